Context: an optimization exercise on an open-source flow, tuned for small area. The choices shown serve that exercise and are no tape-out recipe.
Only simulation tests tie the RTL to the original design; equivalence was not proved.
Order is by start time. A run may have started before the one above it ended, and the first run may already hold edits.
The series may have gaps, and a smaller design here may also do less where the tests do not look.

==> design/flow/design.v <==
package clock_face_pkg;
  typedef logic [9:0]          coord_t;   
  typedef logic [5:0]          tick_t;    
  typedef logic signed [17:0]  trig_t;    
  typedef logic [23:0]         rgb_t;     
  typedef struct packed {
    logic [4:0] hour;     
    logic [5:0] minute;
    logic [5:0] second;
  } clock_time_t;
  typedef struct packed {
    coord_t x;
    coord_t y;
  } pixel_pos_t;
  typedef struct packed {
    logic hsync;     
    logic vsync;     
    logic visible;   
  } sync_t;
  typedef struct packed {
    coord_t x;       
    coord_t y;
    coord_t len;     
    coord_t wid;     
  } hand_geom_t;
  typedef enum logic [1:0] {HAND_SECOND, HAND_MINUTE, HAND_HOUR} hand_id_t;
  localparam int SECOND_X = 270, SECOND_Y = 238, SECOND_LEN = 200, SECOND_WID = 4;
  localparam int MINUTE_X = 280, MINUTE_Y = 237, MINUTE_LEN = 200, MINUTE_WID = 6;
  localparam int HOUR_X   = 280, HOUR_Y   = 236, HOUR_LEN   = 150, HOUR_WID   = 8;
endpackage
module vga_timing (
  input  logic                      vgaclk,
  input  logic                      rst_n,
  output clock_face_pkg::pixel_pos_t pos,
  output clock_face_pkg::sync_t      sync
);
  clock_face_pkg::coord_t hcnt;       
  clock_face_pkg::coord_t vcnt;       
  logic   h_wrap;
  logic   h_vis;
  logic   v_vis;
  assign h_wrap = (hcnt == 10'(800 - 1));
  always_ff @(posedge vgaclk or negedge rst_n)
  begin
    if (!rst_n)
    begin
      hcnt <= '0;
      vcnt <= '0;
    end
    else
    begin
      hcnt <= h_wrap ? '0 : hcnt + 1'b1;
      if (h_wrap)   
      begin
        if (vcnt == 10'(525 - 1))
          vcnt <= '0;   
        else
          vcnt <= vcnt + 1'b1;
      end
    end
  end
  assign h_vis = (hcnt >= 10'(152)) &&
                 (hcnt <  10'(152 + 640));
  assign v_vis = (vcnt >= 10'(37)) &&
                 (vcnt <  10'(37 + 480));
  always_comb
  begin
    sync.hsync   = ~((hcnt >= 10'(8)) && (hcnt < 10'(104)));
    sync.vsync   = ~((vcnt >= 10'(2)) && (vcnt < 10'(4)));
    sync.visible = h_vis && v_vis;
    pos.x        = hcnt - 10'(152);   
    pos.y        = vcnt - 10'(37);
  end
endmodule
module hand_angle (
  input  logic                       vgaclk,
  input  logic                       rst_n,
  input  clock_face_pkg::clock_time_t now,
  input  clock_face_pkg::sync_t       sync,
  output clock_face_pkg::tick_t       tick_second,
  output clock_face_pkg::tick_t       tick_minute,
  output clock_face_pkg::tick_t       tick_hour
);
  logic       vsync_q;       
  logic       frame_start;   
  logic [3:0] hour12;
  clock_face_pkg::tick_t      hour_tick;
  assign frame_start = vsync_q && !sync.vsync;
  always_comb
  begin
    hour12    = 4'(now.hour % 5'd12);
    hour_tick = 6'(hour12) * 6'd5 + 6'(now.minute / 6'd12);   
  end
  always_ff @(posedge vgaclk or negedge rst_n)
  begin
    if (!rst_n)
      vsync_q <= 1'b1;   
    else
      vsync_q <= sync.vsync;
  end
  always_ff @(posedge vgaclk or negedge rst_n)
  begin
    if (!rst_n)
    begin
      tick_second <= '0;
      tick_minute <= '0;
      tick_hour   <= '0;
    end
    else if (frame_start)
    begin
      tick_second <= now.second;
      tick_minute <= now.minute;
      tick_hour   <= hour_tick;
    end
  end
endmodule
module hand_raster #(
  parameter int GEOM_X   = 0,    
  parameter int GEOM_Y   = 0,
  parameter int GEOM_LEN = 0,    
  parameter int GEOM_WID = 0     
) (
  input  logic                       vgaclk,
  input  logic                       rst_n,
  input  clock_face_pkg::pixel_pos_t pos,
  input  clock_face_pkg::tick_t      tick,
  output logic                       hit
);
  localparam logic signed [12:0] X_LO = 13'(GEOM_X);
  localparam logic signed [12:0] X_HI = 13'(GEOM_X + GEOM_LEN);
  localparam logic signed [12:0] Y_LO = 13'(GEOM_Y);
  localparam logic signed [12:0] Y_HI = 13'(GEOM_Y + GEOM_WID);
  function automatic logic signed [17:0] quarter_sin(input logic [3:0] k);
    int v;
    case (k)
      4'd0:  v = 0;
      4'd1:  v = 6850;
      4'd2:  v = 13626;
      4'd3:  v = 20252;
      4'd4:  v = 26656;
      4'd5:  v = 32768;    
      4'd6:  v = 38521;
      4'd7:  v = 43852;
      4'd8:  v = 48702;
      4'd9:  v = 53020;
      4'd10: v = 56756;
      4'd11: v = 59870;
      4'd12: v = 62329;
      4'd13: v = 64104;
      4'd14: v = 65177;
      default: v = 65536;  
    endcase
    quarter_sin = v[17:0];
  endfunction
  function automatic logic signed [17:0] sin6(input logic [5:0] t);
    logic [5:0] k;
    logic  neg;
    neg = (t > 6'd30);   
    if (t <= 6'd15)
      k = t;
    else if (t <= 6'd30)
      k = 6'd30 - t;
    else if (t <= 6'd45)
      k = t - 6'd30;
    else
      k = 6'd60 - t;
    sin6 = neg ? -quarter_sin(k[3:0]) : quarter_sin(k[3:0]);
  endfunction
  clock_face_pkg::tick_t                t_cos;        
  clock_face_pkg::trig_t                cos_v;        
  clock_face_pkg::trig_t                sin_v;        
  logic signed [11:0]   dx, dy;       
  logic signed [30:0]   xr, yr;       
  logic signed [12:0]   x0, y0;       
  logic                 in_rect;
  always_comb
  begin
    t_cos = (tick >= 6'd45) ? tick - 6'd45 : tick + 6'd15;
    cos_v = sin6(tick);    
    sin_v = sin6(t_cos);   
    dx    = 12'($signed({2'b00, pos.x}) - 320);
    dy    = 12'($signed({2'b00, pos.y}) - 240);
    xr    = dx * cos_v - dy * sin_v;
    yr    = dy * cos_v + dx * sin_v;
    x0    = 13'(xr >>> 16) + 13'(320);
    y0    = 13'(yr >>> 16) + 13'(240);
    in_rect = (x0 >= X_LO) && (x0 <= X_HI) && (y0 >= Y_LO) && (y0 <= Y_HI);
  end
  always_ff @(posedge vgaclk or negedge rst_n)
  begin
    if (!rst_n)
      hit <= 1'b0;
    else
      hit <= in_rect;
  end
endmodule
module face_composer (
  input  logic                       vgaclk,
  input  logic                       rst_n,
  input  clock_face_pkg::pixel_pos_t pos,
  input  clock_face_pkg::sync_t      sync,
  input  logic [2:0]                 hits,     
  output logic                       hsync,
  output logic                       vsync,
  output logic                       sync_b,
  output clock_face_pkg::rgb_t       rgb
);
  logic signed [11:0] dx, dy;    
  logic               in_dial;
  clock_face_pkg::sync_t              sync_q;    
  logic               dial_q;
  clock_face_pkg::rgb_t               pix;
  always_comb
  begin
    dx      = 12'($signed({2'b00, pos.x}) - 320);
    dy      = 12'($signed({2'b00, pos.y}) - 240);
    in_dial = (dx * dx + dy * dy) < (200 * 200);
  end
  always_ff @(posedge vgaclk or negedge rst_n)
  begin
    if (!rst_n)
    begin
      sync_q <= 3'b110;   
      dial_q <= 1'b0;
    end
    else
    begin
      sync_q <= sync;
      dial_q <= in_dial;
    end
  end
  always_comb
  begin
    if (hits[clock_face_pkg::HAND_SECOND])
      pix = 24'hFF_0000;
    else if (hits[clock_face_pkg::HAND_MINUTE])
      pix = 24'h00_00FF;
    else if (hits[clock_face_pkg::HAND_HOUR])
      pix = 24'h00_FF00;
    else if (dial_q)
      pix = 24'hFF_FFFF;
    else
      pix = '0;      
  end
  always_ff @(posedge vgaclk or negedge rst_n)
  begin
    if (!rst_n)
    begin
      hsync  <= 1'b1;
      vsync  <= 1'b1;
      sync_b <= 1'b1;
      rgb    <= '0;
    end
    else
    begin
      hsync  <= sync_q.hsync;
      vsync  <= sync_q.vsync;
      sync_b <= sync_q.hsync | sync_q.vsync;     
      rgb    <= sync_q.visible ? pix : '0;       
    end
  end
endmodule
module clock_face_top (
  input  logic        vgaclk,
  input  logic        rst_n,
  input  logic [16:0] now,      
  output logic        hsync,
  output logic        vsync,
  output logic        sync_b,
  output logic [23:0] rgb       
);
  clock_face_pkg::clock_time_t now_t;       
  clock_face_pkg::rgb_t        rgb_t_o;
  clock_face_pkg::pixel_pos_t  pos;         
  clock_face_pkg::sync_t       sync;        
  clock_face_pkg::tick_t       tick_second, tick_minute, tick_hour;   
  logic [2:0]  hits;        
  assign now_t = now;
  assign rgb   = rgb_t_o;
  vga_timing i_vga_timing (
    .vgaclk (vgaclk),
    .rst_n  (rst_n),
    .pos    (pos),
    .sync   (sync)
  );
  hand_angle i_hand_angle (
    .vgaclk      (vgaclk),
    .rst_n       (rst_n),
    .now         (now_t),
    .sync        (sync),
    .tick_second (tick_second),
    .tick_minute (tick_minute),
    .tick_hour   (tick_hour)
  );
  hand_raster #(
    .GEOM_X (clock_face_pkg::SECOND_X), .GEOM_Y (clock_face_pkg::SECOND_Y), .GEOM_LEN (clock_face_pkg::SECOND_LEN), .GEOM_WID (clock_face_pkg::SECOND_WID)
  ) i_hand_second (
    .vgaclk (vgaclk),
    .rst_n  (rst_n),
    .pos    (pos),
    .tick   (tick_second),
    .hit    (hits[0])
  );
  hand_raster #(
    .GEOM_X (clock_face_pkg::MINUTE_X), .GEOM_Y (clock_face_pkg::MINUTE_Y), .GEOM_LEN (clock_face_pkg::MINUTE_LEN), .GEOM_WID (clock_face_pkg::MINUTE_WID)
  ) i_hand_minute (
    .vgaclk (vgaclk),
    .rst_n  (rst_n),
    .pos    (pos),
    .tick   (tick_minute),
    .hit    (hits[1])
  );
  hand_raster #(
    .GEOM_X (clock_face_pkg::HOUR_X), .GEOM_Y (clock_face_pkg::HOUR_Y), .GEOM_LEN (clock_face_pkg::HOUR_LEN), .GEOM_WID (clock_face_pkg::HOUR_WID)
  ) i_hand_hour (
    .vgaclk (vgaclk),
    .rst_n  (rst_n),
    .pos    (pos),
    .tick   (tick_hour),
    .hit    (hits[2])
  );
  face_composer i_face_composer (
    .vgaclk (vgaclk),
    .rst_n  (rst_n),
    .pos    (pos),
    .sync   (sync),
    .hits   (hits),
    .hsync  (hsync),
    .vsync  (vsync),
    .sync_b (sync_b),
    .rgb    (rgb_t_o)
  );
endmodule
==> design/flow/run.sh <==
#!/bin/bash
# synth_recipe.tcl (not shown) runs the flow's synth.tcl, then flattens the netlist and writes it again
# the make line also repeats each setting of config.mk as NAME=value (left out here)
make -C /OpenROAD-flow-scripts/flow DESIGN_CONFIG=/design/flow/config.mk WORK_HOME=/design/flow/orfs CLKGATE_MAP_FILE= SYNTH_SCRIPT=/design/flow/synth_recipe.tcl finish
==> design/flow/config.mk <==
export PLATFORM = sky130hd
export DESIGN_NAME = clock_face_top
export DESIGN_NICKNAME = clock_face_top
export VERILOG_FILES = /design/flow/design.v
export SDC_FILE = /design/flow/constraint.sdc
export NUM_CORES = 4
export LEC_CHECK = 0
export CAP_MARGIN = 20
export CORE_MARGIN = 2
export CORE_UTILIZATION = 62
export CTS_BUF_LIST = sky130_fd_sc_hd__clkbuf_16
export CTS_CLUSTER_DIAMETER = 20
export CTS_CLUSTER_SIZE = 4
export SLEW_MARGIN = 20
==> design/flow/constraint.sdc <==
create_clock -name core_clock -period 39.7 [get_ports {vgaclk}]
set_input_delay 7.9400 -clock core_clock [delete_from_list [all_inputs] [get_ports {vgaclk}]]
set_output_delay 7.9400 -clock core_clock [all_outputs]
set_load 0.01 [all_outputs]
==> qor.yml, run 1 <==
finish:
  final_area_um2: 107000
  nets: 15000
  area_growth_pct: 3.45
  fin_cells: 13700
  layout-drive-gt1-share: 0.0421
  fill_cells: 14100
sta:
  final-setup-viol-count: 0
  max_freq_mhz: 62.0
  min_period_ns: 16.12
  clock_skew_ns: 0.0257
  fin_setup_tns_ns: 0
  hold_violations: 0
  relSlewSlack: 0.181
  slew_viol_final: 0
  tightestPinTransition_ns: 1.23
  period_share: 0.406
  rsz0062_at_grt: "false"
synthesis:
  muxShareOfSynthArea: 0.00632
  syn-num-nets: 15300
  synth_comb_area_leader: "adder cells"
  syn_area_per_cell_um2: 8.70
  synthAdderAreaFrac: 0.609
  synth-simple-area-share: 0.148
  ys.flop_type: "dfrtp_1"
  yosysSeqAreaShare: 0.0124
  synth_enable_flop_cells: 0
  synth_seq_cells: 51
  syn_inst: 11900
  async_flop_share: 1.00
  synth_area_um2: 103000
  synth_compound_area_frac: 0.0550
  synth_cell_type_count: 125
  synth-xor-area-share: 0.0382
  yosysWarnings: 6
routing:
  drc: 0
  final_antenna_net_count: 0
  drt_iter0_drc: 6272
  wirelength_mm: 318
  vias: 79600
  wire_per_inst_um: 23.1
  viasPerCell: 5.79
  dr.pass1.iters: 8
place:
  numPortBuffers: 45
  place_area_um2: 106000
  dp_cells: 13700
  place.gp.congestion: 0.962
  hpwl_mm: 245
grt:
  grt_usage: 0.393
  grt_max_degree: 58
  grt_pass1_wl_mm: 505
  overflow: 0
  grt_pass1_vias: 87500
  antenna_found_initial: 15
die:
  fp.dieW_um: 412
  die_area_um2: 170000
  dieHeight_um: 412
  pin_count: 46
  core_area_um2: 165000
  start_util: 0.625
  rows: 149
clock_network:
  cts_max_level: 2
  clockBufferDepth: 2
  cts-root-buf: "clkbuf_16"
  cts_made_buffers: 5
  cts_hold_buf: 0
  clk_latency_ns: 0.40
  clk_pin_slew_ns: 0.11
  cts_tree: "built"
  cts_setup_buffers: 0
  post_cts_resized: 0
  clock-sinks: 51
flow_run:
  drv_cap: 0
setup_path:
  cp.arrival_ns: 16.40
  endpoint_kind: "flip-flop"
  cp.required_ns: 39.98
  worstPathMaxFanout: 16
  critPathMaxStageDelay_ns: 0.96
  worst_path_most_repeated_cell: "fa_1"
  worst_path_max_delay_cell: "xor2_1"
  cp-start-kind: "flip-flop"
  crit_type: "flip-flop to flip-flop"
run_status:
  status: "complete, no violations"
min_path:
  hold_class: "flip-flop to flip-flop"
cell families (layout without fill, tap and decap cells):
| group | Yosys count | after routing |
|---|---|---|
| fa+ha+maj | 3439 | 3439 |
| xor+xnor | 446 | 446 |
| buf+inv | 3550 | 3233 |
| simple gates | 3473 | 3473 |
| other cells | 0 | 8 |
| compound gates | 839 | 839 |
| mux | 61 | 61 |
| flops | 51 | 51 |
sequential cells by signal, indices dropped and copies added (netlist names):
signal / count
i_hand_angle.tick_minute: 6
i_vga_timing.hcnt: 10
i_vga_timing.vcnt: 10
i_face_composer.sync_b: 1
i_face_composer.dial_q: 1
i_hand_angle.tick_hour: 6
i_hand_angle.tick_second: 6
i_face_composer.sync_q: 3
i_hand_minute.hit: 1
i_face_composer.hsync: 1
i_face_composer.vsync: 1
i_hand_hour.hit: 1
i_face_composer.rgb: 3
i_hand_second.hit: 1
layer usage:
metal / vias up / GRT usage / wire length [µm]
li1: 34000 / - / -
met1: 40900 / 0.496 / 117000
met2: 3750 / 0.638 / 149000
met3: 987 / 0.0916 / 31800
met4: 8 / 0.200 / 20100
met5: - / 0 / 51
final cells by class:
cell class / instances / area [µm²] / area share
inverters: 2967 / 11200 / 0.105
clock buffers: 5 / 125 / 0.00117
repair buffers: 258 / 2060 / 0.0193
diodes: 8 / 20.0 / 0.000188
flip-flops and latches: 51 / 1290 / 0.0121
well taps: 2189 / 2740 / 0.0257
clock inverters: 3 / 71.3 / 0.000668
multi-input cells: 8258 / 89200 / 0.836
critical path, delay by kind of cell (launching register included):
kind | cells | cell delay [ns]
buffers and inverters | 6 | 1.25
xor gates and xnor gates | 2 | 1.15
AOI/OAI and AO/OA | 19 | 4.78
DFF | 1 | 0.38
muxes | 1 | 0.10
adders and majority gates | 12 | 5.35
and+or+nand+nor | 14 | 2.95
path summary, 6_finish.rpt:
check | from | to | slack (ns) | cells past startpoint
worst min-delay path | i_face_composer.sync_q[2] | i_face_composer.hsync | 0.38 | 0
min in group asynchronous | rst_n | i_hand_angle.tick_second[4] | 7.46 | 1
worst max register to register | i_hand_angle.tick_second[0] | i_hand_second.hit | 23.58 | 54
worst min register to register | i_face_composer.sync_q[2] | i_face_composer.hsync | 0.38 | 0
worst max-delay path | i_hand_angle.tick_second[0] | i_hand_second.hit | 23.58 | 54
max in group asynchronous | rst_n | i_vga_timing.hcnt[2] | 30.98 | 2
Yosys cell counts (all sizes together), types with 76 or more instances:
| library cell | instances | area, µm² |
|---|---|---|
| a21oi | 217 | 1100 |
| and2 | 306 | 1920 |
| clkbuf | 516 | 1940 |
| fa | 2633 | 52700 |
| ha | 804 | 10100 |
| inv | 2960 | 11100 |
| nand2 | 1620 | 6090 |
| nand2b | 159 | 995 |
| nand3 | 85 | 430 |
| nor2 | 959 | 3600 |
| nor3 | 76 | 395 |
| o21ai | 178 | 906 |
| xnor2 | 314 | 2760 |
| xor2 | 132 | 1180 |
stage by stage:
stage | hold WS [ns] | setup slack, ns | utilization
after CTS | 0.380 | 23.71 | 0.646
after global routing | 0.385 | 22.52 | 0.646
final | 0.380 | 23.58 | 0.646
after global placement | 0.365 | 24.15 | 0.645
after floorplan | 0.351 | 25.84 | -
after detailed placement | 0.364 | 23.79 | 0.645
layout by cell type (no fill, tap or decap), types with 31 or more instances in the layout:
cell / n
mux2i_1: 31
or2_2: 51
nor4_1: 31
and2_1: 304
clkdlybuf4s50_1: 44
xnor2_1: 270
inv_1: 2940
xnor2_2: 38
buf_4: 213
nand4_1: 31
xor2_1: 96
a21oi_1: 214
nor3_1: 73
nor2b_1: 34
o21a_1: 35
dfrtp_1: 41
a21o_1: 69
ha_1: 800
o21bai_1: 31
a31oi_1: 39
nand3_1: 83
nand2b_1: 159
fa_1: 2633
o21ai_0: 151
nor2_1: 957
nand2_1: 1618
Power of run 1 is left out: the tool's default activity adds up to more than one toggle a clock period on the data nets, which glitch-free logic cannot reach.
==> run 2: changes to the inputs <==
==> design/flow/design.v (replaced) <==
package clock_face_pkg;
  typedef logic [9:0]          coord_t;   
  typedef logic [5:0]          tick_t;    
  typedef logic signed [17:0]  trig_t;    
  typedef logic [23:0]         rgb_t;     
  typedef struct packed {
    logic [4:0] hour;     
    logic [5:0] minute;
    logic [5:0] second;
  } clock_time_t;
  typedef struct packed {
    coord_t x;
    coord_t y;
  } pixel_pos_t;
  typedef struct packed {
    logic hsync;     
    logic vsync;     
    logic visible;   
  } sync_t;
  typedef struct packed {
    coord_t x;       
    coord_t y;
    coord_t len;     
    coord_t wid;     
  } hand_geom_t;
  typedef enum logic [1:0] {HAND_SECOND, HAND_MINUTE, HAND_HOUR} hand_id_t;
  localparam int SECOND_X = 270, SECOND_Y = 238, SECOND_LEN = 200, SECOND_WID = 4;
  localparam int MINUTE_X = 280, MINUTE_Y = 237, MINUTE_LEN = 200, MINUTE_WID = 6;
  localparam int HOUR_X   = 280, HOUR_Y   = 236, HOUR_LEN   = 150, HOUR_WID   = 8;
endpackage
module vga_timing (
  input  logic       vgaclk,
  input  logic       rst_n,
  output logic [9:0] hc,
  output logic [9:0] vc,        
  output logic       hsync_n,
  output logic       vsync_n,
  output logic       visible
);
  logic late;
  logic hvis, vvis;
  always_ff @(posedge vgaclk or negedge rst_n)
  begin
    if (!rst_n)
    begin
      hc <= 10'd38;               
      vc <= 10'(-277);            
    end
    else
    begin
      hc <= (hc == 10'd799) ? 10'd0 : hc + 10'd1;
      if (hc == 10'd735)
        vc <= (vc == 10'd247) ? 10'(-277) : vc + 10'd1;
    end
  end
  always_comb
  begin
    late    = (hc >= 10'd736) || (hc < 10'd40);
    hsync_n = !((hc >= 10'd48) && (hc < 10'd144));
    if (late)
      vsync_n = !((vc == 10'(-274)) || (vc == 10'(-273)));
    else
      vsync_n = !((vc == 10'(-275)) || (vc == 10'(-274)));
    hvis    = (hc >= 10'd192) || (hc < 10'd32);
    if (late)
      vvis = ($signed(vc) >= -10'sd239) && ($signed(vc) <= 10'sd240);
    else
      vvis = ($signed(vc) >= -10'sd240) && ($signed(vc) <= 10'sd239);
    visible = hvis && vvis;
  end
endmodule
module hand_angle (
  input  logic        vgaclk,
  input  logic [16:0] now,         
  input  logic        sample,
  output logic [5:0]  tick_second,
  output logic [5:0]  tick_minute,
  output logic [5:0]  tick_hour
);
  logic [16:0] now_q;
  logic [4:0]  hour12;
  always_ff @(posedge vgaclk)
    if (sample)
      now_q <= now;
  always_comb
  begin
    hour12      = (now_q[16:12] >= 5'd12) ? now_q[16:12] - 5'd12 : now_q[16:12];
    tick_second = now_q[5:0];
    tick_minute = now_q[11:6];
    tick_hour   = 6'(hour12 * 5) + 6'(now_q[11:6] / 6'd12);
  end
endmodule
module hand_raster (
  input  logic       vgaclk,
  input  logic [9:0] hc,
  input  logic [9:0] vc,
  input  logic [5:0] tick_second,
  input  logic [5:0] tick_minute,
  input  logic [5:0] tick_hour,
  output logic       hit_second,
  output logic       hit_minute,
  output logic       hit_hour
);
  function automatic logic [16:0] quarter_sin(input logic [3:0] k);
    case (k)
      4'd0:  quarter_sin = 17'd0;
      4'd1:  quarter_sin = 17'd6850;
      4'd2:  quarter_sin = 17'd13626;
      4'd3:  quarter_sin = 17'd20252;
      4'd4:  quarter_sin = 17'd26656;
      4'd5:  quarter_sin = 17'd32768;
      4'd6:  quarter_sin = 17'd38521;
      4'd7:  quarter_sin = 17'd43852;
      4'd8:  quarter_sin = 17'd48702;
      4'd9:  quarter_sin = 17'd53020;
      4'd10: quarter_sin = 17'd56756;
      4'd11: quarter_sin = 17'd59870;
      4'd12: quarter_sin = 17'd62329;
      4'd13: quarter_sin = 17'd64104;
      4'd14: quarter_sin = 17'd65177;
      default: quarter_sin = 17'd65536;
    endcase
  endfunction
  logic [4:0]  sl, st;
  logic        active, axis_x, which_x2;
  logic [1:0]  hand;            
  logic [5:0]  tick, tick15, tsel;
  logic        use_o, use15;
  logic [5:0]  k;
  logic        sneg;
  logic [16:0] mag;
  logic        o_neg, a_nonneg;
  logic        dybit;
  logic [7:0]  kmag;
  logic [16:0] op_mag;
  logic        op_neg;
  logic        clr, right, div_step;
  logic [27:0] a_in;
  logic [17:0] sum_hi;
  logic [27:0] sum;
  logic        qbit;
  logic [27:0] r;               
  logic        negf;            
  logic [9:0]  res, resx;
  logic        is_lower, wr, we_lo, we_hi, sh_lo, sh_hi;
  logic [9:0]  lo0, lo1, lo2, hi0, hi1, hi2;
  always_comb
  begin
    sl = hc[9:5];
    st = hc[4:0];
    active = (sl >= 5'd23) || (sl <= 5'd9);
    if (sl >= 5'd23)
    begin
      hand     = 2'd0;
      axis_x   = 1'b1;
      which_x2 = (sl == 5'd24);
    end
    else
    begin
      hand     = (sl <= 5'd1) ? 2'd0 : (sl <= 5'd5) ? 2'd1 : 2'd2;
      axis_x   = sl[1];
      which_x2 = sl[0];
    end
    case (hand)
      2'd0:    tick = tick_hour;
      2'd1:    tick = tick_minute;
      default: tick = tick_second;
    endcase
    tick15 = (tick >= 6'd45) ? tick - 6'd45 : tick + 6'd15;
    use_o = (st <= 5'd8);
    use15 = !(axis_x ^ use_o);
    tsel  = use15 ? tick15 : tick;
    sneg = (tsel > 6'd30);
    if (tsel <= 6'd15)
      k = tsel;
    else if (tsel <= 6'd30)
      k = 6'd30 - tsel;
    else if (tsel <= 6'd45)
      k = tsel - 6'd30;
    else
      k = 6'd60 - tsel;
    mag = quarter_sin(k[3:0]);
    o_neg    = sneg ^ axis_x;    
    a_nonneg = !sneg;
    case ({hand, axis_x, which_x2})
      4'b0010: kmag = 8'd111;    
      4'b0011: kmag = 8'd40;
      4'b0000: kmag = 8'd5;      
      4'b0001: kmag = 8'd4;
      4'b0110: kmag = 8'd161;    
      4'b0111: kmag = 8'd40;
      4'b0100: kmag = 8'd4;      
      4'b0101: kmag = 8'd3;
      4'b1010: kmag = 8'd151;    
      4'b1011: kmag = 8'd50;
      4'b1000: kmag = 8'd3;      
      default: kmag = 8'd2;
    endcase
    dybit    = (st[3:0] <= 4'd8) ? vc[st[3:0]] : 1'b0;
    clr      = (st == 5'd0);
    div_step = (st >= 5'd12);
    right    = (st <= 5'd9) || (st == 5'd11);
    if (st <= 5'd7)
    begin
      op_mag = dybit ? mag : 17'd0;
      op_neg = dybit & o_neg;
    end
    else if (st == 5'd8)
    begin
      op_mag = dybit ? mag : 17'd0;
      op_neg = dybit & !o_neg;
    end
    else if (st == 5'd9)
    begin
      op_mag = mag;
      op_neg = 1'b0;
    end
    else if (st == 5'd10)
    begin
      op_mag = {3'd0, kmag, 6'd0};
      op_neg = !which_x2;
    end
    else if (st == 5'd11)
    begin
      op_mag = 17'd0;
      op_neg = 1'b0;
    end
    else
    begin
      op_mag = mag;
      op_neg = (st == 5'd12) ? 1'b1 : r[0];
    end
    a_in   = clr ? 28'd0 : r;
    sum_hi = a_in[27:10] + ({1'b0, op_mag} ^ {18{op_neg}}) + 18'(op_neg);
    sum    = {sum_hi, a_in[9:0]};
    qbit   = div_step & !sum[27];
  end
  always_ff @(posedge vgaclk)
  begin
    if (right)
      r <= {sum[27], sum[27:1]};
    else
      r <= {sum[26:0], qbit};
    if (st == 5'd12)
      negf <= r[27];
  end
  always_comb
  begin
    res      = negf ? 10'd0 : (r[10] ? 10'h3ff : r[9:0]);
    resx     = res ^ {10{a_nonneg}};
    is_lower = a_nonneg ? which_x2 : !which_x2;
    wr       = active && (st == 5'd23);
    we_lo    = wr && is_lower && (axis_x || (resx > lo0));
    we_hi    = wr && !is_lower && (axis_x || (resx < hi0));
    sh_lo    = wr && is_lower && axis_x;
    sh_hi    = wr && !is_lower && axis_x;
  end
  always_ff @(posedge vgaclk)
  begin
    if (we_lo) lo0 <= resx;
    if (sh_lo) begin lo1 <= lo0; lo2 <= lo1; end
    if (we_hi) hi0 <= resx;
    if (sh_hi) begin hi1 <= hi0; hi2 <= hi1; end
  end
  always_comb
  begin
    hit_hour   = !active && (hc > lo2) && (hc <= hi2);
    hit_minute = !active && (hc > lo1) && (hc <= hi1);
    hit_second = !active && (hc > lo0) && (hc <= hi0);
  end
endmodule
module face_composer (
  input  logic        hsync_n,
  input  logic        vsync_n,
  input  logic        visible,
  input  logic [9:0]  hc,
  input  logic [9:0]  vc,
  input  logic        hit_second,
  input  logic        hit_minute,
  input  logic        hit_hour,
  output logic        hsync,
  output logic        vsync,
  output logic        sync_b,
  output logic [23:0] rgb
);
  logic [7:0] ady;
  logic [7:0] r1;
  logic [8:0] m;
  logic       dial;
  logic       red, green, blue;
  function automatic logic [7:0] dial_run(input logic [7:0] a);
    case (a)
      8'd0: dial_run = 8'd200;
      8'd1: dial_run = 8'd200;
      8'd2: dial_run = 8'd200;
      8'd3: dial_run = 8'd200;
      8'd4: dial_run = 8'd200;
      8'd5: dial_run = 8'd200;
      8'd6: dial_run = 8'd200;
      8'd7: dial_run = 8'd200;
      8'd8: dial_run = 8'd200;
      8'd9: dial_run = 8'd200;
      8'd10: dial_run = 8'd200;
      8'd11: dial_run = 8'd200;
      8'd12: dial_run = 8'd200;
      8'd13: dial_run = 8'd200;
      8'd14: dial_run = 8'd200;
      8'd15: dial_run = 8'd200;
      8'd16: dial_run = 8'd200;
      8'd17: dial_run = 8'd200;
      8'd18: dial_run = 8'd200;
      8'd19: dial_run = 8'd200;
      8'd20: dial_run = 8'd199;
      8'd21: dial_run = 8'd199;
      8'd22: dial_run = 8'd199;
      8'd23: dial_run = 8'd199;
      8'd24: dial_run = 8'd199;
      8'd25: dial_run = 8'd199;
      8'd26: dial_run = 8'd199;
      8'd27: dial_run = 8'd199;
      8'd28: dial_run = 8'd199;
      8'd29: dial_run = 8'd198;
      8'd30: dial_run = 8'd198;
      8'd31: dial_run = 8'd198;
      8'd32: dial_run = 8'd198;
      8'd33: dial_run = 8'd198;
      8'd34: dial_run = 8'd198;
      8'd35: dial_run = 8'd197;
      8'd36: dial_run = 8'd197;
      8'd37: dial_run = 8'd197;
      8'd38: dial_run = 8'd197;
      8'd39: dial_run = 8'd197;
      8'd40: dial_run = 8'd196;
      8'd41: dial_run = 8'd196;
      8'd42: dial_run = 8'd196;
      8'd43: dial_run = 8'd196;
      8'd44: dial_run = 8'd196;
      8'd45: dial_run = 8'd195;
      8'd46: dial_run = 8'd195;
      8'd47: dial_run = 8'd195;
      8'd48: dial_run = 8'd195;
      8'd49: dial_run = 8'd194;
      8'd50: dial_run = 8'd194;
      8'd51: dial_run = 8'd194;
      8'd52: dial_run = 8'd194;
      8'd53: dial_run = 8'd193;
      8'd54: dial_run = 8'd193;
      8'd55: dial_run = 8'd193;
      8'd56: dial_run = 8'd192;
      8'd57: dial_run = 8'd192;
      8'd58: dial_run = 8'd192;
      8'd59: dial_run = 8'd192;
      8'd60: dial_run = 8'd191;
      8'd61: dial_run = 8'd191;
      8'd62: dial_run = 8'd191;
      8'd63: dial_run = 8'd190;
      8'd64: dial_run = 8'd190;
      8'd65: dial_run = 8'd190;
      8'd66: dial_run = 8'd189;
      8'd67: dial_run = 8'd189;
      8'd68: dial_run = 8'd189;
      8'd69: dial_run = 8'd188;
      8'd70: dial_run = 8'd188;
      8'd71: dial_run = 8'd187;
      8'd72: dial_run = 8'd187;
      8'd73: dial_run = 8'd187;
      8'd74: dial_run = 8'd186;
      8'd75: dial_run = 8'd186;
      8'd76: dial_run = 8'd185;
      8'd77: dial_run = 8'd185;
      8'd78: dial_run = 8'd185;
      8'd79: dial_run = 8'd184;
      8'd80: dial_run = 8'd184;
      8'd81: dial_run = 8'd183;
      8'd82: dial_run = 8'd183;
      8'd83: dial_run = 8'd182;
      8'd84: dial_run = 8'd182;
      8'd85: dial_run = 8'd182;
      8'd86: dial_run = 8'd181;
      8'd87: dial_run = 8'd181;
      8'd88: dial_run = 8'd180;
      8'd89: dial_run = 8'd180;
      8'd90: dial_run = 8'd179;
      8'd91: dial_run = 8'd179;
      8'd92: dial_run = 8'd178;
      8'd93: dial_run = 8'd178;
      8'd94: dial_run = 8'd177;
      8'd95: dial_run = 8'd176;
      8'd96: dial_run = 8'd176;
      8'd97: dial_run = 8'd175;
      8'd98: dial_run = 8'd175;
      8'd99: dial_run = 8'd174;
      8'd100: dial_run = 8'd174;
      8'd101: dial_run = 8'd173;
      8'd102: dial_run = 8'd173;
      8'd103: dial_run = 8'd172;
      8'd104: dial_run = 8'd171;
      8'd105: dial_run = 8'd171;
      8'd106: dial_run = 8'd170;
      8'd107: dial_run = 8'd169;
      8'd108: dial_run = 8'd169;
      8'd109: dial_run = 8'd168;
      8'd110: dial_run = 8'd168;
      8'd111: dial_run = 8'd167;
      8'd112: dial_run = 8'd166;
      8'd113: dial_run = 8'd166;
      8'd114: dial_run = 8'd165;
      8'd115: dial_run = 8'd164;
      8'd116: dial_run = 8'd163;
      8'd117: dial_run = 8'd163;
      8'd118: dial_run = 8'd162;
      8'd119: dial_run = 8'd161;
      8'd120: dial_run = 8'd160;
      8'd121: dial_run = 8'd160;
      8'd122: dial_run = 8'd159;
      8'd123: dial_run = 8'd158;
      8'd124: dial_run = 8'd157;
      8'd125: dial_run = 8'd157;
      8'd126: dial_run = 8'd156;
      8'd127: dial_run = 8'd155;
      8'd128: dial_run = 8'd154;
      8'd129: dial_run = 8'd153;
      8'd130: dial_run = 8'd152;
      8'd131: dial_run = 8'd152;
      8'd132: dial_run = 8'd151;
      8'd133: dial_run = 8'd150;
      8'd134: dial_run = 8'd149;
      8'd135: dial_run = 8'd148;
      8'd136: dial_run = 8'd147;
      8'd137: dial_run = 8'd146;
      8'd138: dial_run = 8'd145;
      8'd139: dial_run = 8'd144;
      8'd140: dial_run = 8'd143;
      8'd141: dial_run = 8'd142;
      8'd142: dial_run = 8'd141;
      8'd143: dial_run = 8'd140;
      8'd144: dial_run = 8'd139;
      8'd145: dial_run = 8'd138;
      8'd146: dial_run = 8'd137;
      8'd147: dial_run = 8'd136;
      8'd148: dial_run = 8'd135;
      8'd149: dial_run = 8'd134;
      8'd150: dial_run = 8'd133;
      8'd151: dial_run = 8'd132;
      8'd152: dial_run = 8'd130;
      8'd153: dial_run = 8'd129;
      8'd154: dial_run = 8'd128;
      8'd155: dial_run = 8'd127;
      8'd156: dial_run = 8'd126;
      8'd157: dial_run = 8'd124;
      8'd158: dial_run = 8'd123;
      8'd159: dial_run = 8'd122;
      8'd160: dial_run = 8'd120;
      8'd161: dial_run = 8'd119;
      8'd162: dial_run = 8'd118;
      8'd163: dial_run = 8'd116;
      8'd164: dial_run = 8'd115;
      8'd165: dial_run = 8'd114;
      8'd166: dial_run = 8'd112;
      8'd167: dial_run = 8'd111;
      8'd168: dial_run = 8'd109;
      8'd169: dial_run = 8'd107;
      8'd170: dial_run = 8'd106;
      8'd171: dial_run = 8'd104;
      8'd172: dial_run = 8'd103;
      8'd173: dial_run = 8'd101;
      8'd174: dial_run = 8'd99;
      8'd175: dial_run = 8'd97;
      8'd176: dial_run = 8'd95;
      8'd177: dial_run = 8'd94;
      8'd178: dial_run = 8'd92;
      8'd179: dial_run = 8'd90;
      8'd180: dial_run = 8'd88;
      8'd181: dial_run = 8'd86;
      8'd182: dial_run = 8'd83;
      8'd183: dial_run = 8'd81;
      8'd184: dial_run = 8'd79;
      8'd185: dial_run = 8'd76;
      8'd186: dial_run = 8'd74;
      8'd187: dial_run = 8'd71;
      8'd188: dial_run = 8'd69;
      8'd189: dial_run = 8'd66;
      8'd190: dial_run = 8'd63;
      8'd191: dial_run = 8'd60;
      8'd192: dial_run = 8'd56;
      8'd193: dial_run = 8'd53;
      8'd194: dial_run = 8'd49;
      8'd195: dial_run = 8'd45;
      8'd196: dial_run = 8'd40;
      8'd197: dial_run = 8'd35;
      8'd198: dial_run = 8'd29;
      8'd199: dial_run = 8'd20;
      8'd200: dial_run = 8'd0;
      8'd201: dial_run = 8'd0;
      8'd202: dial_run = 8'd0;
      8'd203: dial_run = 8'd0;
      8'd204: dial_run = 8'd0;
      8'd205: dial_run = 8'd0;
      8'd206: dial_run = 8'd0;
      8'd207: dial_run = 8'd0;
      8'd208: dial_run = 8'd0;
      8'd209: dial_run = 8'd0;
      8'd210: dial_run = 8'd0;
      8'd211: dial_run = 8'd0;
      8'd212: dial_run = 8'd0;
      8'd213: dial_run = 8'd0;
      8'd214: dial_run = 8'd0;
      8'd215: dial_run = 8'd0;
      8'd216: dial_run = 8'd0;
      8'd217: dial_run = 8'd0;
      8'd218: dial_run = 8'd0;
      8'd219: dial_run = 8'd0;
      8'd220: dial_run = 8'd0;
      8'd221: dial_run = 8'd0;
      8'd222: dial_run = 8'd0;
      8'd223: dial_run = 8'd0;
      8'd224: dial_run = 8'd0;
      8'd225: dial_run = 8'd0;
      8'd226: dial_run = 8'd0;
      8'd227: dial_run = 8'd0;
      8'd228: dial_run = 8'd0;
      8'd229: dial_run = 8'd0;
      8'd230: dial_run = 8'd0;
      8'd231: dial_run = 8'd0;
      8'd232: dial_run = 8'd0;
      8'd233: dial_run = 8'd0;
      8'd234: dial_run = 8'd0;
      8'd235: dial_run = 8'd0;
      8'd236: dial_run = 8'd0;
      8'd237: dial_run = 8'd0;
      8'd238: dial_run = 8'd0;
      8'd239: dial_run = 8'd0;
      8'd240: dial_run = 8'd0;
      default: dial_run = 8'd0;
    endcase
  endfunction
  always_comb
  begin
    ady  = vc[9] ? 8'(-vc) : vc[7:0];
    r1   = dial_run(ady);
    m    = hc[9] ? hc[8:0] : ~hc[8:0];
    dial = ({1'b0, m} + {9'd0, !hc[9]}) < {2'd0, r1};
    red   = visible && (hit_second || (!hit_minute && !hit_hour && dial));
    green = visible && !hit_second && !hit_minute && (hit_hour || dial);
    blue  = visible && !hit_second && (hit_minute || (!hit_hour && dial));
    hsync  = hsync_n;
    vsync  = vsync_n;
    sync_b = hsync_n | vsync_n;
    rgb    = {{8{red}}, {8{green}}, {8{blue}}};
  end
endmodule
module clock_face_top (
  input  logic        vgaclk,
  input  logic        rst_n,
  input  logic [16:0] now,      
  output logic        hsync,
  output logic        vsync,
  output logic        sync_b,
  output logic [23:0] rgb       
);
  logic [9:0] hc, vc;
  logic       hsync_n, vsync_n, visible;
  logic [5:0] tick_second, tick_minute, tick_hour;
  logic       hit_second, hit_minute, hit_hour;
  vga_timing i_vga_timing (
    .vgaclk  (vgaclk),
    .rst_n   (rst_n),
    .hc      (hc),
    .vc      (vc),
    .hsync_n (hsync_n),
    .vsync_n (vsync_n),
    .visible (visible)
  );
  hand_angle i_hand_angle (
    .vgaclk      (vgaclk),
    .now         (now),
    .sample      (!vsync_n),
    .tick_second (tick_second),
    .tick_minute (tick_minute),
    .tick_hour   (tick_hour)
  );
  hand_raster i_hand_raster (
    .vgaclk      (vgaclk),
    .hc          (hc),
    .vc          (vc),
    .tick_second (tick_second),
    .tick_minute (tick_minute),
    .tick_hour   (tick_hour),
    .hit_second  (hit_second),
    .hit_minute  (hit_minute),
    .hit_hour    (hit_hour)
  );
  face_composer i_face_composer (
    .hsync_n    (hsync_n),
    .vsync_n    (vsync_n),
    .visible    (visible),
    .hc         (hc),
    .vc         (vc),
    .hit_second (hit_second),
    .hit_minute (hit_minute),
    .hit_hour   (hit_hour),
    .hsync      (hsync),
    .vsync      (vsync),
    .sync_b     (sync_b),
    .rgb        (rgb)
  );
endmodule
==> run 2 against run 1 <==
Still clean on timing, DRC and antenna. Flip-flop and latch count up 75. Area after synthesis down 88%. Routed wire length down 91%. Design area down 87%. Utilization up 3.1 points. Via count down 87%. Sequential share of layout area up 24 points. Highest routed layer is now met4.
==> qor.yml, run 2 <==
synthesis:
  yosys.area.top_type: "edfxtp_1"
  syn_inst: 1461  # -88%
  syn_area_per_cell_um2: 8.58  # -1.4%
  yosys.area.top_type_share: 0.187  # -0.324
  synth_area_leaders: "edfxtp_1, ha_1, xnor2_1"
  yosysWarnings: 4  # -2
  yosysMostFrequentCell: "ha_1"
  syn-num-nets: 1644  # -89%
  ys.flop_type: "edfxtp_1"
  synth_cell_type_count: 104  # -17%
  synth_enable_flop_cells: 78  # +78
  synth_commonest_cells: "ha_1, nand2_1, a21oi_1"
  synth_seq_cells: 126  # +150%
  async_flop_share: 0.159  # -0.841
  yosysSeqAreaShare: 0.273  # +0.260
  synth_area_um2: 12500  # -88%
clock_network:
  post_cts_resized: 0  # unchanged
  clk_latency_ns: 0.43  # +0.03 ns
  cts_max_level: 4  # +2
  cts-root-buf: "clkbuf_16"
  cts_tree: "built"
  cts_hold_buf: 0  # unchanged
  cts_made_buffers: 17  # +12
  clk_pin_slew_ns: 0.07  # -0.04 ns
  clock-sinks: 126  # +150%
  cts_setup_buffers: 0  # unchanged
  clockBufferDepth: 2  # unchanged
setup_path:
  cp-start-kind: "flip-flop"
  path_buf_inv: 3  # -3
  cp.required_ns: 31.76  # -8.22 ns
  worst_path_max_delay_cell: "dfstp_2"
  crit_type: "flip-flop to primary output"
  critPathMaxStageDelay_ns: 0.70  # -0.26 ns
  cp.arrival_ns: 6.54  # -9.86 ns
  endpoint_kind: "primary output"
  worstPathMaxFanout: 17  # +1
  crit_path_cell_trace: "inv_1 > ha_1 > mux2i_1 > inv_1 > ha_1 > ha_1 > o311ai_0 > o211ai_1 > a21oi_1 > nor3_1 > a21oi_1 > ha_1 > a21o_1 > a21o_1 > a21oi_1 > nor2b_1 > o21ai_0 > a21oi_1 > nand3b_1 > a21boi_0 > clkdlybuf4s50_1"
  critPathTopFamily: "compound AO/OA/AOI/OAI gates"
grt:
  grt_pass1_vias: 9900  # -89%
  antenna_found_initial: 0  # -15
  grt_usage: 0.280  # -0.114
  grt_pass1_wl_mm: 49.3  # -90%
  overflow: 0  # unchanged
  grt_max_degree: 33  # -43%
finish:
  layout_commonest_cell: "ha_1"
  regMostFlops: "i_hand_raster.r"
  area_growth_pct: 8.30
  reg_top3: "i_hand_raster.r x28, i_hand_angle.now_q x17"
  layout-drive-gt1-share: 0.0754  # +0.0333
  largest_reg_flops: 28
  nets: 1629  # -89%
  layout_common_cells: "ha_1, nand2_1, a21oi_1"
  antenna_cells: 0  # -8
  fin_util: 0.677  # +0.0311
place:
  numPortBuffers: 45  # unchanged
  post-place-ws_ns: 25.68  # +1.88 ns
  hpwl_mm: 21.5  # -91%
  place.gp.congestion: 0.889  # -7.6%
sta:
  slew_viol_final: 0  # unchanged
  max_freq_mhz: 69.1  # +11%
  period_share: 0.365  # -0.0414
  relSlewSlack: 0.410  # +0.229
  tightestPinTransition_ns: 0.882  # -0.346 ns
  hold_violations: 0  # unchanged
  min_period_ns: 14.48  # -1.65 ns
  final-setup-viol-count: 0  # unchanged
  finalWorstSetupSlack_ns: 25.22  # +1.65 ns
  clock_skew_ns: 0.0156  # -0.0101 ns
  fin_setup_tns_ns: 0  # unchanged
  rsz0062_at_grt: "false"
die:
  pin_count: 46  # unchanged
  dieHeight_um: 146  # -65%
  core_area_um2: 20000  # -88%
  die_area_um2: 21400  # -87%
  start_util: 0.625  # +0.000733
  fp.dieW_um: 146  # -65%
  rows: 52  # -65%
min_path:
  hold_class: "flip-flop to flip-flop"
routing:
  dr.pass1.iters: 5  # -3
  drc: 0  # unchanged
  final_antenna_net_count: 0  # unchanged
  viasPerCell: 6.05  # +4.5%
  vias: 10500  # -87%
  drt_iter0_drc: 696  # -89%
  wire_per_inst_um: 16.9  # -27%
  wirelength_mm: 29.3  # -91%
run_status:
  status: "complete, no violations"
flow_run:
  drv_cap: 0  # unchanged
run 2: cell families after synthesis:
logic type | after synthesis | share of synthesized area
simple gates | 456 | 0.179
flops | 126 | 0.273
buf+inv | 194 | 0.0699
fa+ha+maj | 164 | 0.165
xor+xnor | 97 | 0.0684
mux | 41 | 0.0388
compound gates | 383 | 0.207
run 2: layout make-up:
type	instances	area, µm²
Sequential cell	126	3420
Clock buffer	17	425
Tap cell	270	338
Timing Repair Buffer	64	593
Fill cell	1735	6470
Multi-Input combinational cell	1141	8270
Clock inverter	15	168
Inverter	96	363
run 2: worst register-to-register path, delay by kind of cell, from the launching register on:
family | cells | cell delay (ns)
compound gates | 22 | 4.69
xor+xnor | 3 | 0.60
fa+ha+maj | 3 | 1.19
buf+inv | 2 | 0.51
flops | 1 | 0.77
mux | 3 | 1.12
simple gates | 4 | 1.16
run 2: through the flow:
step | instance area, µm² | hold WS [ns] | cells
CTS | 13600 | 0.443 | 1729
detailed placement | 13000 | 0.426 | 1697
floorplan | 12500 | 0.408 | 1461
finish | 13600 | 0.441 | 1729
global placement | 13000 | 0.418 | 1697
global route | 13600 | 0.454 | 1729
run 2: worst paths after layout:
| kind | start | to | slack [ns] | depth (start not counted) |
|---|---|---|---|---|
| worst min-delay path | i_hand_raster.hi0[9] | i_hand_raster.hi1[9] | 0.44 | 0 |
| worst max register to register | i_vga_timing.hc[8] | i_hand_raster.r[25] | 29.55 | 37 |
| worst min register to register | i_hand_raster.hi0[9] | i_hand_raster.hi1[9] | 0.44 | 0 |
| max in group asynchronous | rst_n | i_vga_timing.hc[8] | 31.14 | 1 |
| worst max-delay path | i_vga_timing.vc[0] | rgb[21] | 25.22 | 21 |
| min in group asynchronous | rst_n | i_vga_timing.vc[4] | 8.01 | 1 |
run 2: layer usage:
| layer | track usage | routed length, µm |
|---|---|---|
| met4 | 0.0893 | 713 |
| met1 | 0.391 | 13700 |
| met2 | 0.450 | 13400 |
| met5 | 0 | 0 |
| met3 | 0.0406 | 1460 |
Power of run 2 is not shown: the default activity estimate is doubtful for this run.
==> run 3: changes to the inputs <==
--- a/design/flow/config.mk
+++ b/design/flow/config.mk
@@ -5,6 +5,7 @@
 export SDC_FILE = /design/flow/constraint.sdc
 export NUM_CORES = 4
 export LEC_CHECK = 0
+export ABC_AREA = 1
 export CAP_MARGIN = 20
 export CORE_MARGIN = 2
 export CORE_UTILIZATION = 62
==> run 3 against run 2 <==
Utilization grew 1.8 points. Die area shrank 4.0%. Clock skew shrank 0.0035 ns. Sequential share of layout area grew 0.84 points. Global-route usage grew 1.3 points. Non-clock buffer count shrank 9. Clock-buffer cell count is the same. Critical path type unchanged. Largest cell class unchanged. Highest routed layer unchanged.
==> qor.yml, run 3 <==
run_status:
  status: "complete, no violations"
synthesis:
  async_flop_share: 0.159  # unchanged
  syn_inst: 1588  # +8.7%
  syn-num-nets: 1771  # +7.7%
  ys.flop_type: "edfxtp_1"
  yosysMostFrequentCell: "nand2_1"
  synth_cell_type_count: 63  # -39%
  yosys.area.top_type_share: 0.195  # +0.00796
  synth_seq_cells: 126  # unchanged
  yosysSeqAreaShare: 0.284  # +0.0116
  synth_area_um2: 12000  # -4.1%
  synth_commonest_cells: "nand2_1, inv_1, ha_1"
  yosysWarnings: 4  # unchanged
  synth_area_leaders: "edfxtp_1, ha_1, nand2_1"
  yosys.area.top_type: "edfxtp_1"
  synth_enable_flop_cells: 78  # unchanged
  syn_area_per_cell_um2: 7.57  # -12%
clock_network:
  cts_setup_buffers: 0  # unchanged
  cts_made_buffers: 17  # unchanged
  clk_pin_slew_ns: 0.07  # about the same
  cts_hold_buf: 0  # unchanged
  cts-root-buf: "clkbuf_16"
  cts_max_level: 4  # unchanged
  clock-sinks: 126  # unchanged
  cts_tree: "built"
  clockBufferDepth: 2  # unchanged
  post_cts_resized: 0  # unchanged
  clk_latency_ns: 0.44  # about the same
die:
  start_util: 0.636  # +0.0108
  pin_count: 46  # unchanged
  core_area_um2: 18900  # -5.7%
  die_area_um2: 20500  # -4.0%
  fp.dieW_um: 143  # -2.0%
  rows: 50  # -3.8%
  dieHeight_um: 143  # -2.0%
place:
  hpwl_mm: 21.6  # +0.62%
  dp_cells: 1840  # +8.4%
  numPortBuffers: 45  # unchanged
  place.gp.congestion: 0.919  # +3.3%
sta:
  min_period_ns: 14.05  # -0.425 ns
  final-setup-viol-count: 0  # unchanged
  hold_violations: 0  # unchanged
  tightestPinTransition_ns: 1.10  # +0.218 ns
  rsz0062_at_grt: "false"
  clock_skew_ns: 0.0121  # -0.00354 ns
  max_freq_mhz: 71.2  # +3.0%
  relSlewSlack: 0.266  # -0.144
  fin_setup_tns_ns: 0  # unchanged
  slew_viol_final: 0  # unchanged
  period_share: 0.354  # -0.0107
  holdWs_ns: 0.437  # -0.00456 ns
finish:
  largest_reg_flops: 28  # unchanged
  regMostFlops: "i_hand_raster.r"
  antenna_cells: 0  # unchanged
  fin_cells: 1873  # +8.3%
  layout_commonest_cell: "nand2_1"
  layout_common_cells: "nand2_1, inv_1, ha_1"
  fill_cells: 1586  # -8.6%
  fin_util: 0.695  # +0.0178
  area_growth_pct: 9.26
  nets: 1783  # +9.5%
  layout-drive-gt1-share: 0.0800  # +0.00458
  reg_top3: "i_hand_raster.r x28, i_hand_angle.now_q x17"
setup_path:
  cp.arrival_ns: 6.11  # -0.43 ns
  worst-r2r-setup-slack_ns: 31.18  # +1.63 ns
  crit_start: "i_vga_timing.vc[0]"
  endpoint_kind: "primary output"
  cp.required_ns: 31.76  # about the same
  cp-start-kind: "flip-flop"
  crit_type: "flip-flop to primary output"
  r2r_start: "i_vga_timing.hc[9]"
  worstPathMaxFanout: 19  # +2
grt:
  grt_pass1_wl_mm: 48.1  # -2.6%
  grt_max_degree: 30  # -9.1%
  antenna_found_initial: 0  # unchanged
  overflow: 0  # unchanged
  grt_pass1_vias: 10300  # +3.7%
  grt_usage: 0.293  # +0.0130
min_path:
  hold_class: "flip-flop to flip-flop"
  hp-start: "i_hand_raster.hi1[5]"
routing:
  drc: 0  # unchanged
  viasPerCell: 5.67  # -6.4%
  wire_per_inst_um: 15.4  # -9.0%
  final_antenna_net_count: 0  # unchanged
  wirelength_mm: 28.9  # -1.4%
  drt_iter0_drc: 626  # -10%
  vias: 10600  # +1.4%
  dr.pass1.iters: 5  # unchanged
flow_run:
  drv_cap: 0  # unchanged
==> run 3: worst max-delay path: stages (launching register included) <==
cell and delay [ns]:
dfstp_2 0.64, clkinv_1 0.29, ha_1 0.37, inv_1 0.18, nor2_1 0.10, inv_1 0.09, nand3_1 0.08, nand2_1 0.50
clkinv_1 0.48, o21ai_0 0.45, nand2_1 0.10, a31o_2 0.20, o21ai_0 0.10, ha_1 0.28, a21oi_1 0.17, o21a_1 0.14
o31ai_1 0.07, inv_1 0.09, nand2_1 0.06, a211oi_1 0.60, clkdlybuf4s50_1 0.67
==> run 3: final timing paths <==
path / endpoint / depth (start not counted)
max: rgb[15] / 20
min: i_hand_raster.hi2[5] / 0
max reg2reg: i_hand_raster.r[27] / 47
min reg2reg: i_hand_raster.hi2[5] / 0
max in group asynchronous: i_vga_timing.vc[8] / 1
min in group asynchronous: i_vga_timing.vc[4] / 1
==> run 3: per-stage QoR <==
step	setup slack [ns]	cell area (µm²)
2_1_floorplan	27.45	12000
3_3_place_gp	26.23	12500
3_5_place_dp	26.12	12500
4_1_cts	25.66	13100
5_1_grt	25.05	13100
6_report	25.65	13100
==> run 3: kinds of logic (layout without fill, tap and decap cells) <==
kind of cell	after synthesis	count (layout)	synth area share
AO/OA/AOI/OAI	281	281	0.142
flip-flops	126	126	0.284
adder cells (fa/ha/maj)	164	164	0.172
XOR/XNOR	73	73	0.0554
AND/OR/NAND/NOR	626	626	0.236
buffers and inverters	318	343	0.111
==> run 3: cell type report <==
class	count	area, µm²	area share
Clock buffer	17	425	0.0324
Clock inverter	15	190	0.0145
Inverter	256	963	0.0734
Multi-Input combinational cell	1144	7280	0.555
Sequential cell	126	3420	0.260
Tap cell	260	325	0.0248
Timing Repair Buffer	55	526	0.0400
==> run 3: metal layers <==
layer / global-route usage / vias up / routed length (µm)
met1: 0.380 / 4886 / 13000
met5: 0 / - / 0
li1: - / 5341 / -
met4: 0.112 / 0 / 774
met2: 0.497 / 321 / 13700
met3: 0.0399 / 66 / 1410
Power of run 3 is not shown: the default activity estimate is doubtful for this run.
==> run 4: changes to the inputs <==
==> design/flow/design.v (replaced) <==
package clock_face_pkg;
  typedef logic [9:0]          coord_t;   
  typedef logic [5:0]          tick_t;    
  typedef logic signed [17:0]  trig_t;    
  typedef logic [23:0]         rgb_t;     
  typedef struct packed {
    logic [4:0] hour;     
    logic [5:0] minute;
    logic [5:0] second;
  } clock_time_t;
  typedef struct packed {
    coord_t x;
    coord_t y;
  } pixel_pos_t;
  typedef struct packed {
    logic hsync;     
    logic vsync;     
    logic visible;   
  } sync_t;
  typedef struct packed {
    coord_t x;       
    coord_t y;
    coord_t len;     
    coord_t wid;     
  } hand_geom_t;
  typedef enum logic [1:0] {HAND_SECOND, HAND_MINUTE, HAND_HOUR} hand_id_t;
  localparam int SECOND_X = 270, SECOND_Y = 238, SECOND_LEN = 200, SECOND_WID = 4;
  localparam int MINUTE_X = 280, MINUTE_Y = 237, MINUTE_LEN = 200, MINUTE_WID = 6;
  localparam int HOUR_X   = 280, HOUR_Y   = 236, HOUR_LEN   = 150, HOUR_WID   = 8;
endpackage
module vga_timing (
  input  logic       vgaclk,
  input  logic       rst_n,
  output logic [9:0] hc,
  output logic [9:0] vc,        
  output logic       hsync_n,
  output logic       vsync_n,
  output logic       visible
);
  logic late;
  logic hvis, vvis;
  always_ff @(posedge vgaclk or negedge rst_n)
  begin
    if (!rst_n)
    begin
      hc <= 10'd582;              
      vc <= 10'(-277);            
    end
    else
    begin
      hc <= (hc == 10'd799) ? 10'd0 : hc + 10'd1;
      if (hc == 10'd479)
        vc <= (vc == 10'd247) ? 10'(-277) : vc + 10'd1;
    end
  end
  always_comb
  begin
    late    = (hc >= 10'd480) && (hc < 10'd584);
    hsync_n = !((hc >= 10'd592) && (hc < 10'd688));
    if (late)
      vsync_n = !((vc == 10'(-274)) || (vc == 10'(-273)));
    else
      vsync_n = !((vc == 10'(-275)) || (vc == 10'(-274)));
    hvis    = (hc >= 10'd736) || (hc < 10'd576);
    if (late)
      vvis = ($signed(vc) >= -10'sd239) && ($signed(vc) <= 10'sd240);
    else
      vvis = ($signed(vc) >= -10'sd240) && ($signed(vc) <= 10'sd239);
    visible = hvis && vvis;
  end
endmodule
module hand_angle (
  input  logic        vgaclk,
  input  logic [16:0] now,         
  input  logic        sample,
  output logic [5:0]  tick_second,
  output logic [5:0]  tick_minute,
  output logic [5:0]  tick_hour
);
  logic [16:0] now_q;
  logic [5:0]  hour5;
  logic [2:0]  min12;
  function automatic logic [5:0] hour_base(input logic [4:0] h);
    case (h)
      5'd0,  5'd12: hour_base = 6'd0;
      5'd1,  5'd13: hour_base = 6'd5;
      5'd2,  5'd14: hour_base = 6'd10;
      5'd3,  5'd15: hour_base = 6'd15;
      5'd4,  5'd16: hour_base = 6'd20;
      5'd5,  5'd17: hour_base = 6'd25;
      5'd6,  5'd18: hour_base = 6'd30;
      5'd7,  5'd19: hour_base = 6'd35;
      5'd8,  5'd20: hour_base = 6'd40;
      5'd9,  5'd21: hour_base = 6'd45;
      5'd10, 5'd22: hour_base = 6'd50;
      default:      hour_base = 6'd55;
    endcase
  endfunction
  always_ff @(posedge vgaclk)
    if (sample)
      now_q <= now;
  always_comb
  begin
    hour5       = hour_base(now_q[16:12]);
    min12       = (now_q[11:6] >= 6'd48) ? 3'd4 :
                  (now_q[11:6] >= 6'd36) ? 3'd3 :
                  (now_q[11:6] >= 6'd24) ? 3'd2 :
                  (now_q[11:6] >= 6'd12) ? 3'd1 : 3'd0;
    tick_second = now_q[5:0];
    tick_minute = now_q[11:6];
    tick_hour   = hour5 + 6'(min12);
  end
endmodule
module hand_raster (
  input  logic       vgaclk,
  input  logic [9:0] hc,
  input  logic [7:0] ady,       
  input  logic       dyneg,     
  input  logic [5:0] tick_second,
  input  logic [5:0] tick_minute,
  input  logic [5:0] tick_hour,
  output logic       hit_second,
  output logic       hit_minute,
  output logic       hit_hour
);
  function automatic logic [16:0] quarter_sin(input logic [3:0] k);
    case (k)
      4'd0:  quarter_sin = 17'd0;
      4'd1:  quarter_sin = 17'd6850;
      4'd2:  quarter_sin = 17'd13626;
      4'd3:  quarter_sin = 17'd20252;
      4'd4:  quarter_sin = 17'd26656;
      4'd5:  quarter_sin = 17'd32768;
      4'd6:  quarter_sin = 17'd38521;
      4'd7:  quarter_sin = 17'd43852;
      4'd8:  quarter_sin = 17'd48702;
      4'd9:  quarter_sin = 17'd53020;
      4'd10: quarter_sin = 17'd56756;
      4'd11: quarter_sin = 17'd59870;
      4'd12: quarter_sin = 17'd62329;
      4'd13: quarter_sin = 17'd64104;
      4'd14: quarter_sin = 17'd65177;
      default: quarter_sin = 17'd65536;
    endcase
  endfunction
  function automatic logic [4:0] fold(input logic [5:0] t, input logic q);
    case ({q, t})
      7'd0: fold = {1'b0, 4'd0};
      7'd1: fold = {1'b0, 4'd1};
      7'd2: fold = {1'b0, 4'd2};
      7'd3: fold = {1'b0, 4'd3};
      7'd4: fold = {1'b0, 4'd4};
      7'd5: fold = {1'b0, 4'd5};
      7'd6: fold = {1'b0, 4'd6};
      7'd7: fold = {1'b0, 4'd7};
      7'd8: fold = {1'b0, 4'd8};
      7'd9: fold = {1'b0, 4'd9};
      7'd10: fold = {1'b0, 4'd10};
      7'd11: fold = {1'b0, 4'd11};
      7'd12: fold = {1'b0, 4'd12};
      7'd13: fold = {1'b0, 4'd13};
      7'd14: fold = {1'b0, 4'd14};
      7'd15: fold = {1'b0, 4'd15};
      7'd16: fold = {1'b0, 4'd14};
      7'd17: fold = {1'b0, 4'd13};
      7'd18: fold = {1'b0, 4'd12};
      7'd19: fold = {1'b0, 4'd11};
      7'd20: fold = {1'b0, 4'd10};
      7'd21: fold = {1'b0, 4'd9};
      7'd22: fold = {1'b0, 4'd8};
      7'd23: fold = {1'b0, 4'd7};
      7'd24: fold = {1'b0, 4'd6};
      7'd25: fold = {1'b0, 4'd5};
      7'd26: fold = {1'b0, 4'd4};
      7'd27: fold = {1'b0, 4'd3};
      7'd28: fold = {1'b0, 4'd2};
      7'd29: fold = {1'b0, 4'd1};
      7'd30: fold = {1'b0, 4'd0};
      7'd31: fold = {1'b1, 4'd1};
      7'd32: fold = {1'b1, 4'd2};
      7'd33: fold = {1'b1, 4'd3};
      7'd34: fold = {1'b1, 4'd4};
      7'd35: fold = {1'b1, 4'd5};
      7'd36: fold = {1'b1, 4'd6};
      7'd37: fold = {1'b1, 4'd7};
      7'd38: fold = {1'b1, 4'd8};
      7'd39: fold = {1'b1, 4'd9};
      7'd40: fold = {1'b1, 4'd10};
      7'd41: fold = {1'b1, 4'd11};
      7'd42: fold = {1'b1, 4'd12};
      7'd43: fold = {1'b1, 4'd13};
      7'd44: fold = {1'b1, 4'd14};
      7'd45: fold = {1'b1, 4'd15};
      7'd46: fold = {1'b1, 4'd14};
      7'd47: fold = {1'b1, 4'd13};
      7'd48: fold = {1'b1, 4'd12};
      7'd49: fold = {1'b1, 4'd11};
      7'd50: fold = {1'b1, 4'd10};
      7'd51: fold = {1'b1, 4'd9};
      7'd52: fold = {1'b1, 4'd8};
      7'd53: fold = {1'b1, 4'd7};
      7'd54: fold = {1'b1, 4'd6};
      7'd55: fold = {1'b1, 4'd5};
      7'd56: fold = {1'b1, 4'd4};
      7'd57: fold = {1'b1, 4'd3};
      7'd58: fold = {1'b1, 4'd2};
      7'd59: fold = {1'b1, 4'd1};
      7'd64: fold = {1'b0, 4'd15};
      7'd65: fold = {1'b0, 4'd14};
      7'd66: fold = {1'b0, 4'd13};
      7'd67: fold = {1'b0, 4'd12};
      7'd68: fold = {1'b0, 4'd11};
      7'd69: fold = {1'b0, 4'd10};
      7'd70: fold = {1'b0, 4'd9};
      7'd71: fold = {1'b0, 4'd8};
      7'd72: fold = {1'b0, 4'd7};
      7'd73: fold = {1'b0, 4'd6};
      7'd74: fold = {1'b0, 4'd5};
      7'd75: fold = {1'b0, 4'd4};
      7'd76: fold = {1'b0, 4'd3};
      7'd77: fold = {1'b0, 4'd2};
      7'd78: fold = {1'b0, 4'd1};
      7'd79: fold = {1'b0, 4'd0};
      7'd80: fold = {1'b1, 4'd1};
      7'd81: fold = {1'b1, 4'd2};
      7'd82: fold = {1'b1, 4'd3};
      7'd83: fold = {1'b1, 4'd4};
      7'd84: fold = {1'b1, 4'd5};
      7'd85: fold = {1'b1, 4'd6};
      7'd86: fold = {1'b1, 4'd7};
      7'd87: fold = {1'b1, 4'd8};
      7'd88: fold = {1'b1, 4'd9};
      7'd89: fold = {1'b1, 4'd10};
      7'd90: fold = {1'b1, 4'd11};
      7'd91: fold = {1'b1, 4'd12};
      7'd92: fold = {1'b1, 4'd13};
      7'd93: fold = {1'b1, 4'd14};
      7'd94: fold = {1'b1, 4'd15};
      7'd95: fold = {1'b1, 4'd14};
      7'd96: fold = {1'b1, 4'd13};
      7'd97: fold = {1'b1, 4'd12};
      7'd98: fold = {1'b1, 4'd11};
      7'd99: fold = {1'b1, 4'd10};
      7'd100: fold = {1'b1, 4'd9};
      7'd101: fold = {1'b1, 4'd8};
      7'd102: fold = {1'b1, 4'd7};
      7'd103: fold = {1'b1, 4'd6};
      7'd104: fold = {1'b1, 4'd5};
      7'd105: fold = {1'b1, 4'd4};
      7'd106: fold = {1'b1, 4'd3};
      7'd107: fold = {1'b1, 4'd2};
      7'd108: fold = {1'b1, 4'd1};
      7'd109: fold = {1'b0, 4'd0};
      7'd110: fold = {1'b0, 4'd1};
      7'd111: fold = {1'b0, 4'd2};
      7'd112: fold = {1'b0, 4'd3};
      7'd113: fold = {1'b0, 4'd4};
      7'd114: fold = {1'b0, 4'd5};
      7'd115: fold = {1'b0, 4'd6};
      7'd116: fold = {1'b0, 4'd7};
      7'd117: fold = {1'b0, 4'd8};
      7'd118: fold = {1'b0, 4'd9};
      7'd119: fold = {1'b0, 4'd10};
      7'd120: fold = {1'b0, 4'd11};
      7'd121: fold = {1'b0, 4'd12};
      7'd122: fold = {1'b0, 4'd13};
      7'd123: fold = {1'b0, 4'd14};
      default: fold = 5'd0;
    endcase
  endfunction
  function automatic logic gt9(input logic [8:0] a, input logic [8:0] b);
    logic g;
    g = 1'b0;
    for (int i = 0; i < 9; i++)
      g = (a[i] & ~b[i]) | ((a[i] | ~b[i]) & g);
    gt9 = g;
  endfunction
  function automatic logic [17:0] add18(input logic [17:0] a, input logic [17:0] b, input logic ci);
    logic c;
    c = ci;
    for (int i = 0; i < 18; i++)
    begin
      add18[i] = a[i] ^ b[i] ^ c;
      c        = (a[i] & b[i]) | (a[i] & c) | (b[i] & c);
    end
  endfunction
  logic [4:0]  sl, st;
  logic        active, axis_x, which_x2;
  logic [1:0]  hand;            
  logic [5:0]  tick;
  logic        use_o;
  logic [4:0]  fk;
  logic [16:0] mag;
  logic        o_neg, a_nonneg;
  logic        dybit;
  logic [7:0]  kmag;
  logic [16:0] op_mag;
  logic        op_neg;
  logic        clr, right, div_step;
  logic [26:0] a_in;
  logic [17:0] sum_hi;
  logic [26:0] sum;
  logic        qbit;
  logic [26:0] r;               
  logic        negf;            
  logic [8:0]  res, resx;
  logic        is_lower, wr, we_lo, we_hi, sh_lo, sh_hi;
  logic [8:0]  lo0, lo1, lo2, hi0, hi1, hi2;
  always_comb
  begin
    sl = hc[9:5];
    st = hc[4:0];
    active = (sl >= 5'd15) || (sl <= 5'd1);
    case (sl)
      5'd15:   {hand, axis_x, which_x2} = {2'd0, 1'b1, 1'b0};
      5'd16:   {hand, axis_x, which_x2} = {2'd0, 1'b1, 1'b1};
      5'd17:   {hand, axis_x, which_x2} = {2'd0, 1'b0, 1'b0};
      5'd18:   {hand, axis_x, which_x2} = {2'd0, 1'b0, 1'b1};
      5'd19:   {hand, axis_x, which_x2} = {2'd1, 1'b1, 1'b0};
      5'd20:   {hand, axis_x, which_x2} = {2'd1, 1'b1, 1'b1};
      5'd21:   {hand, axis_x, which_x2} = {2'd1, 1'b0, 1'b0};
      5'd22:   {hand, axis_x, which_x2} = {2'd1, 1'b0, 1'b1};
      5'd23:   {hand, axis_x, which_x2} = {2'd2, 1'b1, 1'b0};
      5'd24:   {hand, axis_x, which_x2} = {2'd2, 1'b1, 1'b1};
      5'd0:    {hand, axis_x, which_x2} = {2'd2, 1'b0, 1'b0};
      default: {hand, axis_x, which_x2} = {2'd2, 1'b0, 1'b1};
    endcase
    case (hand)
      2'd0:    tick = tick_hour;
      2'd1:    tick = tick_minute;
      default: tick = tick_second;
    endcase
    use_o    = (st <= 5'd7);
    fk       = fold(tick, !(axis_x ^ use_o));
    mag      = quarter_sin(fk[3:0]);
    o_neg    = fk[4] ^ axis_x;
    a_nonneg = !fk[4];
    case ({hand, axis_x, which_x2})
      4'b0010: kmag = 8'd111;    
      4'b0011: kmag = 8'd40;
      4'b0000: kmag = 8'd5;      
      4'b0001: kmag = 8'd4;
      4'b0110: kmag = 8'd161;    
      4'b0111: kmag = 8'd40;
      4'b0100: kmag = 8'd4;      
      4'b0101: kmag = 8'd3;
      4'b1010: kmag = 8'd151;    
      4'b1011: kmag = 8'd50;
      4'b1000: kmag = 8'd3;      
      default: kmag = 8'd2;
    endcase
    dybit    = ady[st[2:0]];
    clr      = (st == 5'd0);
    div_step = (st >= 5'd11);
    right    = (st <= 5'd8) || (st == 5'd10);
    if (st <= 5'd7)
    begin
      op_mag = dybit ? mag : 17'd0;
      op_neg = dybit & (o_neg ^ dyneg);
    end
    else if (st == 5'd8)
    begin
      op_mag = mag;
      op_neg = 1'b0;
    end
    else if (st == 5'd9)
    begin
      op_mag = {2'd0, kmag, 7'd0};
      op_neg = !which_x2;
    end
    else if (st == 5'd10)
    begin
      op_mag = 17'd0;
      op_neg = 1'b0;
    end
    else
    begin
      op_mag = mag;
      op_neg = (st == 5'd11) | r[0];
    end
    a_in   = clr ? 27'd0 : r;
    sum_hi = add18(a_in[26:9], {1'b0, op_mag} ^ {18{op_neg}}, op_neg);
    sum    = {sum_hi, a_in[8:0]};
    qbit   = div_step & !sum[26];
  end
  always_ff @(posedge vgaclk)
  begin
    if (right)
      r <= {sum[26], sum[26:1]};
    else
      r <= {sum[25:0], qbit};
    if (st == 5'd11)
      negf <= r[26];
  end
  always_comb
  begin
    res      = negf ? 9'd0 : (r[9] ? 9'h1ff : r[8:0]);
    resx     = res ^ {9{a_nonneg}};
    is_lower = a_nonneg ? which_x2 : !which_x2;
    wr       = active && (st == 5'd21);
    we_lo    = wr && is_lower && (axis_x || gt9(resx, lo0));
    we_hi    = wr && !is_lower && (axis_x || gt9(hi0, resx));
    sh_lo    = wr && is_lower && axis_x;
    sh_hi    = wr && !is_lower && axis_x;
  end
  always_ff @(posedge vgaclk)
  begin
    if (we_lo) lo0 <= resx;
    if (sh_lo) begin lo1 <= lo0; lo2 <= lo1; end
    if (we_hi) hi0 <= resx;
    if (sh_hi) begin hi1 <= hi0; hi2 <= hi1; end
  end
  always_comb
  begin
    hit_hour   = !active && gt9(hc[8:0], lo2) && !gt9(hc[8:0], hi2);
    hit_minute = !active && gt9(hc[8:0], lo1) && !gt9(hc[8:0], hi1);
    hit_second = !active && gt9(hc[8:0], lo0) && !gt9(hc[8:0], hi0);
  end
endmodule
module face_composer (
  input  logic        hsync_n,
  input  logic        vsync_n,
  input  logic        visible,
  input  logic [9:0]  hc,
  input  logic [7:0]  ady,       
  input  logic        hit_second,
  input  logic        hit_minute,
  input  logic        hit_hour,
  output logic        hsync,
  output logic        vsync,
  output logic        sync_b,
  output logic [23:0] rgb
);
  logic [7:0] r;
  logic       off;
  logic [7:0] m;
  logic       dial;
  logic       red, green, blue;
  function automatic logic [7:0] dial_run(input logic [7:0] a);
    case (a)
      8'd0: dial_run = 8'd199;
      8'd1: dial_run = 8'd199;
      8'd2: dial_run = 8'd199;
      8'd3: dial_run = 8'd199;
      8'd4: dial_run = 8'd199;
      8'd5: dial_run = 8'd199;
      8'd6: dial_run = 8'd199;
      8'd7: dial_run = 8'd199;
      8'd8: dial_run = 8'd199;
      8'd9: dial_run = 8'd199;
      8'd10: dial_run = 8'd199;
      8'd11: dial_run = 8'd199;
      8'd12: dial_run = 8'd199;
      8'd13: dial_run = 8'd199;
      8'd14: dial_run = 8'd199;
      8'd15: dial_run = 8'd199;
      8'd16: dial_run = 8'd199;
      8'd17: dial_run = 8'd199;
      8'd18: dial_run = 8'd199;
      8'd19: dial_run = 8'd199;
      8'd20: dial_run = 8'd198;
      8'd21: dial_run = 8'd198;
      8'd22: dial_run = 8'd198;
      8'd23: dial_run = 8'd198;
      8'd24: dial_run = 8'd198;
      8'd25: dial_run = 8'd198;
      8'd26: dial_run = 8'd198;
      8'd27: dial_run = 8'd198;
      8'd28: dial_run = 8'd198;
      8'd29: dial_run = 8'd197;
      8'd30: dial_run = 8'd197;
      8'd31: dial_run = 8'd197;
      8'd32: dial_run = 8'd197;
      8'd33: dial_run = 8'd197;
      8'd34: dial_run = 8'd197;
      8'd35: dial_run = 8'd196;
      8'd36: dial_run = 8'd196;
      8'd37: dial_run = 8'd196;
      8'd38: dial_run = 8'd196;
      8'd39: dial_run = 8'd196;
      8'd40: dial_run = 8'd195;
      8'd41: dial_run = 8'd195;
      8'd42: dial_run = 8'd195;
      8'd43: dial_run = 8'd195;
      8'd44: dial_run = 8'd195;
      8'd45: dial_run = 8'd194;
      8'd46: dial_run = 8'd194;
      8'd47: dial_run = 8'd194;
      8'd48: dial_run = 8'd194;
      8'd49: dial_run = 8'd193;
      8'd50: dial_run = 8'd193;
      8'd51: dial_run = 8'd193;
      8'd52: dial_run = 8'd193;
      8'd53: dial_run = 8'd192;
      8'd54: dial_run = 8'd192;
      8'd55: dial_run = 8'd192;
      8'd56: dial_run = 8'd191;
      8'd57: dial_run = 8'd191;
      8'd58: dial_run = 8'd191;
      8'd59: dial_run = 8'd191;
      8'd60: dial_run = 8'd190;
      8'd61: dial_run = 8'd190;
      8'd62: dial_run = 8'd190;
      8'd63: dial_run = 8'd189;
      8'd64: dial_run = 8'd189;
      8'd65: dial_run = 8'd189;
      8'd66: dial_run = 8'd188;
      8'd67: dial_run = 8'd188;
      8'd68: dial_run = 8'd188;
      8'd69: dial_run = 8'd187;
      8'd70: dial_run = 8'd187;
      8'd71: dial_run = 8'd186;
      8'd72: dial_run = 8'd186;
      8'd73: dial_run = 8'd186;
      8'd74: dial_run = 8'd185;
      8'd75: dial_run = 8'd185;
      8'd76: dial_run = 8'd184;
      8'd77: dial_run = 8'd184;
      8'd78: dial_run = 8'd184;
      8'd79: dial_run = 8'd183;
      8'd80: dial_run = 8'd183;
      8'd81: dial_run = 8'd182;
      8'd82: dial_run = 8'd182;
      8'd83: dial_run = 8'd181;
      8'd84: dial_run = 8'd181;
      8'd85: dial_run = 8'd181;
      8'd86: dial_run = 8'd180;
      8'd87: dial_run = 8'd180;
      8'd88: dial_run = 8'd179;
      8'd89: dial_run = 8'd179;
      8'd90: dial_run = 8'd178;
      8'd91: dial_run = 8'd178;
      8'd92: dial_run = 8'd177;
      8'd93: dial_run = 8'd177;
      8'd94: dial_run = 8'd176;
      8'd95: dial_run = 8'd175;
      8'd96: dial_run = 8'd175;
      8'd97: dial_run = 8'd174;
      8'd98: dial_run = 8'd174;
      8'd99: dial_run = 8'd173;
      8'd100: dial_run = 8'd173;
      8'd101: dial_run = 8'd172;
      8'd102: dial_run = 8'd172;
      8'd103: dial_run = 8'd171;
      8'd104: dial_run = 8'd170;
      8'd105: dial_run = 8'd170;
      8'd106: dial_run = 8'd169;
      8'd107: dial_run = 8'd168;
      8'd108: dial_run = 8'd168;
      8'd109: dial_run = 8'd167;
      8'd110: dial_run = 8'd167;
      8'd111: dial_run = 8'd166;
      8'd112: dial_run = 8'd165;
      8'd113: dial_run = 8'd165;
      8'd114: dial_run = 8'd164;
      8'd115: dial_run = 8'd163;
      8'd116: dial_run = 8'd162;
      8'd117: dial_run = 8'd162;
      8'd118: dial_run = 8'd161;
      8'd119: dial_run = 8'd160;
      8'd120: dial_run = 8'd159;
      8'd121: dial_run = 8'd159;
      8'd122: dial_run = 8'd158;
      8'd123: dial_run = 8'd157;
      8'd124: dial_run = 8'd156;
      8'd125: dial_run = 8'd156;
      8'd126: dial_run = 8'd155;
      8'd127: dial_run = 8'd154;
      8'd128: dial_run = 8'd153;
      8'd129: dial_run = 8'd152;
      8'd130: dial_run = 8'd151;
      8'd131: dial_run = 8'd151;
      8'd132: dial_run = 8'd150;
      8'd133: dial_run = 8'd149;
      8'd134: dial_run = 8'd148;
      8'd135: dial_run = 8'd147;
      8'd136: dial_run = 8'd146;
      8'd137: dial_run = 8'd145;
      8'd138: dial_run = 8'd144;
      8'd139: dial_run = 8'd143;
      8'd140: dial_run = 8'd142;
      8'd141: dial_run = 8'd141;
      8'd142: dial_run = 8'd140;
      8'd143: dial_run = 8'd139;
      8'd144: dial_run = 8'd138;
      8'd145: dial_run = 8'd137;
      8'd146: dial_run = 8'd136;
      8'd147: dial_run = 8'd135;
      8'd148: dial_run = 8'd134;
      8'd149: dial_run = 8'd133;
      8'd150: dial_run = 8'd132;
      8'd151: dial_run = 8'd131;
      8'd152: dial_run = 8'd129;
      8'd153: dial_run = 8'd128;
      8'd154: dial_run = 8'd127;
      8'd155: dial_run = 8'd126;
      8'd156: dial_run = 8'd125;
      8'd157: dial_run = 8'd123;
      8'd158: dial_run = 8'd122;
      8'd159: dial_run = 8'd121;
      8'd160: dial_run = 8'd119;
      8'd161: dial_run = 8'd118;
      8'd162: dial_run = 8'd117;
      8'd163: dial_run = 8'd115;
      8'd164: dial_run = 8'd114;
      8'd165: dial_run = 8'd113;
      8'd166: dial_run = 8'd111;
      8'd167: dial_run = 8'd110;
      8'd168: dial_run = 8'd108;
      8'd169: dial_run = 8'd106;
      8'd170: dial_run = 8'd105;
      8'd171: dial_run = 8'd103;
      8'd172: dial_run = 8'd102;
      8'd173: dial_run = 8'd100;
      8'd174: dial_run = 8'd98;
      8'd175: dial_run = 8'd96;
      8'd176: dial_run = 8'd94;
      8'd177: dial_run = 8'd93;
      8'd178: dial_run = 8'd91;
      8'd179: dial_run = 8'd89;
      8'd180: dial_run = 8'd87;
      8'd181: dial_run = 8'd85;
      8'd182: dial_run = 8'd82;
      8'd183: dial_run = 8'd80;
      8'd184: dial_run = 8'd78;
      8'd185: dial_run = 8'd75;
      8'd186: dial_run = 8'd73;
      8'd187: dial_run = 8'd70;
      8'd188: dial_run = 8'd68;
      8'd189: dial_run = 8'd65;
      8'd190: dial_run = 8'd62;
      8'd191: dial_run = 8'd59;
      8'd192: dial_run = 8'd55;
      8'd193: dial_run = 8'd52;
      8'd194: dial_run = 8'd48;
      8'd195: dial_run = 8'd44;
      8'd196: dial_run = 8'd39;
      8'd197: dial_run = 8'd34;
      8'd198: dial_run = 8'd28;
      8'd199: dial_run = 8'd19;
      default: dial_run = 8'd0;
    endcase
  endfunction
  function automatic logic cmp8(input logic [7:0] a, input logic [7:0] b, input logic ge);
    logic g;
    g = ge;
    for (int i = 0; i < 8; i++)
      g = (a[i] & ~b[i]) | ((a[i] | ~b[i]) & g);
    cmp8 = g;
  endfunction
  always_comb
  begin
    r    = dial_run(ady);
    off  = (ady >= 8'd200);
    m    = hc[8] ? hc[7:0] : ~hc[7:0];
    dial = !hc[9] && !off && cmp8(r, m, hc[8]);
    red   = visible && (hit_second || (!hit_minute && !hit_hour && dial));
    green = visible && !hit_second && !hit_minute && (hit_hour || dial);
    blue  = visible && !hit_second && (hit_minute || (!hit_hour && dial));
    hsync  = hsync_n;
    vsync  = vsync_n;
    sync_b = hsync_n | vsync_n;
    rgb    = {{8{red}}, {8{green}}, {8{blue}}};
  end
endmodule
module clock_face_top (
  input  logic        vgaclk,
  input  logic        rst_n,
  input  logic [16:0] now,      
  output logic        hsync,
  output logic        vsync,
  output logic        sync_b,
  output logic [23:0] rgb       
);
  logic [9:0] hc, vc;
  logic [7:0] ady;
  logic       hsync_n, vsync_n, visible;
  logic [5:0] tick_second, tick_minute, tick_hour;
  logic       hit_second, hit_minute, hit_hour;
  vga_timing i_vga_timing (
    .vgaclk  (vgaclk),
    .rst_n   (rst_n),
    .hc      (hc),
    .vc      (vc),
    .hsync_n (hsync_n),
    .vsync_n (vsync_n),
    .visible (visible)
  );
  assign ady = vc[9] ? 8'(-vc) : vc[7:0];
  hand_angle i_hand_angle (
    .vgaclk      (vgaclk),
    .now         (now),
    .sample      (!vsync_n),
    .tick_second (tick_second),
    .tick_minute (tick_minute),
    .tick_hour   (tick_hour)
  );
  hand_raster i_hand_raster (
    .vgaclk      (vgaclk),
    .hc          (hc),
    .ady         (ady),
    .dyneg       (vc[9]),
    .tick_second (tick_second),
    .tick_minute (tick_minute),
    .tick_hour   (tick_hour),
    .hit_second  (hit_second),
    .hit_minute  (hit_minute),
    .hit_hour    (hit_hour)
  );
  face_composer i_face_composer (
    .hsync_n    (hsync_n),
    .vsync_n    (vsync_n),
    .visible    (visible),
    .hc         (hc),
    .ady        (ady),
    .hit_second (hit_second),
    .hit_minute (hit_minute),
    .hit_hour   (hit_hour),
    .hsync      (hsync),
    .vsync      (vsync),
    .sync_b     (sync_b),
    .rgb        (rgb)
  );
endmodule
==> run 4 against run 3 <==
Critical endpoint is now rgb[20]. Worst setup slack better by 0.79 ns. Design area down 13%. Critical path type unchanged. Utilization shrank 0.42 points. Clock skew increased by 0.00077 ns. Still clean. Largest cell class unchanged.
==> qor.yml, run 4 <==
grt:
  antenna_found_initial: 0  # unchanged
  grt_pass1_wl_mm: 42.9  # -11%
  overflow: 0  # unchanged
  grt_max_degree: 35  # +17%
  grt_pass1_vias: 9092  # -11%
  grt_usage: 0.294  # +0.00143
sta:
  final-setup-viol-count: 0  # unchanged
  clock_skew_ns: 0.0129  # +0.000774 ns
  period_share: 0.334  # -0.0200
  fin_setup_tns_ns: 0  # unchanged
  hold_violations: 0  # unchanged
  relSlewSlack: 0.318  # +0.0514
  max_freq_mhz: 75.4  # +6.0%
  min_period_ns: 13.26  # -0.795 ns
  tightestPinTransition_ns: 1.01  # -0.0865 ns
  rsz0062_at_grt: "false"
  slew_viol_final: 0  # unchanged
setup_path:
  critPathTopFamily: "simple AND/OR/NAND/NOR gates"
  path_buf_inv: 6  # unchanged
  endpoint_kind: "primary output"
  cp-start-kind: "flip-flop"
  critPathMaxStageDelay_ns: 0.64  # -0.03 ns
  r2r_start: "i_vga_timing.hc[5]"
  worst_path_most_repeated_cell: "nand2_1"
  rr_worst_depth: 42  # -11%
  cp.required_ns: 31.76  # about the same
  worst_path_max_delay_cell: "dfstp_2"
  worstPathMaxFanout: 20  # +1
  worst-r2r-setup-slack_ns: 28.02  # -3.16 ns
  crit_type: "flip-flop to primary output"
  cp.depth: 27  # +35%
  crit_start: "i_vga_timing.vc[0]"
  cp.arrival_ns: 5.32  # -0.79 ns
die:
  core_area_um2: 16500  # -13%
  fp.dieW_um: 134  # -6.6%
  rows: 47  # -6.0%
  start_util: 0.632  # -0.00400
  pin_count: 46  # unchanged
  die_area_um2: 17900  # -13%
  dieHeight_um: 134  # -6.6%
clock_network:
  post_cts_resized: 0  # unchanged
  clockBufferDepth: 2  # unchanged
  clk_latency_ns: 0.43  # about the same
  clk_pin_slew_ns: 0.07  # about the same
  clock-sinks: 125  # -0.79%
  cts_setup_buffers: 0  # unchanged
  cts_max_level: 4  # unchanged
  cts_made_buffers: 17  # unchanged
  cts_tree: "built"
  cts-root-buf: "clkbuf_16"
  cts_hold_buf: 0  # unchanged
synthesis:
  yosys.area.top_type_share: 0.207  # +0.0121
  syn_area_per_cell_um2: 6.96  # -8.0%
  synth_area_um2: 10400  # -13%
  synth_enable_flop_cells: 72  # -7.7%
  synth_area_leaders: "edfxtp_1, nand2_1, inv_1"
  ys.flop_type: "edfxtp_1"
  yosys.area.top_type: "edfxtp_1"
  syn_inst: 1501  # -5.5%
  yosysMostFrequentCell: "nand2_1"
  syn-num-nets: 1585  # -11%
  yosysWarnings: 4  # unchanged
  synth_commonest_cells: "nand2_1, inv_1, nand3_1"
  async_flop_share: 0.160  # +0.00127
  synth_seq_cells: 125  # -0.79%
  yosysSeqAreaShare: 0.319  # +0.0353
  synth_cell_type_count: 62  # -1.6%
min_path:
  worstHoldPathCells: 0  # unchanged
  hold_class: "flip-flop to flip-flop"
  hp-start: "i_hand_raster.r[26]"
flow_run:
  drv_cap: 0  # unchanged
routing:
  wire_per_inst_um: 14.7  # -4.9%
  dr.pass1.iters: 8  # +3
  vias: 9852  # -7.2%
  drt_iter0_drc: 954  # +52%
  viasPerCell: 5.69  # +0.38%
  final_antenna_net_count: 0  # unchanged
  drc: 0  # unchanged
  wirelength_mm: 25.4  # -12%
finish:
  final_area_um2: 11400  # -13%
  area_growth_pct: 9.28  # about the same
  layout-drive-gt1-share: 0.0648  # -0.0152
  antenna_cells: 0  # unchanged
  reg_top3: "i_hand_raster.r x27, i_hand_angle.now_q x17"
  layout_commonest_cell: "nand2_1"
  nets: 1583  # -11%
  regMostFlops: "i_hand_raster.r"
  layout_common_cells: "nand2_1, inv_1, nand3_1"
  largest_reg_flops: 27  # -3.6%
place:
  hpwl_mm: 18.8  # -13%
  numPortBuffers: 45  # unchanged
  place.gp.congestion: 0.969  # +5.5%
  place_area_um2: 10800  # -13%
run_status:
  status: "complete, no violations"
==> run 4: changes by cell type after synthesis, sizes merged, moves of 9 or more <==
cell | previous run | this run
xor2 | 63 | 29
a21oi | 78 | 65
o22ai | 2 | 26
nor4 | 13 | 3
nand3 | 101 | 123
fa | 2 | 17
nor2 | 136 | 111
clkbuf | 23 | 32
nand2 | 315 | 464
inv | 251 | 202
ha | 162 | 48
nand4 | 23 | 14
a211oi | 12 | 2
==> run 4: layer usage <==
layer	GRT usage	up-vias	share of wire	wire, µm
li1	-	4900	-	-
met1	0.397	4540	0.45	11400
met2	0.491	371	0.47	12000
met3	0.0420	41	0.060	1510
met4	0.0963	0	0.020	501
met5	0	-	0	0
==> run 4: metrics by stage <==
stage	std cells	worst slack (ns)	hold slack, ns	util
6_report	1732	26.44	0.433	0.691
5_1_grt	1732	25.88	0.453	0.691
4_1_cts	1732	26.47	0.436	0.691
3_5_place_dp	1700	26.94	0.420	0.655
3_3_place_gp	1700	27.15	0.415	0.655
2_1_floorplan	1501	28.23	0.409	-
==> run 4: worst reg2reg max path: cells and delay by family (launching register included) <==
family / cells / cell delay, ns
AOI/OAI and AO/OA: 4 / 0.88
xor gates and xnor gates: 4 / 0.75
adders and majority gates: 19 / 7.24
buffers and inverters: 4 / 0.61
DFF: 1 / 0.79
and+or+nand+nor: 11 / 1.35
==> run 4: logic make-up (layout without fill, tap and decap cells) <==
group,count (synthesis),in the layout,synth area share
compound gates,253,253,0.144
xor+xnor,36,36,0.0345
fa+ha+maj,65,65,0.0901
buf+inv,278,289,0.113
flops,125,125,0.319
mux,1,1,0.000958
simple gates,743,743,0.298
==> run 4: path summary, 6_finish.rpt <==
check                                 endpoint
setup / recovery                       rgb[20]
setup reg to reg           i_hand_raster.r[25]
hold reg to reg             i_hand_raster.negf
hold / removal              i_hand_raster.negf
max in group asynchronous   i_vga_timing.hc[3]
min in group asynchronous   i_vga_timing.vc[2]
==> run 4: final cells by class <==
class | count | area [µm²]
clock buffer | 17 | 425
inverter | 205 | 772
tap | 220 | 275
fill | 1428 | 5110
clock inverter | 15 | 170
multi-input combinational | 1098 | 5930
sequential | 125 | 3340
timing repair buffer | 52 | 503
Power of run 4 is not shown: the default activity estimate is doubtful for this run.
==> run 5: changes to the inputs <==
==> design/flow/config.mk (replaced) <==
export PLATFORM = sky130hd
export DESIGN_NAME = clock_face_top
export DESIGN_NICKNAME = clock_face_top
export VERILOG_FILES = /design/flow/design.v
export SDC_FILE = /design/flow/constraint.sdc
export NUM_CORES = 4
export LEC_CHECK = 0
export ABC_AREA = 1
export CAP_MARGIN = 0
export CORE_MARGIN = 2
export CORE_UTILIZATION = 62
export CTS_BUF_LIST = sky130_fd_sc_hd__clkbuf_4 sky130_fd_sc_hd__clkbuf_8
export CTS_CLUSTER_DIAMETER = 60
export CTS_CLUSTER_SIZE = 20
export SLEW_MARGIN = 0
==> run 5 against run 4 <==
Still clean on timing, DRC and antenna. Design area decreased by 1.7%. Non-clock buffer count unchanged. Area after synthesis did not move. Die area unchanged. Critical path depth did not move. Worst setup slack got worse by 0.040 ns. Clock skew increased by 0.0065 ns. Register-to-register slack improved by 0.07 ns. Utilization fell by 1.2 points. Clock-buffer cell count unchanged.
==> qor.yml, run 5 <==
run_status:
  status: "complete, no violations"
routing:
  viasPerCell: 5.66  # -0.48%
  wire_per_inst_um: 14.5  # -0.82%
  vias: 9805  # -0.48%
  final_antenna_net_count: 0  # unchanged
  dr.pass1.iters: 5  # -3
  wirelength_mm: 25.2  # -0.82%
  drt_iter0_drc: 1034  # +8.4%
  drc: 0  # unchanged
synthesis:
  yosysSeqAreaShare: 0.319  # unchanged
  synth_commonest_cells: "nand2_1, inv_1, nand3_1"
  synth_cell_type_count: 62  # unchanged
  syn-num-nets: 1585  # unchanged
  synth_seq_cells: 125  # unchanged
  synth_area_um2: 10400  # unchanged
  syn_inst: 1501  # unchanged
  yosys.area.top_type_share: 0.207  # unchanged
  synth_area_leaders: "edfxtp_1, nand2_1, inv_1"
  synth_enable_flop_cells: 72  # unchanged
  ys.flop_type: "edfxtp_1"
  yosysWarnings: 4  # unchanged
  yosysMostFrequentCell: "nand2_1"
  yosys.area.top_type: "edfxtp_1"
  async_flop_share: 0.160  # unchanged
  syn_area_per_cell_um2: 6.96  # unchanged
sta:
  clock_skew_ns: 0.0194  # +0.00649 ns
  final-setup-viol-count: 0  # unchanged
  min_period_ns: 13.30  # +0.0398 ns
  rsz0062_at_grt: "false"
  max_freq_mhz: 75.2  # -0.30%
  slew_viol_final: 0  # unchanged
  fin_setup_tns_ns: 0  # unchanged
  relSlewSlack: 0.349  # +0.0311
  hold_violations: 0  # unchanged
  tightestPinTransition_ns: 0.974  # -0.0404 ns
  period_share: 0.335  # +0.00100
die:
  rows: 47  # unchanged
  dieHeight_um: 134  # unchanged
  pin_count: 46  # unchanged
  fp.dieW_um: 134  # unchanged
  start_util: 0.632  # unchanged
  die_area_um2: 17900  # unchanged
  core_area_um2: 16500  # unchanged
clock_network:
  cts_setup_buffers: 0  # unchanged
  clock-sinks: 125  # unchanged
  cts_made_buffers: 17  # unchanged
  cts_hold_buf: 0  # unchanged
  post_cts_resized: 0  # unchanged
  cts_max_level: 4  # unchanged
  cts_tree: "built"
  cts-root-buf: "clkbuf_8"
  clockBufferDepth: 2  # unchanged
  clk_pin_slew_ns: 0.10  # +0.03 ns
  clk_latency_ns: 0.47  # +0.04 ns
finish:
  area_growth_pct: 7.45
  layout-drive-gt1-share: 0.0648  # unchanged
  antenna_cells: 0  # unchanged
  reg_top3: "i_hand_raster.r x27, i_hand_angle.now_q x17"
  regMostFlops: "i_hand_raster.r"
  layout_commonest_cell: "nand2_1"
  largest_reg_flops: 27  # unchanged
  nets: 1583  # unchanged
  layout_common_cells: "nand2_1, inv_1, nand3_1"
setup_path:
  worst_path_most_repeated_cell: "nand2_1"
  critPathMaxStageDelay_ns: 0.65  # about the same
  cp.required_ns: 31.76  # about the same
  worstPathMaxFanout: 20  # unchanged
  endpoint_kind: "primary output"
  rr_worst_depth: 42  # unchanged
  r2r_end: "i_hand_raster.r[25]"
  cp.arrival_ns: 5.36  # +0.04 ns
  r2r_start: "i_vga_timing.hc[5]"
  crit_type: "flip-flop to primary output"
  cp-start-kind: "flip-flop"
  worst-r2r-setup-slack_ns: 28.09  # +0.07 ns
  worst_path_max_delay_cell: "dfstp_2"
grt:
  antenna_found_initial: 0  # unchanged
  grt_pass1_wl_mm: 42.3  # -1.4%
  grt_pass1_vias: 8983  # -1.2%
  overflow: 0  # unchanged
  grt_usage: 0.289  # -0.00551
  grt_max_degree: 35  # unchanged
min_path:
  hp-start: "i_hand_raster.r[26]"
  hold_class: "flip-flop to flip-flop"
  worstHoldPathCells: 0  # unchanged
  hold_path_end: "i_hand_raster.negf"
place:
  hpwl_mm: 18.8  # unchanged
  numPortBuffers: 45  # unchanged
  place.gp.congestion: 0.969  # unchanged
flow_run:
  drv_cap: 0  # unchanged
[run 5: changes by cell type in the layout (fill, tap and decap cells not counted)]
cell,change
clkbuf_8,+17
clkbuf_16,-17
[run 5: routing by layer]
metal  track usage  part of all wire
met4        0.0780             0.015
met5             0                 0
met2         0.479              0.47
met3        0.0423             0.062
met1         0.398              0.45
[run 5: worst max path at each step]
stage                        from       to  slack, ns
6_report       i_vga_timing.vc[0]  rgb[20]      26.40
5_1_grt        i_vga_timing.vc[0]  rgb[18]      25.82
4_1_cts        i_vga_timing.vc[0]  rgb[13]      26.41
3_5_place_dp   i_vga_timing.vc[0]  rgb[13]      26.94
3_3_place_gp   i_vga_timing.vc[0]  rgb[21]      27.15
2_1_floorplan  i_vga_timing.vc[0]   rgb[0]      28.23
[run 5: logic make-up after synthesis]
| kind of cell | synth area share |
|---|---|
| AND/OR/NAND/NOR | 0.298 |
| buffers and inverters | 0.113 |
| AO/OA/AOI/OAI | 0.144 |
| flip-flops | 0.319 |
| adder cells (fa/ha/maj) | 0.0901 |
| XOR/XNOR | 0.0345 |
| multiplexers | 0.000958 |
[run 5: through the flow]
stage                     cells   util  area, µm²  hold slack, ns  setup slack, ns
after floorplan            1501      -      10400           0.409            28.23
after global placement     1700  0.655      10800           0.415            27.15
after detailed placement   1700  0.655      10800           0.420            26.94
after CTS                  1732  0.679      11200           0.442            26.41
after global routing       1732  0.679      11200           0.460            25.82
final                      1732  0.679      11200           0.439            26.40
[run 5: final cells by class]
| type | count | area [µm²] |
|---|---|---|
| well taps | 220 | 275 |
| fillers | 1465 | 5300 |
| flip-flops and latches | 125 | 3340 |
| multi-input cells | 1098 | 5930 |
| inverters | 205 | 772 |
| repair buffers | 52 | 503 |
| clock buffers | 17 | 234 |
| clock inverters | 15 | 170 |
[run 5: critical path, delay by kind of cell (launching register included)]
family / cells / cell delay (ns)
flops: 1 / 0.65
buf+inv: 6 / 1.37
fa+ha+maj: 2 / 0.53
compound gates: 3 / 0.83
simple gates: 16 / 1.52
Power of run 5 is not shown: the default activity estimate is doubtful for this run.
==> run 6: changes to the inputs <==
--- a/design/flow/design.v
+++ b/design/flow/design.v
@@ -37,36 +37,41 @@
   output logic       vsync_n,
   output logic       visible
 );
-  logic late;
-  logic hvis, vvis;
+  logic vsync_q;    
+  logic vvis_q;     
+  logic line_end;
+  logic hvis;
+  assign line_end = (hc == 10'd583);
   always_ff @(posedge vgaclk or negedge rst_n)
   begin
     if (!rst_n)
     begin
-      hc <= 10'd582;              
-      vc <= 10'(-277);            
+      hc      <= 10'd582;         
+      vc      <= 10'(-277);       
+      vsync_q <= 1'b0;
+      vvis_q  <= 1'b0;
     end
     else
     begin
       hc <= (hc == 10'd799) ? 10'd0 : hc + 10'd1;
       if (hc == 10'd479)
         vc <= (vc == 10'd247) ? 10'(-277) : vc + 10'd1;
+      if (line_end && (vc == 10'(-275)))
+        vsync_q <= 1'b1;
+      else if (line_end && (vc == 10'(-273)))
+        vsync_q <= 1'b0;
+      if (line_end && (vc == 10'(-240)))
+        vvis_q <= 1'b1;
+      else if (line_end && (vc == 10'd240))
+        vvis_q <= 1'b0;
     end
   end
   always_comb
   begin
-    late    = (hc >= 10'd480) && (hc < 10'd584);
     hsync_n = !((hc >= 10'd592) && (hc < 10'd688));
-    if (late)
-      vsync_n = !((vc == 10'(-274)) || (vc == 10'(-273)));
-    else
-      vsync_n = !((vc == 10'(-275)) || (vc == 10'(-274)));
+    vsync_n = !vsync_q;
     hvis    = (hc >= 10'd736) || (hc < 10'd576);
-    if (late)
-      vvis = ($signed(vc) >= -10'sd239) && ($signed(vc) <= 10'sd240);
-    else
-      vvis = ($signed(vc) >= -10'sd240) && ($signed(vc) <= 10'sd239);
-    visible = hvis && vvis;
+    visible = hvis && vvis_q;
   end
 endmodule
 module hand_angle (
@@ -143,131 +148,6 @@
       default: quarter_sin = 17'd65536;
     endcase
   endfunction
-  function automatic logic [4:0] fold(input logic [5:0] t, input logic q);
-    case ({q, t})
-      7'd0: fold = {1'b0, 4'd0};
-      7'd1: fold = {1'b0, 4'd1};
-      7'd2: fold = {1'b0, 4'd2};
-      7'd3: fold = {1'b0, 4'd3};
-      7'd4: fold = {1'b0, 4'd4};
-      7'd5: fold = {1'b0, 4'd5};
-      7'd6: fold = {1'b0, 4'd6};
-      7'd7: fold = {1'b0, 4'd7};
-      7'd8: fold = {1'b0, 4'd8};
-      7'd9: fold = {1'b0, 4'd9};
-      7'd10: fold = {1'b0, 4'd10};
-      7'd11: fold = {1'b0, 4'd11};
-      7'd12: fold = {1'b0, 4'd12};
-      7'd13: fold = {1'b0, 4'd13};
-      7'd14: fold = {1'b0, 4'd14};
-      7'd15: fold = {1'b0, 4'd15};
-      7'd16: fold = {1'b0, 4'd14};
-      7'd17: fold = {1'b0, 4'd13};
-      7'd18: fold = {1'b0, 4'd12};
-      7'd19: fold = {1'b0, 4'd11};
-      7'd20: fold = {1'b0, 4'd10};
-      7'd21: fold = {1'b0, 4'd9};
-      7'd22: fold = {1'b0, 4'd8};
-      7'd23: fold = {1'b0, 4'd7};
-      7'd24: fold = {1'b0, 4'd6};
-      7'd25: fold = {1'b0, 4'd5};
-      7'd26: fold = {1'b0, 4'd4};
-      7'd27: fold = {1'b0, 4'd3};
-      7'd28: fold = {1'b0, 4'd2};
-      7'd29: fold = {1'b0, 4'd1};
-      7'd30: fold = {1'b0, 4'd0};
-      7'd31: fold = {1'b1, 4'd1};
-      7'd32: fold = {1'b1, 4'd2};
-      7'd33: fold = {1'b1, 4'd3};
-      7'd34: fold = {1'b1, 4'd4};
-      7'd35: fold = {1'b1, 4'd5};
-      7'd36: fold = {1'b1, 4'd6};
-      7'd37: fold = {1'b1, 4'd7};
-      7'd38: fold = {1'b1, 4'd8};
-      7'd39: fold = {1'b1, 4'd9};
-      7'd40: fold = {1'b1, 4'd10};
-      7'd41: fold = {1'b1, 4'd11};
-      7'd42: fold = {1'b1, 4'd12};
-      7'd43: fold = {1'b1, 4'd13};
-      7'd44: fold = {1'b1, 4'd14};
-      7'd45: fold = {1'b1, 4'd15};
-      7'd46: fold = {1'b1, 4'd14};
-      7'd47: fold = {1'b1, 4'd13};
-      7'd48: fold = {1'b1, 4'd12};
-      7'd49: fold = {1'b1, 4'd11};
-      7'd50: fold = {1'b1, 4'd10};
-      7'd51: fold = {1'b1, 4'd9};
-      7'd52: fold = {1'b1, 4'd8};
-      7'd53: fold = {1'b1, 4'd7};
-      7'd54: fold = {1'b1, 4'd6};
-      7'd55: fold = {1'b1, 4'd5};
-      7'd56: fold = {1'b1, 4'd4};
-      7'd57: fold = {1'b1, 4'd3};
-      7'd58: fold = {1'b1, 4'd2};
-      7'd59: fold = {1'b1, 4'd1};
-      7'd64: fold = {1'b0, 4'd15};
-      7'd65: fold = {1'b0, 4'd14};
-      7'd66: fold = {1'b0, 4'd13};
-      7'd67: fold = {1'b0, 4'd12};
-      7'd68: fold = {1'b0, 4'd11};
-      7'd69: fold = {1'b0, 4'd10};
-      7'd70: fold = {1'b0, 4'd9};
-      7'd71: fold = {1'b0, 4'd8};
-      7'd72: fold = {1'b0, 4'd7};
-      7'd73: fold = {1'b0, 4'd6};
-      7'd74: fold = {1'b0, 4'd5};
-      7'd75: fold = {1'b0, 4'd4};
-      7'd76: fold = {1'b0, 4'd3};
-      7'd77: fold = {1'b0, 4'd2};
-      7'd78: fold = {1'b0, 4'd1};
-      7'd79: fold = {1'b0, 4'd0};
-      7'd80: fold = {1'b1, 4'd1};
-      7'd81: fold = {1'b1, 4'd2};
-      7'd82: fold = {1'b1, 4'd3};
-      7'd83: fold = {1'b1, 4'd4};
-      7'd84: fold = {1'b1, 4'd5};
-      7'd85: fold = {1'b1, 4'd6};
-      7'd86: fold = {1'b1, 4'd7};
-      7'd87: fold = {1'b1, 4'd8};
-      7'd88: fold = {1'b1, 4'd9};
-      7'd89: fold = {1'b1, 4'd10};
-      7'd90: fold = {1'b1, 4'd11};
-      7'd91: fold = {1'b1, 4'd12};
-      7'd92: fold = {1'b1, 4'd13};
-      7'd93: fold = {1'b1, 4'd14};
-      7'd94: fold = {1'b1, 4'd15};
-      7'd95: fold = {1'b1, 4'd14};
-      7'd96: fold = {1'b1, 4'd13};
-      7'd97: fold = {1'b1, 4'd12};
-      7'd98: fold = {1'b1, 4'd11};
-      7'd99: fold = {1'b1, 4'd10};
-      7'd100: fold = {1'b1, 4'd9};
-      7'd101: fold = {1'b1, 4'd8};
-      7'd102: fold = {1'b1, 4'd7};
-      7'd103: fold = {1'b1, 4'd6};
-      7'd104: fold = {1'b1, 4'd5};
-      7'd105: fold = {1'b1, 4'd4};
-      7'd106: fold = {1'b1, 4'd3};
-      7'd107: fold = {1'b1, 4'd2};
-      7'd108: fold = {1'b1, 4'd1};
-      7'd109: fold = {1'b0, 4'd0};
-      7'd110: fold = {1'b0, 4'd1};
-      7'd111: fold = {1'b0, 4'd2};
-      7'd112: fold = {1'b0, 4'd3};
-      7'd113: fold = {1'b0, 4'd4};
-      7'd114: fold = {1'b0, 4'd5};
-      7'd115: fold = {1'b0, 4'd6};
-      7'd116: fold = {1'b0, 4'd7};
-      7'd117: fold = {1'b0, 4'd8};
-      7'd118: fold = {1'b0, 4'd9};
-      7'd119: fold = {1'b0, 4'd10};
-      7'd120: fold = {1'b0, 4'd11};
-      7'd121: fold = {1'b0, 4'd12};
-      7'd122: fold = {1'b0, 4'd13};
-      7'd123: fold = {1'b0, 4'd14};
-      default: fold = 5'd0;
-    endcase
-  endfunction
   function automatic logic gt9(input logic [8:0] a, input logic [8:0] b);
     logic g;
     g = 1'b0;
@@ -289,7 +169,10 @@
   logic [1:0]  hand;            
   logic [5:0]  tick;
   logic        use_o;
-  logic [4:0]  fk;
+  logic        use15, kneg;
+  logic [1:0]  quad;
+  logic [3:0]  place;
+  logic [3:0]  k;
   logic [16:0] mag;
   logic        o_neg, a_nonneg;
   logic        dybit;
@@ -330,11 +213,16 @@
       2'd1:    tick = tick_minute;
       default: tick = tick_second;
     endcase
+    quad     = (tick >= 6'd45) ? 2'd3 : (tick >= 6'd30) ? 2'd2 :
+               (tick >= 6'd15) ? 2'd1 : 2'd0;
+    place    = tick[3:0] + 4'(quad);
     use_o    = (st <= 5'd7);
-    fk       = fold(tick, !(axis_x ^ use_o));
-    mag      = quarter_sin(fk[3:0]);
-    o_neg    = fk[4] ^ axis_x;
-    a_nonneg = !fk[4];
+    use15    = !(axis_x ^ use_o);
+    kneg     = quad[1] ^ (quad[0] & use15);
+    k        = place ^ {4{quad[0] ^ use15}};
+    mag      = quarter_sin(k);
+    o_neg    = kneg ^ axis_x;
+    a_nonneg = !kneg;
     case ({hand, axis_x, which_x2})
       4'b0010: kmag = 8'd111;    
       4'b0011: kmag = 8'd40;
==> run 6 against run 5 <==
Register-to-register slack got worse by 0.46 ns. Critical endpoint is now rgb[4]. Global-route usage about the same. Non-clock buffer count decreased by 2.
==> qor.yml, run 6 <==
run_status:
  status: "complete, no violations"
sta:
  relSlewSlack: 0.318  # -0.0311
  fin_setup_tns_ns: 0  # unchanged
  tightestPinTransition_ns: 1.02  # +0.0465 ns
  max_freq_mhz: 77.8  # +3.5%
  period_share: 0.324  # -0.0112
  hold_violations: 0  # unchanged
  slew_viol_final: 0  # unchanged
  min_period_ns: 12.85  # -0.444 ns
  rsz0062_at_grt: "false"
  final-setup-viol-count: 0  # unchanged
  clock_skew_ns: 0.0149  # -0.00446 ns
  finalWorstSetupSlack_ns: 26.85  # +0.444 ns
setup_path:
  critPathTopFamily: "buffers and inverters"
  endpoint_kind: "primary output"
  worst-r2r-setup-slack_ns: 27.63  # -0.46 ns
  cp.required_ns: 31.76  # about the same
  r2r_start: "i_hand_angle.now_q[11]"
  cp.arrival_ns: 4.91  # -0.45 ns
  rr_worst_depth: 48  # +14%
  critPathMaxStageDelay_ns: 0.63  # -0.02 ns
  worst_path_most_repeated_cell: "nand2_1"
  worstPathMaxFanout: 10  # -50%
  r2r_end: "i_hand_raster.r[26]"
  path_buf_inv: 7  # +1
  worst_path_max_delay_cell: "dfstp_2"
  crit_type: "flip-flop to primary output"
  cp-start-kind: "flip-flop"
synthesis:
  yosysSeqAreaShare: 0.340  # +0.0209
  syn_inst: 1324  # -12%
  syn-num-nets: 1405  # -11%
  synth_enable_flop_cells: 72  # unchanged
  synth_area_leaders: "edfxtp_1, nand2_1, inv_1"
  synth_seq_cells: 127  # +1.6%
  yosysMostFrequentCell: "nand2_1"
  ys.flop_type: "edfxtp_1"
  synth_area_um2: 9950  # -4.7%
  async_flop_share: 0.173  # +0.0132
  yosys.area.top_type: "edfxtp_1"
  yosys.area.top_type_share: 0.217  # +0.0103
  synth_commonest_cells: "nand2_1, inv_1, nand3_1"
  synth_cell_type_count: 60  # -3.2%
  syn_area_per_cell_um2: 7.52  # +8.0%
  yosysWarnings: 4  # unchanged
finish:
  layout_common_cells: "nand2_1, inv_1, nand3_1"
  area_growth_pct: 7.72
  layout_commonest_cell: "nand2_1"
  regMostFlops: "i_hand_raster.r"
  reg_top3: "i_hand_raster.r x27, i_hand_angle.now_q x17"
  layout-drive-gt1-share: 0.0807  # +0.0158
  antenna_cells: 0  # unchanged
  largest_reg_flops: 27  # unchanged
  nets: 1407  # -11%
die:
  die_area_um2: 17100  # -4.6%
  rows: 46  # -2.1%
  pin_count: 46  # unchanged
  core_area_um2: 15800  # -4.6%
  dieHeight_um: 131  # -2.3%
  fp.dieW_um: 131  # -2.3%
  start_util: 0.631  # -0.00110
min_path:
  worstHoldPathCells: 0  # unchanged
  hp-start: "i_hand_raster.r[26]"
  hold_path_end: "i_hand_raster.negf"
  hold_class: "flip-flop to flip-flop"
clock_network:
  cts_setup_buffers: 0  # unchanged
  cts_hold_buf: 0  # unchanged
  clock-sinks: 127  # +1.6%
  clockBufferDepth: 2  # unchanged
  cts-root-buf: "clkbuf_8"
  cts_made_buffers: 17  # unchanged
  clk_latency_ns: 0.46  # about the same
  post_cts_resized: 0  # unchanged
  cts_max_level: 4  # unchanged
  cts_tree: "built"
  clk_pin_slew_ns: 0.09  # about the same
routing:
  wirelength_mm: 23.5  # -6.8%
  dr.pass1.iters: 5  # unchanged
  drc: 0  # unchanged
  final_antenna_net_count: 0  # unchanged
  vias: 8840  # -9.8%
  drt_iter0_drc: 663  # -36%
  wire_per_inst_um: 15.1  # +3.8%
  viasPerCell: 5.68  # +0.42%
place:
  post-place-ws_ns: 27.34  # +0.393 ns
  hpwl_mm: 17.3  # -7.7%
  place.gp.congestion: 0.968  # -0.17%
  numPortBuffers: 45  # unchanged
grt:
  grt_pass1_vias: 8198  # -8.7%
  grt_max_degree: 34  # -2.9%
  grt_usage: 0.289  # about the same
  grt_pass1_wl_mm: 39.0  # -7.7%
  overflow: 0  # unchanged
  antenna_found_initial: 0  # unchanged
flow_run:
  drv_cap: 0  # unchanged
==> run 6: changes by cell type after synthesis, moves of 8 or more <==
cell	previous run	this run
nor3_1	18	10
nor2_1	106	86
a21oi_1	63	54
xor2_1	24	32
nand2_1	455	312
nand3_1	121	101
clkbuf_1	32	22
o21ai_0	86	95
or2_2	2	10
==> run 6: worst max-delay path by stage <==
stage | startpoint | to | slack (ns) | cells after the start
CTS | i_vga_timing.vc[0] | rgb[4] | 26.84 | 26
global placement | i_vga_timing.vc[0] | rgb[1] | 27.44 | 21
detailed placement | i_vga_timing.vc[0] | rgb[4] | 27.34 | 21
floorplan | i_vga_timing.vc[0] | rgb[0] | 28.31 | 25
finish | i_vga_timing.vc[0] | rgb[4] | 26.85 | 26
global route | i_vga_timing.vc[0] | rgb[2] | 26.27 | 26
==> run 6: kinds of logic after synthesis <==
kind of cell	Yosys count	synth area share
multiplexers	1	0.00101
flip-flops	127	0.340
XOR/XNOR	50	0.0519
AO/OA/AOI/OAI	252	0.150
buffers and inverters	264	0.114
AND/OR/NAND/NOR	568	0.252
adder cells (fa/ha/maj)	62	0.0915
==> run 6: layout make-up <==
type	instances	area [µm²]
repair buffers	50	488
inverters	197	742
clock buffers	17	234
well taps	216	270
clock inverters	15	169
fillers	1391	5050
flip-flops and latches	127	3390
multi-input cells	933	5430
==> run 6: layer usage <==
metal	vias to the layer above	wire length (µm)	track usage
met3	56	1390	0.0525
li1	4380	-	-
met2	328	11100	0.480
met5	-	0	0
met4	0	564	0.0989
met1	4076	10400	0.383
==> run 6: stage by stage <==
step / hold slack [ns] / util / cell area (µm²) / instances
6_report: 0.427 / 0.680 / 10700 / 1555
5_1_grt: 0.432 / 0.680 / 10700 / 1555
4_1_cts: 0.424 / 0.680 / 10700 / 1555
3_5_place_dp: 0.415 / 0.654 / 10300 / 1523
3_3_place_gp: 0.411 / 0.654 / 10300 / 1523
2_1_floorplan: 0.409 / - / 9950 / 1324
Power of run 6 is not shown: the default activity estimate is doubtful for this run.
==> run 7: changes to the inputs <==
--- a/design/flow/design.v
+++ b/design/flow/design.v
@@ -37,41 +37,36 @@
   output logic       vsync_n,
   output logic       visible
 );
-  logic vsync_q;    
-  logic vvis_q;     
-  logic line_end;
-  logic hvis;
-  assign line_end = (hc == 10'd583);
+  logic late;
+  logic hvis, vvis;
   always_ff @(posedge vgaclk or negedge rst_n)
   begin
     if (!rst_n)
     begin
-      hc      <= 10'd582;         
-      vc      <= 10'(-277);       
-      vsync_q <= 1'b0;
-      vvis_q  <= 1'b0;
+      hc <= 10'd582;              
+      vc <= 10'(-277);            
     end
     else
     begin
       hc <= (hc == 10'd799) ? 10'd0 : hc + 10'd1;
       if (hc == 10'd479)
         vc <= (vc == 10'd247) ? 10'(-277) : vc + 10'd1;
-      if (line_end && (vc == 10'(-275)))
-        vsync_q <= 1'b1;
-      else if (line_end && (vc == 10'(-273)))
-        vsync_q <= 1'b0;
-      if (line_end && (vc == 10'(-240)))
-        vvis_q <= 1'b1;
-      else if (line_end && (vc == 10'd240))
-        vvis_q <= 1'b0;
     end
   end
   always_comb
   begin
+    late    = (hc >= 10'd480) && (hc < 10'd584);
     hsync_n = !((hc >= 10'd592) && (hc < 10'd688));
-    vsync_n = !vsync_q;
+    if (late)
+      vsync_n = !((vc == 10'(-274)) || (vc == 10'(-273)));
+    else
+      vsync_n = !((vc == 10'(-275)) || (vc == 10'(-274)));
     hvis    = (hc >= 10'd736) || (hc < 10'd576);
-    visible = hvis && vvis_q;
+    if (late)
+      vvis = ($signed(vc) >= -10'sd239) && ($signed(vc) <= 10'sd240);
+    else
+      vvis = ($signed(vc) >= -10'sd240) && ($signed(vc) <= 10'sd239);
+    visible = hvis && vvis;
   end
 endmodule
 module hand_angle (
==> run 7 against run 6 <==
Still clean. Via count increased by 0.81%. Clock skew is 0.0030 ns higher. Utilization increased by 1.4 points. Worst setup slack lost 0.32 ns. Largest cell class unchanged. Highest routed layer unchanged.
==> qor.yml, run 7 <==
setup_path:
  worst_path_most_repeated_cell: "nand2_1"
  crit_path_cell_trace: "inv_1 > ha_1 > nand2_1 > nand3_1 > nand2_1 > clkinv_1 > o21ai_1 > o21ai_0 > o221ai_1 > nand2_1 > or2_2 > nand3_1 > nand2_1 > nand2_1 > nand3_1 > a21oi_1 > clkdlybuf4s50_1"
  worst_path_max_delay_cell: "clkdlybuf4s50_1"
  cp.required_ns: 31.76  # about the same
  worstPathMaxFanout: 23  # +13
  crit_type: "flip-flop to primary output"
  cp-start-kind: "flip-flop"
  r2r_start: "i_hand_angle.now_q[9]"
  cp.arrival_ns: 5.23  # +0.32 ns
  critPathMaxStageDelay_ns: 0.63  # about the same
  endpoint_kind: "primary output"
  crit_start: "i_vga_timing.vc[0]"
clock_network:
  cts_made_buffers: 17  # unchanged
  post_cts_resized: 0  # unchanged
  clk_latency_ns: 0.44  # -0.02 ns
  clockBufferDepth: 2  # unchanged
  cts_setup_buffers: 0  # unchanged
  clk_pin_slew_ns: 0.08  # about the same
  cts_hold_buf: 0  # unchanged
  clock-sinks: 125  # -1.6%
  cts_max_level: 4  # unchanged
  cts_tree: "built"
  cts-root-buf: "clkbuf_8"
place:
  numPortBuffers: 45  # unchanged
  place.gp.congestion: 0.943  # -2.5%
  hpwl_mm: 17.2  # -0.54%
die:
  start_util: 0.638  # +0.00749
  rows: 45  # -2.2%
  fp.dieW_um: 130  # -0.84%
  die_area_um2: 16800  # -1.7%
  core_area_um2: 15300  # -2.9%
  pin_count: 46  # unchanged
  dieHeight_um: 130  # -0.84%
routing:
  final_antenna_net_count: 0  # unchanged
  dr.pass1.iters: 5  # unchanged
  drc: 0  # unchanged
  vias: 8912  # +0.81%
  viasPerCell: 5.72  # +0.68%
  drt_iter0_drc: 812  # +22%
  wire_per_inst_um: 15.1  # about the same
  wirelength_mm: 23.5  # +0.15%
synthesis:
  synth_commonest_cells: "nand2_1, inv_1, nand3_1"
  yosys.area.top_type: "edfxtp_1"
  yosysSeqAreaShare: 0.341  # +0.000892
  ys.flop_type: "edfxtp_1"
  synth_cell_type_count: 58  # -3.3%
  async_flop_share: 0.160  # -0.0132
  syn_area_per_cell_um2: 7.36  # -2.0%
  syn-num-nets: 1409  # +0.28%
  synth_enable_flop_cells: 72  # unchanged
  synth_area_um2: 9780  # -1.7%
  yosysWarnings: 4  # unchanged
  syn_inst: 1328  # +0.30%
  synth_area_leaders: "edfxtp_1, nand2_1, dfxtp_1"
  yosysMostFrequentCell: "nand2_1"
  synth_seq_cells: 125  # -1.6%
  yosys.area.top_type_share: 0.221  # +0.00384
sta:
  rsz0062_at_grt: "false"
  min_period_ns: 13.17  # +0.320 ns
  final-setup-viol-count: 0  # unchanged
  hold_violations: 0  # unchanged
  fin_setup_tns_ns: 0  # unchanged
  tightestPinTransition_ns: 1.06  # +0.0378 ns
  period_share: 0.332  # +0.00807
  slew_viol_final: 0  # unchanged
  max_freq_mhz: 75.9  # -2.4%
  clock_skew_ns: 0.0179  # +0.00296 ns
  relSlewSlack: 0.295  # -0.0231
grt:
  antenna_found_initial: 0  # unchanged
  grt_pass1_vias: 8197  # -0.012%
  grt_max_degree: 55  # +62%
  grt_usage: 0.290  # +0.00155
  overflow: 0  # unchanged
  grt_pass1_wl_mm: 39.2  # +0.43%
run_status:
  status: "complete, no violations"
finish:
  layout-drive-gt1-share: 0.0795  # -0.00116
  antenna_cells: 0  # unchanged
  regMostFlops: "i_hand_raster.r"
  largest_reg_flops: 27  # unchanged
  layout_common_cells: "nand2_1, inv_1, nand3_1"
  nets: 1414  # +0.50%
  layout_commonest_cell: "nand2_1"
  reg_top3: "i_hand_raster.r x27, i_hand_angle.now_q x17"
  area_growth_pct: 8.65
min_path:
  hold_class: "flip-flop to flip-flop"
  hp-start: "i_hand_raster.r[26]"
flow_run:
  drv_cap: 0  # unchanged
run 7: cells by family (layout without fill, tap and decap cells):
logic type	after synthesis	in the layout	share of synthesized area
AOI/OAI and AO/OA	251	251	0.152
xor gates and xnor gates	44	44	0.0417
adders and majority gates	62	62	0.0932
buffers and inverters	247	265	0.106
DFF	125	125	0.341
muxes	1	1	0.00115
and+or+nand+nor	598	598	0.265
run 7: final cells by class:
type / instances / area, µm²
tap: 211 / 264
clock inverter: 15 / 200
multi-input combinational: 956 / 5410
inverter: 181 / 679
clock buffer: 17 / 234
timing repair buffer: 52 / 503
sequential: 125 / 3340
fill: 1319 / 4690
run 7: worst paths after layout:
check                                      endpoint  slack [ns]  depth (start not counted)
worst min-delay path             i_hand_raster.negf        0.44                          0
worst max-delay path                        rgb[21]       26.53                         17
worst max register to register  i_hand_raster.r[25]       27.48                         47
min in group asynchronous        i_vga_timing.vc[2]        8.01                          1
worst min register to register   i_hand_raster.negf        0.44                          0
max in group asynchronous        i_vga_timing.hc[7]       31.13                          1
run 7: stage by stage:
| step | hold slack (ns) | utilization | cell area [µm²] | cells | setup slack, ns |
|---|---|---|---|---|---|
| 3_5_place_dp | 0.423 | 0.665 | 10200 | 1525 | 27.01 |
| 2_1_floorplan | 0.409 | - | 9780 | 1328 | 28.36 |
| 6_report | 0.445 | 0.694 | 10600 | 1557 | 26.53 |
| 5_1_grt | 0.461 | 0.694 | 10600 | 1557 | 25.97 |
| 3_3_place_gp | 0.414 | 0.665 | 10200 | 1525 | 27.14 |
| 4_1_cts | 0.448 | 0.694 | 10600 | 1557 | 26.52 |
run 7: layer usage:
metal,track usage,vias up,wire length (µm)
li1,-,4406,-
met1,0.402,4141,10600
met2,0.477,327,11100
met3,0.0409,38,1450
met4,0.0873,0,436
met5,0,-,0
run 7: worst max-delay path: cells and delay by family (launching register included):
family | cells | cell delay [ns]
AO/OA/AOI/OAI | 4 | 1.08
adder cells (fa/ha/maj) | 1 | 0.30
buffers and inverters | 3 | 1.28
flip-flops | 1 | 0.62
AND/OR/NAND/NOR | 9 | 1.50
Power of run 7 is not shown: the default activity estimate is doubtful for this run.
==> run 8: changes to the inputs <==
==> design/flow/flow/run.sh (new file) <==
#!/bin/bash
# Own flow: the standard layout (standard.sh), except that synthesis
# maps the logic with ABC alone: no Yosys full/half adder extraction
# (ADDER_MAP_FILE empty) and an area-oriented ABC script (flow/abc_area.script).
# Register inference, names and cell types are those of the standard synthesis.
set -euo pipefail
W=$PWD
rm -rf "$W/scripts_own"
mkdir -p "$W/scripts_own"
cp -r "$FLOW_HOME/scripts/." "$W/scripts_own/"
cp "$W/flow/abc_area.script" "$W/scripts_own/abc_area.script"
cp "$W/flow/abc_area.script" "$W/scripts_own/abc_speed.script"
# standard.sh's make line, run for the synthesis step with the two changes
MK=$(grep '^make ' "$W/standard.sh" | sed 's/"\${@:-finish}"//')
eval "$MK ADDER_MAP_FILE= SCRIPTS_DIR=$W/scripts_own synth" > "$W/synth_own.log" 2>&1
# everything after synthesis as standard
bash "$W/standard.sh" finish > "$W/layout_std.log" 2>&1
==> design/flow/flow/abc_area.script (new file) <==
strash
dch -f
map -a
mfs2
strash
dch -f
map -a
topo
==> design/flow/standard.sh (new file) <==
#!/bin/bash
# synth_recipe.tcl (not shown) runs the flow's synth.tcl, then flattens the netlist and writes it again
# the make line also repeats each setting of config.mk as NAME=value (left out here)
make -C /OpenROAD-flow-scripts/flow DESIGN_CONFIG=/design/flow/config.mk WORK_HOME=/design/flow/orfs CLKGATE_MAP_FILE= SYNTH_SCRIPT=/design/flow/synth_recipe.tcl "${@:-finish}"
removed: design/flow/run.sh
==> run 8 against run 7 <==
Global-route usage increased by 1.5 points. Area after synthesis fell by 14%. Still clean on timing, DRC and antenna. Utilization rose by 1.2 points. Synthesized cell count fell by 15%. Register-to-register slack better by 3.1 ns. Highest routed layer unchanged.
==> qor.yml, run 8 <==
synthesis:
  synth_enable_flop_cells: 72  # unchanged
  ys.flop_type: "edfxtp_1"
  yosysSeqAreaShare: 0.398  # +0.0565
  synthAdderAreaFrac: 0.00119  # -0.0920
  synth_commonest_cells: "nand2_1, nor2_1, clkinv_1"
  synth-simple-area-share: 0.217  # -0.0483
  yosysMostFrequentCell: "nand2_1"
  syn_inst: 1125  # -15%
  synth-xor-area-share: 0.0731  # +0.0314
  syn_area_per_cell_um2: 7.46  # +1.3%
  synth_comb_area_leader: "simple AND/OR/NAND/NOR gates"
  synth_compound_area_frac: 0.212  # +0.0607
  synth_area_um2: 8390  # -14%
  synth_cell_type_count: 41  # -29%
  yosysWarnings: 4  # unchanged
  yosys.area.top_type_share: 0.258  # +0.0366
  syn-num-nets: 1144  # -19%
  synth_seq_cells: 125  # unchanged
  muxShareOfSynthArea: 0.00955  # +0.00839
  async_flop_share: 0.160  # unchanged
  yosys.area.top_type: "edfxtp_1"
  synth_area_leaders: "edfxtp_1, nand2_1, dfxtp_1"
die:
  fp.dieW_um: 120  # -7.1%
  pin_count: 46  # unchanged
  die_area_um2: 14500  # -14%
  dieHeight_um: 120  # -7.1%
  start_util: 0.634  # -0.00498
  core_area_um2: 13200  # -14%
  rows: 42  # -6.7%
sta:
  period_share: 0.369  # +0.0372
  min_period_ns: 14.65  # +1.48 ns
  relSlewSlack: 0.287  # -0.00801
  max_freq_mhz: 68.3  # -10%
  holdWs_ns: 0.454  # +0.00958 ns
  slew_viol_final: 0  # unchanged
  final-setup-viol-count: 0  # unchanged
  tightestPinTransition_ns: 1.07  # +0.0120 ns
  fin_setup_tns_ns: 0  # unchanged
  clock_skew_ns: 0.0162  # -0.00165 ns
  hold_violations: 0  # unchanged
  rsz0062_at_grt: "false"
run_status:
  status: "complete, no violations"
routing:
  dr.pass1.iters: 6  # +1
  drt_iter0_drc: 924  # +14%
  final_antenna_net_count: 0  # unchanged
  wire_per_inst_um: 15.9  # +5.3%
  wirelength_mm: 21.7  # -7.9%
  drc: 0  # unchanged
  viasPerCell: 6.01  # +5.0%
  vias: 8189  # -8.1%
grt:
  grt_pass1_wl_mm: 35.3  # -9.8%
  antenna_found_initial: 0  # unchanged
  overflow: 0  # unchanged
  grt_usage: 0.305  # +0.0151
  grt_max_degree: 32  # -42%
  grt_pass1_vias: 7572  # -7.6%
setup_path:
  crit_type: "flip-flop to primary output"
  cp.arrival_ns: 6.71  # +1.48 ns
  crit_start: "i_vga_timing.vc[0]"
  rr_worst_depth: 60  # +28%
  r2r_end: "i_hand_raster.r[25]"
  worst-r2r-setup-slack_ns: 30.61  # +3.13 ns
  r2r_start: "i_vga_timing.hc[5]"
  cp-start-kind: "flip-flop"
  cp-endpoint: "rgb[20]"
  cp.required_ns: 31.76  # about the same
  worstPathMaxFanout: 13  # -43%
  endpoint_kind: "primary output"
clock_network:
  cts-root-buf: "clkbuf_8"
  cts_tree: "built"
  post_cts_resized: 0  # unchanged
  clock-sinks: 125  # unchanged
  cts_made_buffers: 17  # unchanged
  clockBufferDepth: 2  # unchanged
  cts_hold_buf: 0  # unchanged
  cts_max_level: 4  # unchanged
  clk_latency_ns: 0.46  # +0.02 ns
  cts_setup_buffers: 0  # unchanged
  clk_pin_slew_ns: 0.09  # about the same
finish:
  area_growth_pct: 11.4
  layout_commonest_cell: "nand2_1"
  layout_common_cells: "nand2_1, nor2_1, clkinv_1"
  nets: 1193  # -16%
  regMostFlops: "i_hand_raster.r"
  layout-drive-gt1-share: 0.0607  # -0.0188
  antenna_cells: 0  # unchanged
  reg_top3: "i_hand_raster.r x27, i_hand_angle.now_q x17"
  largest_reg_flops: 27  # unchanged
place:
  hpwl_mm: 15.8  # -8.4%
  place.gp.congestion: 0.985  # +4.4%
  numPortBuffers: 45  # unchanged
flow_run:
  drv_cap: 0  # unchanged
min_path:
  hold_class: "flip-flop to flip-flop"
-- run 8: changes by cell type in the layout (fill, tap and decap cells not counted), sizes merged, moves of 24 or more --
cell and change:
a21oi +24, nor2 +73, clkinv +145, inv -173, nand3 -81, nand2 -132
ha -44
-- run 8: kinds of logic (layout without fill, tap and decap cells) --
logic type,count (synthesis),count (layout)
mux,8,8
simple gates,451,451
buf+inv,175,237
xor+xnor,70,70
fa+ha+maj,1,1
flops,125,125
compound gates,295,295
-- run 8: area by class of cell --
cell class,count,area (µm²)
multi-input cells,825,4310
clock inverters,15,165
flip-flops and latches,125,3340
fillers,1074,3890
well taps,176,220
inverters,151,567
clock buffers,17,234
repair buffers,54,518
-- run 8: stage by stage --
step	std cells	utilization	setup slack, ns	area (µm²)
finish	1363	0.706	25.05	9350
global route	1363	0.706	24.41	9350
CTS	1363	0.706	25.11	9350
detailed placement	1331	0.676	25.62	8950
global placement	1331	0.676	25.79	8950
floorplan	1125	-	27.21	8390
-- run 8: per-layer routing --
metal	share of wire	GRT usage	up-vias	routed length [µm]
li1	-	-	3996	-
met1	0.41	0.387	3720	8840
met2	0.48	0.509	410	10300
met3	0.089	0.0703	63	1930
met4	0.025	0.119	0	535
met5	0	0	-	0
-- run 8: critical path: stages, from the launching register on --
cell and delay, ns:
dfstp_2 0.40, nor2_1 0.33, clkinv_1 0.21, nor2_1 0.29, clkinv_1 0.21, nor3_1 0.19, clkinv_1 0.11, nor2_1 0.20
o21ai_0 0.10, nand2_1 0.40, clkinv_1 0.48, a32o_1 0.35, nor4_1 0.23, o22ai_1 0.17, o22a_2 0.28, a22oi_1 0.15
maj3_1 0.17, o21ai_0 0.07, nand2_1 0.06, o221ai_1 0.10, o211ai_1 0.13, nand3_1 0.13, nand3b_1 0.18, a21boi_0 0.63
clkdlybuf4s50_1 0.67
-- run 8: worst min-delay path by stage --
| stage | start | endpoint | slack (ns) | cells past startpoint |
|---|---|---|---|---|
| after floorplan | i_hand_raster.r[26] | i_hand_raster.negf | 0.41 | 0 |
| after global routing | i_hand_raster.lo1[0] | i_hand_raster.lo2[0] | 0.46 | 0 |
| after CTS | i_hand_raster.r[26] | i_hand_raster.negf | 0.45 | 0 |
| after detailed placement | i_hand_raster.r[26] | i_hand_raster.negf | 0.42 | 0 |
| after global placement | i_hand_raster.r[26] | i_hand_raster.negf | 0.42 | 0 |
| final | i_hand_raster.lo1[0] | i_hand_raster.lo2[0] | 0.45 | 0 |
Power of run 8 is not shown: the default activity estimate is doubtful for this run.
==> run 9: changes to the inputs <==
--- a/design/flow/design.v
+++ b/design/flow/design.v
@@ -78,30 +78,16 @@
   output logic [5:0]  tick_hour
 );
   logic [16:0] now_q;
+  logic [3:0]  hour12;
   logic [5:0]  hour5;
   logic [2:0]  min12;
-  function automatic logic [5:0] hour_base(input logic [4:0] h);
-    case (h)
-      5'd0,  5'd12: hour_base = 6'd0;
-      5'd1,  5'd13: hour_base = 6'd5;
-      5'd2,  5'd14: hour_base = 6'd10;
-      5'd3,  5'd15: hour_base = 6'd15;
-      5'd4,  5'd16: hour_base = 6'd20;
-      5'd5,  5'd17: hour_base = 6'd25;
-      5'd6,  5'd18: hour_base = 6'd30;
-      5'd7,  5'd19: hour_base = 6'd35;
-      5'd8,  5'd20: hour_base = 6'd40;
-      5'd9,  5'd21: hour_base = 6'd45;
-      5'd10, 5'd22: hour_base = 6'd50;
-      default:      hour_base = 6'd55;
-    endcase
-  endfunction
   always_ff @(posedge vgaclk)
     if (sample)
       now_q <= now;
   always_comb
   begin
-    hour5       = hour_base(now_q[16:12]);
+    hour12      = (now_q[16:12] >= 5'd12) ? 4'(now_q[16:12] - 5'd12) : now_q[15:12];
+    hour5       = {hour12, 2'b00} + {2'b00, hour12};
     min12       = (now_q[11:6] >= 6'd48) ? 3'd4 :
                   (now_q[11:6] >= 6'd36) ? 3'd3 :
                   (now_q[11:6] >= 6'd24) ? 3'd2 :
==> design/flow/flow/run.sh (replaced) <==
#!/bin/bash
# Own flow: the standard layout (standard.sh) with these changes:
#  - synthesis maps the logic with ABC alone: no Yosys full/half adder
#    extraction (ADDER_MAP_FILE empty) and an area-oriented ABC script
#    (flow/abc_area.script); register inference, names and cell types are
#    those of the standard synthesis
#  - the port buffers are the smallest buffer (buf_1)
#  - clock tree synthesis without dummy loads
set -euo pipefail
W=$PWD
rm -rf "$W/scripts_own"
mkdir -p "$W/scripts_own"
cp -r "$FLOW_HOME/scripts/." "$W/scripts_own/"
cp "$W/flow/abc_area.script" "$W/scripts_own/abc_area.script"
cp "$W/flow/abc_area.script" "$W/scripts_own/abc_speed.script"
# standard.sh's make line, run for the synthesis step with the two changes
MK=$(grep '^make ' "$W/standard.sh" | sed 's/"\${@:-finish}"//')
eval "$MK ADDER_MAP_FILE= SCRIPTS_DIR=$W/scripts_own synth" > "$W/synth_own.log" 2>&1
# everything after synthesis as standard, but for the port buffer cell and
# the clock tree options
export BUFFER_PORTS_ARGS="-buffer_cell sky130_fd_sc_hd__buf_1"
export CTS_ARGS="-sink_clustering_enable -repair_clock_nets -sink_clustering_size 20 -sink_clustering_max_diameter 60 -buf_list sky130_fd_sc_hd__clkbuf_8 -dont_use_dummy_load"
bash "$W/standard.sh" finish > "$W/layout_std.log" 2>&1
==> design/flow/flow/abc_area.script (replaced) <==
&get -n
&st
&dch -f
&nf -R 1000
&put
mfs2
&get -n
&st
&dch -f
&nf -R 1000
&put
topo
--- a/design/flow/config.mk
+++ b/design/flow/config.mk
@@ -12,4 +12,5 @@
 export CTS_BUF_LIST = sky130_fd_sc_hd__clkbuf_4 sky130_fd_sc_hd__clkbuf_8
 export CTS_CLUSTER_DIAMETER = 60
 export CTS_CLUSTER_SIZE = 20
+export GPL_TIMING_DRIVEN = 0
 export SLEW_MARGIN = 0
==> run 9 against run 8 <==
Critical endpoint is now rgb[19]. Register-to-register slack got worse by 2.0 ns. Critical path depth fell by 1. Synthesized cell count fell by 19%. Global-route usage fell by 1.6 points.
==> qor.yml, run 9 <==
setup_path:
  endpoint_kind: "primary output"
  crit_type: "flip-flop to primary output"
  cp.required_ns: 31.76  # about the same
  crit_path_cell_trace: "or2_0 > nand2_1 > xnor2_1 > nand2_1 > nand3_1 > a21oi_1 > nor3_1 > a311oi_1 > o31ai_1 > a21oi_1 > a21oi_1 > maj3_1 > maj3_1 > maj3_1 > o221a_1 > a221oi_1 > o21a_1 > nor3_1 > nand3_1 > a2111oi_1 > buf_1 > buf_4 > buf_1"
  r2r_start: "i_vga_timing.hc[9]"
  cp.arrival_ns: 6.92  # +0.21 ns
  worst_path_max_delay_cell: "xnor2_1"
  crit_start: "i_vga_timing.vc[0]"
  cp-start-kind: "flip-flop"
  critPathMaxStageDelay_ns: 0.91  # +0.24 ns
  worstPathMaxFanout: 17  # +4
place:
  numPortBuffers: 45  # unchanged
  hpwl_mm: 14.7  # -7.0%
  place.gp.congestion: 0.933  # -5.3%
synthesis:
  synth_commonest_cells: "nor2_1, nand2_1, a21oi_1"
  synth_area_um2: 8010  # -4.6%
  yosys.area.top_type: "edfxtp_1"
  syn-num-nets: 935  # -18%
  ys.flop_type: "edfxtp_1"
  yosys.area.top_type_share: 0.270  # +0.0123
  yosysMostFrequentCell: "nor2_1"
  synth_area_leaders: "edfxtp_1, maj3_1, xnor2_1"
  synth_cell_type_count: 52  # +27%
  yosysSeqAreaShare: 0.402  # +0.00402
  yosysWarnings: 4  # unchanged
  async_flop_share: 0.168  # +0.00807
  synth_enable_flop_cells: 72  # unchanged
  syn_inst: 916  # -19%
  syn_area_per_cell_um2: 8.74  # +17%
  synth_seq_cells: 119  # -4.8%
clock_network:
  clk_pin_slew_ns: 0.06  # -0.03 ns
  cts_tree: "built"
  post_cts_resized: 0  # unchanged
  cts_max_level: 4  # unchanged
  clockBufferDepth: 2  # unchanged
  cts-root-buf: "clkbuf_8"
  clk_latency_ns: 0.43  # -0.03 ns
  cts_made_buffers: 17  # unchanged
  clock-sinks: 119  # -4.8%
  cts_hold_buf: 0  # unchanged
  cts_setup_buffers: 0  # unchanged
finish:
  largest_reg_flops: 27  # unchanged
  fill_cells: 998  # -7.1%
  area_growth_pct: 9.63
  antenna_cells: 0  # unchanged
  regMostFlops: "i_hand_raster.r"
  layout-drive-gt1-share: 0.0690  # +0.00838
  reg_top3: "i_hand_raster.r x27, i_hand_angle.now_q x17"
  register_area_um2: 3220  # -3.6%
  nets: 1006  # -16%
  layout_common_cells: "nor2_1, nand2_1, a21oi_1"
  multi_input_area_um2: 4520  # +4.9%
  layout_commonest_cell: "nor2_1"
die:
  rows: 41  # -2.4%
  dieHeight_um: 118  # -2.2%
  pin_count: 46  # unchanged
  die_area_um2: 13800  # -4.4%
  core_area_um2: 12600  # -4.7%
  fp.dieW_um: 118  # -2.2%
  start_util: 0.634  # +0.000940
routing:
  drc: 0  # unchanged
  vias: 7203  # -12%
  wire_per_inst_um: 17.1  # +7.8%
  wirelength_mm: 19.8  # -8.5%
  viasPerCell: 6.23  # +3.6%
  dr.pass1.iters: 6  # unchanged
  final_antenna_net_count: 0  # unchanged
  drt_iter0_drc: 815  # -12%
grt:
  antenna_found_initial: 0  # unchanged
  grt_pass1_wl_mm: 32.5  # -8.0%
  grt_usage: 0.290  # -0.0159
  grt_max_degree: 33  # +3.1%
  overflow: 0  # unchanged
  grt_pass1_vias: 6731  # -11%
sta:
  fin_setup_tns_ns: 0  # unchanged
  rsz0062_at_grt: "false"
  min_period_ns: 14.86  # +0.212 ns
  hold_violations: 0  # unchanged
  max_freq_mhz: 67.3  # -1.4%
  final-setup-viol-count: 0  # unchanged
  tightestPinTransition_ns: 1.19  # +0.119 ns
  relSlewSlack: 0.202  # -0.0848
  slew_viol_final: 0  # unchanged
  period_share: 0.374  # +0.00535
  clock_skew_ns: 0.0154  # -0.000818 ns
min_path:
  hp-start: "i_hand_raster.r[26]"
  hold_class: "flip-flop to flip-flop"
run_status:
  status: "complete, no violations"
flow_run:
  drv_cap: 0  # unchanged
==> run 9: critical path, delay by kind of cell, from the launching register on <==
family / cells / cell delay [ns]
AO/OA/AOI/OAI: 9 / 2.02
AND/OR/NAND/NOR: 7 / 1.75
XOR/XNOR: 1 / 0.91
flip-flops: 1 / 0.78
buffers and inverters: 3 / 0.50
adder cells (fa/ha/maj): 3 / 0.55
==> run 9: cell families (layout without fill, tap and decap cells) <==
logic type,count (synthesis),after routing,synth area share
xor+xnor,106,106,0.116
buf+inv,67,136,0.0427
mux,12,12,0.0152
simple gates,304,304,0.165
flops,119,119,0.402
compound gates,251,251,0.188
fa+ha+maj,57,57,0.0713
==> run 9: area by class of cell <==
class                           instances  area share
Multi-Input combinational cell        730       0.515
Sequential cell                       119       0.367
Timing Repair Buffer                   52      0.0287
Clock buffer                           17      0.0267
Tap cell                              172      0.0245
Buffer                                 24      0.0205
Inverter                               43      0.0184
==> run 9: path summary, 6_finish.rpt <==
path	slack, ns	cells past startpoint	endpoint
max	24.84	23	rgb[19]
min in group asynchronous	7.72	1	i_vga_timing.vc[4]
max in group asynchronous	31.28	1	i_vga_timing.hc[4]
max reg2reg	28.58	45	i_hand_raster.r[0]
min reg2reg	0.45	0	i_hand_raster.negf
min	0.45	0	i_hand_raster.negf
==> run 9: metal layers <==
layer / up-vias / share of wire / global-route usage
met4: 0 / 0.025 / 0.117
li1: 3451 / - / -
met1: 3333 / 0.42 / 0.385
met3: 53 / 0.085 / 0.0557
met2: 366 / 0.47 / 0.467
met5: - / 0 / 0
==> run 9: metrics by stage <==
step	std cells	instance area, µm²	utilization	hold WS [ns]	setup WS (ns)
floorplan	916	8010	-	0.408	26.31
global route	1157	8780	0.696	0.458	24.24
global placement	1133	8390	0.665	0.435	24.67
detailed placement	1139	8490	0.673	0.439	25.27
finish	1157	8780	0.696	0.447	24.84
CTS	1156	8730	0.692	0.455	24.79
Power of run 9 is not shown: the default activity estimate is doubtful for this run.
==> run 10: changes to the inputs <==
--- a/design/flow/flow/run.sh
+++ b/design/flow/flow/run.sh
@@ -6,6 +6,7 @@
 #    those of the standard synthesis
 #  - the port buffers are the smallest buffer (buf_1)
 #  - clock tree synthesis without dummy loads
+#  - synthesis' pass-through buffers removed before placement (flow/pre_gpl.tcl)
 set -euo pipefail
 W=$PWD
 rm -rf "$W/scripts_own"
@@ -18,6 +19,7 @@
 eval "$MK ADDER_MAP_FILE= SCRIPTS_DIR=$W/scripts_own synth" > "$W/synth_own.log" 2>&1
 # everything after synthesis as standard, but for the port buffer cell and
 # the clock tree options
+export PRE_GLOBAL_PLACE_TCL="$W/flow/pre_gpl.tcl"
 export BUFFER_PORTS_ARGS="-buffer_cell sky130_fd_sc_hd__buf_1"
 export CTS_ARGS="-sink_clustering_enable -repair_clock_nets -sink_clustering_size 20 -sink_clustering_max_diameter 60 -buf_list sky130_fd_sc_hd__clkbuf_8 -dont_use_dummy_load"
 bash "$W/standard.sh" finish > "$W/layout_std.log" 2>&1
==> design/flow/flow/abc_area.script (replaced) <==
&get -n
&st
&deepsyn -T 60
&dch -f
&nf -R 1000
&put
mfs2
&get -n
&st
&dch -f
&nf -R 1000
&put
topo
==> design/flow/flow/pre_gpl.tcl (new file) <==
# before global placement: drop the buffers synthesis put on pass-through
# nets (the port buffers inserted next replace them), as the standard flow
# does when its placement is timing driven
remove_buffers
==> run 10 against run 9 <==
Die area down 1.6%. Worst setup slack better by 0.23 ns. Via count down 1.8%. Utilization down 2.6 points. Non-clock buffer count down 29. Register-to-register slack worse by 0.07 ns. Sequential share of layout area up 1.8 points. Critical endpoint is now rgb[20]. Critical path depth up 1. Hold slack worse by 0.0061 ns. Design area down 4.6%. Global-route usage down 0.55 points.
==> qor.yml, run 10 <==
run_status:
  status: "complete, no violations"
place:
  place.gp.congestion: 0.924  # -0.88%
  hpwl_mm: 13.7  # -6.3%
  numPortBuffers: 45  # unchanged
clock_network:
  post_cts_resized: 0  # unchanged
  clockBufferDepth: 2  # unchanged
  clk_pin_slew_ns: 0.08  # +0.02 ns
  clock-sinks: 119  # unchanged
  cts_setup_buffers: 0  # unchanged
  cts_max_level: 4  # unchanged
  cts_tree: "built"
  cts_made_buffers: 17  # unchanged
  cts_hold_buf: 0  # unchanged
  clk_latency_ns: 0.45  # +0.02 ns
  cts-root-buf: "clkbuf_8"
synthesis:
  async_flop_share: 0.168  # unchanged
  synth_area_leaders: "edfxtp_1, dfxtp_1, a21oi_1"
  synth_comb_area_leader: "compound AO/OA/AOI/OAI gates"
  synth_seq_cells: 119  # unchanged
  synth-xor-area-share: 0.116  # -0.000253
  syn-num-nets: 939  # +0.43%
  muxShareOfSynthArea: 0.0103  # -0.00483
  synth_commonest_cells: "nand2_1, nor2_1, a21oi_1"
  yosys.area.top_type_share: 0.275  # +0.00459
  synth_cell_type_count: 52  # unchanged
  syn_inst: 920  # +0.44%
  yosysSeqAreaShare: 0.409  # +0.00683
  yosys.area.top_type: "edfxtp_1"
  ys.flop_type: "edfxtp_1"
  synthAdderAreaFrac: 0.0280  # -0.0433
  synth_compound_area_frac: 0.213  # +0.0247
  yosysWarnings: 4  # unchanged
  synth_enable_flop_cells: 72  # unchanged
  yosysMostFrequentCell: "nand2_1"
  synth-simple-area-share: 0.186  # +0.0205
  synth_area_um2: 7870  # -1.7%
  syn_area_per_cell_um2: 8.56  # -2.1%
sta:
  hold_violations: 0  # unchanged
  tightestPinTransition_ns: 1.27  # +0.0806 ns
  min_period_ns: 14.63  # -0.228 ns
  rsz0062_at_grt: "false"
  max_freq_mhz: 68.3  # +1.6%
  period_share: 0.369  # -0.00574
  clock_skew_ns: 0.0280  # +0.0126 ns
  fin_setup_tns_ns: 0  # unchanged
  final-setup-viol-count: 0  # unchanged
  relSlewSlack: 0.151  # -0.0509
  slew_viol_final: 0  # unchanged
routing:
  drc: 0  # unchanged
  wire_per_inst_um: 16.7  # -2.4%
  dr.pass1.iters: 6  # unchanged
  viasPerCell: 6.25  # +0.36%
  vias: 7073  # -1.8%
  wirelength_mm: 18.9  # -4.5%
  final_antenna_net_count: 0  # unchanged
  drt_iter0_drc: 776  # -4.8%
setup_path:
  cp-start-kind: "flip-flop"
  worst_path_max_delay_cell: "xor2_1"
  critPathMaxStageDelay_ns: 0.76  # -0.15 ns
  worst_path_most_repeated_cell: "a21oi_1"
  worstPathMaxFanout: 14  # -3
  cp.required_ns: 31.76  # about the same
  crit_type: "flip-flop to primary output"
  crit_path_cell_trace: "or2_0 > nand2_1 > xor2_1 > o21ai_0 > a21oi_1 > a21oi_1 > o21ai_0 > a21oi_1 > a211oi_1 > nor3_1 > o21ai_0 > o21ai_0 > o21ai_0 > a21oi_1 > a21oi_1 > o21ai_0 > a221o_1 > a21oi_1 > a21oi_1 > nor3_1 > nand2b_1 > nand2b_1 > a21oi_1 > buf_1"
  endpoint_kind: "primary output"
  cp.arrival_ns: 6.69  # -0.23 ns
flow_run:
  drv_cap: 0  # unchanged
die:
  dieHeight_um: 117  # -0.81%
  rows: 41  # unchanged
  fp.dieW_um: 117  # -0.81%
  die_area_um2: 13600  # -1.6%
  core_area_um2: 12500  # -0.81%
  start_util: 0.629  # -0.00550
  pin_count: 46  # unchanged
grt:
  grt_usage: 0.284  # -0.00546
  grt_max_degree: 46  # +39%
  grt_pass1_wl_mm: 30.4  # -6.4%
  overflow: 0  # unchanged
  grt_pass1_vias: 6513  # -3.2%
  antenna_found_initial: 0  # unchanged
finish:
  reg_top3: "i_hand_raster.r x27, i_hand_angle.now_q x17"
  layout-drive-gt1-share: 0.0396  # -0.0295
  layout_common_cells: "nand2_1, nor2_1, a21oi_1"
  largest_reg_flops: 27  # unchanged
  antenna_cells: 0  # unchanged
  area_growth_pct: 6.39
  regMostFlops: "i_hand_raster.r"
  nets: 981  # -2.5%
  layout_commonest_cell: "nand2_1"
min_path:
  hold_class: "flip-flop to flip-flop"
==> run 10: changes by cell type after synthesis, moves of 7 or more <==
cell / previous run / this run
o21ai_0: 68 / 75
nand2_1: 106 / 113
xnor2_1: 64 / 56
clkinv_1: 43 / 34
nand2b_1: 6 / 17
o211ai_1: 9 / 2
a31oi_1: 16 / 8
a22oi_1: 6 / 13
maj3_1: 57 / 22
a21oi_1: 78 / 103
==> run 10: metal layers <==
| metal | track usage | routed length [µm] |
|---|---|---|
| met1 | 0.369 | 8170 |
| met2 | 0.477 | 9280 |
| met3 | 0.0550 | 1170 |
| met4 | 0.0973 | 294 |
| met5 | 0 | 0 |
==> run 10: per-stage QoR <==
step / hold slack, ns / cell area, µm² / setup slack, ns / util / instances
after detailed placement: 0.435 / 8120 / 25.65 / 0.649 / 1115
after floorplan: 0.408 / 7870 / 26.89 / - / 920
after global routing: 0.448 / 8380 / 24.53 / 0.669 / 1132
final: 0.440 / 8380 / 25.07 / 0.669 / 1132
after CTS: 0.439 / 8350 / 25.16 / 0.667 / 1132
after global placement: 0.414 / 8080 / 25.59 / 0.645 / 1113
==> run 10: cell families (layout without fill, tap and decap cells) <==
family                   Yosys count  in the layout
buffers and inverters             58             98
multiplexers                       8              8
XOR/XNOR                         104            104
AO/OA/AOI/OAI                    283            283
flip-flops                       119            119
adder cells (fa/ha/maj)           22             22
AND/OR/NAND/NOR                  326            326
==> run 10: path summary, 6_finish.rpt <==
kind	to	cells after the start	from	slack (ns)
max	rgb[20]	24	i_vga_timing.vc[0]	25.07
min	i_hand_raster.lo2[4]	0	i_hand_raster.lo1[4]	0.44
max in group asynchronous	i_vga_timing.hc[4]	1	rst_n	31.35
max reg2reg	i_hand_raster.r[25]	48	i_vga_timing.hc[5]	28.51
min reg2reg	i_hand_raster.lo2[4]	0	i_hand_raster.lo1[4]	0.44
min in group asynchronous	i_vga_timing.vc[4]	1	rst_n	7.67
==> run 10: final cells by class <==
class	count	area [µm²]
Clock buffer	17	234
Fill cell	1078	4140
Inverter	34	128
Multi-Input combinational cell	743	4390
Sequential cell	119	3220
Tap cell	172	215
Timing Repair Buffer	47	195
==> run 10: worst max-delay path, delay by kind of cell (launching register included) <==
| kind | cells | cell delay, ns |
|---|---|---|
| compound gates | 16 | 3.10 |
| simple gates | 6 | 1.44 |
| xor+xnor | 1 | 0.76 |
| flops | 1 | 0.72 |
| buf+inv | 1 | 0.21 |
Power of run 10 is not shown: the default activity estimate is doubtful for this run.
==> run 11: changes to the inputs <==
--- a/design/flow/flow/run.sh
+++ b/design/flow/flow/run.sh
@@ -21,5 +21,5 @@
 # the clock tree options
 export PRE_GLOBAL_PLACE_TCL="$W/flow/pre_gpl.tcl"
 export BUFFER_PORTS_ARGS="-buffer_cell sky130_fd_sc_hd__buf_1"
-export CTS_ARGS="-sink_clustering_enable -repair_clock_nets -sink_clustering_size 20 -sink_clustering_max_diameter 60 -buf_list sky130_fd_sc_hd__clkbuf_8 -dont_use_dummy_load"
+export CTS_ARGS="-sink_clustering_enable -repair_clock_nets -sink_clustering_size 20 -sink_clustering_max_diameter 60 -root_buf sky130_fd_sc_hd__clkbuf_8 -buf_list sky130_fd_sc_hd__clkbuf_4 -dont_use_dummy_load"
 bash "$W/standard.sh" finish > "$W/layout_std.log" 2>&1
==> run 11 against run 10 <==
Routed wire length shrank 0.94%. Worst setup slack gained 0.053 ns. Fmax grew 0.36%. Area after synthesis is the same. Global-route usage shrank 0.28 points. Die area is the same. Highest routed layer unchanged. Register-to-register slack is essentially flat. Critical endpoint unchanged.
==> qor.yml, run 11 <==
finish:
  layout_commonest_cell: "nand2_1"
  reg_top3: "i_hand_raster.r x27, i_hand_angle.now_q x17"
  antenna_cells: 0  # unchanged
  largest_reg_flops: 27  # unchanged
  layout_common_cells: "nand2_1, nor2_1, a21oi_1"
  fill_cells: 1083  # +0.46%
  area_growth_pct: 5.12
  layout-drive-gt1-share: 0.0396  # unchanged
  nets: 981  # unchanged
  regMostFlops: "i_hand_raster.r"
grt:
  overflow: 0  # unchanged
  antenna_found_initial: 0  # unchanged
  grt_usage: 0.281  # -0.00276
  grt_max_degree: 46  # unchanged
  grt_pass1_vias: 6455  # -0.89%
  grt_pass1_wl_mm: 30.2  # -0.59%
sta:
  slew_viol_final: 0  # unchanged
  max_freq_mhz: 68.6  # +0.36%
  relSlewSlack: 0.147  # -0.00438
  fin_setup_tns_ns: 0  # unchanged
  hold_violations: 0  # unchanged
  final-setup-viol-count: 0  # unchanged
  clock_skew_ns: 0.0443  # +0.0163 ns
  min_period_ns: 14.58  # -0.0530 ns
  tightestPinTransition_ns: 1.28  # +0.00654 ns
  finalWorstSetupSlack_ns: 25.12  # +0.0530 ns
  rsz0062_at_grt: "false"
  period_share: 0.367  # -0.00134
die:
  dieHeight_um: 117  # unchanged
  start_util: 0.629  # unchanged
  fp.dieW_um: 117  # unchanged
  pin_count: 46  # unchanged
  die_area_um2: 13600  # unchanged
  rows: 41  # unchanged
  core_area_um2: 12500  # unchanged
setup_path:
  cp.depth: 24  # unchanged
  endpoint_kind: "primary output"
  r2r_end: "i_hand_raster.r[25]"
  rr_worst_depth: 48  # unchanged
  worst-r2r-setup-slack_ns: 28.51  # about the same
  worst_path_max_delay_cell: "xor2_1"
  cp-endpoint: "rgb[20]"
  critPathMaxStageDelay_ns: 0.77  # about the same
  crit_type: "flip-flop to primary output"
  worst_path_most_repeated_cell: "a21oi_1"
  crit_path_cell_trace: "or2_0 > nand2_1 > xor2_1 > o21ai_0 > a21oi_1 > a21oi_1 > o21ai_0 > a21oi_1 > a211oi_1 > nor3_1 > o21ai_0 > o21ai_0 > o21ai_0 > a21oi_1 > a21oi_1 > o21ai_0 > a221o_1 > a21oi_1 > a21oi_1 > nor3_1 > nand2b_1 > nand2b_1 > a21oi_1 > buf_1"
  cp-start-kind: "flip-flop"
  cp.arrival_ns: 6.64  # -0.05 ns
  worstPathMaxFanout: 14  # unchanged
  cp.required_ns: 31.76  # about the same
  crit_start: "i_vga_timing.vc[0]"
  r2r_start: "i_vga_timing.hc[5]"
  path_buf_inv: 1  # unchanged
  critPathTopFamily: "compound AO/OA/AOI/OAI gates"
place:
  place.gp.congestion: 0.924  # unchanged
  numPortBuffers: 45  # unchanged
  post-place-ws_ns: 25.65  # unchanged
  hpwl_mm: 13.7  # unchanged
synthesis:
  synth_cell_type_count: 52  # unchanged
  yosysSeqAreaShare: 0.409  # unchanged
  async_flop_share: 0.168  # unchanged
  yosysWarnings: 4  # unchanged
  synth_area_um2: 7870  # unchanged
  synth_seq_cells: 119  # unchanged
  yosys.area.top_type_share: 0.275  # unchanged
  syn-num-nets: 939  # unchanged
  syn_inst: 920  # unchanged
  synth_area_leaders: "edfxtp_1, dfxtp_1, a21oi_1"
  synth_enable_flop_cells: 72  # unchanged
  ys.flop_type: "edfxtp_1"
  syn_area_per_cell_um2: 8.56  # unchanged
  synth_commonest_cells: "nand2_1, nor2_1, a21oi_1"
  yosys.area.top_type: "edfxtp_1"
  yosysMostFrequentCell: "nand2_1"
clock_network:
  clk_pin_slew_ns: 0.12  # +0.04 ns
  cts_made_buffers: 17  # unchanged
  clock-sinks: 119  # unchanged
  cts_tree: "built"
  cts_setup_buffers: 0  # unchanged
  post_cts_resized: 0  # unchanged
  cts_max_level: 4  # unchanged
  clockBufferDepth: 2  # unchanged
  cts-root-buf: "clkbuf_8"
  cts_hold_buf: 0  # unchanged
  clk_latency_ns: 0.42  # -0.03 ns
routing:
  m1WireLength_mm: 8.17  # about the same
  drt_iter0_drc: 813  # +4.8%
  wl_met3_mm: 1.16  # -0.60%
  final_antenna_net_count: 0  # unchanged
  wire_per_inst_um: 16.6  # -0.94%
  wirelength_mm: 18.7  # -0.94%
  dr.pass1.iters: 5  # -1
  viasPerCell: 6.21  # -0.66%
  met2_length_mm: 9.18  # -1.1%
  vias: 7026  # -0.66%
  drc: 0  # unchanged
  routed.top_layer: "met4"
run_status:
  status: "complete, no violations"
min_path:
  hold_class: "flip-flop to flip-flop"
flow_run:
  drv_cap: 0  # unchanged
==> run 11: cell count changes in the layout (fill, tap and decap cells not counted) <==
cell,delta
clkbuf_4,+16
clkbuf_8,-16
==> run 11: worst min path at each step <==
stage | start | to | slack [ns] | cells past startpoint
2_1_floorplan | i_hand_raster.r[26] | i_hand_raster.negf | 0.41 | 0
3_3_place_gp | i_hand_raster.r[26] | i_hand_raster.negf | 0.41 | 0
3_5_place_dp | i_hand_raster.r[26] | i_hand_raster.negf | 0.44 | 0
4_1_cts | i_hand_raster.lo1[4] | i_hand_raster.lo2[4] | 0.43 | 0
5_1_grt | i_hand_raster.lo1[0] | i_hand_raster.lo2[0] | 0.44 | 0
6_report | i_hand_raster.lo1[4] | i_hand_raster.lo2[4] | 0.43 | 0
==> run 11: cell type report <==
cell class,count,area (µm²),area share
timing repair buffer,47,195,0.0236
tap,172,215,0.0260
multi-input combinational,743,4390,0.530
sequential,119,3220,0.389
inverter,34,128,0.0154
clock buffer,17,134,0.0162
==> run 11: logic make-up (layout without fill, tap and decap cells) <==
logic type      count (synthesis)  after routing  synth area share
compound gates                283            283             0.213
xor+xnor                      104            104             0.116
fa+ha+maj                      22             22            0.0280
buf+inv                        58             98            0.0391
flops                         119            119             0.409
mux                             8              8            0.0103
simple gates                  326            326             0.186
==> run 11: per-stage QoR <==
stage           util  hold WS (ns)  std cells  instance area, µm²
6_report       0.661         0.428       1132                8280
4_1_cts        0.659         0.435       1132                8250
3_5_place_dp   0.649         0.435       1115                8120
5_1_grt        0.661         0.441       1132                8280
2_1_floorplan      -         0.408        920                7870
3_3_place_gp   0.645         0.414       1113                8080
==> run 11: routing by layer <==
| layer | up-vias | GRT usage |
|---|---|---|
| met4 | 0 | 0.0816 |
| met5 | - | 0 |
| met1 | 3312 | 0.371 |
| li1 | 3404 | - |
| met3 | 27 | 0.0503 |
| met2 | 283 | 0.477 |
Power of run 11 is not shown: the default activity estimate is doubtful for this run.
==> run 12: changes to the inputs <==
--- a/design/flow/design.v
+++ b/design/flow/design.v
@@ -32,7 +32,8 @@
   input  logic       vgaclk,
   input  logic       rst_n,
   output logic [9:0] hc,
-  output logic [9:0] vc,        
+  output logic       vneg,      
+  output logic [8:0] vmag,      
   output logic       hsync_n,
   output logic       vsync_n,
   output logic       visible
@@ -44,13 +45,31 @@
     if (!rst_n)
     begin
       hc <= 10'd582;              
-      vc <= 10'(-277);            
+      vneg <= 1'b1;               
+      vmag <= 9'd277;
     end
     else
     begin
       hc <= (hc == 10'd799) ? 10'd0 : hc + 10'd1;
       if (hc == 10'd479)
-        vc <= (vc == 10'd247) ? 10'(-277) : vc + 10'd1;
+      begin
+        if (!vneg)
+        begin
+          if (vmag == 9'd247)
+          begin
+            vneg <= 1'b1;
+            vmag <= 9'd277;
+          end
+          else
+            vmag <= vmag + 9'd1;
+        end
+        else
+        begin
+          if (vmag == 9'd1)
+            vneg <= 1'b0;
+          vmag <= vmag - 9'd1;
+        end
+      end
     end
   end
   always_comb
@@ -58,14 +77,11 @@
     late    = (hc >= 10'd480) && (hc < 10'd584);
     hsync_n = !((hc >= 10'd592) && (hc < 10'd688));
     if (late)
-      vsync_n = !((vc == 10'(-274)) || (vc == 10'(-273)));
+      vsync_n = !(vneg && ((vmag == 9'd274) || (vmag == 9'd273)));
     else
-      vsync_n = !((vc == 10'(-275)) || (vc == 10'(-274)));
+      vsync_n = !(vneg && ((vmag == 9'd275) || (vmag == 9'd274)));
     hvis    = (hc >= 10'd736) || (hc < 10'd576);
-    if (late)
-      vvis = ($signed(vc) >= -10'sd239) && ($signed(vc) <= 10'sd240);
-    else
-      vvis = ($signed(vc) >= -10'sd240) && ($signed(vc) <= 10'sd239);
+    vvis    = (vmag <= 9'd239) || ((vmag == 9'd240) && (late ^ vneg));
     visible = hvis && vvis;
   end
 endmodule
@@ -541,7 +557,9 @@
   output logic        sync_b,
   output logic [23:0] rgb       
 );
-  logic [9:0] hc, vc;
+  logic [9:0] hc;
+  logic       vneg;
+  logic [8:0] vmag;
   logic [7:0] ady;
   logic       hsync_n, vsync_n, visible;
   logic [5:0] tick_second, tick_minute, tick_hour;
@@ -550,12 +568,13 @@
     .vgaclk  (vgaclk),
     .rst_n   (rst_n),
     .hc      (hc),
-    .vc      (vc),
+    .vneg    (vneg),
+    .vmag    (vmag),
     .hsync_n (hsync_n),
     .vsync_n (vsync_n),
     .visible (visible)
   );
-  assign ady = vc[9] ? 8'(-vc) : vc[7:0];
+  assign ady = vmag[7:0];
   hand_angle i_hand_angle (
     .vgaclk      (vgaclk),
     .now         (now),
@@ -568,7 +587,7 @@
     .vgaclk      (vgaclk),
     .hc          (hc),
     .ady         (ady),
-    .dyneg       (vc[9]),
+    .dyneg       (vneg),
     .tick_second (tick_second),
     .tick_minute (tick_minute),
     .tick_hour   (tick_hour),
--- a/design/flow/flow/run.sh
+++ b/design/flow/flow/run.sh
@@ -21,5 +21,5 @@
 # the clock tree options
 export PRE_GLOBAL_PLACE_TCL="$W/flow/pre_gpl.tcl"
 export BUFFER_PORTS_ARGS="-buffer_cell sky130_fd_sc_hd__buf_1"
-export CTS_ARGS="-sink_clustering_enable -repair_clock_nets -sink_clustering_size 20 -sink_clustering_max_diameter 60 -root_buf sky130_fd_sc_hd__clkbuf_8 -buf_list sky130_fd_sc_hd__clkbuf_4 -dont_use_dummy_load"
+export CTS_ARGS="-sink_clustering_enable -repair_clock_nets -sink_clustering_size 20 -sink_clustering_max_diameter 60 -buf_list sky130_fd_sc_hd__clkbuf_8 -dont_use_dummy_load"
 bash "$W/standard.sh" finish > "$W/layout_std.log" 2>&1
==> run 12 against run 11 <==
Design area grew 0.20%. Routed wire length grew 2.3%. Worst setup slack gained 1.2 ns. Via count shrank 0.50%. Synthesized cell count shrank 1.6%. Flip-flop and latch count is the same. Fmax grew 9.1%. Area after synthesis shrank 0.64%. Hold slack gained 0.017 ns. Non-clock buffer count grew 1. Utilization grew 0.40 points. Critical endpoint is now rgb[21]. Largest cell class unchanged.
==> qor.yml, run 12 <==
synthesis:
  yosysMostFrequentCell: "nor2_1"
  yosysWarnings: 4  # unchanged
  synth_seq_cells: 119  # unchanged
  synth_commonest_cells: "nor2_1, nand2_1, a21oi_1"
  async_flop_share: 0.168  # unchanged
  synth_enable_flop_cells: 72  # unchanged
  ys.flop_type: "edfxtp_1"
  synth_area_leaders: "edfxtp_1, dfxtp_1, a21oi_1"
  synth_area_um2: 7820  # -0.64%
  syn_area_per_cell_um2: 8.64  # +1.0%
  yosys.area.top_type: "edfxtp_1"
  synth_cell_type_count: 51  # -1.9%
  syn-num-nets: 924  # -1.6%
  yosys.area.top_type_share: 0.276  # +0.00176
  yosysSeqAreaShare: 0.411  # +0.00229
  syn_inst: 905  # -1.6%
routing:
  final_antenna_net_count: 0  # unchanged
  viasPerCell: 6.25  # +0.75%
  wirelength_mm: 19.2  # +2.3%
  drt_iter0_drc: 596  # -27%
  dr.pass1.iters: 5  # unchanged
  vias: 6991  # -0.50%
  wire_per_inst_um: 17.1  # +3.6%
  drc: 0  # unchanged
grt:
  overflow: 0  # unchanged
  grt_max_degree: 41  # -11%
  grt_usage: 0.292  # +0.0111
  grt_util_met2: 0.474  # -0.00265
  grt_busiest_layer: "met2"
  grt_pass1_wl_mm: 30.9  # +2.2%
  grt_pass1_vias: 6359  # -1.5%
  met1_usage: 0.394  # +0.0232
  antenna_found_initial: 0  # unchanged
  grt_use_met3: 0.0612  # +0.0109
setup_path:
  endpoint_kind: "primary output"
  crit_type: "flip-flop to primary output"
  cp-start-kind: "flip-flop"
  r2r_start: "i_hand_angle.now_q[11]"
  r2r_end: "i_hand_raster.r[25]"
  worst-r2r-setup-slack_ns: 26.70  # -1.81 ns
  cp.arrival_ns: 5.42  # -1.22 ns
  rr_worst_depth: 61  # +27%
  cp.required_ns: 31.76  # about the same
  worstPathMaxFanout: 13  # -1
clock_network:
  cts_hold_buf: 0  # unchanged
  post_cts_resized: 0  # unchanged
  cts_tree: "built"
  cts_max_level: 4  # unchanged
  cts-root-buf: "clkbuf_8"
  clk_pin_slew_ns: 0.07  # -0.05 ns
  clockBufferDepth: 2  # unchanged
  clock-sinks: 119  # unchanged
  cts_setup_buffers: 0  # unchanged
  cts_made_buffers: 17  # unchanged
  clk_latency_ns: 0.45  # +0.03 ns
finish:
  regMostFlops: "i_hand_raster.r"
  area_growth_pct: 6.00
  fill_cells: 1063  # -1.8%
  largest_reg_flops: 27  # unchanged
  reg_top3: "i_hand_raster.r x27, i_hand_angle.now_q x17, i_vga_timing.hc x10"
  layout_common_cells: "nand2_1, nor2_1, a21oi_1"
  nets: 967  # -1.4%
  antenna_cells: 0  # unchanged
  layout-drive-gt1-share: 0.0359  # -0.00364
sta:
  hold_violations: 0  # unchanged
  period_share: 0.337  # -0.0308
  min_period_ns: 13.36  # -1.22 ns
  tightestPinTransition_ns: 1.25  # -0.0227 ns
  slew_viol_final: 0  # unchanged
  relSlewSlack: 0.165  # +0.0180
  fin_setup_tns_ns: 0  # unchanged
  rsz0062_at_grt: "false"
  clock_skew_ns: 0.0344  # -0.00991 ns
  final-setup-viol-count: 0  # unchanged
  max_freq_mhz: 74.9  # +9.1%
die:
  fp.dieW_um: 116  # -0.31%
  rows: 41  # unchanged
  start_util: 0.628  # -0.00143
  pin_count: 46  # unchanged
  dieHeight_um: 116  # -0.31%
  core_area_um2: 12500  # -0.41%
  die_area_um2: 13500  # -0.62%
place:
  numPortBuffers: 45  # unchanged
  place.gp.congestion: 0.976  # +5.6%
  hpwl_mm: 14.0  # +1.6%
run_status:
  status: "complete, no violations"
min_path:
  hold_path_end: "i_hand_raster.lo2[0]"
  worstHoldPathCells: 0  # unchanged
  hp-start: "i_hand_raster.lo1[0]"
  hold_class: "flip-flop to flip-flop"
flow_run:
  drv_cap: 0  # unchanged
## run 12: cell types whose count changed in the layout (fill, tap and decap cells not counted), sizes merged, moves of 8 or more
cell	before	now
xor2	48	27
o21ai	75	59
nand2	113	99
maj3	22	34
nand3	20	30
a21oi	103	95
a22o	1	9
a31oi	8	16
nor3	19	27
## run 12: final cells by class
cell class | instances | area (µm²) | area share
timing repair buffer | 48 | 189 | 0.0228
tap | 172 | 215 | 0.0260
clock buffer | 17 | 234 | 0.0282
sequential | 119 | 3210 | 0.388
multi-input combinational | 722 | 4290 | 0.517
inverter | 40 | 150 | 0.0181
## run 12: how the worst max path moves through the flow
| stage | startpoint | to | slack [ns] |
|---|---|---|---|
| after global routing | i_hand_angle.now_q[11] | i_hand_raster.r[25] | 25.50 |
| after detailed placement | i_hand_angle.now_q[11] | i_hand_raster.r[25] | 26.50 |
| after CTS | i_vga_timing.hc[1] | rgb[21] | 26.35 |
| after global placement | i_vga_timing.hc[8] | sync_b | 24.83 |
| after floorplan | i_vga_timing.hc[8] | sync_b | 26.34 |
| final | i_vga_timing.hc[1] | rgb[21] | 26.34 |
## run 12: worst max-delay path, cell delays in order (launching register included)
cell and delay, ns:
dfstp_2 0.72, clkinv_1 0.40, o22ai_1 0.26, o21ai_0 0.12, maj3_1 0.38, maj3_1 0.36, maj3_1 0.36, maj3_1 0.37
maj3_1 0.38, maj3_1 0.36, o21ai_0 0.07, nor3b_1 0.38, a31oi_1 0.07, nor3_1 0.54, buf_1 0.22
## run 12: logic make-up (layout without fill, tap and decap cells)
family	Yosys count	in the layout	share of synthesized area
AND/OR/NAND/NOR	335	335	0.196
AO/OA/AOI/OAI	268	268	0.207
flip-flops	119	119	0.411
XOR/XNOR	76	76	0.0851
buffers and inverters	64	105	0.0422
adder cells (fa/ha/maj)	34	34	0.0435
multiplexers	9	9	0.0147
## run 12: metrics by stage
stage,hold slack (ns),setup slack (ns),instance area (µm²),utilization,cells
after floorplan,0.417,26.34,7820,-,905
after global placement,0.434,24.83,8030,0.644,1098
after detailed placement,0.445,26.50,8050,0.645,1100
after CTS,0.450,26.35,8280,0.664,1117
after global routing,0.467,25.50,8290,0.665,1118
final,0.446,26.34,8290,0.665,1118
## run 12: layer usage
layer / part of all wire / wire [µm] / up-vias
li1: - / - / 3398
met1: 0.44 / 8380 / 3265
met2: 0.47 / 8980 / 292
met3: 0.072 / 1380 / 36
met4: 0.022 / 420 / 0
met5: 0 / 0 / -
Power of run 12 is not shown: the default activity estimate is doubtful for this run.
==> run 13: changes to the inputs <==
--- a/design/flow/flow/run.sh
+++ b/design/flow/flow/run.sh
@@ -21,5 +21,5 @@
 # the clock tree options
 export PRE_GLOBAL_PLACE_TCL="$W/flow/pre_gpl.tcl"
 export BUFFER_PORTS_ARGS="-buffer_cell sky130_fd_sc_hd__buf_1"
-export CTS_ARGS="-sink_clustering_enable -repair_clock_nets -sink_clustering_size 20 -sink_clustering_max_diameter 60 -buf_list sky130_fd_sc_hd__clkbuf_8 -dont_use_dummy_load"
+export CTS_ARGS="-sink_clustering_enable -repair_clock_nets -sink_clustering_size 20 -sink_clustering_max_diameter 60 -root_buf sky130_fd_sc_hd__clkbuf_8 -buf_list sky130_fd_sc_hd__clkbuf_4 -dont_use_dummy_load"
 bash "$W/standard.sh" finish > "$W/layout_std.log" 2>&1
==> run 13 against run 12 <==
Global-route usage fell by 0.11 points. Critical endpoint unchanged. Routed wire length fell by 0.34%. Critical path depth rose by 9. Synthesized cell count did not move. Fmax rose by 0.20%. Clock skew rose by 0.013 ns. Die area did not move. Area after synthesis did not move. First-iteration DRC count rose by 1.8%. Via count fell by 0.19%.
==> qor.yml, run 13 <==
die:
  pin_count: 46  # unchanged
  dieHeight_um: 116  # unchanged
  fp.dieW_um: 116  # unchanged
  die_area_um2: 13500  # unchanged
  core_area_um2: 12500  # unchanged
  start_util: 0.628  # unchanged
  rows: 41  # unchanged
finish:
  reg_top3: "i_hand_raster.r x27, i_hand_angle.now_q x17, i_vga_timing.hc x10"
  regMostFlops: "i_hand_raster.r"
  nets: 967  # unchanged
  largest_reg_flops: 27  # unchanged
  fill_cells: 1079  # +1.5%
  layout-drive-gt1-share: 0.0359  # unchanged
  area_growth_pct: 4.72
  fin_cells: 1118  # unchanged
  layout_common_cells: "nand2_1, nor2_1, a21oi_1"
  antenna_cells: 0  # unchanged
sta:
  period_share: 0.336  # -0.000688
  fin_setup_tns_ns: 0  # unchanged
  clock_skew_ns: 0.0474  # +0.0131 ns
  slew_viol_final: 0  # unchanged
  rsz0062_at_grt: "false"
  hold_violations: 0  # unchanged
  tightestPinTransition_ns: 1.28  # +0.0232 ns
  relSlewSlack: 0.149  # -0.0155
  final-setup-viol-count: 0  # unchanged
  max_freq_mhz: 75.0  # +0.20%
  min_period_ns: 13.33  # -0.0273 ns
setup_path:
  endpoint_kind: "primary output"
  cp.arrival_ns: 5.39  # -0.03 ns
  cp-start-kind: "flip-flop"
  cp.required_ns: 31.76  # about the same
  critPathMaxStageDelay_ns: 0.86  # +0.14 ns
  crit_type: "flip-flop to primary output"
  crit_path_cell_trace: "nand2b_1 > nor2_1 > nand2_1 > a21oi_1 > nor2_1 > nor2_1 > a21oi_1 > a21oi_1 > a41o_1 > a21oi_1 > a31oi_1 > o221ai_1 > o21ai_0 > o221ai_1 > maj3_1 > maj3_1 > a21oi_1 > a31oi_1 > a22oi_1 > nor2_1 > a31oi_1 > nor3_1 > buf_1"
  worst_path_max_delay_cell: "dfrtp_1"
  worst_path_most_repeated_cell: "a21oi_1"
  worstPathMaxFanout: 40  # +27
clock_network:
  cts_tree: "built"
  clk_pin_slew_ns: 0.11  # +0.04 ns
  cts_setup_buffers: 0  # unchanged
  cts_max_level: 4  # unchanged
  cts_made_buffers: 17  # unchanged
  cts-root-buf: "clkbuf_8"
  clk_latency_ns: 0.42  # -0.03 ns
  clockBufferDepth: 2  # unchanged
  clock-sinks: 119  # unchanged
  cts_hold_buf: 0  # unchanged
  post_cts_resized: 0  # unchanged
synthesis:
  synth_seq_cells: 119  # unchanged
  synth_commonest_cells: "nor2_1, nand2_1, a21oi_1"
  yosysSeqAreaShare: 0.411  # unchanged
  synth_area_um2: 7820  # unchanged
  syn_area_per_cell_um2: 8.64  # unchanged
  synth_enable_flop_cells: 72  # unchanged
  yosys.area.top_type_share: 0.276  # unchanged
  yosys.area.top_type: "edfxtp_1"
  synth_area_leaders: "edfxtp_1, dfxtp_1, a21oi_1"
  yosysMostFrequentCell: "nor2_1"
  yosysWarnings: 4  # unchanged
  ys.flop_type: "edfxtp_1"
  syn_inst: 905  # unchanged
  syn-num-nets: 924  # unchanged
  async_flop_share: 0.168  # unchanged
  synth_cell_type_count: 51  # unchanged
place:
  hpwl_mm: 14.0  # unchanged
  numPortBuffers: 45  # unchanged
  dp_cells: 1100  # unchanged
  place.gp.congestion: 0.976  # unchanged
flow_run:
  drv_cap: 0  # unchanged
grt:
  antenna_found_initial: 0  # unchanged
  grt_pass1_wl_mm: 30.9  # about the same
  grt_max_degree: 41  # unchanged
  grt_usage: 0.291  # -0.00111
  overflow: 0  # unchanged
  grt_pass1_vias: 6338  # -0.33%
routing:
  drc: 0  # unchanged
  vias: 6978  # -0.19%
  wire_per_inst_um: 17.1  # -0.34%
  drt_iter0_drc: 607  # +1.8%
  wirelength_mm: 19.1  # -0.34%
  viasPerCell: 6.24  # -0.19%
  dr.pass1.iters: 5  # unchanged
  final_antenna_net_count: 0  # unchanged
min_path:
  hold_class: "flip-flop to flip-flop"
run_status:
  status: "complete, no violations"
[run 13: area by class of cell]
cell class / count / area (µm²) / area share
multi-input cells: 722 / 4290 / 0.524
well taps: 172 / 215 / 0.0263
flip-flops and latches: 119 / 3210 / 0.392
repair buffers: 48 / 189 / 0.0231
clock buffers: 17 / 134 / 0.0163
inverters: 40 / 150 / 0.0183
[run 13: worst max-delay path: cells and delay by family (launching register included)]
kind / cells / cell delay [ns]
buf+inv: 1 / 0.17
simple gates: 7 / 1.29
flops: 1 / 0.86
compound gates: 13 / 1.91
fa+ha+maj: 2 / 0.73
[run 13: path summary, 6_finish.rpt]
check	startpoint	endpoint	slack, ns	cells past startpoint
max	i_vga_timing.vmag[5]	rgb[21]	26.37	23
min	i_hand_raster.lo1[0]	i_hand_raster.lo2[0]	0.45	0
max reg2reg	i_hand_angle.now_q[11]	i_hand_raster.r[25]	26.61	61
min reg2reg	i_hand_raster.lo1[0]	i_hand_raster.lo2[0]	0.45	0
max in group asynchronous	rst_n	i_vga_timing.hc[0]	31.38	1
min in group asynchronous	rst_n	i_vga_timing.vmag[5]	7.68	1
[run 13: cell families after synthesis]
family                   Yosys count  synth area share
flip-flops                       119             0.411
AO/OA/AOI/OAI                    268             0.207
adder cells (fa/ha/maj)           34            0.0435
buffers and inverters             64            0.0422
AND/OR/NAND/NOR                  335             0.196
XOR/XNOR                          76            0.0851
multiplexers                       9            0.0147
[run 13: through the flow]
step	area, µm²	hold WS [ns]	utilization	worst slack (ns)
after detailed placement	8050	0.445	0.645	26.50
after global routing	8190	0.466	0.657	25.49
after CTS	8180	0.449	0.656	26.38
after floorplan	7820	0.417	-	26.34
final	8190	0.445	0.657	26.37
after global placement	8030	0.434	0.644	24.83
[run 13: layer usage]
metal	share of wire	wire length, µm	global-route usage
met3	0.076	1460	0.0493
met2	0.47	8970	0.475
met4	0.016	311	0.0944
met5	0	0	0
met1	0.44	8360	0.398
Power of run 13 is not shown: the default activity estimate is doubtful for this run.

[port drivers added, routing unchanged]
In the flow no input, the clock included, has a driving cell. The finished layouts below were timed again as built, in two steps. Step 1: set_driving_cell puts a clkbuf_16 on vgaclk and a buf_2 on each other input, an assumption about the parent block. Step 2 moves the port delays by t, midway between the first and last clock arrival at a register: inputs arrive t later, outputs are due t later. That takes back most of the time a late clock gives input paths. a / b / c = ideal ports / drivers / drivers and shift; a / b = the first two.
| run | t (ns) | slack for setup (ns) | worst setup path after step 2 | worst data-port slew with drivers (ns) | pins driven straight from the clock port |
|---|---|---|---|---|---|
| run 1 | 0.472 | 23.577 / 23.577 / 23.577 | register to register | 0.25 | 1 |
| run 2 | 0.476 | 25.223 / 25.172 / 25.649 | register to output | 0.04 | 1 |
| run 3 | 0.478 | 25.647 / 25.600 / 26.079 | register to output | 0.04 | 1 |
| run 4 | 0.474 | 26.442 / 26.397 / 26.870 | register to output | 0.04 | 1 |
| run 5 | 0.494 | 26.403 / 26.364 / 26.858 | register to output | 0.04 | 1 |
| run 6 | 0.491 | 26.847 / 26.809 / 27.300 | register to output | 0.03 | 1 |
| run 7 | 0.476 | 26.526 / 26.485 / 26.960 | register to output | 0.03 | 1 |
| run 8 | 0.491 | 25.050 / 25.009 / 25.500 | register to output | 0.03 | 1 |
| run 9 | 0.457 | 24.838 / 24.800 / 25.257 | register to output | 0.03 | 1 |
| run 10 | 0.476 | 25.066 / 25.027 / 25.503 | register to output | 0.03 | 1 |
| run 11 | 0.442 | 25.118 / 25.079 / 25.521 | register to output | 0.03 | 1 |
| run 12 | 0.471 | 26.340 / 26.301 / 26.703 | register to register | 0.03 | 1 |
| run 13 | 0.438 | 26.367 / 26.329 / 26.614 | register to register | 0.03 | 1 |
After both steps setup and hold are still met in every run listed.
